What follows belongs to an exercise in optimizing a design on an open flow for small area, a short achievable clock period and few clock cycles per item; a production flow would make more cautious choices. Where RTL was checked, it was by simulation tests only, not by an equivalence proof against the original. Runs are listed by start time; runs that overlapped did not see each other's results, and the first one shown may already differ from the original design. The series may have gaps, and a smaller design here may also do less where the tests do not look. Function not checked in runs 2 to 10, 13, 19, 23, 26 and 30: the RTL went through the layout flow alone.

==> flow/design.v <==
package mpc_pkg;
   localparam int SPEED_W  = 16;
   localparam int ABS_W    = SPEED_W + 1;
   localparam int LIMIT_W  = 15;
   localparam int HOLD_W   = 24;
   localparam int TIME_W   = 48;
   localparam int CSR_IDX_W  = 3;
   localparam int CSR_DATA_W = 24;
   localparam int QUEUE_DEPTH_DEFAULT = 2;
   localparam logic [HOLD_W-1:0] STATIONARY_HOLD_DEFAULT = 24'd200000;
   localparam logic [LIMIT_W-1:0] STAT_LIN_RESET   = 15'd20;
   localparam logic [LIMIT_W-1:0] STAT_ANG_RESET   = 15'd20;
   localparam logic [LIMIT_W-1:0] TURN_ENTER_RESET = 15'd200;
   localparam logic [LIMIT_W-1:0] TURN_EXIT_RESET  = 15'd100;
   localparam logic [LIMIT_W-1:0] ARC_ENTER_RESET  = 15'd100;
   localparam logic [LIMIT_W-1:0] ARC_EXIT_RESET   = 15'd50;
   localparam logic [HOLD_W-1:0]  ENTER_HOLD_RESET = 24'd100000;
   localparam logic [HOLD_W-1:0]  EXIT_HOLD_RESET  = 24'd200000;
   typedef enum logic [1:0] {
      PH_STRAIGHT   = 2'd0,
      PH_STATIONARY = 2'd1,
      PH_TURNING    = 2'd2,
      PH_ARC        = 2'd3
   } phase_type;
   typedef enum logic [CSR_IDX_W-1:0] {
      REG_STAT_LIN   = 3'd0,
      REG_STAT_ANG   = 3'd1,
      REG_TURN_ENTER = 3'd2,
      REG_TURN_EXIT  = 3'd3,
      REG_ARC_ENTER  = 3'd4,
      REG_ARC_EXIT   = 3'd5,
      REG_ENTER_HOLD = 3'd6,
      REG_EXIT_HOLD  = 3'd7
   } csr_index_type;
   typedef struct packed {
      logic              stationary;
      logic              turn_enter_hit;
      logic              turn_exit_hit;
      logic              arc_enter_hit;
      logic              arc_exit_hit;
      logic              discard;
      logic [TIME_W-1:0] sample_time;
   } sample_flags_type;
   typedef struct packed {
      logic [HOLD_W-1:0] enter_hold;
      logic [HOLD_W-1:0] exit_hold;
   } hold_cfg_type;
   typedef struct packed {
      phase_type phase;
      logic      pending;
   } result_type;
endpackage
module mpc_queue #(
   parameter int  WIDTH     = 1,
   parameter int  DEPTH     = 2
) (
   input  logic     clock,
   input  logic     reset,
   input  logic     push,
   input  logic [WIDTH-1:0] push_data,
   output logic     full,
   input  logic     pop,
   output logic [WIDTH-1:0] pop_data,
   output logic     empty
);
   localparam int PTR_W = (DEPTH > 1) ? $clog2(DEPTH) : 1;
   localparam int CNT_W = $clog2(DEPTH + 1);
   localparam logic [PTR_W-1:0] LAST = PTR_W'(DEPTH - 1);
   logic [WIDTH-1:0]  entry_ff [DEPTH];
   logic [PTR_W-1:0]  wr_ptr_ff, wr_ptr_in;
   logic [PTR_W-1:0]  rd_ptr_ff, rd_ptr_in;
   logic [CNT_W-1:0]  count_ff, count_in;
   logic              do_push, do_pop;
   assign full     = (count_ff == CNT_W'(DEPTH));
   assign empty    = (count_ff == '0);
   assign do_push  = push && !full;
   assign do_pop   = pop && !empty;
   assign pop_data = entry_ff[rd_ptr_ff];
   always_comb begin
      wr_ptr_in = wr_ptr_ff;
      rd_ptr_in = rd_ptr_ff;
      count_in  = count_ff;
      if (do_push) begin
         wr_ptr_in = (wr_ptr_ff == LAST) ? '0 : wr_ptr_ff + 1'b1;
      end
      if (do_pop) begin
         rd_ptr_in = (rd_ptr_ff == LAST) ? '0 : rd_ptr_ff + 1'b1;
      end
      if (do_push && !do_pop) begin
         count_in = count_ff + 1'b1;
      end else if (do_pop && !do_push) begin
         count_in = count_ff - 1'b1;
      end
   end
   always_ff @(posedge clock) begin
      if (reset) begin
         wr_ptr_ff <= '0;
         rd_ptr_ff <= '0;
         count_ff  <= '0;
      end else begin
         wr_ptr_ff <= wr_ptr_in;
         rd_ptr_ff <= rd_ptr_in;
         count_ff  <= count_in;
      end
   end
   always_ff @(posedge clock) begin
      if (do_push) begin
         entry_ff[wr_ptr_ff] <= push_data;
      end
   end
endmodule
import mpc_pkg::*;
module mpc_front (
   input  logic                                clock,
   input  logic                                reset,
   input  logic                                csr_valid,
   input  logic [mpc_pkg::CSR_IDX_W-1:0]       csr_index,
   input  logic [mpc_pkg::CSR_DATA_W-1:0]      csr_data,
   input  logic signed [mpc_pkg::SPEED_W-1:0]  linear_speed,
   input  logic signed [mpc_pkg::SPEED_W-1:0]  angular_rate,
   input  logic [mpc_pkg::TIME_W-1:0]          sample_time,
   input  logic                                discard,
   output mpc_pkg::sample_flags_type           flags,
   output mpc_pkg::hold_cfg_type               hold_cfg
);
   logic [LIMIT_W-1:0] stat_lin_ff, stat_ang_ff;
   logic [LIMIT_W-1:0] turn_enter_ff, turn_exit_ff;
   logic [LIMIT_W-1:0] arc_enter_ff, arc_exit_ff;
   logic [HOLD_W-1:0]  enter_hold_ff, exit_hold_ff;
   logic [ABS_W-1:0]   lin_ext, ang_ext, lin_abs, ang_abs;
   always_ff @(posedge clock) begin
      if (reset) begin
         stat_lin_ff   <= STAT_LIN_RESET;
         stat_ang_ff   <= STAT_ANG_RESET;
         turn_enter_ff <= TURN_ENTER_RESET;
         turn_exit_ff  <= TURN_EXIT_RESET;
         arc_enter_ff  <= ARC_ENTER_RESET;
         arc_exit_ff   <= ARC_EXIT_RESET;
         enter_hold_ff <= ENTER_HOLD_RESET;
         exit_hold_ff  <= EXIT_HOLD_RESET;
      end else if (csr_valid) begin
         unique case (csr_index)
            REG_STAT_LIN:   stat_lin_ff   <= csr_data[LIMIT_W-1:0];
            REG_STAT_ANG:   stat_ang_ff   <= csr_data[LIMIT_W-1:0];
            REG_TURN_ENTER: turn_enter_ff <= csr_data[LIMIT_W-1:0];
            REG_TURN_EXIT:  turn_exit_ff  <= csr_data[LIMIT_W-1:0];
            REG_ARC_ENTER:  arc_enter_ff  <= csr_data[LIMIT_W-1:0];
            REG_ARC_EXIT:   arc_exit_ff   <= csr_data[LIMIT_W-1:0];
            REG_ENTER_HOLD: enter_hold_ff <= csr_data[HOLD_W-1:0];
            REG_EXIT_HOLD:  exit_hold_ff  <= csr_data[HOLD_W-1:0];
         endcase
      end
   end
   assign lin_ext = {linear_speed[SPEED_W-1], linear_speed};
   assign ang_ext = {angular_rate[SPEED_W-1], angular_rate};
   assign lin_abs = linear_speed[SPEED_W-1] ? (ABS_W'(0) - lin_ext) : lin_ext;
   assign ang_abs = angular_rate[SPEED_W-1] ? (ABS_W'(0) - ang_ext) : ang_ext;
   always_comb begin
      flags.stationary     = (lin_abs <= ABS_W'(stat_lin_ff)) &&
                             (ang_abs <= ABS_W'(stat_ang_ff));
      flags.turn_enter_hit = (ang_abs >= ABS_W'(turn_enter_ff));
      flags.turn_exit_hit  = (ang_abs >= ABS_W'(turn_exit_ff));
      flags.arc_enter_hit  = (lin_abs >= ABS_W'(arc_enter_ff));
      flags.arc_exit_hit   = (lin_abs >= ABS_W'(arc_exit_ff));
      flags.discard        = discard;
      flags.sample_time    = sample_time;
   end
   assign hold_cfg.enter_hold = enter_hold_ff;
   assign hold_cfg.exit_hold  = exit_hold_ff;
endmodule
import mpc_pkg::*;
module mpc_back #(
   parameter logic [mpc_pkg::HOLD_W-1:0] STATIONARY_HOLD_US = mpc_pkg::STATIONARY_HOLD_DEFAULT
) (
   input  logic                       clock,
   input  logic                       reset,
   input  mpc_pkg::sample_flags_type  item,
   input  logic                       item_valid,
   output logic                       item_take,
   input  mpc_pkg::hold_cfg_type      hold_cfg,
   input  logic                       result_full,
   output logic                       result_push,
   output mpc_pkg::result_type        result
);
   mpc_pkg::phase_type phase_ff, phase_in;
   logic              pend_valid_ff, pend_valid_in;
   mpc_pkg::phase_type pend_target_ff, pend_target_in;
   logic [TIME_W-1:0] pend_start_ff, pend_start_in;
   logic [TIME_W:0]   diff;
   logic              stale, in_band, turn_hit, arc_hit, held;
   mpc_pkg::phase_type target;
   logic [HOLD_W-1:0] hold;
   assign item_take   = item_valid && !result_full;
   assign result_push = item_take;
   assign diff  = {1'b0, item.sample_time} - {1'b0, pend_start_ff};
   assign stale = pend_valid_ff && (diff[TIME_W] || (diff[TIME_W-1:0] == '0));
   always_comb begin
      in_band  = (phase_ff == PH_TURNING) || (phase_ff == PH_ARC);
      turn_hit = in_band ? item.turn_exit_hit : item.turn_enter_hit;
      arc_hit  = (phase_ff == PH_ARC) ? item.arc_exit_hit : item.arc_enter_hit;
      if (item.stationary) begin
         target = PH_STATIONARY;
      end else if (turn_hit) begin
         target = arc_hit ? PH_ARC : PH_TURNING;
      end else begin
         target = PH_STRAIGHT;
      end
   end
   always_comb begin
      unique case (target)
         PH_STATIONARY: hold = STATIONARY_HOLD_US;
         PH_STRAIGHT:   hold = hold_cfg.exit_hold;
         PH_TURNING,
         PH_ARC:        hold = hold_cfg.enter_hold;
      endcase
      held = (diff[TIME_W-1:0] >= TIME_W'(hold));
   end
   always_comb begin
      phase_in       = phase_ff;
      pend_valid_in  = pend_valid_ff;
      pend_target_in = pend_target_ff;
      pend_start_in  = pend_start_ff;
      if (item_take) begin
         if (item.discard || stale) begin
            phase_in       = PH_STRAIGHT;
            pend_valid_in  = 1'b0;
            pend_target_in = PH_STRAIGHT;
            pend_start_in  = '0;
         end else if (target == phase_ff) begin
            pend_valid_in = 1'b0;
         end else if (phase_ff == PH_STATIONARY) begin
            phase_in      = target;
            pend_valid_in = 1'b0;
         end else if (!pend_valid_ff || (pend_target_ff != target)) begin
            pend_valid_in  = 1'b1;
            pend_target_in = target;
            pend_start_in  = item.sample_time;
         end else if (held) begin
            phase_in      = target;
            pend_valid_in = 1'b0;
         end
      end
   end
   assign result.phase   = phase_in;
   assign result.pending = pend_valid_in;
   always_ff @(posedge clock) begin
      if (reset) begin
         phase_ff       <= PH_STRAIGHT;
         pend_valid_ff  <= 1'b0;
         pend_target_ff <= PH_STRAIGHT;
         pend_start_ff  <= '0;
      end else begin
         phase_ff       <= phase_in;
         pend_valid_ff  <= pend_valid_in;
         pend_target_ff <= pend_target_in;
         pend_start_ff  <= pend_start_in;
      end
   end
endmodule
import mpc_pkg::*;
module motion_phase_classifier #(
   parameter int                          QUEUE_DEPTH = mpc_pkg::QUEUE_DEPTH_DEFAULT,
   parameter logic [mpc_pkg::HOLD_W-1:0] STATIONARY_HOLD_US =
      mpc_pkg::STATIONARY_HOLD_DEFAULT
) (
   input  logic                                clock,
   input  logic                                reset,
   input  logic                                req_push,
   output logic                                req_full,
   input  logic signed [mpc_pkg::SPEED_W-1:0]  req_linear_speed,
   input  logic signed [mpc_pkg::SPEED_W-1:0]  req_angular_rate,
   input  logic [mpc_pkg::TIME_W-1:0]          req_sample_time,
   input  logic                                req_discard,
   output logic                                rsp_empty,
   input  logic                                rsp_pop,
   output logic [1:0]                          rsp_motion_phase,
   output logic                                rsp_switch_pending,
   input  logic                                csr_valid,
   output logic                                csr_ready,
   input  logic [mpc_pkg::CSR_IDX_W-1:0]       csr_index,
   input  logic [mpc_pkg::CSR_DATA_W-1:0]      csr_data
);
   mpc_pkg::sample_flags_type front_flags, back_item;
   mpc_pkg::hold_cfg_type hold_cfg;
   logic             mid_empty, back_take;
   logic             out_full, out_push;
   mpc_pkg::result_type back_result, out_result;
   assign csr_ready = 1'b1;
   mpc_front u_front (
      .clock        (clock),
      .reset        (reset),
      .csr_valid    (csr_valid),
      .csr_index    (csr_index),
      .csr_data     (csr_data),
      .linear_speed (req_linear_speed),
      .angular_rate (req_angular_rate),
      .sample_time  (req_sample_time),
      .discard      (req_discard),
      .flags        (front_flags),
      .hold_cfg     (hold_cfg)
   );
   mpc_queue #(
      .WIDTH     ($bits(front_flags)),
      .DEPTH     (QUEUE_DEPTH)
   ) u_mid_queue (
      .clock     (clock),
      .reset     (reset),
      .push      (req_push),
      .push_data (front_flags),
      .full      (req_full),
      .pop       (back_take),
      .pop_data  (back_item),
      .empty     (mid_empty)
   );
   mpc_back #(
      .STATIONARY_HOLD_US (STATIONARY_HOLD_US)
   ) u_back (
      .clock       (clock),
      .reset       (reset),
      .item        (back_item),
      .item_valid  (!mid_empty),
      .item_take   (back_take),
      .hold_cfg    (hold_cfg),
      .result_full (out_full),
      .result_push (out_push),
      .result      (back_result)
   );
   mpc_queue #(
      .WIDTH     ($bits(back_result)),
      .DEPTH     (QUEUE_DEPTH)
   ) u_out_queue (
      .clock     (clock),
      .reset     (reset),
      .push      (out_push),
      .push_data (back_result),
      .full      (out_full),
      .pop       (rsp_pop),
      .pop_data  (out_result),
      .empty     (rsp_empty)
   );
   assign rsp_motion_phase   = out_result.phase;
   assign rsp_switch_pending = out_result.pending;
endmodule
==> flow/run.sh <==
#!/bin/bash
# synth_recipe.tcl (not shown) runs the flow's synth.tcl, then flattens the netlist and writes it again
# the make line also repeats each setting of config.mk as NAME=value (left out here)
make -C /OpenROAD-flow-scripts/flow DESIGN_CONFIG=/design/flow/config.mk WORK_HOME=/design/flow/orfs CLKGATE_MAP_FILE= SYNTH_SCRIPT=/design/flow/synth_recipe.tcl finish
==> flow/config.mk <==
export PLATFORM = sky130hd
export DESIGN_NAME = motion_phase_classifier
export DESIGN_NICKNAME = motion_phase_classifier
export VERILOG_FILES = /design/flow/design.v
export SDC_FILE = /design/flow/constraint.sdc
export NUM_CORES = 4
export LEC_CHECK = 0
export CAP_MARGIN = 20
export CORE_MARGIN = 2
export CORE_UTILIZATION = 40
export SLEW_MARGIN = 20
==> flow/constraint.sdc <==
create_clock -name core_clock -period 5.5 [get_ports {clock}]
set_input_delay 1.1000 -clock core_clock [delete_from_list [all_inputs] [get_ports {clock}]]
set_output_delay 1.1000 -clock core_clock [all_outputs]
set_load 0.01 [all_outputs]
==> impl_metrics.json, run 1 <==
{
  "clk_pin_slew_worst_paths_ns": 0.05,
  "die_x_um": 219,
  "insertedDiodeCount": 0,
  "synth_top_area_share_pct": 21.8,
  "ys_seq_elements": 315,
  "start_util_pct": 40.6,
  "report.final.hold_viol_count": 0,
  "dieHeight_um": 219,
  "drt_iter0_markers": 762,
  "yosys.area.top_type": "dfxtp_1",
  "gp_congestion": 0.909,
  "worstHoldStart": "u_front.enter_hold_ff[23]$_SDFFE_PP0P_",
  "overflow": 0,
  "rsz0062_at_grt": "false",
  "ios": 119,
  "synth_area_per_cell_um2": 8.78,
  "vias": 15300,
  "yosys_most_used_dff": "dfxtp_1",
  "core_um2": 45500,
  "worst_r2r_endpoint": "u_out_queue.entry_ff[1][2]$_DFFE_PP_",
  "routedWlPerCell_um": 17.8,
  "layout.nets": 2485,
  "tightest_slew_ns": 1.09,
  "max_freq_ghz": 0.193,
  "cts_buffer_depth": 3,
  "finalMaxSlewViolations": 0,
  "slew_headroom_pct": 27.3,
  "synthTopCellsByArea": "dfxtp_1, edfxtp_1, ha_1, nand2_1, a21oi_1",
  "drtAntennaViolNets": 0,
  "htree_levels": 2,
  "min_path_cells": 2,
  "drcViolationCount": 0,
  "reg2regPathDepth": 20,
  "areaGrowthSynthToFinish_pct": 17.3,
  "via_per_inst": 5.40,
  "grt.total_usage_pct": 21.0,
  "clkLatencyLatePin_ns": 0.56,
  "post-route-util_pct": 47.6,
  "cp_data_arrival_time_ns": 5.46,
  "cts_inserted_buffers": 38,
  "synth_edf_count": 114,
  "post-cts-setup-buffer-count": 0,
  "mostFrequentLayoutCell": "nand2_1",
  "row_count": 78,
  "worst_setup_path_end_kind": "flop",
  "dp_hpwl_mm": 37.3,
  "hold_path.class": "reg -> reg",
  "die-area_um2": 47900,
  "final_cell_mix": "nand2_1, a21oi_1, dfxtp_1",
  "path_max_fanout": 20,
  "status": "timing/DRC/antenna clean",
  "cts.sinks": 315,
  "maxCapViolations": 0,
  "grt_pass1_vias": 14800,
  "antenna_found_initial": 0,
  "synth_cell_types": 75,
  "cts-root-buf": "clkbuf_16",
  "crit_type": "reg -> reg",
  "grt_max_degree": 93,
  "setup_viol": 0,
  "min_to": "u_front.enter_hold_ff[23]$_SDFFE_PP0P_",
  "fin_crit_ns": 5.18,
  "crit_path_start_kind": "flop",
  "drive_gt1_share_pct": 9.45,
  "cp_data_required_time_ns": 5.78,
  "whs_ns": 0.450,
  "netlist_instances": 2103,
  "async_flop_share_pct": 0,
  "firstDrtPassIters": 7,
  "fin_crit_sh_pct": 94.3,
  "synth_warnings": 4,
  "numPortBuffers": 117,
  "synth.cell_area_um2": 18500,
  "rrSetupSlack_ns": 0.32,
  "ys_seq_area_share_pct": 40.3,
  "grt_pass1_wl_mm": 79.5,
  "fillers": 4430,
  "drt_wl_total_mm": 50.4,
  "skew_ns": 0.0260,
  "cts_tree": "built",
  "synth_nets": 2384,
  "fin_setup_tns_ns": 0
}
-- area by class of cell --
cell class                      count  area (um2)  area share [%]
Sequential cell                   315        7450            34.4
Inverter                          164         616            2.84
Clock inverter                     17         198           0.912
Clock buffer                       51        1080            5.00
Multi-Input combinational cell   1520       10000            46.2
Timing Repair Buffer              165        1560            7.21
Tap cell                          600         751            3.47
-- Yosys cell counts (all sizes together) (3+ instances only) --
library cell  instances
and4                  3
nand2b               24
buf                  18
xnor2                42
o21a                 21
nor2b                21
a21oi               208
nand3                68
nand3b               17
o22ai                 8
or2                   3
mux2                 70
a31oi                 7
nand2               345
nor2                 95
o21bai                9
edfxtp              114
or4                  12
o211ai               16
o41ai                10
a221oi                5
and3                  7
o21ai               120
mux2i                 7
xor2                 24
ha                  167
dfxtp               201
clkbuf               86
nor4                 14
or3                  13
nor3b                 3
inv                 164
a211oi               17
a2111oi               3
nand4                33
and2                  5
o31ai                13
a211o                17
a21o                 45
nor3                 21
-- state kept, by name (all words and copies together) (netlist names), named ones only --
register and count:
u_mid_queue.entry_ff 108, u_back.pend_start_ff 48, u_front.enter_hold_ff 24, u_front.exit_hold_ff 24, u_front.arc_enter_ff 15, u_front.arc_exit_ff 15
u_front.stat_ang_ff 15, u_front.stat_lin_ff 15, u_front.turn_enter_ff 15, u_front.turn_exit_ff 15, u_out_queue.entry_ff 6, u_back.pend_target_ff 2
u_back.phase_ff 2, u_mid_queue.count_ff 2, u_out_queue.count_ff 2, u_back.pend_valid_ff 1, u_mid_queue.rd_ptr_ff 1, u_mid_queue.wr_ptr_ff 1
u_out_queue.rd_ptr_ff 1, u_out_queue.wr_ptr_ff 1
-- worst max path at each step --
stage	to	slack, ns	cells past startpoint
floorplan	u_out_queue.entry_ff[0][2]$_DFFE_PP_	0.13	23
global placement	u_mid_queue.entry_ff[0][51]$_DFFE_PP_	0.40	17
detailed placement	u_mid_queue.entry_ff[1][51]$_DFFE_PP_	0.39	17
CTS	u_out_queue.entry_ff[1][2]$_DFFE_PP_	0.37	20
global route	u_out_queue.entry_ff[0][2]$_DFFE_PP_	0.01	20
finish	u_out_queue.entry_ff[1][2]$_DFFE_PP_	0.32	20
-- logic make-up after synthesis --
logic type | Yosys count | share of synthesized area [%]
AND/OR/NAND/NOR | 688 | 17.1
AO/OA/AOI/OAI | 518 | 17.4
flip-flops | 315 | 40.3
buffers and inverters | 268 | 5.68
adder cells (fa/ha/maj) | 168 | 11.4
multiplexers | 79 | 4.89
XOR/XNOR | 66 | 3.13
other | 1 | 0.0203
-- what timing repair did --
action / CTS / global route
endpoints found under the setup margin: 0 / 1
resized for setup: 0 / 1
hold buffers: 0 / 0
-- worst max-delay path: stages, from the launching register on --
cell,delay [ns]
dfxtp_2,0.40
buf_12,0.19
mux2_2,0.36
ha_1,0.38
a21oi_1,0.22
o21ai_0,0.21
o21bai_1,0.28
a21oi_1,0.10
or3_1,0.35
and2_1,0.19
ha_1,0.32
a21o_1,0.18
a21o_1,0.16
a21oi_1,0.13
o21ai_0,0.11
a21o_1,0.18
a211o_1,0.34
o31ai_4,0.34
a21oi_1,0.11
o21ai_0,0.22
nand2_1,0.10
-- per-stage QoR --
stage                     worst slack, ns  cell area, um2  cells
final                               0.316           21700   2832
after global placement              0.401           20400   2763
after floorplan                     0.126           18500   2103
after global routing               0.0127           21700   2832
after detailed placement            0.386           20400   2764
after CTS                           0.366           21700   2832
-- routing by layer --
metal	vias up	part of all wire, %	wire, um	global-route usage [%]
li1	7604	-	-	-
met1	7272	44	22000	26.0
met2	342	50	25100	37.7
met3	73	3.9	1990	2.45
met4	0	2.7	1360	7.12
met5	-	0	0	0
Testbench counts, summed over its fixed seeds: cycles 16,016, items 16,000.
Power of run 1 is not shown: the default activity estimate is doubtful for this run.
==> run 2: changes to the inputs <==
==> flow/design.v (replaced) <==
package mpc_pkg;
   localparam int SPEED_W  = 16;
   localparam int ABS_W    = SPEED_W + 1;
   localparam int LIMIT_W  = 15;
   localparam int HOLD_W   = 24;
   localparam int TIME_W   = 48;
   localparam int CSR_IDX_W  = 3;
   localparam int CSR_DATA_W = 24;
   localparam int QUEUE_DEPTH_DEFAULT = 2;
   localparam logic [HOLD_W-1:0] STATIONARY_HOLD_DEFAULT = 24'd200000;
   localparam logic [LIMIT_W-1:0] STAT_LIN_RESET   = 15'd20;
   localparam logic [LIMIT_W-1:0] STAT_ANG_RESET   = 15'd20;
   localparam logic [LIMIT_W-1:0] TURN_ENTER_RESET = 15'd200;
   localparam logic [LIMIT_W-1:0] TURN_EXIT_RESET  = 15'd100;
   localparam logic [LIMIT_W-1:0] ARC_ENTER_RESET  = 15'd100;
   localparam logic [LIMIT_W-1:0] ARC_EXIT_RESET   = 15'd50;
   localparam logic [HOLD_W-1:0]  ENTER_HOLD_RESET = 24'd100000;
   localparam logic [HOLD_W-1:0]  EXIT_HOLD_RESET  = 24'd200000;
   typedef enum logic [1:0] {
      PH_STRAIGHT   = 2'd0,
      PH_STATIONARY = 2'd1,
      PH_TURNING    = 2'd2,
      PH_ARC        = 2'd3
   } phase_type;
   typedef enum logic [CSR_IDX_W-1:0] {
      REG_STAT_LIN   = 3'd0,
      REG_STAT_ANG   = 3'd1,
      REG_TURN_ENTER = 3'd2,
      REG_TURN_EXIT  = 3'd3,
      REG_ARC_ENTER  = 3'd4,
      REG_ARC_EXIT   = 3'd5,
      REG_ENTER_HOLD = 3'd6,
      REG_EXIT_HOLD  = 3'd7
   } csr_index_type;
   typedef struct packed {
      logic              stationary;
      logic              turn_enter_hit;
      logic              turn_exit_hit;
      logic              arc_enter_hit;
      logic              arc_exit_hit;
      logic              discard;
      logic [TIME_W-1:0] sample_time;
   } sample_flags_type;
   typedef struct packed {
      logic [HOLD_W-1:0] enter_hold;
      logic [HOLD_W-1:0] exit_hold;
   } hold_cfg_type;
   typedef struct packed {
      phase_type phase;
      logic      pending;
   } result_type;
endpackage
module mpc_queue #(
   parameter int  WIDTH     = 1,
   parameter int  DEPTH     = 2
) (
   input  logic     clock,
   input  logic     reset,
   input  logic     push,
   input  logic [WIDTH-1:0] push_data,
   output logic     full,
   input  logic     pop,
   output logic [WIDTH-1:0] pop_data,
   output logic     empty
);
   localparam int PTR_W = (DEPTH > 1) ? $clog2(DEPTH) : 1;
   localparam int CNT_W = $clog2(DEPTH + 1);
   localparam logic [PTR_W-1:0] LAST = PTR_W'(DEPTH - 1);
   logic [WIDTH-1:0]  entry_ff [DEPTH];
   logic [PTR_W-1:0]  wr_ptr_ff, wr_ptr_in;
   logic [PTR_W-1:0]  rd_ptr_ff, rd_ptr_in;
   logic [CNT_W-1:0]  count_ff, count_in;
   logic              do_push, do_pop;
   assign full     = (count_ff == CNT_W'(DEPTH));
   assign empty    = (count_ff == '0);
   assign do_push  = push && !full;
   assign do_pop   = pop && !empty;
   assign pop_data = entry_ff[rd_ptr_ff];
   always_comb begin
      wr_ptr_in = wr_ptr_ff;
      rd_ptr_in = rd_ptr_ff;
      count_in  = count_ff;
      if (do_push) begin
         wr_ptr_in = (wr_ptr_ff == LAST) ? '0 : wr_ptr_ff + 1'b1;
      end
      if (do_pop) begin
         rd_ptr_in = (rd_ptr_ff == LAST) ? '0 : rd_ptr_ff + 1'b1;
      end
      if (do_push && !do_pop) begin
         count_in = count_ff + 1'b1;
      end else if (do_pop && !do_push) begin
         count_in = count_ff - 1'b1;
      end
   end
   always_ff @(posedge clock) begin
      if (reset) begin
         wr_ptr_ff <= '0;
         rd_ptr_ff <= '0;
         count_ff  <= '0;
      end else begin
         wr_ptr_ff <= wr_ptr_in;
         rd_ptr_ff <= rd_ptr_in;
         count_ff  <= count_in;
      end
   end
   always_ff @(posedge clock) begin
      if (do_push) begin
         entry_ff[wr_ptr_ff] <= push_data;
      end
   end
endmodule
import mpc_pkg::*;
module motion_phase_classifier #(
   parameter int                          QUEUE_DEPTH = mpc_pkg::QUEUE_DEPTH_DEFAULT,
   parameter logic [mpc_pkg::HOLD_W-1:0] STATIONARY_HOLD_US =
      mpc_pkg::STATIONARY_HOLD_DEFAULT
) (
   input  logic                                clock,
   input  logic                                reset,
   input  logic                                req_push,
   output logic                                req_full,
   input  logic signed [mpc_pkg::SPEED_W-1:0]  req_linear_speed,
   input  logic signed [mpc_pkg::SPEED_W-1:0]  req_angular_rate,
   input  logic [mpc_pkg::TIME_W-1:0]          req_sample_time,
   input  logic                                req_discard,
   output logic                                rsp_empty,
   input  logic                                rsp_pop,
   output logic [1:0]                          rsp_motion_phase,
   output logic                                rsp_switch_pending,
   input  logic                                csr_valid,
   output logic                                csr_ready,
   input  logic [mpc_pkg::CSR_IDX_W-1:0]       csr_index,
   input  logic [mpc_pkg::CSR_DATA_W-1:0]      csr_data
);
   logic [LIMIT_W-1:0] stat_lin_ff, stat_ang_ff;
   logic [LIMIT_W-1:0] turn_enter_ff, turn_exit_ff;
   logic [LIMIT_W-1:0] arc_enter_ff, arc_exit_ff;
   logic [HOLD_W-1:0]  enter_hold_ff, exit_hold_ff;
   logic [1:0]        phase_ff, phase_in, target, cand_target_ff, cand_target_in;
   logic              cand_valid_ff, cand_valid_in;
   logic [TIME_W-1:0] cand_start_ff, cand_start_in;
   logic [HOLD_W-1:0] hold;
   logic [TIME_W:0]   deadline;
   logic [ABS_W-1:0]  lin_abs, ang_abs;
   logic              take, stale, held, stationary, turn_hit, arc_hit;
   logic [2:0]        out_data;
   assign csr_ready = 1'b1;
   always_ff @(posedge clock) begin
      if (reset) begin
         stat_lin_ff   <= STAT_LIN_RESET;
         stat_ang_ff   <= STAT_ANG_RESET;
         turn_enter_ff <= TURN_ENTER_RESET;
         turn_exit_ff  <= TURN_EXIT_RESET;
         arc_enter_ff  <= ARC_ENTER_RESET;
         arc_exit_ff   <= ARC_EXIT_RESET;
         enter_hold_ff <= ENTER_HOLD_RESET;
         exit_hold_ff  <= EXIT_HOLD_RESET;
      end else if (csr_valid) begin
         case (csr_index)
            3'd0: stat_lin_ff   <= csr_data[LIMIT_W-1:0];
            3'd1: stat_ang_ff   <= csr_data[LIMIT_W-1:0];
            3'd2: turn_enter_ff <= csr_data[LIMIT_W-1:0];
            3'd3: turn_exit_ff  <= csr_data[LIMIT_W-1:0];
            3'd4: arc_enter_ff  <= csr_data[LIMIT_W-1:0];
            3'd5: arc_exit_ff   <= csr_data[LIMIT_W-1:0];
            3'd6: enter_hold_ff <= csr_data[HOLD_W-1:0];
            default: exit_hold_ff <= csr_data[HOLD_W-1:0];
         endcase
      end
   end
   assign take = req_push && !req_full;
   assign lin_abs = req_linear_speed[SPEED_W-1] ? ABS_W'(-{req_linear_speed[SPEED_W-1], req_linear_speed})
                                                : ABS_W'(req_linear_speed);
   assign ang_abs = req_angular_rate[SPEED_W-1] ? ABS_W'(-{req_angular_rate[SPEED_W-1], req_angular_rate})
                                                : ABS_W'(req_angular_rate);
   assign hold     = (cand_target_ff == PH_STATIONARY) ? STATIONARY_HOLD_US :
                     (cand_target_ff == PH_STRAIGHT)   ? exit_hold_ff : enter_hold_ff;
   assign deadline = {1'b0, cand_start_ff} + (TIME_W+1)'(hold);
   assign stale    = cand_valid_ff && (req_sample_time <= cand_start_ff);
   assign held     = ({1'b0, req_sample_time} >= deadline);
   always_comb begin
      stationary = (lin_abs <= ABS_W'(stat_lin_ff)) && (ang_abs <= ABS_W'(stat_ang_ff));
      turn_hit   = phase_ff[1] ? (ang_abs >= ABS_W'(turn_exit_ff)) : (ang_abs >= ABS_W'(turn_enter_ff));
      arc_hit    = (phase_ff == PH_ARC) ? (lin_abs >= ABS_W'(arc_exit_ff)) : (lin_abs >= ABS_W'(arc_enter_ff));
      if (stationary)    target = PH_STATIONARY;
      else if (turn_hit) target = arc_hit ? PH_ARC : PH_TURNING;
      else               target = PH_STRAIGHT;
   end
   always_comb begin
      phase_in       = phase_ff;
      cand_valid_in  = cand_valid_ff;
      cand_target_in = cand_target_ff;
      cand_start_in  = cand_start_ff;
      if (req_discard || stale) begin
         phase_in      = PH_STRAIGHT;
         cand_valid_in = 1'b0;
      end else if (target == phase_ff) begin
         cand_valid_in = 1'b0;
      end else if (phase_ff == PH_STATIONARY) begin
         phase_in      = target;
         cand_valid_in = 1'b0;
      end else if (!cand_valid_ff || (cand_target_ff != target)) begin
         cand_valid_in  = 1'b1;
         cand_target_in = target;
         cand_start_in  = req_sample_time;
      end else if (held) begin
         phase_in      = target;
         cand_valid_in = 1'b0;
      end
   end
   always_ff @(posedge clock) begin
      if (reset) begin
         phase_ff       <= PH_STRAIGHT;
         cand_valid_ff  <= 1'b0;
      end else if (take) begin
         phase_ff       <= phase_in;
         cand_valid_ff  <= cand_valid_in;
      end
   end
   always_ff @(posedge clock) begin
      if (take) begin
         cand_target_ff <= cand_target_in;
         cand_start_ff  <= cand_start_in;
      end
   end
   mpc_queue #(
      .WIDTH     (3),
      .DEPTH     (QUEUE_DEPTH)
   ) u_out_queue (
      .clock     (clock),
      .reset     (reset),
      .push      (take),
      .push_data ({phase_in, cand_valid_in}),
      .full      (req_full),
      .pop       (rsp_pop),
      .pop_data  (out_data),
      .empty     (rsp_empty)
   );
   assign rsp_motion_phase   = out_data[2:1];
   assign rsp_switch_pending = out_data[0];
endmodule
==> impl_metrics.json, run 2 <==
{
  "clkLatencyLatePin_ns": 0.52,
  "synth_cell_types": 65,
  "worstHoldStart": "enter_hold_ff[0]$_SDFFE_PP0P_",
  "insertedDiodeCount": 0,
  "cp_data_arrival_time_ns": 5.58,
  "synthTopCellsByCount": "nand2_1, ha_1, a21oi_1",
  "synth.cell_area_um2": 14100,
  "antenna_found_initial": 0,
  "max_freq_ghz": 0.188,
  "numPortBuffers": 117,
  "fillers": 3348,
  "synth_top_area_share_pct": 20.8,
  "timing.rr.start": "cand_target_ff[1]$_DFFE_PP_",
  "crit_path_start_kind": "flop",
  "synth_warnings": 2,
  "ys_seq_area_share_pct": 32.7,
  "status": "timing/DRC/antenna clean",
  "mostFrequentLayoutCell": "nand2_1",
  "yosys_most_used_dff": "dfxtp_1",
  "skew_ns": 0.0158,
  "overflow": 0,
  "start_util_pct": 40.7,
  "ios": 119,
  "worst_setup_path_end_kind": "flop",
  "vias": 12700,
  "tightest_slew_ns": 1.03,
  "drt_wl_total_mm": 39.6,
  "die-area_um2": 36700,
  "yosysMostFrequentCell": "nand2_1",
  "fin_crit_sh_pct": 96.7,
  "holdBufCountCts": 0,
  "firstDrtPassIters": 4,
  "rrSetupSlack_ns": 0.18,
  "crit_type": "reg -> reg",
  "drt_iter0_markers": 683,
  "fin_crit_ns": 5.32,
  "top_regs": "cand_start_ff x48, enter_hold_ff x24, exit_hold_ff x24",
  "setup_viol": 0,
  "largest_register_ffs": 48,
  "cts_tree": "built",
  "via_per_inst": 5.28,
  "min_path_cells": 2,
  "cts-root-buf": "clkbuf_16",
  "reg2regPathDepth": 23,
  "routedWlPerCell_um": 16.5,
  "ys_seq_elements": 202,
  "row_count": 68,
  "netlist_instances": 1731,
  "hold_path.class": "reg -> reg",
  "final_cells": 2403,
  "slew_headroom_pct": 31.3,
  "dp_hpwl_mm": 30.4,
  "synthTopCellsByArea": "dfxtp_1, ha_1, edfxtp_1, nand2_1, a21oi_1",
  "dieHeight_um": 192,
  "min_to": "enter_hold_ff[0]$_SDFFE_PP0P_",
  "cts_buffer_depth": 3,
  "drtAntennaViolNets": 0,
  "worst_r2r_endpoint": "u_out_queue.entry_ff[1][1]$_DFFE_PP_",
  "report.final.hold_viol_count": 0,
  "cp_data_required_time_ns": 5.76,
  "placedCellCount": 2356,
  "grt_pass1_wl_mm": 62.6,
  "core_um2": 34500,
  "synth_edf_count": 56,
  "grt_pass1_vias": 12400,
  "htree_levels": 1,
  "synth_area_per_cell_um2": 8.12,
  "drive_gt1_share_pct": 10.9,
  "grt_max_degree": 98,
  "yosys.area.top_type": "dfxtp_1",
  "cts_inserted_buffers": 25,
  "path_max_fanout": 6,
  "regMostFlops": "cand_start_ff",
  "clk_pin_slew_worst_paths_ns": 0.06,
  "synth_nets": 2058,
  "async_flop_share_pct": 0,
  "gp_congestion": 0.870,
  "layout.nets": 2258,
  "grt.total_usage_pct": 21.3,
  "cts.sinks": 202,
  "final_cell_mix": "nand2_1, ha_1, a21oi_1",
  "finalMaxSlewViolations": 0,
  "drcViolationCount": 0,
  "areaGrowthSynthToFinish_pct": 24.2,
  "die_x_um": 192,
  "maxCapViolations": 0
}
run 2: cell types whose count changed in the layout (fill, tap and decap cells not counted), moves of 44 or more:
cell,change
dfxtp_1,-54
mux2_2,-67
o21ai_0,-61
buf_4,+69
ha_1,+44
edfxtp_1,-58
run 2: what timing repair did:
action	in CTS	in global routing
setup endpoints to repair	9	9
setup buffers	0	2
pin swaps	0	19
cloned	0	1
gates resized for setup	8	45
run 2: metal layers:
metal / track usage (%) / share of wire, %
met5: 0 / 0
met4: 4.85 / 2.0
met3: 2.42 / 4.3
met2: 35.4 / 46
met1: 29.6 / 48
run 2: worst max-delay path, cell delays in order (launching register included):
cell	delay (ns)
edfxtp_1	0.45
buf_6	0.17
buf_4	0.14
o21ai_0	0.41
ha_1	0.37
and2_4	0.16
a221o_1	0.34
a311oi_2	0.25
buf_4	0.17
nor2_2	0.05
buf_4	0.14
a21o_1	0.18
a21oi_2	0.14
xor2_1	0.18
ha_1	0.27
nand3_2	0.08
o22ai_1	0.09
o21a_1	0.17
o21a_1	0.19
o41ai_2	0.33
nand3_1	0.12
o41a_1	0.21
and2_4	0.21
o221a_1	0.25
run 2: area by class of cell:
class                           instances  area [um2]  share of cell area [%]
Multi-Input combinational cell       1302        8800                    50.4
Sequential cell                       202        4600                    26.4
Timing Repair Buffer                  238        2110                    12.1
Clock buffer                           37         732                    4.19
Inverter                              162         608                    3.48
Tap cell                              455         569                    3.26
Clock inverter                          7        36.3                   0.208
run 2: worst max-delay path by stage:
stage | end | slack, ns | start | cells after the start
6_report | u_out_queue.entry_ff[1][1]$_DFFE_PP_ | 0.18 | cand_target_ff[1]$_DFFE_PP_ | 23
3_5_place_dp | cand_start_ff[10]$_DFFE_PP_ | -0.16 | req_linear_speed[4] | 15
3_3_place_gp | cand_start_ff[10]$_DFFE_PP_ | -0.07 | req_linear_speed[4] | 16
4_1_cts | u_out_queue.entry_ff[1][1]$_DFFE_PP_ | 0.03 | cand_target_ff[1]$_DFFE_PP_ | 26
2_1_floorplan | cand_start_ff[0]$_DFFE_PP_ | -0.29 | req_angular_rate[6] | 14
5_1_grt | u_out_queue.entry_ff[1][1]$_DFFE_PP_ | -0.05 | cand_target_ff[1]$_DFFE_PP_ | 28
run 2: through the flow:
stage                     area [um2]  hold WS, ns  worst slack, ns  setup TNS, ns  util, %
after floorplan                14100        0.436           -0.290         -14.49        -
after global placement         16500        0.442          -0.0725          -3.21     47.8
after detailed placement       16500        0.446           -0.163          -7.99     47.8
after CTS                      17300        0.454           0.0293              0     50.0
after global routing           17500        0.465          -0.0470         -0.118     50.6
final                          17500        0.453            0.183              0     50.6
run 2: cell families (layout without fill, tap and decap cells):
group	count (synthesis)	after routing	share of synthesized area, %
buffers and inverters	227	444	6.22
other	1	1	0.0267
adder cells (fa/ha/maj)	214	214	19.1
multiplexers	3	3	0.240
AO/OA/AOI/OAI	408	408	17.9
AND/OR/NAND/NOR	601	601	19.1
XOR/XNOR	75	75	4.67
flip-flops	202	202	32.7
Power of run 2 is not shown: the default activity estimate is doubtful for this run.
==> run 3: changes to the inputs <==
--- a/flow/design.v
+++ b/flow/design.v
@@ -61,7 +61,8 @@
    output logic     full,
    input  logic     pop,
    output logic [WIDTH-1:0] pop_data,
-   output logic     empty
+   output logic     empty,
+   output logic [$clog2(DEPTH + 1)-1:0] count
 );
    localparam int PTR_W = (DEPTH > 1) ? $clog2(DEPTH) : 1;
    localparam int CNT_W = $clog2(DEPTH + 1);
@@ -71,6 +72,7 @@
    logic [PTR_W-1:0]  rd_ptr_ff, rd_ptr_in;
    logic [CNT_W-1:0]  count_ff, count_in;
    logic              do_push, do_pop;
+   assign count    = count_ff;
    assign full     = (count_ff == CNT_W'(DEPTH));
    assign empty    = (count_ff == '0);
    assign do_push  = push && !full;
@@ -144,6 +146,10 @@
    logic [ABS_W-1:0]  lin_abs, ang_abs;
    logic              take, stale, held, stationary, turn_hit, arc_hit;
    logic [2:0]        out_data;
+   logic [1:0]        out_count;
+   logic              s1_valid, s1_disc;
+   logic signed [SPEED_W-1:0] s1_lin, s1_ang;
+   logic [TIME_W-1:0] s1_time;
    assign csr_ready = 1'b1;
    always_ff @(posedge clock) begin
       if (reset) begin
@@ -169,15 +175,25 @@
       end
    end
    assign take = req_push && !req_full;
-   assign lin_abs = req_linear_speed[SPEED_W-1] ? ABS_W'(-{req_linear_speed[SPEED_W-1], req_linear_speed})
-                                                : ABS_W'(req_linear_speed);
-   assign ang_abs = req_angular_rate[SPEED_W-1] ? ABS_W'(-{req_angular_rate[SPEED_W-1], req_angular_rate})
-                                                : ABS_W'(req_angular_rate);
+   always_ff @(posedge clock) begin
+      if (reset) s1_valid <= 1'b0;
+      else       s1_valid <= take;
+   end
+   always_ff @(posedge clock) begin
+      s1_lin  <= req_linear_speed;
+      s1_ang  <= req_angular_rate;
+      s1_time <= req_sample_time;
+      s1_disc <= req_discard;
+   end
+   assign lin_abs = s1_lin[SPEED_W-1] ? ABS_W'(-{s1_lin[SPEED_W-1], s1_lin})
+                                                : ABS_W'(s1_lin);
+   assign ang_abs = s1_ang[SPEED_W-1] ? ABS_W'(-{s1_ang[SPEED_W-1], s1_ang})
+                                                : ABS_W'(s1_ang);
    assign hold     = (cand_target_ff == PH_STATIONARY) ? STATIONARY_HOLD_US :
                      (cand_target_ff == PH_STRAIGHT)   ? exit_hold_ff : enter_hold_ff;
    assign deadline = {1'b0, cand_start_ff} + (TIME_W+1)'(hold);
-   assign stale    = cand_valid_ff && (req_sample_time <= cand_start_ff);
-   assign held     = ({1'b0, req_sample_time} >= deadline);
+   assign stale    = cand_valid_ff && (s1_time <= cand_start_ff);
+   assign held     = ({1'b0, s1_time} >= deadline);
    always_comb begin
       stationary = (lin_abs <= ABS_W'(stat_lin_ff)) && (ang_abs <= ABS_W'(stat_ang_ff));
       turn_hit   = phase_ff[1] ? (ang_abs >= ABS_W'(turn_exit_ff)) : (ang_abs >= ABS_W'(turn_enter_ff));
@@ -191,7 +207,7 @@
       cand_valid_in  = cand_valid_ff;
       cand_target_in = cand_target_ff;
       cand_start_in  = cand_start_ff;
-      if (req_discard || stale) begin
+      if (s1_disc || stale) begin
          phase_in      = PH_STRAIGHT;
          cand_valid_in = 1'b0;
       end else if (target == phase_ff) begin
@@ -202,7 +218,7 @@
       end else if (!cand_valid_ff || (cand_target_ff != target)) begin
          cand_valid_in  = 1'b1;
          cand_target_in = target;
-         cand_start_in  = req_sample_time;
+         cand_start_in  = s1_time;
       end else if (held) begin
          phase_in      = target;
          cand_valid_in = 1'b0;
@@ -212,30 +228,32 @@
       if (reset) begin
          phase_ff       <= PH_STRAIGHT;
          cand_valid_ff  <= 1'b0;
-      end else if (take) begin
+      end else if (s1_valid) begin
          phase_ff       <= phase_in;
          cand_valid_ff  <= cand_valid_in;
       end
    end
    always_ff @(posedge clock) begin
-      if (take) begin
+      if (s1_valid) begin
          cand_target_ff <= cand_target_in;
          cand_start_ff  <= cand_start_in;
       end
    end
    mpc_queue #(
       .WIDTH     (3),
-      .DEPTH     (QUEUE_DEPTH)
+      .DEPTH     (3)
    ) u_out_queue (
       .clock     (clock),
       .reset     (reset),
-      .push      (take),
+      .push      (s1_valid),
       .push_data ({phase_in, cand_valid_in}),
-      .full      (req_full),
+      .full      (),
       .pop       (rsp_pop),
       .pop_data  (out_data),
+      .count     (out_count),
       .empty     (rsp_empty)
    );
+   assign req_full = (out_count + 2'(s1_valid)) >= 2'd3;
    assign rsp_motion_phase   = out_data[2:1];
    assign rsp_switch_pending = out_data[0];
 endmodule
==> impl_metrics.json, run 3 <==
{
  "cts_tree": "built",
  "setup_viol": 0,
  "synthTopCellsByCount": "nand2_1, dfxtp_1, ha_1",
  "top_regs": "cand_start_ff x48, s1_time x48",
  "yosys_most_used_dff": "dfxtp_1",
  "cp_data_required_time_ns": 5.73,
  "fin_crit_sh_pct": 95.5,
  "drt_wl_total_mm": 44.7,
  "synth_edf_count": 59,
  "synth.cell_area_um2": 16100,
  "crit_type": "reg -> reg",
  "status": "timing/DRC/antenna clean",
  "grt_pass1_vias": 13300,
  "post-route-util_pct": 49.3,
  "hold_path.class": "reg -> reg",
  "dieHeight_um": 204,
  "ys_seq_area_share_pct": 39.8,
  "maxCapViolations": 0,
  "path_max_fanout": 18,
  "grt_max_degree": 73,
  "insertedDiodeCount": 0,
  "max_freq_ghz": 0.190,
  "cts_inserted_buffers": 35,
  "areaGrowthSynthToFinish_pct": 21.9,
  "synthTopCellsByArea": "dfxtp_1, ha_1, edfxtp_1, nand2_1, a21oi_1",
  "yosysMostFrequentCell": "nand2_1",
  "min_path_cells": 0,
  "clk_pin_slew_worst_paths_ns": 0.06,
  "clkLatencyLatePin_ns": 0.55,
  "whs_ns": 0.436,
  "tightest_slew_ns": 1.11,
  "placedCellCount": 2497,
  "cts_buffer_depth": 3,
  "layout.nets": 2350,
  "mostFrequentLayoutCell": "nand2_1",
  "finalMaxSlewViolations": 0,
  "yosys.area.top_type": "dfxtp_1",
  "async_flop_share_pct": 0,
  "synth_warnings": 2,
  "crit_path_start_kind": "flop",
  "fin_crit_ns": 5.26,
  "slew_headroom_pct": 25.9,
  "report.final.hold_viol_count": 0,
  "drive_gt1_share_pct": 9.53,
  "antenna_found_initial": 0,
  "gp_congestion": 0.889,
  "final_cell_mix": "nand2_1, dfxtp_1, ha_1",
  "drtAntennaViolNets": 0,
  "grt_pass1_wl_mm": 69.7,
  "firstDrtPassIters": 6,
  "skew_ns": 0.0142,
  "via_per_inst": 5.24,
  "synth_nets": 2187,
  "grt.total_usage_pct": 21.3,
  "regArea_um2": 6400,
  "ios": 119,
  "worst_setup_path_end_kind": "flop",
  "drcViolationCount": 0,
  "vias": 13500,
  "crit_path_start": "s1_lin[4]$_DFF_P_",
  "cp_data_arrival_time_ns": 5.48,
  "final_cells": 2572,
  "multi_input_comb_area_um2": 9020,
  "ys_seq_elements": 290,
  "fillers": 3765,
  "start_util_pct": 40.4,
  "synth_top_area_share_pct": 28.8,
  "dp_hpwl_mm": 32.6,
  "drt_iter0_markers": 720,
  "htree_levels": 2,
  "row_count": 73,
  "die-area_um2": 41800,
  "die_x_um": 204,
  "synth_cell_types": 74,
  "overflow": 0,
  "worstHoldStart": "s1_time[0]$_DFF_P_",
  "cts.sinks": 290,
  "synth_area_per_cell_um2": 8.64,
  "reg2regPathDepth": 17,
  "cts-root-buf": "clkbuf_16",
  "netlist_instances": 1859,
  "numPortBuffers": 117,
  "timing.rr.start": "s1_lin[4]$_DFF_P_",
  "core_um2": 39700,
  "routedWlPerCell_um": 17.4
}
## run 3: cell types whose count changed in the layout (fill, tap and decap cells not counted), sizes merged, moves of 11 or more
cell    delta
dfxtp     +85
buf       -43
o21ai     +30
nand2     +26
o211ai    +17
a21o      -15
nand3b    -15
nor3      +13
a211o     -11
inv       -11
## run 3: routing by layer
| metal | routed length, um | up-vias | track usage [%] |
|---|---|---|---|
| met2 | 21700 | 275 | 37.7 |
| met4 | 1260 | 0 | 7.17 |
| met5 | 0 | - | 0 |
| met3 | 1940 | 73 | 2.98 |
| met1 | 19800 | 6338 | 26.6 |
| li1 | - | 6793 | - |
## run 3: final timing paths
path                                                   end  slack [ns]
worst min register to register  cand_start_ff[0]$_DFFE_PP_        0.44
worst max-delay path            cand_start_ff[9]$_DFFE_PP_        0.24
worst max register to register  cand_start_ff[9]$_DFFE_PP_        0.24
worst min-delay path            cand_start_ff[0]$_DFFE_PP_        0.44
## run 3: timing repair
| action | in CTS | in global routing |
|---|---|---|
| cloned | 0 | 1 |
| setup buffers | 2 | 9 |
| pin swaps | 5 | 25 |
| setup endpoints to repair | 12 | 62 |
| endpoints found under the hold margin | 0 | 0 |
| resized for setup | 14 | 51 |
| hold buffers | 0 | 0 |
## run 3: cells by family (layout without fill, tap and decap cells)
kind of cell | count (synthesis) | after routing | synth area share, %
xor+xnor | 74 | 74 | 4.03
simple gates | 638 | 638 | 17.9
buf+inv | 220 | 408 | 5.45
compound gates | 414 | 414 | 15.6
other cells | 1 | 1 | 0.0233
mux | 7 | 7 | 0.444
fa+ha+maj | 215 | 215 | 16.8
flops | 290 | 290 | 39.8
## run 3: cell type report
type                    count  share of cell area (%)
repair buffers            195                    9.30
multi-input cells        1349                    46.1
clock buffers              46                    5.05
inverters                 151                    2.89
flip-flops and latches    290                    32.7
clock inverters            16                   0.664
well taps                 525                    3.35
## run 3: per-stage QoR
step | worst slack (ns) | setup TNS [ns] | area [um2]
after global routing | -0.00774 | -0.0167 | 19600
final | 0.245 | 0 | 19600
after global placement | -0.178 | -1.58 | 18100
after floorplan | 0.136 | 0 | 16100
after detailed placement | -0.262 | -2.50 | 18100
after CTS | 0.0137 | 0 | 19300
## run 3: worst max-delay path: stages, from the launching register on
cell and delay (ns):
dfxtp_1 0.34, nor4_2 0.38, or4b_4 0.53, nor2_1 0.10
nand2_1 0.07, or2_2 0.29, o21ai_0 0.20, xnor2_1 0.30
ha_1 0.37, a211o_2 0.30, a2111oi_0 0.48, buf_4 0.20
o2111a_4 0.23, o2bb2ai_2 0.28, mux2i_1 0.25, o21ai_1 0.15
nor2_4 0.21, buf_6 0.25
Power of run 3 is not shown: the default activity estimate is doubtful for this run.
==> run 4: changes to the inputs <==
--- a/flow/config.mk
+++ b/flow/config.mk
@@ -5,6 +5,7 @@
 export SDC_FILE = /design/flow/constraint.sdc
 export NUM_CORES = 4
 export LEC_CHECK = 0
+export ABC_AREA = 1
 export CAP_MARGIN = 20
 export CORE_MARGIN = 2
 export CORE_UTILIZATION = 40
==> impl_metrics.json, run 4 <==
{
  "synth_edf_count": 59,
  "drtAntennaViolNets": 0,
  "start_util_pct": 40.7,
  "cts_tree": "built",
  "drcViolationCount": 0,
  "cp_data_required_time_ns": 5.89,
  "path_max_fanout": 14,
  "postPlaceCellArea_um2": 18000,
  "ys_seq_elements": 290,
  "gp_congestion": 0.906,
  "cts_buffer_depth": 3,
  "cts_inserted_buffers": 35,
  "slew_headroom_pct": 25.0,
  "ys_seq_area_share_pct": 39.4,
  "grt.total_usage_pct": 20.1,
  "clk_pin_slew_worst_paths_ns": 0.06,
  "slowest_stage": "edfxtp_1",
  "post-cts-setup-buffer-count": 0,
  "drive_gt1_share_pct": 4.52,
  "placedCellCount": 2628,
  "grt_pass1_wl_mm": 67.1,
  "mostFrequentLayoutCell": "nand2_1",
  "grt_pass1_vias": 13000,
  "yosysMostFrequentCell": "nand2_1",
  "synth_cell_types": 55,
  "numPortBuffers": 117,
  "async_flop_share_pct": 0,
  "skew_ns": 0.0281,
  "final_design_area_no_fill_um2": 19200,
  "drt_wl_total_mm": 41.5,
  "via_per_inst": 4.96,
  "fin_crit_sh_pct": 92.4,
  "dp_hpwl_mm": 32.0,
  "yosys.area.top_type": "dfxtp_1",
  "max_freq_ghz": 0.197,
  "slowest_delay_ns": 0.46,
  "synth_nets": 2350,
  "crit_path_start_kind": "flop",
  "final_cell_mix": "nand2_1, inv_1, dfxtp_1",
  "final_cells": 2691,
  "finalMaxSlewViolations": 0,
  "cts.sinks": 290,
  "synth.cell_area_um2": 16300,
  "htree_levels": 2,
  "areaGrowthSynthToFinish_pct": 18.2,
  "cts-root-buf": "clkbuf_16",
  "ios": 119,
  "synthTopCellsByCount": "nand2_1, inv_1, dfxtp_1",
  "dieHeight_um": 206,
  "status": "timing/DRC/antenna clean",
  "report.final.hold_viol_count": 0,
  "yosys_most_used_dff": "dfxtp_1",
  "grt_max_degree": 77,
  "top_regs": "cand_start_ff x48, s1_time x48",
  "clkLatencyLatePin_ns": 0.55,
  "worst_setup_path_end_kind": "flop",
  "fin_crit_ns": 5.08,
  "synth_area_per_cell_um2": 8.04,
  "netlist_instances": 2022,
  "die_x_um": 206,
  "drt_iter0_markers": 1013,
  "cp_data_arrival_time_ns": 5.47,
  "vias": 13400,
  "synth_top_area_share_pct": 28.5,
  "synth_warnings": 2,
  "rsz0062_at_grt": "false",
  "firstDrtPassIters": 5,
  "die-area_um2": 42300,
  "crit_type": "reg -> reg",
  "fin_setup_tns_ns": 0,
  "maxCapViolations": 0,
  "layout.nets": 2468,
  "antenna_found_initial": 1,
  "setup_viol": 0,
  "synthTopCellsByArea": "dfxtp_1, ha_1, edfxtp_1, nand2_1, inv_1",
  "hold_path.class": "reg -> reg",
  "row_count": 73,
  "insertedDiodeCount": 0,
  "tightest_slew_ns": 1.12,
  "core_um2": 39900,
  "whs_ns": 0.444,
  "overflow": 0,
  "routedWlPerCell_um": 15.4,
  "crit_top_cell": "nand2_1"
}
[run 4: changes by cell type after synthesis, moves of 32 or more]
| cell | previous run | this run |
|---|---|---|
| inv_1 | 151 | 284 |
| nand2b_1 | 32 | 0 |
| nor2_1 | 68 | 203 |
| o21ai_0 | 92 | 144 |
| xnor2_1 | 64 | 15 |
| xor2_1 | 10 | 55 |
[run 4: cells by family (layout without fill, tap and decap cells)]
| kind of cell | count (synthesis) | after routing | share of synthesized area (%) |
|---|---|---|---|
| AO/OA/AOI/OAI | 398 | 398 | 13.7 |
| XOR/XNOR | 70 | 70 | 3.77 |
| adder cells (fa/ha/maj) | 215 | 215 | 16.6 |
| buffers and inverters | 331 | 475 | 7.69 |
| flip-flops | 290 | 290 | 39.4 |
| other | 1 | 1 | 0.0231 |
| AND/OR/NAND/NOR | 717 | 717 | 18.9 |
[run 4: worst max-delay path, delay by kind of cell, from the launching register on]
family | cells | cell delay [ns]
AND/OR/NAND/NOR | 27 | 3.18
flip-flops | 1 | 0.46
buffers and inverters | 3 | 0.38
XOR/XNOR | 1 | 0.15
adder cells (fa/ha/maj) | 2 | 0.53
AO/OA/AOI/OAI | 1 | 0.21
[run 4: final timing paths]
check	from	end	slack, ns	cells past startpoint
setup / recovery	cand_target_ff[0]$_DFFE_PP_	u_out_queue.entry_ff[0][2]$_DFFE_PP_	0.42	34
hold / removal	s1_time[0]$_DFF_P_	cand_start_ff[0]$_DFFE_PP_	0.44	0
setup reg to reg	cand_target_ff[0]$_DFFE_PP_	u_out_queue.entry_ff[0][2]$_DFFE_PP_	0.42	34
hold reg to reg	s1_time[0]$_DFF_P_	cand_start_ff[0]$_DFFE_PP_	0.44	0
[run 4: final cells by class]
type                            instances  area [um2]
Inverter                              288        1080
Fill cell                            3798       20700
Timing Repair Buffer                  124        1250
Clock inverter                         16         196
Tap cell                              525         657
Sequential cell                       290        6400
Clock buffer                           47         993
Multi-Input combinational cell       1401        8630
[run 4: repair_timing]
item	in CTS	in global routing
endpoints found under the setup margin	0	12
resized for setup	0	5
hold buffers	0	0
[run 4: through the flow]
step           utilization, %  setup WS (ns)
6_report                 48.1          0.415
5_1_grt                  48.1         0.0357
4_1_cts                  48.1          0.224
3_5_place_dp             45.1          0.252
3_3_place_gp             45.1          0.417
2_1_floorplan               -         0.0249
[run 4: routing by layer]
| metal | track usage (%) | part of all wire, % | up-vias |
|---|---|---|---|
| met2 | 33.3 | 46 | 296 |
| met4 | 7.01 | 3.1 | 0 |
| met5 | 0 | 0 | - |
| met1 | 26.2 | 46 | 6023 |
| met3 | 3.79 | 4.9 | 78 |
| li1 | - | - | 6957 |
Power of run 4 is not shown: the default activity estimate is doubtful for this run.
==> run 5: changes to the inputs <==
==> flow/design.v (replaced) <==
package mpc_pkg;
   localparam int SPEED_W  = 16;
   localparam int ABS_W    = SPEED_W + 1;
   localparam int LIMIT_W  = 15;
   localparam int HOLD_W   = 24;
   localparam int TIME_W   = 48;
   localparam int CSR_IDX_W  = 3;
   localparam int CSR_DATA_W = 24;
   localparam int QUEUE_DEPTH_DEFAULT = 2;
   localparam logic [HOLD_W-1:0] STATIONARY_HOLD_DEFAULT = 24'd200000;
   localparam logic [LIMIT_W-1:0] STAT_LIN_RESET   = 15'd20;
   localparam logic [LIMIT_W-1:0] STAT_ANG_RESET   = 15'd20;
   localparam logic [LIMIT_W-1:0] TURN_ENTER_RESET = 15'd200;
   localparam logic [LIMIT_W-1:0] TURN_EXIT_RESET  = 15'd100;
   localparam logic [LIMIT_W-1:0] ARC_ENTER_RESET  = 15'd100;
   localparam logic [LIMIT_W-1:0] ARC_EXIT_RESET   = 15'd50;
   localparam logic [HOLD_W-1:0]  ENTER_HOLD_RESET = 24'd100000;
   localparam logic [HOLD_W-1:0]  EXIT_HOLD_RESET  = 24'd200000;
   typedef enum logic [1:0] {
      PH_STRAIGHT   = 2'd0,
      PH_STATIONARY = 2'd1,
      PH_TURNING    = 2'd2,
      PH_ARC        = 2'd3
   } phase_type;
   typedef enum logic [CSR_IDX_W-1:0] {
      REG_STAT_LIN   = 3'd0,
      REG_STAT_ANG   = 3'd1,
      REG_TURN_ENTER = 3'd2,
      REG_TURN_EXIT  = 3'd3,
      REG_ARC_ENTER  = 3'd4,
      REG_ARC_EXIT   = 3'd5,
      REG_ENTER_HOLD = 3'd6,
      REG_EXIT_HOLD  = 3'd7
   } csr_index_type;
   typedef struct packed {
      logic              stationary;
      logic              turn_enter_hit;
      logic              turn_exit_hit;
      logic              arc_enter_hit;
      logic              arc_exit_hit;
      logic              discard;
      logic [TIME_W-1:0] sample_time;
   } sample_flags_type;
   typedef struct packed {
      logic [HOLD_W-1:0] enter_hold;
      logic [HOLD_W-1:0] exit_hold;
   } hold_cfg_type;
   typedef struct packed {
      phase_type phase;
      logic      pending;
   } result_type;
endpackage
import mpc_pkg::*;
module motion_phase_classifier #(
   parameter int                          QUEUE_DEPTH = mpc_pkg::QUEUE_DEPTH_DEFAULT,
   parameter logic [mpc_pkg::HOLD_W-1:0] STATIONARY_HOLD_US =
      mpc_pkg::STATIONARY_HOLD_DEFAULT
) (
   input  logic                                clock,
   input  logic                                reset,
   input  logic                                req_push,
   output logic                                req_full,
   input  logic signed [mpc_pkg::SPEED_W-1:0]  req_linear_speed,
   input  logic signed [mpc_pkg::SPEED_W-1:0]  req_angular_rate,
   input  logic [mpc_pkg::TIME_W-1:0]          req_sample_time,
   input  logic                                req_discard,
   output logic                                rsp_empty,
   input  logic                                rsp_pop,
   output logic [1:0]                          rsp_motion_phase,
   output logic                                rsp_switch_pending,
   input  logic                                csr_valid,
   output logic                                csr_ready,
   input  logic [mpc_pkg::CSR_IDX_W-1:0]       csr_index,
   input  logic [mpc_pkg::CSR_DATA_W-1:0]      csr_data
);
   logic [LIMIT_W-1:0] stat_lin_ff, stat_ang_ff;
   logic [LIMIT_W:0]   turn_enter_ff, turn_exit_ff, arc_enter_ff, arc_exit_ff;
   logic [HOLD_W-1:0]  enter_hold_ff, exit_hold_ff;
   logic [LIMIT_W:0]   limit_less;
   logic [1:0]        phase_ff, target, cand_target_ff;
   logic              cand_valid_ff, out_valid_ff;
   logic [TIME_W-1:0] cand_start_ff;
   logic [HOLD_W-1:0] hold;
   logic signed [TIME_W+1:0] hold_left;
   logic [LIMIT_W-1:0] lin_mag, ang_mag;
   logic [LIMIT_W:0]   turn_thr, arc_thr;
   logic              lin_neg, ang_neg;
   logic              take, stale, held, clear, same, stat_phase, new_cand, adopt;
   logic              stationary, turn_hit, arc_hit;
   assign csr_ready = 1'b1;
   assign limit_less = {1'b0, csr_data[LIMIT_W-1:0]} - 1'b1;
   always_ff @(posedge clock) begin
      if (reset) begin
         stat_lin_ff   <= STAT_LIN_RESET;
         stat_ang_ff   <= STAT_ANG_RESET;
         turn_enter_ff <= {1'b0, TURN_ENTER_RESET} - 1'b1;
         turn_exit_ff  <= {1'b0, TURN_EXIT_RESET} - 1'b1;
         arc_enter_ff  <= {1'b0, ARC_ENTER_RESET} - 1'b1;
         arc_exit_ff   <= {1'b0, ARC_EXIT_RESET} - 1'b1;
         enter_hold_ff <= ENTER_HOLD_RESET;
         exit_hold_ff  <= EXIT_HOLD_RESET;
      end else if (csr_valid) begin
         case (csr_index)
            3'd0: stat_lin_ff   <= csr_data[LIMIT_W-1:0];
            3'd1: stat_ang_ff   <= csr_data[LIMIT_W-1:0];
            3'd2: turn_enter_ff <= limit_less;
            3'd3: turn_exit_ff  <= limit_less;
            3'd4: arc_enter_ff  <= limit_less;
            3'd5: arc_exit_ff   <= limit_less;
            3'd6: enter_hold_ff <= csr_data[HOLD_W-1:0];
            default: exit_hold_ff <= csr_data[HOLD_W-1:0];
         endcase
      end
   end
   assign req_full = out_valid_ff && !rsp_pop;
   assign take     = req_push && !req_full;
   always_ff @(posedge clock) begin
      if (reset)          out_valid_ff <= 1'b0;
      else if (take)      out_valid_ff <= 1'b1;
      else if (rsp_pop)   out_valid_ff <= 1'b0;
   end
   assign rsp_empty          = !out_valid_ff;
   assign rsp_motion_phase   = phase_ff;
   assign rsp_switch_pending = cand_valid_ff;
   assign lin_neg = req_linear_speed[SPEED_W-1];
   assign ang_neg = req_angular_rate[SPEED_W-1];
   assign lin_mag = req_linear_speed[LIMIT_W-1:0] ^ {LIMIT_W{lin_neg}};
   assign ang_mag = req_angular_rate[LIMIT_W-1:0] ^ {LIMIT_W{ang_neg}};
   function automatic logic mag_le(input logic [LIMIT_W:0] lim, input logic [LIMIT_W-1:0] mag,
                                   input logic neg);
      logic [LIMIT_W+1:0] sum;
      sum = {1'b0, lim} + {2'b01, ~mag} + {{(LIMIT_W+1){1'b0}}, !neg};
      mag_le = sum[LIMIT_W+1];
   endfunction
   assign turn_thr = phase_ff[1] ? turn_exit_ff : turn_enter_ff;
   assign arc_thr  = (phase_ff == PH_ARC) ? arc_exit_ff : arc_enter_ff;
   always_comb begin
      stationary = mag_le({1'b0, stat_lin_ff}, lin_mag, lin_neg) &&
                   mag_le({1'b0, stat_ang_ff}, ang_mag, ang_neg);
      turn_hit   = turn_thr[LIMIT_W] || !mag_le(turn_thr, ang_mag, ang_neg);
      arc_hit    = arc_thr[LIMIT_W]  || !mag_le(arc_thr, lin_mag, lin_neg);
      if (stationary)    target = PH_STATIONARY;
      else if (turn_hit) target = arc_hit ? PH_ARC : PH_TURNING;
      else               target = PH_STRAIGHT;
   end
   assign hold      = (cand_target_ff == PH_STATIONARY) ? STATIONARY_HOLD_US :
                      (cand_target_ff == PH_STRAIGHT)   ? exit_hold_ff : enter_hold_ff;
   assign hold_left = $signed({2'b00, req_sample_time}) - $signed({2'b00, cand_start_ff}) -
                      $signed({(TIME_W+2-HOLD_W)'(0), hold});
   assign held      = !hold_left[TIME_W+1];
   assign stale     = cand_valid_ff && (req_sample_time <= cand_start_ff);
   assign clear      = req_discard || stale;
   assign same       = (target == phase_ff);
   assign stat_phase = (phase_ff == PH_STATIONARY);
   assign new_cand   = !cand_valid_ff || (cand_target_ff != target);
   assign adopt      = !same && (stat_phase || (!new_cand && held));
   always_ff @(posedge clock) begin
      if (reset) begin
         phase_ff      <= PH_STRAIGHT;
         cand_valid_ff <= 1'b0;
      end else if (take) begin
         phase_ff      <= clear ? PH_STRAIGHT : (adopt ? target : phase_ff);
         cand_valid_ff <= !clear && !same && !stat_phase && (new_cand || !held);
      end
   end
   always_ff @(posedge clock) begin
      if (take && new_cand) begin
         cand_target_ff <= target;
         cand_start_ff  <= req_sample_time;
      end
   end
endmodule
--- a/flow/config.mk
+++ b/flow/config.mk
@@ -5,7 +5,6 @@
 export SDC_FILE = /design/flow/constraint.sdc
 export NUM_CORES = 4
 export LEC_CHECK = 0
-export ABC_AREA = 1
 export CAP_MARGIN = 20
 export CORE_MARGIN = 2
 export CORE_UTILIZATION = 40
==> impl_metrics.json, run 5 <==
{
  "areaGrowthSynthToFinish_pct": 25.5,
  "dp_hpwl_mm": 30.4,
  "yosys_most_used_dff": "dfxtp_1",
  "mostFrequentLayoutCell": "nand2_1",
  "antenna_found_initial": 2,
  "clkLatencyLatePin_ns": 0.47,
  "cp_data_arrival_time_ns": 5.72,
  "ys_seq_elements": 196,
  "crit_path_start_kind": "input port",
  "cts_buffer_depth": 2,
  "overflow": 0,
  "fin_crit_sh_pct": 97.1,
  "ys_seq_area_share_pct": 32.9,
  "hold_path.class": "reg -> reg",
  "die-area_um2": 35100,
  "cp_data_required_time_ns": 5.87,
  "gp_congestion": 0.925,
  "start_util_pct": 40.3,
  "status": "timing/DRC/antenna clean",
  "final_cells": 2269,
  "grt.total_usage_pct": 22.9,
  "row_count": 67,
  "crit_type": "in -> reg",
  "grt_max_degree": 87,
  "numPortBuffers": 117,
  "firstDrtPassIters": 7,
  "cts_tree": "built",
  "drt_iter0_markers": 799,
  "maxCapViolations": 0,
  "cts-root-buf": "clkbuf_16",
  "synth_warnings": 1,
  "fin_crit_ns": 5.34,
  "drt_wl_total_mm": 40.6,
  "core_um2": 33300,
  "yosys.area.top_type": "dfxtp_1",
  "slew_headroom_pct": 34.4,
  "setup_viol": 0,
  "drtAntennaViolNets": 0,
  "async_flop_share_pct": 0,
  "synth_cell_types": 88,
  "ios": 119,
  "finalMaxSlewViolations": 0,
  "skew_ns": 0.0273,
  "htree_levels": 4,
  "synthTopCellsByArea": "dfxtp_1, ha_1, edfxtp_1, nand2_1, a21oi_1",
  "drive_gt1_share_pct": 15.2,
  "path_max_fanout": 4,
  "regMostFlops": "cand_start_ff",
  "cts_inserted_buffers": 17,
  "top_regs": "cand_start_ff x48, enter_hold_ff x24, exit_hold_ff x24",
  "via_per_inst": 5.52,
  "synth_edf_count": 50,
  "synth.cell_area_um2": 13400,
  "worst_setup_path_end_kind": "flop",
  "grt_pass1_vias": 12000,
  "final_cell_mix": "nand2_1, a21oi_1, dfxtp_1",
  "die_x_um": 187,
  "vias": 12500,
  "report.final.hold_viol_count": 0,
  "clk_pin_slew_worst_paths_ns": 0.08,
  "grt_pass1_wl_mm": 63.9,
  "drcViolationCount": 0,
  "routedWlPerCell_um": 17.9,
  "netlist_instances": 1625,
  "placedCellCount": 2215,
  "dieHeight_um": 187,
  "yosysMostFrequentCell": "nand2_1",
  "synth_top_area_share_pct": 21.8,
  "synth_nets": 1867,
  "cts.sinks": 196,
  "max_freq_ghz": 0.187,
  "synthTopCellsByCount": "nand2_1, a21oi_1, dfxtp_1",
  "layout.nets": 2048,
  "tightest_slew_ns": 0.983,
  "largest_register_ffs": 48,
  "synth_area_per_cell_um2": 8.26
}
## run 5: cell families (layout without fill, tap and decap cells)
logic type | after synthesis | in the layout | synth area share (%)
other cells | 1 | 3 | 0.0279
flops | 196 | 196 | 32.9
simple gates | 577 | 577 | 20.4
fa+ha+maj | 129 | 129 | 12.1
compound gates | 456 | 456 | 22.6
mux | 32 | 32 | 2.66
xor+xnor | 69 | 69 | 4.50
buf+inv | 165 | 359 | 4.86
## run 5: path summary, 6_finish.rpt
| path | startpoint | to | slack, ns | cells past startpoint |
|---|---|---|---|---|
| worst max register to register | cand_start_ff[0]$_DFFE_PP_ | phase_ff[1]$_SDFFE_PP0P_ | 0.67 | 20 |
| worst min register to register | stat_lin_ff[0]$_SDFFE_PP0P_ | stat_lin_ff[0]$_SDFFE_PP0P_ | 0.45 | 2 |
| worst max-delay path | req_sample_time[5] | phase_ff[1]$_SDFFE_PP0P_ | 0.16 | 26 |
| worst min-delay path | stat_lin_ff[0]$_SDFFE_PP0P_ | stat_lin_ff[0]$_SDFFE_PP0P_ | 0.45 | 2 |
## run 5: through the flow
step           hold slack (ns)  worst slack, ns  setup TNS (ns)  area (um2)  util, %
2_1_floorplan            0.427            0.179               0       13400        -
3_3_place_gp             0.436           -0.548           -1.53       15700     47.1
3_5_place_dp             0.441           -0.656           -1.88       15700     47.1
4_1_cts                  0.452          0.00956               0       16400     49.4
5_1_grt                  0.470          -0.0356         -0.0533       16900     50.7
6_report                 0.453            0.157               0       16900     50.7
## run 5: layout make-up
| class | instances | area, um2 |
|---|---|---|
| Sequential cell | 196 | 4420 |
| Tap cell | 448 | 561 |
| Antenna cell | 2 | 5.00 |
| Multi-Input combinational cell | 1264 | 8720 |
| Timing Repair Buffer | 255 | 2240 |
| Fill cell | 3217 | 16400 |
| Clock inverter | 14 | 203 |
| Inverter | 72 | 270 |
| Clock buffer | 18 | 429 |
## run 5: timing repair
| item | 4_1_cts | 5_1_grt |
|---|---|---|
| pin swaps | 14 | 42 |
| hold buffers | 0 | 0 |
| setup buffers | 12 | 7 |
| setup endpoints to repair | 3 | 3 |
| gates resized for setup | 6 | 68 |
## run 5: worst max-delay path, cell delays in order
cell and delay (ns):
clkdlybuf4s50_1 0.43, ha_1 0.31, or2_1 0.25, a21oi_2 0.20, a311oi_2 0.08, buf_4 0.17
buf_4 0.12, buf_4 0.12, buf_4 0.12, buf_4 0.12, buf_4 0.12, buf_4 0.12
buf_4 0.12, buf_4 0.12, buf_4 0.12, buf_4 0.12, buf_4 0.12, buf_4 0.14
o21ai_2 0.23, a2111oi_1 0.16, o21a_1 0.18, o2bb2a_1 0.33, and4_1 0.23, a21oi_2 0.20
nand4_1 0.17, o22ai_1 0.21
## run 5: metal layers
metal,GRT usage [%],up-vias,wire length (um)
li1,-,6252,-
met1,29.7,5905,18200
met2,38.8,321,19800
met3,3.19,52,1660
met4,8.18,0,1000
met5,0,-,0
Power of run 5 is not shown: the default activity estimate is doubtful for this run.
==> run 6: changes to the inputs <==
--- a/flow/design.v
+++ b/flow/design.v
@@ -50,6 +50,32 @@
       logic      pending;
    } result_type;
 endpackage
+module mpc_carry #(
+   parameter int N = 2
+) (
+   input  logic [N-1:0] gen,
+   input  logic [N-1:0] prop,
+   input  logic         carry_in,
+   output logic         carry_out
+);
+   localparam int LEVELS = $clog2(N);
+   localparam int W      = 1 << LEVELS;
+   logic [W-1:0] g, p;
+   always_comb begin
+      g = '0;
+      p = '1;
+      g[N-1:0] = gen;
+      p[N-1:0] = prop;
+      g[0] = gen[0] | (prop[0] & carry_in);
+      for (int l = 0; l < LEVELS; l++) begin
+         for (int j = 0; j < (W >> (l + 1)); j++) begin
+            g[j] = g[2*j+1] | (p[2*j+1] & g[2*j]);
+            p[j] = p[2*j+1] & p[2*j];
+         end
+      end
+      carry_out = g[0];
+   end
+endmodule
 import mpc_pkg::*;
 module motion_phase_classifier #(
    parameter int                          QUEUE_DEPTH = mpc_pkg::QUEUE_DEPTH_DEFAULT,
@@ -81,7 +107,6 @@
    logic              cand_valid_ff, out_valid_ff;
    logic [TIME_W-1:0] cand_start_ff;
    logic [HOLD_W-1:0] hold;
-   logic signed [TIME_W+1:0] hold_left;
    logic [LIMIT_W-1:0] lin_mag, ang_mag;
    logic [LIMIT_W:0]   turn_thr, arc_thr;
    logic              lin_neg, ang_neg;
@@ -89,28 +114,35 @@
    logic              stationary, turn_hit, arc_hit;
    assign csr_ready = 1'b1;
    assign limit_less = {1'b0, csr_data[LIMIT_W-1:0]} - 1'b1;
-   always_ff @(posedge clock) begin
-      if (reset) begin
-         stat_lin_ff   <= STAT_LIN_RESET;
-         stat_ang_ff   <= STAT_ANG_RESET;
-         turn_enter_ff <= {1'b0, TURN_ENTER_RESET} - 1'b1;
-         turn_exit_ff  <= {1'b0, TURN_EXIT_RESET} - 1'b1;
-         arc_enter_ff  <= {1'b0, ARC_ENTER_RESET} - 1'b1;
-         arc_exit_ff   <= {1'b0, ARC_EXIT_RESET} - 1'b1;
-         enter_hold_ff <= ENTER_HOLD_RESET;
-         exit_hold_ff  <= EXIT_HOLD_RESET;
-      end else if (csr_valid) begin
-         case (csr_index)
-            3'd0: stat_lin_ff   <= csr_data[LIMIT_W-1:0];
-            3'd1: stat_ang_ff   <= csr_data[LIMIT_W-1:0];
-            3'd2: turn_enter_ff <= limit_less;
-            3'd3: turn_exit_ff  <= limit_less;
-            3'd4: arc_enter_ff  <= limit_less;
-            3'd5: arc_exit_ff   <= limit_less;
-            3'd6: enter_hold_ff <= csr_data[HOLD_W-1:0];
-            default: exit_hold_ff <= csr_data[HOLD_W-1:0];
-         endcase
-      end
+   localparam logic [LIMIT_W:0] TURN_ENTER_LESS = {1'b0, TURN_ENTER_RESET} - 1'b1;
+   localparam logic [LIMIT_W:0] TURN_EXIT_LESS  = {1'b0, TURN_EXIT_RESET} - 1'b1;
+   localparam logic [LIMIT_W:0] ARC_ENTER_LESS  = {1'b0, ARC_ENTER_RESET} - 1'b1;
+   localparam logic [LIMIT_W:0] ARC_EXIT_LESS   = {1'b0, ARC_EXIT_RESET} - 1'b1;
+   logic [HOLD_W-1:0]  wd_lo, wd_hi;
+   logic [LIMIT_W:0]   wl_lo, wl_hi;
+   logic [7:0]         we;
+   assign wd_lo = csr_data & {HOLD_W{!reset}};
+   assign wd_hi = csr_data | {HOLD_W{reset}};
+   assign wl_lo = limit_less & {(LIMIT_W+1){!reset}};
+   assign wl_hi = limit_less | {(LIMIT_W+1){reset}};
+   always_comb begin
+      for (int k = 0; k < 8; k++) we[k] = reset || (csr_valid && (csr_index == 3'(k)));
+   end
+   function automatic logic [HOLD_W-1:0] pick_d(input logic [HOLD_W-1:0] rv);
+      for (int k = 0; k < HOLD_W; k++) pick_d[k] = rv[k] ? wd_hi[k] : wd_lo[k];
+   endfunction
+   function automatic logic [LIMIT_W:0] pick_l(input logic [LIMIT_W:0] rv);
+      for (int k = 0; k <= LIMIT_W; k++) pick_l[k] = rv[k] ? wl_hi[k] : wl_lo[k];
+   endfunction
+   always_ff @(posedge clock) begin
+      if (we[0]) stat_lin_ff   <= LIMIT_W'(pick_d(HOLD_W'(STAT_LIN_RESET)));
+      if (we[1]) stat_ang_ff   <= LIMIT_W'(pick_d(HOLD_W'(STAT_ANG_RESET)));
+      if (we[2]) turn_enter_ff <= pick_l(TURN_ENTER_LESS);
+      if (we[3]) turn_exit_ff  <= pick_l(TURN_EXIT_LESS);
+      if (we[4]) arc_enter_ff  <= pick_l(ARC_ENTER_LESS);
+      if (we[5]) arc_exit_ff   <= pick_l(ARC_EXIT_LESS);
+      if (we[6]) enter_hold_ff <= pick_d(ENTER_HOLD_RESET);
+      if (we[7]) exit_hold_ff  <= pick_d(EXIT_HOLD_RESET);
    end
    assign req_full = out_valid_ff && !rsp_pop;
    assign take     = req_push && !req_full;
@@ -126,29 +158,47 @@
    assign ang_neg = req_angular_rate[SPEED_W-1];
    assign lin_mag = req_linear_speed[LIMIT_W-1:0] ^ {LIMIT_W{lin_neg}};
    assign ang_mag = req_angular_rate[LIMIT_W-1:0] ^ {LIMIT_W{ang_neg}};
-   function automatic logic mag_le(input logic [LIMIT_W:0] lim, input logic [LIMIT_W-1:0] mag,
-                                   input logic neg);
-      logic [LIMIT_W+1:0] sum;
-      sum = {1'b0, lim} + {2'b01, ~mag} + {{(LIMIT_W+1){1'b0}}, !neg};
-      mag_le = sum[LIMIT_W+1];
-   endfunction
+   logic lin_le_sl, ang_le_sa, ang_le_turn, lin_le_arc;
+   mpc_carry #(.N(LIMIT_W + 1)) u_lin_sl (
+      .gen ({1'b0, stat_lin_ff} & {1'b1, ~lin_mag}), .prop ({1'b0, stat_lin_ff} | {1'b1, ~lin_mag}),
+      .carry_in (!lin_neg), .carry_out (lin_le_sl));
+   mpc_carry #(.N(LIMIT_W + 1)) u_ang_sa (
+      .gen ({1'b0, stat_ang_ff} & {1'b1, ~ang_mag}), .prop ({1'b0, stat_ang_ff} | {1'b1, ~ang_mag}),
+      .carry_in (!ang_neg), .carry_out (ang_le_sa));
+   mpc_carry #(.N(LIMIT_W + 1)) u_ang_turn (
+      .gen (turn_thr & {1'b1, ~ang_mag}), .prop (turn_thr | {1'b1, ~ang_mag}),
+      .carry_in (!ang_neg), .carry_out (ang_le_turn));
+   mpc_carry #(.N(LIMIT_W + 1)) u_lin_arc (
+      .gen (arc_thr & {1'b1, ~lin_mag}), .prop (arc_thr | {1'b1, ~lin_mag}),
+      .carry_in (!lin_neg), .carry_out (lin_le_arc));
    assign turn_thr = phase_ff[1] ? turn_exit_ff : turn_enter_ff;
    assign arc_thr  = (phase_ff == PH_ARC) ? arc_exit_ff : arc_enter_ff;
    always_comb begin
-      stationary = mag_le({1'b0, stat_lin_ff}, lin_mag, lin_neg) &&
-                   mag_le({1'b0, stat_ang_ff}, ang_mag, ang_neg);
-      turn_hit   = turn_thr[LIMIT_W] || !mag_le(turn_thr, ang_mag, ang_neg);
-      arc_hit    = arc_thr[LIMIT_W]  || !mag_le(arc_thr, lin_mag, lin_neg);
+      stationary = lin_le_sl && ang_le_sa;
+      turn_hit   = turn_thr[LIMIT_W] || !ang_le_turn;
+      arc_hit    = arc_thr[LIMIT_W]  || !lin_le_arc;
       if (stationary)    target = PH_STATIONARY;
       else if (turn_hit) target = arc_hit ? PH_ARC : PH_TURNING;
       else               target = PH_STRAIGHT;
    end
-   assign hold      = (cand_target_ff == PH_STATIONARY) ? STATIONARY_HOLD_US :
-                      (cand_target_ff == PH_STRAIGHT)   ? exit_hold_ff : enter_hold_ff;
-   assign hold_left = $signed({2'b00, req_sample_time}) - $signed({2'b00, cand_start_ff}) -
-                      $signed({(TIME_W+2-HOLD_W)'(0), hold});
-   assign held      = !hold_left[TIME_W+1];
-   assign stale     = cand_valid_ff && (req_sample_time <= cand_start_ff);
+   logic [TIME_W+1:0] csa_a, csa_b, csa_c, csa_s, csa_k;
+   assign hold  = (cand_target_ff == PH_STATIONARY) ? STATIONARY_HOLD_US :
+                  (cand_target_ff == PH_STRAIGHT)   ? exit_hold_ff : enter_hold_ff;
+   assign csa_a = {2'b00, req_sample_time};
+   assign csa_b = {2'b11, ~cand_start_ff};
+   assign csa_c = {{(TIME_W+2-HOLD_W){1'b1}}, ~hold};
+   assign csa_s = csa_a ^ csa_b ^ csa_c;
+   assign csa_k = {(csa_a[TIME_W:0] & csa_b[TIME_W:0]) | (csa_a[TIME_W:0] & csa_c[TIME_W:0]) |
+                   (csa_b[TIME_W:0] & csa_c[TIME_W:0]), 1'b1};
+   logic carry_top, start_ge;
+   mpc_carry #(.N(TIME_W + 1)) u_held (
+      .gen (csa_s[TIME_W:0] & csa_k[TIME_W:0]), .prop (csa_s[TIME_W:0] | csa_k[TIME_W:0]),
+      .carry_in (1'b1), .carry_out (carry_top));
+   mpc_carry #(.N(TIME_W)) u_stale (
+      .gen (cand_start_ff & ~req_sample_time), .prop (cand_start_ff | ~req_sample_time),
+      .carry_in (1'b1), .carry_out (start_ge));
+   assign held  = !(csa_s[TIME_W+1] ^ csa_k[TIME_W+1] ^ carry_top);
+   assign stale = cand_valid_ff && start_ge;
    assign clear      = req_discard || stale;
    assign same       = (target == phase_ff);
    assign stat_phase = (phase_ff == PH_STATIONARY);
==> impl_metrics.json, run 6 <==
{
  "status": "timing/DRC/antenna clean",
  "maxCapViolations": 0,
  "crit_type": "in -> reg",
  "setup_viol": 0,
  "drt_wl_total_mm": 32.5,
  "timing.rr.start": "phase_ff[0]$_SDFFE_PP0P_",
  "holdBufCountCts": 0,
  "row_count": 66,
  "synthTopCellsByCount": "edfxtp_1, inv_1, ha_1",
  "top_regs": "cand_start_ff x48, enter_hold_ff x24, exit_hold_ff x24",
  "dieHeight_um": 184,
  "htree_levels": 4,
  "overflow": 0,
  "drive_gt1_share_pct": 6.47,
  "skew_ns": 0.0137,
  "finalMaxSlewViolations": 0,
  "hold_path.class": "reg -> reg",
  "post_cts_resized": 0,
  "slew_headroom_pct": 41.7,
  "grt_pass1_vias": 9163,
  "synthTopCellsByArea": "edfxtp_1, ha_1, inv_1, fa_1, nor2_1",
  "synth_nets": 1461,
  "reg2regPathDepth": 11,
  "synth.cell_area_um2": 13000,
  "max_freq_ghz": 0.227,
  "drcViolationCount": 0,
  "cts.sinks": 196,
  "crit_path_start": "req_linear_speed[15]",
  "synth_area_per_cell_um2": 10.7,
  "fin_crit_sh_pct": 80.1,
  "crit_path_start_kind": "input port",
  "clk_pin_slew_worst_paths_ns": 0.08,
  "insertedDiodeCount": 0,
  "tightest_slew_ns": 0.863,
  "min_to": "out_valid_ff$_SDFFE_PP0P_",
  "vias": 9646,
  "die_x_um": 184,
  "report.final.hold_viol_count": 0,
  "grt_max_degree": 51,
  "start_util_pct": 40.3,
  "antenna_found_initial": 0,
  "fin_setup_tns_ns": 0,
  "async_flop_share_pct": 0,
  "rsz0062_at_grt": "false",
  "numPortBuffers": 117,
  "min_path_cells": 4,
  "yosys_most_used_dff": "edfxtp_1",
  "worstHoldStart": "out_valid_ff$_SDFFE_PP0P_",
  "regArea_um2": 5850,
  "clkLatencyLatePin_ns": 0.44,
  "synth_cell_types": 84,
  "cts_buffer_depth": 2,
  "worst_setup_path_end_kind": "flop",
  "areaGrowthSynthToFinish_pct": 16.8,
  "path_max_fanout": 50,
  "cts_inserted_buffers": 17,
  "largest_register_ffs": 48,
  "fillers": 2945,
  "yosysMostFrequentCell": "edfxtp_1",
  "firstDrtPassIters": 8,
  "core_um2": 32300,
  "synth_warnings": 4,
  "final_design_area_no_fill_um2": 15200,
  "postPlaceCellArea_um2": 14600,
  "grt_pass1_wl_mm": 50.2,
  "ys_seq_area_share_pct": 45.0,
  "dp_hpwl_mm": 24.2,
  "routedWlPerCell_um": 18.3,
  "yosys.area.top_type": "edfxtp_1",
  "fin_crit_ns": 4.41,
  "final_cell_mix": "edfxtp_1, inv_1, clkdlybuf4s50_1",
  "mostFrequentLayoutCell": "edfxtp_1",
  "cp_data_required_time_ns": 5.61,
  "drt_iter0_markers": 709,
  "worst_r2r_endpoint": "cand_start_ff[7]$_DFFE_PP_",
  "whs_ns": 0.682,
  "post-route-util_pct": 47.0,
  "rrSetupSlack_ns": 1.49,
  "cp_data_arrival_time_ns": 4.51,
  "synth_edf_count": 192,
  "via_per_inst": 5.45,
  "ios": 119,
  "grt.total_usage_pct": 19.4,
  "die-area_um2": 34000,
  "synth_top_area_share_pct": 44.4,
  "cts_tree": "built",
  "regMostFlops": "cand_start_ff",
  "netlist_instances": 1215,
  "multi_input_comb_area_um2": 6380,
  "drtAntennaViolNets": 0,
  "ys_seq_elements": 196,
  "post-cts-setup-buffer-count": 0,
  "cts-root-buf": "clkbuf_16",
  "gp_congestion": 0.920,
  "layout.nets": 1562
}
## run 6: changes by cell type in the layout (fill, tap and decap cells not counted), moves of 34 or more
| cell | change |
|---|---|
| inv_1 | +79 |
| nand2_1 | -185 |
| a21oi_1 | -111 |
| dfxtp_1 | -143 |
| xnor2_1 | -38 |
| a211oi_1 | -46 |
| edfxtp_1 | +142 |
| nor2_1 | -34 |
| buf_4 | -130 |
## run 6: stage by stage
stage	worst slack, ns	cells
global placement	0.723	1739
detailed placement	0.649	1739
floorplan	0.745	1215
CTS	1.11	1771
global route	0.796	1771
finish	1.09	1771
## run 6: routing by layer
layer | GRT usage (%) | wire (um) | vias to the layer above
met4 | 4.58 | 487 | 0
met1 | 27.1 | 15100 | 4677
met3 | 3.14 | 1770 | 27
met5 | 0 | 0 | -
met2 | 31.7 | 15200 | 287
li1 | - | - | 4655
## run 6: how the worst max path moves through the flow
stage / endpoint / slack (ns) / depth (start not counted)
floorplan: cand_start_ff[0]$_DFFE_PP_ / 0.75 / 11
detailed placement: cand_start_ff[41]$_DFFE_PP_ / 0.65 / 13
global route: cand_start_ff[7]$_DFFE_PP_ / 0.80 / 11
finish: cand_start_ff[7]$_DFFE_PP_ / 1.09 / 11
global placement: cand_start_ff[41]$_DFFE_PP_ / 0.72 / 11
CTS: cand_start_ff[7]$_DFFE_PP_ / 1.11 / 13
## run 6: cells by family (layout without fill, tap and decap cells)
family                   after synthesis  in the layout  synth area share [%]
AO/OA/AOI/OAI                        319            319                  17.8
XOR/XNOR                              33             33                  2.22
adder cells (fa/ha/maj)              141            141                  14.7
buffers and inverters                195            309                  6.03
flip-flops                           196            196                  45.0
multiplexers                          32             32                  2.66
other                                  1              1                0.0288
AND/OR/NAND/NOR                      298            298                  11.5
## run 6: area by class of cell
type	instances	area share, %
Clock buffer	18	2.83
Clock inverter	14	1.07
Inverter	151	3.73
Multi-Input combinational cell	824	42.0
Sequential cell	196	38.5
Tap cell	442	3.64
Timing Repair Buffer	126	8.18
## run 6: critical path: stages
cell	delay, ns
clkdlybuf4s50_1	0.59
inv_1	0.48
o221ai_1	0.21
a222oi_1	0.36
o22ai_1	0.16
a311oi_1	0.50
o22ai_1	0.28
mux2i_1	0.19
o21a_1	0.24
nor2_4	0.10
buf_12	0.29
Power of run 6 is not shown: the default activity estimate is doubtful for this run.
==> run 7: changes to the inputs <==
--- a/flow/config.mk
+++ b/flow/config.mk
@@ -8,4 +8,5 @@
 export CAP_MARGIN = 20
 export CORE_MARGIN = 2
 export CORE_UTILIZATION = 40
+export SETUP_SLACK_MARGIN = 1.5
 export SLEW_MARGIN = 20
==> impl_metrics.json, run 7 <==
{
  "antenna_found_initial": 0,
  "synth.cell_area_um2": 13000,
  "start_util_pct": 40.3,
  "regMostFlops": "cand_start_ff",
  "overflow": 0,
  "yosys.area.top_type": "edfxtp_1",
  "cp-endpoint": "cand_start_ff[5]$_DFFE_PP_",
  "drive_gt1_share_pct": 8.23,
  "drtAntennaViolNets": 0,
  "via_per_inst": 5.40,
  "ys_seq_elements": 196,
  "mostFrequentLayoutCell": "edfxtp_1",
  "path_buf_inv": 3,
  "vias": 9603,
  "dp_hpwl_mm": 25.0,
  "die_x_um": 184,
  "synth_area_per_cell_um2": 10.7,
  "synth_edf_count": 192,
  "fin_setup_tns_ns": 0,
  "synth_top_area_share_pct": 44.4,
  "gp_congestion": 0.865,
  "numPortBuffers": 117,
  "rsz0062_at_grt": "false",
  "crit_top_cell": "o21a_1",
  "slowest_delay_ns": 0.56,
  "yosys_most_used_dff": "edfxtp_1",
  "drt_iter0_markers": 766,
  "maxCapViolations": 0,
  "cp_top_family": "compound AO/OA/AOI/OAI gates",
  "tightest_slew_ns": 0.833,
  "rrSetupSlack_ns": 1.72,
  "grt.total_usage_pct": 19.9,
  "drt_wl_total_mm": 33.7,
  "grt_pass1_vias": 9184,
  "worstHoldStart": "out_valid_ff$_SDFFE_PP0P_",
  "worst_r2r_endpoint": "phase_ff[1]$_SDFFE_PP0P_",
  "final_cell_mix": "edfxtp_1, inv_1, ha_1",
  "synth_cell_types": 84,
  "areaGrowthSynthToFinish_pct": 18.2,
  "crit_type": "in -> reg",
  "cts_tree": "built",
  "ios": 119,
  "top_regs": "cand_start_ff x48, enter_hold_ff x24, exit_hold_ff x24",
  "grt_pass1_wl_mm": 51.3,
  "synthTopCellsByArea": "edfxtp_1, ha_1, inv_1, fa_1, nor2_1",
  "insertedDiodeCount": 0,
  "cp_data_arrival_time_ns": 4.02,
  "async_flop_share_pct": 0,
  "clk_pin_slew_worst_paths_ns": 0.08,
  "synth_nets": 1461,
  "finalMaxSlewViolations": 0,
  "htree_levels": 4,
  "crit_path_start_kind": "input port",
  "yosysMostFrequentCell": "edfxtp_1",
  "status": "timing/DRC/antenna clean",
  "worst_setup_path_end_kind": "flop",
  "cts.sinks": 196,
  "skew_ns": 0.0220,
  "crit_cells": 12,
  "cts_inserted_buffers": 17,
  "grt_max_degree": 51,
  "cts_buffer_depth": 2,
  "fin_crit_sh_pct": 70.6,
  "reg2regPathDepth": 13,
  "timing.rr.start": "cand_target_ff[0]$_DFFE_PP_",
  "path_max_fanout": 25,
  "setup_viol": 0,
  "row_count": 66,
  "cts-root-buf": "clkbuf_16",
  "die-area_um2": 34000,
  "crit_chain": "clkdlybuf4s50_1 > inv_2 > a211oi_1 > a221oi_2 > nor2_1 > or4_4 > a311oi_2 > nor4b_2 > o21a_1 > o21a_1 > nor2_4 > clkbuf_16",
  "ys_seq_area_share_pct": 45.0,
  "report.final.hold_viol_count": 0,
  "synthTopCellsByCount": "edfxtp_1, inv_1, ha_1",
  "netlist_instances": 1215,
  "dieHeight_um": 184,
  "hold_path.class": "reg -> reg",
  "crit_path_start": "req_linear_speed[6]",
  "slowest_stage": "clkdlybuf4s50_1",
  "layout.nets": 1570,
  "holdBufCountCts": 0,
  "drcViolationCount": 0,
  "core_um2": 32300,
  "max_freq_ghz": 0.258,
  "largest_register_ffs": 48,
  "routedWlPerCell_um": 19.0,
  "firstDrtPassIters": 7,
  "slew_headroom_pct": 44.4,
  "cp_data_required_time_ns": 5.64,
  "clkLatencyLatePin_ns": 0.44,
  "fin_crit_ns": 3.88,
  "synth_warnings": 4
}
-- run 7: stage by stage --
stage | cell area [um2] | setup WS, ns | utilization (%) | cells | hold slack (ns)
4_1_cts | 15200 | 1.52 | 47.2 | 1773 | 0.752
6_report | 15400 | 1.62 | 47.6 | 1779 | 0.757
3_5_place_dp | 14600 | 0.781 | 45.3 | 1741 | 0.731
2_1_floorplan | 13100 | 1.43 | - | 1215 | 0.624
5_1_grt | 15400 | 1.46 | 47.6 | 1779 | 0.816
3_3_place_gp | 14600 | 0.817 | 45.3 | 1741 | 0.729
-- run 7: metal layers --
layer / vias to the layer above / track usage, % / share of wire [%]
li1: 4666 / - / -
met1: 4639 / 27.6 / 46
met2: 259 / 32.8 / 47
met3: 39 / 2.88 / 4.3
met4: 0 / 5.34 / 1.9
met5: - / 0 / 0
-- run 7: timing repair --
action | in CTS | in global routing
setup buffers | 0 | 5
pin swaps | 0 | 13
endpoints found under the setup margin | 52 | 53
resized for setup | 4 | 28
cloned | 0 | 1
-- run 7: cell type report --
cell class	count	area [um2]
Multi-Input combinational cell	824	6450
Timing Repair Buffer	134	1350
Clock buffer	18	429
Clock inverter	14	178
Inverter	151	567
Fill cell	2956	16900
Sequential cell	196	5850
Tap cell	442	553
-- run 7: worst min path at each step --
stage                                      endpoint  slack [ns]  cells after the start
after global routing       phase_ff[0]$_SDFFE_PP0P_        0.82                      4
after floorplan           out_valid_ff$_SDFFE_PP0P_        0.62                      4
final                     out_valid_ff$_SDFFE_PP0P_        0.76                      4
after CTS                 out_valid_ff$_SDFFE_PP0P_        0.75                      4
after detailed placement  out_valid_ff$_SDFFE_PP0P_        0.73                      4
after global placement    out_valid_ff$_SDFFE_PP0P_        0.73                      4
-- run 7: cells by family (layout without fill, tap and decap cells) --
kind of cell | Yosys count | in the layout | share of synthesized area [%]
mux | 32 | 32 | 2.66
flops | 196 | 196 | 45.0
compound gates | 319 | 319 | 17.8
buf+inv | 195 | 317 | 6.03
fa+ha+maj | 141 | 141 | 14.7
other cells | 1 | 1 | 0.0288
xor+xnor | 33 | 33 | 2.22
simple gates | 298 | 298 | 11.5
-- run 7: worst min-delay path, delay by kind of cell (launching register included) --
kind	cells	cell delay, ns
flip-flops	1	0.33
AND/OR/NAND/NOR	3	0.28
buffers and inverters	1	0.12
Power of run 7 is not shown: the default activity estimate is doubtful for this run.
==> run 8: changes to the inputs <==
--- a/flow/config.mk
+++ b/flow/config.mk
@@ -8,5 +8,5 @@
 export CAP_MARGIN = 20
 export CORE_MARGIN = 2
 export CORE_UTILIZATION = 40
-export SETUP_SLACK_MARGIN = 1.5
+export SETUP_SLACK_MARGIN = 2.5
 export SLEW_MARGIN = 20
==> impl_metrics.json, run 8 <==
{
  "cts_buffer_depth": 2,
  "antenna_found_initial": 0,
  "drt_iter0_markers": 742,
  "drcViolationCount": 0,
  "worst_setup_path_end_kind": "flop",
  "mostFrequentLayoutCell": "edfxtp_1",
  "drtAntennaViolNets": 0,
  "grt_pass1_wl_mm": 55.0,
  "rsz0062_at_grt": "true",
  "largest_register_ffs": 48,
  "synth_warnings": 4,
  "synth.cell_area_um2": 13000,
  "dieHeight_um": 184,
  "grt_max_degree": 54,
  "insertedDiodeCount": 0,
  "via_per_inst": 5.43,
  "row_count": 66,
  "min_path_cells": 4,
  "cts.sinks": 196,
  "path_max_fanout": 7,
  "vias": 10200,
  "firstDrtPassIters": 5,
  "synth_top_area_share_pct": 44.4,
  "hold_path.class": "reg -> reg",
  "setup_viol": 0,
  "netlist_instances": 1215,
  "synth_nets": 1461,
  "final_cell_mix": "edfxtp_1, inv_1, ha_1",
  "finalMaxSlewViolations": 0,
  "cts-root-buf": "clkbuf_16",
  "routedWlPerCell_um": 19.1,
  "cts_inserted_buffers": 17,
  "ys_seq_area_share_pct": 45.0,
  "start_util_pct": 40.3,
  "tightest_slew_ns": 0.807,
  "reg2regPathDepth": 16,
  "yosys.area.top_type": "edfxtp_1",
  "drive_gt1_share_pct": 22.1,
  "synthTopCellsByCount": "edfxtp_1, inv_1, ha_1",
  "dp_hpwl_mm": 24.7,
  "synthTopCellsByArea": "edfxtp_1, ha_1, inv_1, fa_1, nor2_1",
  "worstHoldStart": "out_valid_ff$_SDFFE_PP0P_",
  "status": "timing/DRC/antenna clean",
  "cp_data_required_time_ns": 5.71,
  "fin_setup_tns_ns": 0,
  "regMostFlops": "cand_start_ff",
  "slew_headroom_pct": 46.2,
  "grt.total_usage_pct": 21.4,
  "timing.rr.start": "phase_ff[1]$_SDFFE_PP0P_",
  "layout.nets": 1661,
  "crit_type": "reg -> reg",
  "fin_crit_sh_pct": 63.5,
  "gp_congestion": 0.879,
  "core_um2": 32300,
  "skew_ns": 0.0199,
  "worst_r2r_endpoint": "cand_target_ff[1]$_DFFE_PP_",
  "report.final.hold_viol_count": 0,
  "ios": 119,
  "crit_path_start_kind": "flop",
  "synth_cell_types": 84,
  "yosys_most_used_dff": "edfxtp_1",
  "rrSetupSlack_ns": 2.01,
  "maxCapViolations": 0,
  "synth_area_per_cell_um2": 10.7,
  "numPortBuffers": 117,
  "min_to": "out_valid_ff$_SDFFE_PP0P_",
  "async_flop_share_pct": 0,
  "max_freq_ghz": 0.287,
  "fin_crit_ns": 3.49,
  "top_regs": "cand_start_ff x48, enter_hold_ff x24, exit_hold_ff x24",
  "yosysMostFrequentCell": "edfxtp_1",
  "clk_pin_slew_worst_paths_ns": 0.08,
  "cts_tree": "built",
  "synth_edf_count": 192,
  "grt_pass1_vias": 9817,
  "overflow": 0,
  "post-route-util_pct": 52.5,
  "clkLatencyLatePin_ns": 0.46,
  "drt_wl_total_mm": 35.8,
  "areaGrowthSynthToFinish_pct": 30.4,
  "ys_seq_elements": 196,
  "cp_data_arrival_time_ns": 3.70,
  "die_x_um": 184,
  "die-area_um2": 34000,
  "htree_levels": 4
}
==> run 8: cell types whose count changed in the layout (fill, tap and decap cells not counted), sizes merged, moves of 5 or more <==
| cell | delta |
|---|---|
| clkdlybuf4s50 | -48 |
| dlygate4sd2 | +23 |
| dlymetal6s2s | -11 |
| buf | +109 |
| clkdlybuf4s15 | +14 |
| inv | -5 |
==> run 8: cell families after synthesis <==
family          after synthesis  synth area share, %
fa+ha+maj                   141                 14.7
buf+inv                     195                 6.03
xor+xnor                     33                 2.22
mux                          32                 2.66
other cells                   1               0.0288
flops                       196                 45.0
simple gates                298                 11.5
compound gates              319                 17.8
==> run 8: per-layer routing <==
layer	up-vias	GRT usage, %	routed length (um)
met5	-	0	0
met4	0	6.50	741
met3	44	3.36	1920
met2	332	35.2	17000
met1	4915	29.0	16100
li1	4859	-	-
==> run 8: repair_timing <==
action | 4_1_cts | 5_1_grt
gates resized for setup | 309 | 62
setup buffers | 61 | 23
gates cloned | 13 | 0
hold buffers | 0 | 0
setup endpoints to repair | 63 | 61
pin swaps | 62 | 42
==> run 8: per-stage QoR <==
step	worst slack, ns	hold WS [ns]	instances	cell area (um2)
final	2.01	0.604	1869	16900
after global routing	1.90	0.660	1869	16900
after CTS	2.10	0.630	1846	16500
after detailed placement	0.827	0.667	1741	14600
after global placement	0.889	0.669	1741	14600
after floorplan	1.43	0.624	1215	13100
==> run 8: worst max-delay path by stage <==
stage / start / end / slack (ns)
2_1_floorplan: req_angular_rate[15] / cand_start_ff[0]$_DFFE_PP_ / 1.43
3_3_place_gp: req_linear_speed[15] / cand_start_ff[38]$_DFFE_PP_ / 0.89
3_5_place_dp: req_linear_speed[15] / cand_start_ff[38]$_DFFE_PP_ / 0.83
4_1_cts: cand_target_ff[1]$_DFFE_PP_ / phase_ff[1]$_SDFFE_PP0P_ / 2.10
5_1_grt: phase_ff[1]$_SDFFE_PP0P_ / cand_target_ff[1]$_DFFE_PP_ / 1.90
6_report: phase_ff[1]$_SDFFE_PP0P_ / cand_target_ff[1]$_DFFE_PP_ / 2.01
==> run 8: final cells by class <==
cell class / instances / area (um2)
Multi-Input combinational cell: 825 / 7040
Fill cell: 2798 / 15300
Clock buffer: 20 / 437
Inverter: 151 / 584
Clock inverter: 11 / 128
Tap cell: 442 / 553
Timing Repair Buffer: 224 / 2350
Sequential cell: 196 / 5850
==> run 8: worst max-delay path: stages (launching register included) <==
cell	delay, ns
dfxtp_4	0.41
buf_12	0.14
buf_4	0.12
mux2i_4	0.37
buf_4	0.18
nand2_1	0.05
nand4b_1	0.09
o21ai_0	0.14
o41ai_4	0.42
o211ai_4	0.17
nor4b_2	0.27
o21a_1	0.21
o21a_1	0.19
nor2_4	0.06
buf_12	0.15
buf_12	0.13
buf_16	0.14
Power of run 8 is not shown: the default activity estimate is doubtful for this run.
==> run 9: changes to the inputs <==
==> flow/flow/run.sh (new file) <==
#!/bin/bash
# The standard layout, with every port buffered by a plain buffer cell
# (repair may still resize it) instead of the default delay-buffer choice.
set -e
cp standard.sh synth_recipe.tcl config.mk constraint.sdc out/ 2>/dev/null || true
export BUFFER_PORTS_ARGS="-buffer_cell sky130_fd_sc_hd__buf_1"
bash standard.sh > standard.log 2>&1
==> flow/standard.sh (new file) <==
#!/bin/bash
# synth_recipe.tcl (not shown) runs the flow's synth.tcl, then flattens the netlist and writes it again
# the make line also repeats each setting of config.mk as NAME=value (left out here)
make -C /OpenROAD-flow-scripts/flow DESIGN_CONFIG=/design/flow/config.mk WORK_HOME=/design/flow/orfs CLKGATE_MAP_FILE= SYNTH_SCRIPT=/design/flow/synth_recipe.tcl "${@:-finish}"
--- a/flow/config.mk
+++ b/flow/config.mk
@@ -8,5 +8,5 @@
 export CAP_MARGIN = 20
 export CORE_MARGIN = 2
 export CORE_UTILIZATION = 40
-export SETUP_SLACK_MARGIN = 2.5
+export SETUP_SLACK_MARGIN = 2.0
 export SLEW_MARGIN = 20
removed: flow/run.sh
==> impl_metrics.json, run 9 <==
{
  "crit_cells": 15,
  "largest_register_ffs": 48,
  "cts.sinks": 196,
  "gp_congestion": 0.887,
  "drt_wl_total_mm": 35.2,
  "cts_tree": "built",
  "synth_warnings": 4,
  "rsz0062_at_grt": "true",
  "report.final.hold_viol_count": 0,
  "cts_inserted_buffers": 17,
  "setup_viol": 0,
  "ios": 119,
  "synth_nets": 1461,
  "cts-root-buf": "clkbuf_16",
  "synth_area_per_cell_um2": 10.7,
  "clk_pin_slew_worst_paths_ns": 0.08,
  "regMostFlops": "cand_start_ff",
  "async_flop_share_pct": 0,
  "areaGrowthSynthToFinish_pct": 20.8,
  "core_um2": 32300,
  "synth_top_area_share_pct": 44.4,
  "overflow": 0,
  "synthTopCellsByCount": "edfxtp_1, inv_1, ha_1",
  "layout.nets": 1620,
  "drive_gt1_share_pct": 15.1,
  "cp_data_required_time_ns": 5.86,
  "top_regs": "cand_start_ff x48, enter_hold_ff x24, exit_hold_ff x24",
  "grt_max_degree": 37,
  "via_per_inst": 5.55,
  "maxCapViolations": 0,
  "path_buf_inv": 3,
  "slew_headroom_pct": 45.3,
  "dieHeight_um": 184,
  "grt_pass1_vias": 9536,
  "pre_cts_ws_ns": 1.12,
  "dp_hpwl_mm": 24.8,
  "grt.total_usage_pct": 20.6,
  "synth.cell_area_um2": 13000,
  "clkLatencyLatePin_ns": 0.45,
  "antenna_found_initial": 1,
  "fin_setup_tns_ns": 0,
  "row_count": 66,
  "crit_type": "reg -> reg",
  "synth_edf_count": 192,
  "max_freq_ghz": 0.278,
  "finalMaxSlewViolations": 0,
  "netlist_instances": 1215,
  "worst_setup_path_end_kind": "flop",
  "hold_path.class": "reg -> reg",
  "vias": 10200,
  "die-area_um2": 34000,
  "synth_cell_types": 84,
  "insertedDiodeCount": 0,
  "start_util_pct": 40.3,
  "placedCellCount": 1739,
  "status": "timing/DRC/antenna clean",
  "path_max_fanout": 9,
  "final_cells": 1829,
  "final_cell_mix": "edfxtp_1, inv_1, ha_1",
  "crit_chain": "buf_6 > buf_12 > a22o_4 > fa_1 > a222oi_1 > buf_4 > a221oi_4 > o21ai_1 > a32oi_1 > o31a_1 > o2111ai_2 > a21o_1 > o211a_1 > o21a_1 > mux2i_1",
  "tightest_slew_ns": 0.820,
  "yosys.area.top_type": "edfxtp_1",
  "firstDrtPassIters": 5,
  "drcViolationCount": 0,
  "die_x_um": 184,
  "crit_path_start_kind": "flop",
  "yosys_most_used_dff": "edfxtp_1",
  "cp_data_arrival_time_ns": 3.95,
  "grt_pass1_wl_mm": 52.9,
  "ys_seq_elements": 196,
  "drtAntennaViolNets": 0,
  "synthTopCellsByArea": "edfxtp_1, ha_1, inv_1, fa_1, nor2_1",
  "ys_seq_area_share_pct": 45.0,
  "yosysMostFrequentCell": "edfxtp_1",
  "fin_crit_ns": 3.59,
  "skew_ns": 0.0175,
  "fillers": 2923,
  "cts_buffer_depth": 2,
  "fin_ws_ns": 1.91,
  "mostFrequentLayoutCell": "edfxtp_1",
  "routedWlPerCell_um": 19.2,
  "cp_top_family": "compound AO/OA/AOI/OAI gates",
  "min_path_cells": 4,
  "fin_crit_sh_pct": 65.3,
  "numPortBuffers": 117,
  "slowest_stage": "fa_1",
  "htree_levels": 4,
  "drt_iter0_markers": 787,
  "reg2regPathDepth": 15,
  "slowest_delay_ns": 0.57
}
run 9: cell counts after synthesis:
Identical to the previous run, type by type.
run 9: through the flow:
step	util [%]	hold WS, ns	instance area [um2]
after global routing	48.6	0.743	15700
after CTS	46.9	0.699	15200
final	48.6	0.693	15700
after detailed placement	43.0	0.682	13900
after floorplan	-	0.624	13100
after global placement	43.0	0.682	13900
run 9: cell families (layout without fill, tap and decap cells):
logic type      Yosys count  after routing  synth area share [%]
compound gates          319            319                  17.8
xor+xnor                 33             33                  2.22
fa+ha+maj               141            141                  14.7
buf+inv                 195            367                  6.03
flops                   196            196                  45.0
mux                      32             32                  2.66
other cells               1              1                0.0288
simple gates            298            298                  11.5
run 9: layout make-up:
class / count / area (um2) / area share, %
flip-flops and latches: 196 / 5850 / 37.3
well taps: 442 / 553 / 3.52
repair buffers: 184 / 1420 / 9.02
clock buffers: 18 / 429 / 2.73
clock inverters: 14 / 161 / 1.03
inverters: 151 / 573 / 3.65
multi-input cells: 824 / 6720 / 42.8
run 9: layer usage:
layer | track usage, % | vias up | share of wire [%]
met1 | 27.3 | 5024 | 44
met4 | 5.86 | 2 | 2.1
li1 | - | 4772 | -
met2 | 34.7 | 311 | 49
met3 | 3.79 | 45 | 5.7
met5 | 0 | - | 0.037
run 9: repair_timing:
action / CTS / global route
gates resized for setup: 57 / 67
pin swaps: 17 / 35
setup buffers: 23 / 22
hold buffers: 0 / 0
endpoints found under the setup margin: 53 / 53
cloned: 8 / 5
run 9: worst reg2reg max path: stages, from the launching register on:
cell and delay, ns:
edfxtp_1 0.39, buf_6 0.16, buf_12 0.15, a22o_4 0.26, fa_1 0.57, a222oi_1 0.09, buf_4 0.16, a221oi_4 0.26
o21ai_1 0.09, a32oi_1 0.22, o31a_1 0.22, o2111ai_2 0.16, a21o_1 0.26, o211a_1 0.15, o21a_1 0.22, mux2i_1 0.17
run 9: path summary, 6_finish.rpt:
check                              start                         to  slack [ns]
max          cand_target_ff[1]$_DFFE_PP_   phase_ff[0]$_SDFFE_PP0P_        1.91
min reg2reg    out_valid_ff$_SDFFE_PP0P_  out_valid_ff$_SDFFE_PP0P_        0.69
min            out_valid_ff$_SDFFE_PP0P_  out_valid_ff$_SDFFE_PP0P_        0.69
max reg2reg  cand_target_ff[1]$_DFFE_PP_   phase_ff[0]$_SDFFE_PP0P_        1.91
Power of run 9 is not shown: the default activity estimate is doubtful for this run.
==> run 10: changes to the inputs <==
==> flow/run.sh (new file) <==
#!/bin/bash
# synth_recipe.tcl (not shown) runs the flow's synth.tcl, then flattens the netlist and writes it again
# the make line also repeats each setting of config.mk as NAME=value (left out here)
make -C /OpenROAD-flow-scripts/flow DESIGN_CONFIG=/design/flow/config.mk WORK_HOME=/design/flow/orfs CLKGATE_MAP_FILE= SYNTH_SCRIPT=/design/flow/synth_recipe.tcl finish
--- a/flow/config.mk
+++ b/flow/config.mk
@@ -7,6 +7,6 @@
 export LEC_CHECK = 0
 export CAP_MARGIN = 20
 export CORE_MARGIN = 2
-export CORE_UTILIZATION = 40
-export SETUP_SLACK_MARGIN = 2.0
+export CORE_UTILIZATION = 65
+export SETUP_SLACK_MARGIN = 2.5
 export SLEW_MARGIN = 20
removed: flow/flow/run.sh
removed: flow/standard.sh
==> impl_metrics.json, run 10 <==
{
  "status": "timing/DRC/antenna clean",
  "async_flop_share_pct": 0,
  "gp_congestion": 0.912,
  "cts_inserted_buffers": 17,
  "synth_cell_types": 84,
  "ios": 119,
  "fin_crit_sh_pct": 67.1,
  "max_freq_ghz": 0.271,
  "grt_max_degree": 47,
  "ys_seq_elements": 196,
  "crit_type": "reg -> reg",
  "dp_hpwl_mm": 22.4,
  "yosys_most_used_dff": "edfxtp_1",
  "placedCellCount": 1560,
  "crit_path_start_kind": "flop",
  "synth_top_area_share_pct": 44.4,
  "via_per_inst": 6.40,
  "hold_path.class": "reg -> reg",
  "final_cells": 1677,
  "clk_pin_slew_worst_paths_ns": 0.08,
  "maxCapViolations": 0,
  "firstDrtPassIters": 6,
  "final_cell_mix": "edfxtp_1, inv_1, ha_1",
  "layout.nets": 1642,
  "htree_levels": 4,
  "synth.cell_area_um2": 13000,
  "top_regs": "cand_start_ff x48, enter_hold_ff x24, exit_hold_ff x24",
  "overflow": 0,
  "synth_area_per_cell_um2": 10.7,
  "antenna_found_initial": 2,
  "areaGrowthSynthToFinish_pct": 25.8,
  "drtAntennaViolNets": 0,
  "synth_warnings": 4,
  "die-area_um2": 21100,
  "start_util_pct": 66.6,
  "cts-root-buf": "clkbuf_16",
  "die_x_um": 145,
  "report.final.hold_viol_count": 0,
  "drt_iter0_markers": 973,
  "cts_buffer_depth": 2,
  "cp_data_arrival_time_ns": 4.06,
  "slew_headroom_pct": 44.2,
  "drive_gt1_share_pct": 18.8,
  "cts_tree": "built",
  "synthTopCellsByCount": "edfxtp_1, inv_1, ha_1",
  "setup_viol": 0,
  "fin_setup_tns_ns": 0,
  "cp_data_required_time_ns": 5.87,
  "regMostFlops": "cand_start_ff",
  "yosys.area.top_type": "edfxtp_1",
  "synthTopCellsByArea": "edfxtp_1, ha_1, inv_1, fa_1, nor2_1",
  "yosysMostFrequentCell": "edfxtp_1",
  "tightest_slew_ns": 0.836,
  "synth_nets": 1461,
  "holdBufCountCts": 0,
  "core_um2": 19500,
  "worst_setup_path_end_kind": "flop",
  "row_count": 51,
  "fillers": 1098,
  "pre_cts_ws_ns": 0.816,
  "grt_pass1_vias": 10200,
  "mostFrequentLayoutCell": "edfxtp_1",
  "multi_input_comb_area_um2": 6850,
  "rsz0062_at_grt": "true",
  "grt.total_usage_pct": 32.7,
  "routedWlPerCell_um": 21.7,
  "largest_register_ffs": 48,
  "numPortBuffers": 117,
  "path_max_fanout": 7,
  "synth_edf_count": 192,
  "fin_crit_ns": 3.69,
  "vias": 10700,
  "fin_ws_ns": 1.81,
  "cts.sinks": 196,
  "finalMaxSlewViolations": 0,
  "drt_wl_total_mm": 36.4,
  "regArea_um2": 5850,
  "drcViolationCount": 0,
  "netlist_instances": 1215,
  "dieHeight_um": 145,
  "clkLatencyLatePin_ns": 0.45,
  "ys_seq_area_share_pct": 45.0,
  "grt_pass1_wl_mm": 54.1,
  "skew_ns": 0.0119
}
## run 10: final cells by class
cell class	instances	share of cell area, %
Antenna cell	3	0.0459
Clock buffer	18	2.63
Clock inverter	14	0.987
Inverter	151	3.52
Multi-Input combinational cell	824	41.9
Sequential cell	196	35.8
Tap cell	265	2.03
Timing Repair Buffer	206	13.1
## run 10: metrics by stage
stage	cell area (um2)	utilization [%]	hold WS, ns
global route	16300	83.7	0.672
floorplan	13100	-	0.624
finish	16300	83.7	0.618
global placement	14400	73.6	0.602
CTS	16100	82.2	0.616
detailed placement	14400	73.6	0.619
## run 10: repair_timing
| action | in CTS | in global routing |
|---|---|---|
| resized for setup | 222 | 36 |
| endpoints found under the setup margin | 64 | 57 |
| setup buffers | 53 | 17 |
| pin swaps | 61 | 27 |
| cloned | 10 | 2 |
## run 10: cells by family after synthesis
| family | share of synthesized area [%] |
|---|---|
| compound gates | 17.8 |
| buf+inv | 6.03 |
| xor+xnor | 2.22 |
| other cells | 0.0288 |
| mux | 2.66 |
| flops | 45.0 |
| fa+ha+maj | 14.7 |
| simple gates | 11.5 |
## run 10: metal layers
layer  share of wire, %  wire (um)  vias to the layer above  global-route usage (%)
li1                   -          -                     4836                       -
met1                 39      14200                     5077                    44.4
met2                 46      16900                      694                    52.7
met3                 11       3910                      118                    7.93
met4                4.0       1440                        0                    9.61
met5                  0          0                        -                       0
## run 10: critical path: stages, from the launching register on
cell and delay [ns]:
edfxtp_1 0.45, buf_6 0.17, bufbuf_16 0.28, a22o_1 0.25, fa_1 0.47, nand2b_1 0.19
o21ai_1 0.11, a21oi_1 0.11, a21boi_2 0.19, o31a_1 0.33, o2111ai_2 0.25, a21o_1 0.23
o211a_1 0.21, o21a_1 0.18, mux2i_1 0.19
## run 10: worst paths after layout
kind	start	end	slack, ns	cells past startpoint
worst max-delay path	cand_target_ff[1]$_DFFE_PP_	phase_ff[0]$_SDFFE_PP0P_	1.81	14
worst min-delay path	out_valid_ff$_SDFFE_PP0P_	out_valid_ff$_SDFFE_PP0P_	0.62	4
worst max register to register	cand_target_ff[1]$_DFFE_PP_	phase_ff[0]$_SDFFE_PP0P_	1.81	14
worst min register to register	out_valid_ff$_SDFFE_PP0P_	out_valid_ff$_SDFFE_PP0P_	0.62	4
Power of run 10 is not shown: the default activity estimate is doubtful for this run.
==> run 11: changes to the inputs <==
--- a/flow/design.v
+++ b/flow/design.v
@@ -181,24 +181,40 @@
       else if (turn_hit) target = arc_hit ? PH_ARC : PH_TURNING;
       else               target = PH_STRAIGHT;
    end
-   logic [TIME_W+1:0] csa_a, csa_b, csa_c, csa_s, csa_k;
-   assign hold  = (cand_target_ff == PH_STATIONARY) ? STATIONARY_HOLD_US :
-                  (cand_target_ff == PH_STRAIGHT)   ? exit_hold_ff : enter_hold_ff;
-   assign csa_a = {2'b00, req_sample_time};
-   assign csa_b = {2'b11, ~cand_start_ff};
-   assign csa_c = {{(TIME_W+2-HOLD_W){1'b1}}, ~hold};
-   assign csa_s = csa_a ^ csa_b ^ csa_c;
-   assign csa_k = {(csa_a[TIME_W:0] & csa_b[TIME_W:0]) | (csa_a[TIME_W:0] & csa_c[TIME_W:0]) |
-                   (csa_b[TIME_W:0] & csa_c[TIME_W:0]), 1'b1};
-   logic carry_top, start_ge;
+   localparam int LO_W = HOLD_W;
+   logic [TIME_W-1:0] t_above, s_above;
+   logic [LO_W-1:0]   lo_s, lo_k;
+   logic [TIME_W:0]   held_g, held_p;
+   logic              carry_top, t_after;
+   assign hold    = (cand_target_ff == PH_STATIONARY) ? STATIONARY_HOLD_US :
+                    (cand_target_ff == PH_STRAIGHT)   ? exit_hold_ff : enter_hold_ff;
+   assign t_above = req_sample_time & ~cand_start_ff;
+   assign s_above = ~req_sample_time & cand_start_ff;
+   assign lo_s    = (req_sample_time[LO_W-1:0] ^ ~hold) ^ ~cand_start_ff[LO_W-1:0];
+   assign lo_k    = (req_sample_time[LO_W-1:0] & ~cand_start_ff[LO_W-1:0]) |
+                    (req_sample_time[LO_W-1:0] & ~hold) | (~cand_start_ff[LO_W-1:0] & ~hold);
+   always_comb begin
+      held_g[0] = lo_s[0];
+      held_p[0] = 1'b1;
+      for (int i = 1; i < LO_W; i++) begin
+         held_g[i] = lo_s[i] & lo_k[i-1];
+         held_p[i] = lo_s[i] | lo_k[i-1];
+      end
+      held_g[LO_W] = (t_above[LO_W] & lo_k[LO_W-1]) | (s_above[LO_W] & lo_k[LO_W-1]);
+      held_p[LO_W] = t_above[LO_W] | (s_above[LO_W] | lo_k[LO_W-1]);
+      for (int i = LO_W + 1; i < TIME_W; i++) begin
+         held_g[i] = (t_above[i] & ~s_above[i-1]) | (s_above[i] & ~s_above[i-1]);
+         held_p[i] = t_above[i] | (s_above[i] | ~s_above[i-1]);
+      end
+      held_g[TIME_W] = 1'b0;
+      held_p[TIME_W] = ~s_above[TIME_W-1];
+   end
    mpc_carry #(.N(TIME_W + 1)) u_held (
-      .gen (csa_s[TIME_W:0] & csa_k[TIME_W:0]), .prop (csa_s[TIME_W:0] | csa_k[TIME_W:0]),
-      .carry_in (1'b1), .carry_out (carry_top));
+      .gen (held_g), .prop (held_p), .carry_in (1'b1), .carry_out (carry_top));
    mpc_carry #(.N(TIME_W)) u_stale (
-      .gen (cand_start_ff & ~req_sample_time), .prop (cand_start_ff | ~req_sample_time),
-      .carry_in (1'b1), .carry_out (start_ge));
-   assign held  = !(csa_s[TIME_W+1] ^ csa_k[TIME_W+1] ^ carry_top);
-   assign stale = cand_valid_ff && start_ge;
+      .gen (t_above), .prop (~s_above), .carry_in (1'b0), .carry_out (t_after));
+   assign held  = carry_top;
+   assign stale = cand_valid_ff && !t_after;
    assign clear      = req_discard || stale;
    assign same       = (target == phase_ff);
    assign stat_phase = (phase_ff == PH_STATIONARY);
==> flow/flow/run.sh (new file) <==
#!/bin/bash
# The standard layout, with every port buffered by a plain buffer cell
# (repair may still resize it) instead of the default delay-buffer choice.
set -e
export BUFFER_PORTS_ARGS="-buffer_cell sky130_fd_sc_hd__buf_1"
bash standard.sh > standard.log 2>&1
==> flow/standard.sh (new file) <==
#!/bin/bash
# synth_recipe.tcl (not shown) runs the flow's synth.tcl, then flattens the netlist and writes it again
# the make line also repeats each setting of config.mk as NAME=value (left out here)
make -C /OpenROAD-flow-scripts/flow DESIGN_CONFIG=/design/flow/config.mk WORK_HOME=/design/flow/orfs CLKGATE_MAP_FILE= SYNTH_SCRIPT=/design/flow/synth_recipe.tcl "${@:-finish}"
--- a/flow/config.mk
+++ b/flow/config.mk
@@ -7,6 +7,6 @@
 export LEC_CHECK = 0
 export CAP_MARGIN = 20
 export CORE_MARGIN = 2
-export CORE_UTILIZATION = 65
-export SETUP_SLACK_MARGIN = 2.5
+export CORE_UTILIZATION = 40
+export SETUP_SLACK_MARGIN = 2.0
 export SLEW_MARGIN = 20
removed: flow/run.sh
==> impl_metrics.json, run 11 <==
{
  "grt_pass1_wl_mm": 48.9,
  "synth.cell_area_um2": 11900,
  "yosys.area.top_type": "edfxtp_1",
  "ys_seq_elements": 196,
  "synth_cell_types": 86,
  "clk_pin_slew_worst_paths_ns": 0.07,
  "synthTopCellsByCount": "edfxtp_1, inv_1, nor2b_1",
  "slowest_stage": "a311oi_4",
  "path_max_fanout": 6,
  "synth_warnings": 4,
  "fin_ws_ns": 1.91,
  "grt.total_usage_pct": 20.5,
  "htree_levels": 4,
  "crit_type": "in -> reg",
  "largest_register_ffs": 48,
  "cp_data_arrival_time_ns": 3.75,
  "yosysMostFrequentCell": "edfxtp_1",
  "gp_congestion": 0.834,
  "die_x_um": 177,
  "firstDrtPassIters": 7,
  "cts_tree": "built",
  "top_regs": "cand_start_ff x48, enter_hold_ff x24, exit_hold_ff x24",
  "dp_hpwl_mm": 23.1,
  "multi_input_comb_area_um2": 5920,
  "tightest_slew_ns": 0.773,
  "slowest_delay_ns": 0.34,
  "max_freq_ghz": 0.279,
  "drt_wl_total_mm": 31.9,
  "yosys_most_used_dff": "edfxtp_1",
  "crit_top_cell": "buf_12",
  "numPortBuffers": 117,
  "regArea_um2": 5850,
  "crit_chain": "buf_16 > bufbuf_16 > buf_6 > xor2_4 > a32oi_1 > o211ai_1 > a311oi_4 > o21ai_2 > xnor2_2 > a221oi_4 > and2_4 > buf_12 > buf_12 > clkbuf_16",
  "crit_path_start_kind": "input port",
  "maxCapViolations": 0,
  "ios": 119,
  "async_flop_share_pct": 0,
  "rsz0062_at_grt": "true",
  "grt_max_degree": 39,
  "routed-wl-met3_mm": 1.97,
  "via_per_inst": 5.57,
  "regMostFlops": "cand_start_ff",
  "cts_inserted_buffers": 17,
  "skew_ns": 0.0168,
  "fin_crit_sh_pct": 65.3,
  "cts.sinks": 196,
  "drive_gt1_share_pct": 14.4,
  "start_util_pct": 40.4,
  "cts-root-buf": "clkbuf_16",
  "synth_edf_count": 192,
  "pre_cts_ws_ns": 0.578,
  "fin_setup_tns_ns": 0,
  "grt_pass1_vias": 8881,
  "layout.nets": 1403,
  "antenna_found_initial": 4,
  "drtAntennaViolNets": 0,
  "mostFrequentLayoutCell": "edfxtp_1",
  "routedWlPerCell_um": 19.1,
  "m1WireLength_mm": 14.4,
  "synth_nets": 1248,
  "synth_area_per_cell_um2": 10.8,
  "report.final.hold_viol_count": 0,
  "synth_top_area_share_pct": 48.3,
  "vias": 9315,
  "die-area_um2": 31300,
  "row_count": 63,
  "ys_seq_area_share_pct": 48.9,
  "fin_crit_ns": 3.59,
  "cp_data_required_time_ns": 5.66,
  "slew_headroom_pct": 48.5,
  "final_cell_mix": "edfxtp_1, buf_1, inv_1",
  "netlist_instances": 1111,
  "setup_viol": 0,
  "drt_iter0_markers": 744,
  "status": "timing/DRC/antenna clean",
  "cts_buffer_depth": 2,
  "finalMaxSlewViolations": 0,
  "worst_setup_path_end_kind": "flop",
  "drcViolationCount": 0,
  "clkLatencyLatePin_ns": 0.44,
  "synthTopCellsByArea": "edfxtp_1, fa_1, nor2b_1, inv_1, a21oi_1",
  "overflow": 0,
  "dieHeight_um": 177,
  "highest_layer": "met5",
  "areaGrowthSynthToFinish_pct": 20.8,
  "core_um2": 29600,
  "routed-wl-met2_mm": 14.8,
  "hold_path.class": "reg -> reg",
  "fillers": 2701
}
==> run 11: final cells by class <==
class                   instances  share of cell area (%)
multi-input cells             792                    41.0
repair buffers                171                    8.58
inverters                      88                    2.35
flip-flops and latches        196                    40.5
diodes                          2                  0.0347
clock inverters                15                    1.14
clock buffers                  17                    2.95
well taps                     390                    3.38
==> run 11: per-stage QoR <==
stage	instance area [um2]	utilization [%]	instances	hold slack [ns]
after floorplan	12000	-	1111	0.556
after global placement	12800	43.3	1592	0.639
after detailed placement	12800	43.3	1592	0.638
after CTS	14100	47.8	1654	0.650
after global routing	14400	48.8	1669	0.663
final	14400	48.8	1671	0.650
==> run 11: final timing paths <==
| check | start | slack (ns) | endpoint | depth (start not counted) |
|---|---|---|---|---|
| min | out_valid_ff$_SDFFE_PP0P_ | 0.65 | out_valid_ff$_SDFFE_PP0P_ | 4 |
| max reg2reg | cand_target_ff[0]$_DFFE_PP_ | 1.95 | phase_ff[1]$_SDFFE_PP0P_ | 14 |
| min reg2reg | out_valid_ff$_SDFFE_PP0P_ | 0.65 | out_valid_ff$_SDFFE_PP0P_ | 4 |
| max | req_linear_speed[15] | 1.91 | cand_start_ff[25]$_DFFE_PP_ | 14 |
==> run 11: cell families after synthesis <==
family | after synthesis | share of synthesized area, %
AOI/OAI and AO/OA | 343 | 20.8
and+or+nand+nor | 341 | 15.2
DFF | 196 | 48.9
buffers and inverters | 126 | 4.49
xor gates and xnor gates | 34 | 2.56
other | 1 | 0.0314
adders and majority gates | 43 | 5.56
muxes | 27 | 2.39
==> run 11: repair_timing <==
| action | in CTS | in global routing |
|---|---|---|
| gates cloned | 7 | 5 |
| hold buffers | 0 | 0 |
| gates resized for setup | 73 | 26 |
| endpoints found under the setup margin | 53 | 53 |
| setup buffers | 23 | 10 |
| pin swaps | 24 | 12 |
==> run 11: critical path: cells and delay by family <==
family | cells | cell delay, ns
buf+inv | 6 | 0.89
simple gates | 1 | 0.22
compound gates | 5 | 1.19
xor+xnor | 2 | 0.36
==> run 11: metal layers <==
| metal | up-vias | track usage [%] |
|---|---|---|
| met5 | - | 0 |
| met4 | 2 | 6.20 |
| met3 | 36 | 4.62 |
| met2 | 247 | 32.4 |
| met1 | 4481 | 28.1 |
| li1 | 4549 | - |
Testbench counts for the RTL of run 11, summed over its fixed seeds: cycles 16,008, items 16,000.
Power of run 11 is not shown: the default activity estimate is doubtful for this run.
==> run 12: changes to the inputs <==
--- a/flow/config.mk
+++ b/flow/config.mk
@@ -8,5 +8,7 @@
 export CAP_MARGIN = 20
 export CORE_MARGIN = 2
 export CORE_UTILIZATION = 40
+export CTS_BUF_LIST = sky130_fd_sc_hd__clkbuf_8
+export CTS_CLUSTER_SIZE = 25
 export SETUP_SLACK_MARGIN = 2.0
 export SLEW_MARGIN = 20
==> impl_metrics.json, run 12 <==
{
  "status": "timing/DRC/antenna clean",
  "cts_buffer_depth": 2,
  "rsz0062_at_grt": "true",
  "synth_cell_types": 86,
  "fillers": 2732,
  "async_flop_share_pct": 0,
  "synth_nets": 1248,
  "finalMaxSlewViolations": 0,
  "die-area_um2": 31300,
  "yosys_most_used_dff": "edfxtp_1",
  "report.final.hold_viol_count": 0,
  "clk_pin_slew_worst_paths_ns": 0.11,
  "die_x_um": 177,
  "vias": 9399,
  "slew_headroom_pct": 47.8,
  "slowest_stage": "edfxtp_1",
  "drtAntennaViolNets": 0,
  "netlist_instances": 1111,
  "max_freq_ghz": 0.279,
  "grt_pass1_vias": 8792,
  "synth_warnings": 4,
  "final_cell_mix": "edfxtp_1, buf_1, inv_1",
  "fin_setup_tns_ns": 0,
  "synth_edf_count": 192,
  "worst_setup_path_end_kind": "flop",
  "crit_top_cell": "o311a_1",
  "routedWlPerCell_um": 19.0,
  "htree_levels": 4,
  "firstDrtPassIters": 7,
  "cts_inserted_buffers": 17,
  "crit_chain": "buf_12 > nor2_4 > buf_8 > buf_4 > a22o_1 > fa_1 > nand2_1 > o2111ai_2 > a211oi_2 > nor2_2 > a311oi_2 > o311a_1 > nor3_4 > o221a_4 > o311a_1 > a41o_1",
  "drt_wl_total_mm": 32.0,
  "cp_data_arrival_time_ns": 3.95,
  "ys_seq_area_share_pct": 48.9,
  "gp_congestion": 0.834,
  "drt_iter0_markers": 746,
  "grt_pass1_wl_mm": 48.1,
  "crit_type": "reg -> reg",
  "layout.nets": 1414,
  "yosysMostFrequentCell": "edfxtp_1",
  "drcViolationCount": 0,
  "numPortBuffers": 117,
  "fin_crit_sh_pct": 65.1,
  "mostFrequentLayoutCell": "edfxtp_1",
  "grt_max_degree": 39,
  "yosys.area.top_type": "edfxtp_1",
  "cp_top_family": "compound AO/OA/AOI/OAI gates",
  "dp_hpwl_mm": 23.1,
  "ios": 119,
  "synth.cell_area_um2": 11900,
  "grt.total_usage_pct": 20.1,
  "cts-root-buf": "clkbuf_8",
  "synthTopCellsByCount": "edfxtp_1, inv_1, nor2b_1",
  "maxCapViolations": 0,
  "dieHeight_um": 177,
  "slowest_delay_ns": 0.41,
  "worstHoldStart": "cand_valid_ff$_SDFFE_PP0P_",
  "clkLatencyLatePin_ns": 0.48,
  "fin_crit_ns": 3.58,
  "cts_tree": "built",
  "crit_path_start": "cand_target_ff[1]$_DFFE_PP_",
  "regMostFlops": "cand_start_ff",
  "synth_area_per_cell_um2": 10.8,
  "ys_seq_elements": 196,
  "areaGrowthSynthToFinish_pct": 19.3,
  "cp_data_required_time_ns": 5.87,
  "synthTopCellsByArea": "edfxtp_1, fa_1, nor2b_1, inv_1, a21oi_1",
  "timing.rr.start": "cand_target_ff[1]$_DFFE_PP_",
  "core_um2": 29600,
  "overflow": 0,
  "row_count": 63,
  "cts.sinks": 196,
  "start_util_pct": 40.4,
  "setup_viol": 0,
  "path_max_fanout": 7,
  "hold_path.class": "reg -> reg",
  "top_regs": "cand_start_ff x48, enter_hold_ff x24, exit_hold_ff x24",
  "synth_top_area_share_pct": 48.3,
  "crit_path_start_kind": "flop",
  "tightest_slew_ns": 0.784,
  "via_per_inst": 5.59,
  "antenna_found_initial": 3,
  "skew_ns": 0.0266,
  "drive_gt1_share_pct": 15.7,
  "path_buf_inv": 3,
  "largest_register_ffs": 48
}
## run 12: cell count changes in the layout (fill, tap and decap cells not counted), moves of 3 or more
cell       change
bufbuf_16      -3
clkbuf_16     -15
clkbuf_8      +17
buf_4         +18
clkbuf_2       +4
## run 12: cell type report
cell class	instances	area (um2)	area share (%)
clock buffer	17	234	1.64
antenna	2	5.00	0.0351
timing repair buffer	184	1250	8.77
multi-input combinational	790	5920	41.5
inverter	88	342	2.40
sequential	196	5850	41.0
clock inverter	15	165	1.16
tap	390	488	3.42
## run 12: worst min-delay path, cell delays in order, from the launching register on
cell and delay (ns):
dfxtp_1 0.43, nand3b_1 0.13, o21ai_1 0.06
## run 12: per-stage QoR
stage | instance area [um2] | setup slack, ns | util (%) | hold slack [ns] | std cells
floorplan | 12000 | 1.61 | - | 0.556 | 1111
global placement | 12800 | 0.652 | 43.3 | 0.639 | 1592
detailed placement | 12800 | 0.578 | 43.3 | 0.638 | 1592
CTS | 13700 | 1.97 | 46.2 | 0.655 | 1647
global route | 14300 | 1.78 | 48.2 | 0.667 | 1680
finish | 14300 | 1.92 | 48.2 | 0.655 | 1682
## run 12: per-layer routing
| metal | routed length (um) | part of all wire [%] | global-route usage (%) | up-vias |
|---|---|---|---|---|
| li1 | - | - | - | 4563 |
| met1 | 14300 | 45 | 27.1 | 4537 |
| met2 | 15000 | 47 | 32.4 | 261 |
| met3 | 1910 | 6.0 | 4.70 | 36 |
| met4 | 741 | 2.3 | 5.68 | 2 |
| met5 | 11 | 0.034 | 0 | - |
## run 12: cells by family (layout without fill, tap and decap cells)
family,Yosys count,after routing,share of synthesized area (%)
other,1,3,0.0314
AOI/OAI and AO/OA,343,343,20.8
xor gates and xnor gates,34,34,2.56
adders and majority gates,43,43,5.56
muxes,27,27,2.39
buffers and inverters,126,304,4.49
DFF,196,196,48.9
and+or+nand+nor,341,342,15.2
## run 12: path summary, 6_finish.rpt
kind / to / slack [ns] / cells after the start
hold / removal: cand_valid_ff$_SDFFE_PP0P_ / 0.65 / 2
setup / recovery: phase_ff[1]$_SDFFE_PP0P_ / 1.92 / 16
hold reg to reg: cand_valid_ff$_SDFFE_PP0P_ / 0.65 / 2
setup reg to reg: phase_ff[1]$_SDFFE_PP0P_ / 1.92 / 16
## run 12: timing repair
item / 4_1_cts / 5_1_grt
hold buffers: 0 / 0
endpoints found under the setup margin: 53 / 53
cloned: 3 / 5
pin swaps: 21 / 18
setup buffers: 20 / 28
resized for setup: 46 / 61
Power of run 12 is not shown: the default activity estimate is doubtful for this run.
==> run 13: changes to the inputs <==
--- a/flow/design.v
+++ b/flow/design.v
@@ -105,9 +105,9 @@
    logic [LIMIT_W:0]   limit_less;
    logic [1:0]        phase_ff, target, cand_target_ff;
    logic              cand_valid_ff, out_valid_ff;
+   logic              hold_stat_ff, hold_exit_ff, hold_enter_ff;
    logic [TIME_W-1:0] cand_start_ff;
    logic [HOLD_W-1:0] hold;
-   logic [LIMIT_W-1:0] lin_mag, ang_mag;
    logic [LIMIT_W:0]   turn_thr, arc_thr;
    logic              lin_neg, ang_neg;
    logic              take, stale, held, clear, same, stat_phase, new_cand, adopt;
@@ -154,23 +154,41 @@
    assign rsp_empty          = !out_valid_ff;
    assign rsp_motion_phase   = phase_ff;
    assign rsp_switch_pending = cand_valid_ff;
+   logic [LIMIT_W-1:0] lin_lo, ang_lo;
+   logic lin_le_sl, ang_le_sa, ang_le_turn, lin_le_arc;
+   logic [1:0] lin_sl_c, ang_sa_c, ang_turn_c, lin_arc_c;
    assign lin_neg = req_linear_speed[SPEED_W-1];
    assign ang_neg = req_angular_rate[SPEED_W-1];
-   assign lin_mag = req_linear_speed[LIMIT_W-1:0] ^ {LIMIT_W{lin_neg}};
-   assign ang_mag = req_angular_rate[LIMIT_W-1:0] ^ {LIMIT_W{ang_neg}};
-   logic lin_le_sl, ang_le_sa, ang_le_turn, lin_le_arc;
-   mpc_carry #(.N(LIMIT_W + 1)) u_lin_sl (
-      .gen ({1'b0, stat_lin_ff} & {1'b1, ~lin_mag}), .prop ({1'b0, stat_lin_ff} | {1'b1, ~lin_mag}),
-      .carry_in (!lin_neg), .carry_out (lin_le_sl));
-   mpc_carry #(.N(LIMIT_W + 1)) u_ang_sa (
-      .gen ({1'b0, stat_ang_ff} & {1'b1, ~ang_mag}), .prop ({1'b0, stat_ang_ff} | {1'b1, ~ang_mag}),
-      .carry_in (!ang_neg), .carry_out (ang_le_sa));
-   mpc_carry #(.N(LIMIT_W + 1)) u_ang_turn (
-      .gen (turn_thr & {1'b1, ~ang_mag}), .prop (turn_thr | {1'b1, ~ang_mag}),
-      .carry_in (!ang_neg), .carry_out (ang_le_turn));
-   mpc_carry #(.N(LIMIT_W + 1)) u_lin_arc (
-      .gen (arc_thr & {1'b1, ~lin_mag}), .prop (arc_thr | {1'b1, ~lin_mag}),
-      .carry_in (!lin_neg), .carry_out (lin_le_arc));
+   assign lin_lo  = req_linear_speed[LIMIT_W-1:0];
+   assign ang_lo = req_angular_rate[LIMIT_W-1:0];
+   mpc_carry #(.N(LIMIT_W + 1)) u_lin_sl_p (
+      .gen ({1'b0, stat_lin_ff} & {1'b1, ~lin_lo}), .prop ({1'b0, stat_lin_ff} | {1'b1, ~lin_lo}),
+      .carry_in (1'b1), .carry_out (lin_sl_c[0]));
+   mpc_carry #(.N(LIMIT_W + 1)) u_lin_sl_n (
+      .gen ({1'b0, stat_lin_ff} & {1'b1, lin_lo}), .prop ({1'b0, stat_lin_ff} | {1'b1, lin_lo}),
+      .carry_in (1'b0), .carry_out (lin_sl_c[1]));
+   mpc_carry #(.N(LIMIT_W + 1)) u_ang_sa_p (
+      .gen ({1'b0, stat_ang_ff} & {1'b1, ~ang_lo}), .prop ({1'b0, stat_ang_ff} | {1'b1, ~ang_lo}),
+      .carry_in (1'b1), .carry_out (ang_sa_c[0]));
+   mpc_carry #(.N(LIMIT_W + 1)) u_ang_sa_n (
+      .gen ({1'b0, stat_ang_ff} & {1'b1, ang_lo}), .prop ({1'b0, stat_ang_ff} | {1'b1, ang_lo}),
+      .carry_in (1'b0), .carry_out (ang_sa_c[1]));
+   mpc_carry #(.N(LIMIT_W + 1)) u_ang_turn_p (
+      .gen (turn_thr & {1'b1, ~ang_lo}), .prop (turn_thr | {1'b1, ~ang_lo}),
+      .carry_in (1'b1), .carry_out (ang_turn_c[0]));
+   mpc_carry #(.N(LIMIT_W + 1)) u_ang_turn_n (
+      .gen (turn_thr & {1'b1, ang_lo}), .prop (turn_thr | {1'b1, ang_lo}),
+      .carry_in (1'b0), .carry_out (ang_turn_c[1]));
+   mpc_carry #(.N(LIMIT_W + 1)) u_lin_arc_p (
+      .gen (arc_thr & {1'b1, ~lin_lo}), .prop (arc_thr | {1'b1, ~lin_lo}),
+      .carry_in (1'b1), .carry_out (lin_arc_c[0]));
+   mpc_carry #(.N(LIMIT_W + 1)) u_lin_arc_n (
+      .gen (arc_thr & {1'b1, lin_lo}), .prop (arc_thr | {1'b1, lin_lo}),
+      .carry_in (1'b0), .carry_out (lin_arc_c[1]));
+   assign lin_le_sl   = lin_neg ? lin_sl_c[1]   : lin_sl_c[0];
+   assign ang_le_sa   = ang_neg ? ang_sa_c[1]   : ang_sa_c[0];
+   assign ang_le_turn = ang_neg ? ang_turn_c[1] : ang_turn_c[0];
+   assign lin_le_arc  = lin_neg ? lin_arc_c[1]  : lin_arc_c[0];
    assign turn_thr = phase_ff[1] ? turn_exit_ff : turn_enter_ff;
    assign arc_thr  = (phase_ff == PH_ARC) ? arc_exit_ff : arc_enter_ff;
    always_comb begin
@@ -186,8 +204,9 @@
    logic [LO_W-1:0]   lo_s, lo_k;
    logic [TIME_W:0]   held_g, held_p;
    logic              carry_top, t_after;
-   assign hold    = (cand_target_ff == PH_STATIONARY) ? STATIONARY_HOLD_US :
-                    (cand_target_ff == PH_STRAIGHT)   ? exit_hold_ff : enter_hold_ff;
+   assign hold    = ({HOLD_W{hold_stat_ff}} & STATIONARY_HOLD_US) |
+                    ({HOLD_W{hold_exit_ff}} & exit_hold_ff) |
+                    ({HOLD_W{hold_enter_ff}} & enter_hold_ff);
    assign t_above = req_sample_time & ~cand_start_ff;
    assign s_above = ~req_sample_time & cand_start_ff;
    assign lo_s    = (req_sample_time[LO_W-1:0] ^ ~hold) ^ ~cand_start_ff[LO_W-1:0];
@@ -232,6 +251,9 @@
    always_ff @(posedge clock) begin
       if (take && new_cand) begin
          cand_target_ff <= target;
+         hold_stat_ff   <= (target == PH_STATIONARY);
+         hold_exit_ff   <= (target == PH_STRAIGHT);
+         hold_enter_ff  <= target[1];
          cand_start_ff  <= req_sample_time;
       end
    end
--- a/flow/config.mk
+++ b/flow/config.mk
@@ -8,7 +8,5 @@
 export CAP_MARGIN = 20
 export CORE_MARGIN = 2
 export CORE_UTILIZATION = 40
-export CTS_BUF_LIST = sky130_fd_sc_hd__clkbuf_8
-export CTS_CLUSTER_SIZE = 25
 export SETUP_SLACK_MARGIN = 2.0
 export SLEW_MARGIN = 20
==> impl_metrics.json, run 13 <==
{
  "areaGrowthSynthToFinish_pct": 17.1,
  "fin_crit_sh_pct": 69.6,
  "numPortBuffers": 117,
  "cts_buffer_depth": 2,
  "drive_gt1_share_pct": 13.6,
  "maxCapViolations": 0,
  "clk_pin_slew_worst_paths_ns": 0.07,
  "ys_seq_area_share_pct": 49.2,
  "multi_input_comb_area_um2": 5760,
  "fillers": 2761,
  "drcViolationCount": 0,
  "m1WireLength_mm": 15.1,
  "hold_path.class": "reg -> reg",
  "die_x_um": 177,
  "synthTopCellsByCount": "edfxtp_1, inv_1, nor2_1",
  "synth_edf_count": 194,
  "synth_top_area_share_pct": 48.6,
  "final_cell_mix": "edfxtp_1, buf_1, inv_1",
  "slowest_delay_ns": 0.47,
  "synth_area_per_cell_um2": 10.9,
  "crit_top_cell": "maj3_2",
  "routed-wl-met3_mm": 1.90,
  "worst_setup_path_end_kind": "flop",
  "dieHeight_um": 177,
  "rsz0062_at_grt": "true",
  "skew_ns": 0.0147,
  "highest_layer": "met4",
  "routed-wl-met2_mm": 15.3,
  "async_flop_share_pct": 0,
  "slowest_stage": "fa_1",
  "finalMaxSlewViolations": 0,
  "cts_inserted_buffers": 17,
  "ys_seq_elements": 198,
  "start_util_pct": 40.6,
  "drtAntennaViolNets": 0,
  "crit_path_start_kind": "input port",
  "crit_chain": "buf_1 > inv_1 > fa_1 > a222oi_1 > a22oi_1 > maj3_2 > o2bb2ai_2 > maj3_2 > o31a_2 > o311a_4 > a31oi_4 > and4_1 > a21oi_2",
  "max_freq_ghz": 0.261,
  "fin_crit_ns": 3.83,
  "synth_nets": 1238,
  "row_count": 63,
  "placedCellCount": 1589,
  "crit_type": "in -> reg",
  "yosysMostFrequentCell": "edfxtp_1",
  "regArea_um2": 5910,
  "layout.nets": 1382,
  "path_max_fanout": 5,
  "antenna_found_initial": 0,
  "grt_pass1_vias": 8947,
  "holdBufCountCts": 0,
  "regMostFlops": "cand_start_ff",
  "rrSetupSlack_ns": 1.68,
  "cts.sinks": 198,
  "report.final.hold_viol_count": 0,
  "synth.cell_area_um2": 12000,
  "gp_congestion": 0.914,
  "ios": 119,
  "clkLatencyLatePin_ns": 0.44,
  "fin_setup_tns_ns": 0,
  "slew_headroom_pct": 31.2,
  "top_regs": "cand_start_ff x48, enter_hold_ff x24, exit_hold_ff x24",
  "drt_iter0_markers": 842,
  "firstDrtPassIters": 5,
  "insertedDiodeCount": 0,
  "final_cells": 1648,
  "tightest_slew_ns": 1.02,
  "mostFrequentLayoutCell": "edfxtp_1",
  "cts-root-buf": "clkbuf_16",
  "synthTopCellsByArea": "edfxtp_1, fa_1, maj3_1, inv_1, nor2b_1",
  "yosys_most_used_dff": "edfxtp_1",
  "cts_tree": "built",
  "vias": 9478,
  "overflow": 0,
  "htree_levels": 4,
  "synth_cell_types": 89,
  "grt.total_usage_pct": 21.1,
  "via_per_inst": 5.75,
  "cp_data_required_time_ns": 5.82,
  "setup_viol": 0,
  "synth_warnings": 4,
  "cp_data_arrival_time_ns": 4.15,
  "dp_hpwl_mm": 24.6,
  "drt_wl_total_mm": 33.1,
  "largest_register_ffs": 48,
  "core_um2": 29600,
  "routedWlPerCell_um": 20.1,
  "status": "timing/DRC/antenna clean",
  "grt_max_degree": 67,
  "grt_pass1_wl_mm": 50.4,
  "die-area_um2": 31400,
  "post-route-util_pct": 47.5,
  "yosys.area.top_type": "edfxtp_1",
  "netlist_instances": 1101
}
[run 13: cell count changes after synthesis, moves of 7 or more]
cell      previous run  this run
maj3_1              18        44
nor2b_1             73        52
o21ai_0             55        38
nand2_1             49        62
a31oi_1              6        17
mux2_2               6        17
a221oi_1            19        11
xnor2_1             18        11
[run 13: per-layer routing]
layer	vias up	track usage, %
met5	-	0
met4	0	6.20
met3	46	3.24
met2	301	33.3
met1	4633	30.0
li1	4498	-
[run 13: worst paths after layout]
check                                           startpoint                    endpoint  cells past startpoint
worst max-delay path                   req_sample_time[10]    phase_ff[1]$_SDFFE_PP0P_                     13
worst min-delay path            cand_valid_ff$_SDFFE_PP0P_  cand_valid_ff$_SDFFE_PP0P_                      2
worst max register to register      hold_exit_ff$_DFFE_PP_    phase_ff[1]$_SDFFE_PP0P_                     13
worst min register to register  cand_valid_ff$_SDFFE_PP0P_  cand_valid_ff$_SDFFE_PP0P_                      2
[run 13: cells by family (layout without fill, tap and decap cells)]
logic type / count (synthesis) / in the layout / share of synthesized area [%]
AOI/OAI and AO/OA: 321 / 321 / 19.4
xor gates and xnor gates: 24 / 24 / 1.75
adders and majority gates: 71 / 71 / 7.89
buffers and inverters: 126 / 282 / 4.42
DFF: 198 / 198 / 49.2
muxes: 33 / 33 / 2.93
other: 1 / 1 / 0.0313
and+or+nand+nor: 327 / 328 / 14.3
[run 13: worst max-delay path, delay by kind of cell]
kind,cells,cell delay (ns)
compound gates,7,1.49
fa+ha+maj,3,1.10
buf+inv,2,0.23
simple gates,1,0.23
[run 13: metrics by stage]
stage               setup slack, ns  area (um2)  hold WS, ns
finish                         1.67       14000        0.681
CTS                            1.72       13700        0.682
global route                   1.50       14000        0.722
global placement              0.465       12900        0.659
detailed placement            0.387       12900        0.673
floorplan                      1.27       12000        0.582
[run 13: layout make-up]
class,instances,share of cell area (%)
multi-input combinational,778,41.0
timing repair buffer,155,6.56
sequential,198,42.1
tap,390,3.47
clock inverter,15,1.32
inverter,95,2.54
clock buffer,17,3.03
[run 13: timing repair]
action | 4_1_cts | 5_1_grt
gates cloned | 2 | 2
resized for setup | 25 | 56
endpoints found under the setup margin | 57 | 55
setup buffers | 16 | 7
pin swaps | 10 | 17
Power of run 13 is not shown: the default activity estimate is doubtful for this run.
==> run 14: changes to the inputs <==
--- a/flow/design.v
+++ b/flow/design.v
@@ -105,7 +105,6 @@
    logic [LIMIT_W:0]   limit_less;
    logic [1:0]        phase_ff, target, cand_target_ff;
    logic              cand_valid_ff, out_valid_ff;
-   logic              hold_stat_ff, hold_exit_ff, hold_enter_ff;
    logic [TIME_W-1:0] cand_start_ff;
    logic [HOLD_W-1:0] hold;
    logic [LIMIT_W:0]   turn_thr, arc_thr;
@@ -204,9 +203,8 @@
    logic [LO_W-1:0]   lo_s, lo_k;
    logic [TIME_W:0]   held_g, held_p;
    logic              carry_top, t_after;
-   assign hold    = ({HOLD_W{hold_stat_ff}} & STATIONARY_HOLD_US) |
-                    ({HOLD_W{hold_exit_ff}} & exit_hold_ff) |
-                    ({HOLD_W{hold_enter_ff}} & enter_hold_ff);
+   assign hold    = (cand_target_ff == PH_STATIONARY) ? STATIONARY_HOLD_US :
+                    (cand_target_ff == PH_STRAIGHT)   ? exit_hold_ff : enter_hold_ff;
    assign t_above = req_sample_time & ~cand_start_ff;
    assign s_above = ~req_sample_time & cand_start_ff;
    assign lo_s    = (req_sample_time[LO_W-1:0] ^ ~hold) ^ ~cand_start_ff[LO_W-1:0];
@@ -251,9 +249,6 @@
    always_ff @(posedge clock) begin
       if (take && new_cand) begin
          cand_target_ff <= target;
-         hold_stat_ff   <= (target == PH_STATIONARY);
-         hold_exit_ff   <= (target == PH_STRAIGHT);
-         hold_enter_ff  <= target[1];
          cand_start_ff  <= req_sample_time;
       end
    end
--- a/flow/config.mk
+++ b/flow/config.mk
@@ -8,5 +8,7 @@
 export CAP_MARGIN = 20
 export CORE_MARGIN = 2
 export CORE_UTILIZATION = 40
-export SETUP_SLACK_MARGIN = 2.0
+export CTS_BUF_LIST = sky130_fd_sc_hd__clkbuf_8
+export CTS_CLUSTER_SIZE = 25
+export SETUP_SLACK_MARGIN = 2.5
 export SLEW_MARGIN = 20
==> impl_metrics.json, run 14 <==
{
  "status": "timing/DRC/antenna clean",
  "yosysMostFrequentCell": "edfxtp_1",
  "cts-root-buf": "clkbuf_8",
  "areaGrowthSynthToFinish_pct": 19.6,
  "ys_seq_area_share_pct": 48.4,
  "report.final.hold_viol_count": 0,
  "synth_area_per_cell_um2": 10.4,
  "clkLatencyLatePin_ns": 0.49,
  "holdBufCountCts": 0,
  "synthAdderAreaFrac_pct": 6.57,
  "muxShareOfSynthArea_pct": 3.49,
  "fin_crit_sh_pct": 65.0,
  "synth_comb_area_leader": "compound AO/OA/AOI/OAI gates",
  "min_path_cells": 4,
  "async_flop_share_pct": 0,
  "reg2regPathDepth": 14,
  "cp_data_required_time_ns": 5.87,
  "insertedDiodeCount": 0,
  "vias": 9833,
  "largest_register_ffs": 48,
  "setup_viol": 0,
  "synth-simple-area-share_pct": 15.9,
  "grt_max_degree": 59,
  "drtAntennaViolNets": 0,
  "worst_setup_path_end_kind": "flop",
  "drt_wl_total_mm": 33.9,
  "routedWlPerCell_um": 19.7,
  "rsz0062_at_grt": "true",
  "fin_crit_ns": 3.57,
  "row_count": 63,
  "cts_inserted_buffers": 17,
  "synth_top_area_share_pct": 47.8,
  "regMostFlops": "cand_start_ff",
  "die-area_um2": 31600,
  "drive_gt1_share_pct": 15.7,
  "synthTopCellsByCount": "edfxtp_1, inv_1, nand2_1, nor2_1, o21ai_0",
  "crit_path_start_kind": "flop",
  "final_cell_mix": "edfxtp_1, buf_1, inv_1",
  "grt_pass1_vias": 9428,
  "crit_type": "reg -> reg",
  "hold_path.class": "reg -> reg",
  "grt_pass1_wl_mm": 52.2,
  "max_freq_ghz": 0.280,
  "synth_edf_count": 192,
  "layout.nets": 1456,
  "synth-compound-area-share_pct": 19.2,
  "via_per_inst": 5.71,
  "fillers": 2743,
  "fin_setup_tns_ns": 0,
  "grt.total_usage_pct": 21.8,
  "synth_nets": 1294,
  "yosys.area.top_type": "edfxtp_1",
  "core_um2": 29600,
  "cts_tree": "built",
  "clk_pin_slew_worst_paths_ns": 0.10,
  "antenna_found_initial": 0,
  "synth.cell_area_um2": 12100,
  "ios": 119,
  "synth_xor_xnor_area_share_pct": 1.89,
  "synth_warnings": 4,
  "gp_congestion": 0.880,
  "slew_headroom_pct": 45.9,
  "synth_cell_types": 83,
  "drcViolationCount": 0,
  "netlist_instances": 1157,
  "numPortBuffers": 117,
  "yosys_most_used_dff": "edfxtp_1",
  "synthTopCellsByArea": "edfxtp_1, fa_1, inv_1, nor2b_1, nand2_1",
  "start_util_pct": 40.7,
  "maxCapViolations": 0,
  "skew_ns": 0.0228,
  "cts_buffer_depth": 2,
  "ys_seq_elements": 196,
  "dieHeight_um": 178,
  "overflow": 0,
  "path_max_fanout": 7,
  "cts.sinks": 196,
  "dp_hpwl_mm": 23.7,
  "tightest_slew_ns": 0.811,
  "finalMaxSlewViolations": 0,
  "firstDrtPassIters": 8,
  "drt_iter0_markers": 707,
  "die_x_um": 178,
  "htree_levels": 4,
  "mostFrequentLayoutCell": "edfxtp_1",
  "cp_data_arrival_time_ns": 3.94,
  "top_regs": "cand_start_ff x48, enter_hold_ff x24, exit_hold_ff x24"
}
[run 14: cells by family (layout without fill, tap and decap cells)]
logic type               Yosys count  count (layout)
flip-flops                       196             196
AND/OR/NAND/NOR                  375             375
multiplexers                      39              39
AO/OA/AOI/OAI                    332             332
XOR/XNOR                          26              26
adder cells (fa/ha/maj)           56              56
buffers and inverters            132             306
other                              1               1
[run 14: worst max-delay path, stage by stage (launching register included)]
cell and delay (ns):
edfxtp_1 0.49, buf_12 0.19, a22o_1 0.24, fa_1 0.50, a222oi_1 0.40, o21ai_1 0.12, o2111ai_1 0.10, nand3_1 0.11
a21oi_2 0.17, or3_1 0.14, or4b_4 0.46, nand4b_1 0.11, a32o_2 0.18, a21oi_2 0.07, a32o_1 0.20
[run 14: worst paths after layout]
path,endpoint,from,slack (ns)
setup / recovery,cand_valid_ff$_SDFFE_PP0P_,cand_target_ff[1]$_DFFE_PP_,1.93
hold / removal,out_valid_ff$_SDFFE_PP0P_,out_valid_ff$_SDFFE_PP0P_,0.67
setup reg to reg,cand_valid_ff$_SDFFE_PP0P_,cand_target_ff[1]$_DFFE_PP_,1.93
hold reg to reg,out_valid_ff$_SDFFE_PP0P_,out_valid_ff$_SDFFE_PP0P_,0.67
[run 14: repair_timing]
action | 4_1_cts | 5_1_grt
setup buffers | 37 | 10
hold endpoints to repair | 0 | 0
pin swaps | 34 | 16
gates cloned | 9 | 0
endpoints found under the setup margin | 59 | 62
gates resized for setup | 91 | 29
[run 14: stage by stage]
step / cells / setup slack (ns) / hold WS (ns) / cell area (um2) / utilization (%)
2_1_floorplan: 1157 / 1.48 / 0.609 / 12100 / -
3_3_place_gp: 1634 / 1.39 / 0.592 / 12900 / 43.6
3_5_place_dp: 1634 / 1.33 / 0.596 / 12900 / 43.6
4_1_cts: 1711 / 1.92 / 0.674 / 14200 / 47.9
5_1_grt: 1721 / 1.74 / 0.732 / 14400 / 48.7
6_report: 1721 / 1.93 / 0.672 / 14400 / 48.7
[run 14: final cells by class]
| type | instances | area (um2) | area share (%) |
|---|---|---|---|
| inverters | 96 | 360 | 2.50 |
| clock buffers | 17 | 234 | 1.62 |
| well taps | 390 | 488 | 3.38 |
| repair buffers | 179 | 1290 | 8.96 |
| multi-input cells | 829 | 6080 | 42.2 |
| clock inverters | 14 | 119 | 0.824 |
| flip-flops and latches | 196 | 5850 | 40.6 |
[run 14: per-layer routing]
metal  GRT usage, %  vias up  share of wire, %
met5              0        -                 0
met4           4.82        0               1.2
met3           3.66       26               5.3
met2           37.2      297                49
met1           29.2     4813                45
li1               -     4697                 -
Testbench counts for the RTL of run 14, summed over its fixed seeds: cycles 16,008, items 16,000.
Power of run 14 is not shown: the default activity estimate is doubtful for this run.
==> run 15: changes to the inputs <==
--- a/flow/config.mk
+++ b/flow/config.mk
@@ -10,5 +10,5 @@
 export CORE_UTILIZATION = 40
 export CTS_BUF_LIST = sky130_fd_sc_hd__clkbuf_8
 export CTS_CLUSTER_SIZE = 25
-export SETUP_SLACK_MARGIN = 2.5
+export SETUP_SLACK_MARGIN = 2.0
 export SLEW_MARGIN = 20
==> impl_metrics.json, run 15 <==
{
  "grt.total_usage_pct": 21.2,
  "postPlaceCellArea_um2": 12900,
  "crit_type": "reg -> reg",
  "muxShareOfSynthArea_pct": 3.49,
  "synth_area_per_cell_um2": 10.4,
  "clk_pin_slew_worst_paths_ns": 0.11,
  "dp_hpwl_mm": 23.8,
  "layout.nets": 1434,
  "gp_congestion": 0.865,
  "fin_crit_sh_pct": 64.6,
  "cts_inserted_buffers": 17,
  "synth-compound-area-share_pct": 19.2,
  "hold_path.class": "reg -> reg",
  "worst_r2r_endpoint": "phase_ff[1]$_SDFFE_PP0P_",
  "slew_headroom_pct": 34.2,
  "slowest_delay_ns": 0.49,
  "report.final.hold_viol_count": 0,
  "clkLatencyLatePin_ns": 0.50,
  "final_design_area_no_fill_um2": 14100,
  "areaGrowthSynthToFinish_pct": 16.4,
  "vias": 9690,
  "timing.rr.start": "cand_target_ff[1]$_DFFE_PP_",
  "row_count": 63,
  "ios": 119,
  "die_x_um": 178,
  "max_freq_ghz": 0.281,
  "firstDrtPassIters": 5,
  "drt_iter0_markers": 705,
  "yosys_most_used_dff": "edfxtp_1",
  "maxCapViolations": 0,
  "final_cell_mix": "edfxtp_1, buf_1, inv_1",
  "cts.sinks": 196,
  "synth_edf_count": 192,
  "cp_data_required_time_ns": 5.87,
  "crit_chain": "buf_12 > buf_4 > buf_6 > a22o_1 > fa_2 > o211a_1 > a21oi_1 > a31oi_1 > maj3_1 > maj3_1 > o2111ai_1 > a32o_2 > and3_4 > o211ai_1",
  "crit_top_cell": "maj3_1",
  "synthAdderAreaFrac_pct": 6.57,
  "die-area_um2": 31600,
  "netlist_instances": 1157,
  "synth_comb_area_leader": "compound AO/OA/AOI/OAI gates",
  "drcViolationCount": 0,
  "antenna_found_initial": 1,
  "grt_max_degree": 59,
  "synth_nets": 1294,
  "min_to": "cand_valid_ff$_SDFFE_PP0P_",
  "placedCellCount": 1634,
  "routedWlPerCell_um": 19.6,
  "core_um2": 29600,
  "grt_pass1_vias": 9092,
  "overflow": 0,
  "reg2regPathDepth": 14,
  "finalMaxSlewViolations": 0,
  "fin_crit_ns": 3.55,
  "synth_xor_xnor_area_share_pct": 1.89,
  "mostFrequentLayoutCell": "edfxtp_1",
  "cts_buffer_depth": 2,
  "synth-simple-area-share_pct": 15.9,
  "fin_setup_tns_ns": 0,
  "synthTopCellsByCount": "edfxtp_1, inv_1, nand2_1, nor2_1, o21ai_0",
  "cts_tree": "built",
  "holdBufCountCts": 0,
  "tightest_slew_ns": 0.979,
  "ys_seq_area_share_pct": 48.4,
  "numPortBuffers": 117,
  "ys_seq_elements": 196,
  "worst_setup_path_end_kind": "flop",
  "fin_ws_ns": 1.95,
  "min_path_cells": 1,
  "synthTopCellsByArea": "edfxtp_1, fa_1, inv_1, nor2b_1, nand2_1",
  "htree_levels": 4,
  "crit_path_start_kind": "flop",
  "yosys.area.top_type": "edfxtp_1",
  "synth_top_area_share_pct": 47.8,
  "final_cells": 1700,
  "drt_wl_total_mm": 33.3,
  "setup_viol": 0,
  "pre_cts_ws_ns": 1.32,
  "dieHeight_um": 178,
  "drtAntennaViolNets": 0,
  "cp_top_family": "compound AO/OA/AOI/OAI gates",
  "synth_warnings": 4,
  "cts-root-buf": "clkbuf_8",
  "top_regs": "cand_start_ff x48, enter_hold_ff x24, exit_hold_ff x24",
  "worstHoldStart": "cand_valid_ff$_SDFFE_PP0P_",
  "synth.cell_area_um2": 12100,
  "status": "timing/DRC/antenna clean",
  "start_util_pct": 40.7,
  "crit_cells": 14,
  "cp_data_arrival_time_ns": 3.93,
  "skew_ns": 0.0198,
  "regMostFlops": "cand_start_ff",
  "synth_cell_types": 83,
  "path_buf_inv": 3,
  "path_max_fanout": 7,
  "largest_register_ffs": 48,
  "grt_pass1_wl_mm": 50.6,
  "yosysMostFrequentCell": "edfxtp_1",
  "async_flop_share_pct": 0,
  "rsz0062_at_grt": "true",
  "rrSetupSlack_ns": 1.95,
  "drive_gt1_share_pct": 13.0,
  "via_per_inst": 5.70,
  "slowest_stage": "edfxtp_1",
  "insertedDiodeCount": 0
}
## run 15: timing repair
action	4_1_cts	5_1_grt
cloned	5	4
setup buffers	18	7
resized for setup	35	43
pin swaps	22	12
endpoints found under the setup margin	53	53
## run 15: stage by stage
step	hold slack, ns	util [%]
after floorplan	0.609	-
after global placement	0.630	43.6
after detailed placement	0.639	43.6
after CTS	0.672	46.4
after global routing	0.707	47.4
final	0.677	47.4
## run 15: worst max path at each step
stage                                 from                         end  slack, ns
4_1_cts        cand_target_ff[1]$_DFFE_PP_    phase_ff[1]$_SDFFE_PP0P_       1.92
5_1_grt        cand_target_ff[1]$_DFFE_PP_    phase_ff[1]$_SDFFE_PP0P_       1.74
3_5_place_dp           req_sample_time[17]  cand_valid_ff$_SDFFE_PP0P_       1.32
2_1_floorplan          req_linear_speed[6]  cand_start_ff[0]$_DFFE_PP_       1.48
6_report       cand_target_ff[1]$_DFFE_PP_    phase_ff[1]$_SDFFE_PP0P_       1.95
3_3_place_gp           req_sample_time[17]  cand_valid_ff$_SDFFE_PP0P_       1.39
## run 15: routing by layer
layer / vias to the layer above / routed length (um) / track usage [%]
met3: 33 / 1840 / 3.38
met2: 286 / 16100 / 36.0
met5: - / 13 / 0
li1: 4637 / - / -
met1: 4732 / 14700 / 28.1
met4: 2 / 711 / 5.67
## run 15: cells by family (layout without fill, tap and decap cells)
| logic type | Yosys count | count (layout) |
|---|---|---|
| flip-flops | 196 | 196 |
| AND/OR/NAND/NOR | 375 | 376 |
| buffers and inverters | 132 | 284 |
| adder cells (fa/ha/maj) | 56 | 56 |
| multiplexers | 39 | 39 |
| XOR/XNOR | 26 | 26 |
| other | 1 | 1 |
| AO/OA/AOI/OAI | 332 | 332 |
## run 15: final cells by class
class                           instances  area [um2]
Clock buffer                           17         234
Clock inverter                         15         163
Fill cell                            2793       15600
Inverter                               96         360
Multi-Input combinational cell        830        5980
Sequential cell                       196        5850
Tap cell                              390         488
Timing Repair Buffer                  156         980
Power of run 15 is not shown: the default activity estimate is doubtful for this run.
==> run 16: changes to the inputs <==
--- a/flow/config.mk
+++ b/flow/config.mk
@@ -8,7 +8,5 @@
 export CAP_MARGIN = 20
 export CORE_MARGIN = 2
 export CORE_UTILIZATION = 40
-export CTS_BUF_LIST = sky130_fd_sc_hd__clkbuf_8
-export CTS_CLUSTER_SIZE = 25
-export SETUP_SLACK_MARGIN = 2.0
+export SETUP_SLACK_MARGIN = 1.5
 export SLEW_MARGIN = 20
==> impl_metrics.json, run 16 <==
{
  "gp_congestion": 0.879,
  "ios": 119,
  "dieHeight_um": 178,
  "synthTopCellsByCount": "edfxtp_1, inv_1, nand2_1, nor2_1, o21ai_0",
  "areaGrowthSynthToFinish_pct": 12.5,
  "async_flop_share_pct": 0,
  "top_regs": "cand_start_ff x48, enter_hold_ff x24, exit_hold_ff x24",
  "worst_setup_path_end_kind": "flop",
  "grtUsageMet2_pct": 29.4,
  "cts.sinks": 196,
  "drcViolationCount": 0,
  "overflow": 0,
  "dp_hpwl_mm": 23.7,
  "setup_viol": 0,
  "numPortBuffers": 117,
  "hold_path.class": "reg -> reg",
  "grt_max_degree": 59,
  "cts-root-buf": "clkbuf_16",
  "regMostFlops": "cand_start_ff",
  "max_freq_ghz": 0.265,
  "mostFrequentLayoutCell": "edfxtp_1",
  "yosys_most_used_dff": "edfxtp_1",
  "maxCapViolations": 0,
  "final_cell_mix": "edfxtp_1, buf_1, inv_1",
  "yosys.area.top_type": "edfxtp_1",
  "die-area_um2": 31600,
  "largest_register_ffs": 48,
  "muxShareOfSynthArea_pct": 3.49,
  "firstDrtPassIters": 5,
  "ys_seq_area_share_pct": 48.4,
  "drtAntennaViolNets": 0,
  "drt_iter0_markers": 805,
  "synth_area_per_cell_um2": 10.4,
  "netlist_instances": 1157,
  "grt.total_usage_pct": 20.1,
  "grt_pass1_wl_mm": 48.6,
  "fin_setup_tns_ns": 0,
  "synth-compound-area-share_pct": 19.2,
  "via_per_inst": 5.65,
  "grt_use_met1_pct": 29.9,
  "regArea_um2": 5850,
  "fillers": 2879,
  "synth_edf_count": 192,
  "cp_data_required_time_ns": 5.84,
  "synthTopCellsByArea": "edfxtp_1, fa_1, inv_1, nor2b_1, nand2_1",
  "synth_top_area_share_pct": 47.8,
  "cts_tree": "built",
  "synth.cell_area_um2": 12100,
  "path_max_fanout": 34,
  "insertedDiodeCount": 0,
  "use_met3_pct": 3.51,
  "ys_seq_elements": 196,
  "synth_comb_area_leader": "compound AO/OA/AOI/OAI gates",
  "slowest_stage": "or4b_2",
  "core_um2": 29600,
  "yosysMostFrequentCell": "edfxtp_1",
  "cp_data_arrival_time_ns": 4.11,
  "skew_ns": 0.0163,
  "synth-simple-area-share_pct": 15.9,
  "top_usage_layer": "met1",
  "holdBufCountCts": 0,
  "clkLatencyLatePin_ns": 0.44,
  "crit_type": "reg -> reg",
  "drive_gt1_share_pct": 7.91,
  "status": "timing/DRC/antenna clean",
  "finalMaxSlewViolations": 0,
  "slew_headroom_pct": 36.2,
  "report.final.hold_viol_count": 0,
  "tightest_slew_ns": 0.943,
  "rsz0062_at_grt": "false",
  "synthAdderAreaFrac_pct": 6.57,
  "htree_levels": 4,
  "crit_chain": "buf_6 > a22o_1 > fa_1 > a222oi_1 > o21ai_0 > o2111ai_1 > nand3_1 > a21oi_1 > or3_1 > or4b_2 > nand4b_1 > a32o_1 > a21oi_1 > a32o_1",
  "drt_wl_total_mm": 31.6,
  "row_count": 63,
  "slowest_delay_ns": 0.58,
  "start_util_pct": 40.7,
  "synth_cell_types": 83,
  "layout.nets": 1402,
  "multi_input_comb_area_um2": 5770,
  "fin_crit_sh_pct": 68.6,
  "cts_inserted_buffers": 17,
  "grt_pass1_vias": 8835,
  "cts_buffer_depth": 2,
  "clk_pin_slew_worst_paths_ns": 0.08,
  "fin_crit_ns": 3.77,
  "antenna_found_initial": 0,
  "die_x_um": 178,
  "synth_nets": 1294,
  "synth_xor_xnor_area_share_pct": 1.89,
  "synth_warnings": 4,
  "crit_path_start_kind": "flop",
  "vias": 9423,
  "routedWlPerCell_um": 18.9
}
run 16: routing by layer:
layer	wire [um]	part of all wire, %	up-vias
li1	-	-	4584
met1	15000	48	4493
met2	13600	43	306
met3	2170	6.9	40
met4	693	2.2	0
met5	0	0	-
run 16: what timing repair did:
action | CTS | global route
gates resized for setup | 2 | 10
pin swaps | 0 | 1
setup buffers | 0 | 2
cloned | 0 | 0
endpoints found under the setup margin | 49 | 53
endpoints found under the hold margin | 0 | 0
run 16: logic make-up after synthesis:
kind of cell | count (synthesis)
simple gates | 375
compound gates | 332
flops | 196
buf+inv | 132
fa+ha+maj | 56
mux | 39
xor+xnor | 26
other cells | 1
run 16: critical path: cells and delay by family (launching register included):
family | cells | cell delay, ns
adders and majority gates | 1 | 0.45
and+or+nand+nor | 4 | 0.95
buffers and inverters | 1 | 0.23
AOI/OAI and AO/OA | 8 | 1.58
DFF | 1 | 0.46
run 16: final timing paths:
path,startpoint,end,slack (ns),depth (start not counted)
worst max-delay path,cand_target_ff[1]$_DFFE_PP_,cand_valid_ff$_SDFFE_PP0P_,1.73,14
worst min-delay path,cand_valid_ff$_SDFFE_PP0P_,cand_valid_ff$_SDFFE_PP0P_,0.69,1
worst max register to register,cand_target_ff[1]$_DFFE_PP_,cand_valid_ff$_SDFFE_PP0P_,1.73,14
worst min register to register,cand_valid_ff$_SDFFE_PP0P_,cand_valid_ff$_SDFFE_PP0P_,0.69,1
run 16: layout make-up:
type | instances | area share, %
clock inverter | 14 | 1.22
timing repair buffer | 125 | 3.86
multi-input combinational | 829 | 42.5
tap | 390 | 3.59
sequential | 196 | 43.1
clock buffer | 17 | 3.13
inverter | 96 | 2.65
run 16: metrics by stage:
stage	cell area (um2)	std cells	setup WS, ns	hold WS, ns	util (%)
floorplan	12100	1157	1.48	0.609	-
global placement	12900	1634	1.36	0.646	43.6
global route	13600	1667	1.50	0.715	45.8
finish	13600	1667	1.73	0.686	45.8
detailed placement	12900	1634	1.28	0.669	43.6
CTS	13500	1665	1.54	0.683	45.6
Power of run 16 is not shown: the default activity estimate is doubtful for this run.
==> run 17: changes to the inputs <==
--- a/flow/config.mk
+++ b/flow/config.mk
@@ -8,5 +8,5 @@
 export CAP_MARGIN = 20
 export CORE_MARGIN = 2
 export CORE_UTILIZATION = 40
-export SETUP_SLACK_MARGIN = 1.5
+export SETUP_SLACK_MARGIN = 2.0
 export SLEW_MARGIN = 20
==> impl_metrics.json, run 17 <==
{
  "status": "timing/DRC/antenna clean",
  "areaGrowthSynthToFinish_pct": 18.1,
  "m1WireLength_mm": 14.5,
  "numPortBuffers": 117,
  "synth_cell_types": 83,
  "ys_seq_elements": 196,
  "dp_hpwl_mm": 23.8,
  "synthTopCellsByArea": "edfxtp_1, fa_1, inv_1, nor2b_1, nand2_1",
  "cp_top_family": "compound AO/OA/AOI/OAI gates",
  "synth_edf_count": 192,
  "via_per_inst": 5.70,
  "insertedDiodeCount": 0,
  "start_util_pct": 40.7,
  "fin_setup_tns_ns": 0,
  "routed-wl-met2_mm": 15.9,
  "tightest_slew_ns": 0.922,
  "worst_setup_path_end_kind": "flop",
  "core_um2": 29600,
  "hold_path.class": "reg -> reg",
  "path_buf_inv": 3,
  "synth_nets": 1294,
  "grt_pass1_wl_mm": 50.5,
  "drcViolationCount": 0,
  "yosysMostFrequentCell": "edfxtp_1",
  "grt_max_degree": 59,
  "drt_wl_total_mm": 33.5,
  "top_regs": "cand_start_ff x48, enter_hold_ff x24, exit_hold_ff x24",
  "regMostFlops": "cand_start_ff",
  "final_cell_mix": "edfxtp_1, buf_1, inv_1",
  "yosys_most_used_dff": "edfxtp_1",
  "routed-wl-met3_mm": 2.18,
  "clkLatencyLatePin_ns": 0.46,
  "fillers": 2781,
  "cts.sinks": 196,
  "clk_pin_slew_worst_paths_ns": 0.08,
  "slowest_delay_ns": 0.48,
  "drt_iter0_markers": 707,
  "routedWlPerCell_um": 19.7,
  "fin_crit_sh_pct": 64.0,
  "vias": 9689,
  "antenna_found_initial": 0,
  "dieHeight_um": 178,
  "report.final.hold_viol_count": 0,
  "highest_layer": "met4",
  "max_freq_ghz": 0.284,
  "crit_path_start_kind": "flop",
  "overflow": 0,
  "path_max_fanout": 7,
  "cts_tree": "built",
  "die-area_um2": 31600,
  "synth_area_per_cell_um2": 10.4,
  "cp_data_required_time_ns": 5.83,
  "cts_inserted_buffers": 17,
  "largest_register_ffs": 48,
  "crit_chain": "buf_12 > buf_4 > buf_6 > a22o_1 > fa_2 > o211a_1 > a21oi_1 > a31oi_1 > maj3_1 > maj3_1 > o2111ai_2 > a32o_2 > and3_4 > o211ai_1",
  "layout.nets": 1435,
  "fin_crit_ns": 3.52,
  "row_count": 63,
  "slowest_stage": "edfxtp_1",
  "yosys.area.top_type": "edfxtp_1",
  "grt_pass1_vias": 9146,
  "cts-root-buf": "clkbuf_16",
  "synth_warnings": 4,
  "die_x_um": 178,
  "maxCapViolations": 0,
  "htree_levels": 4,
  "ios": 119,
  "async_flop_share_pct": 0,
  "whs_ns": 0.664,
  "drtAntennaViolNets": 0,
  "synthTopCellsByCount": "edfxtp_1, inv_1, nand2_1, nor2_1, o21ai_0",
  "ys_seq_area_share_pct": 48.4,
  "netlist_instances": 1157,
  "slew_headroom_pct": 38.0,
  "grt.total_usage_pct": 21.2,
  "firstDrtPassIters": 5,
  "finalMaxSlewViolations": 0,
  "cts_buffer_depth": 2,
  "rsz0062_at_grt": "true",
  "crit_top_cell": "maj3_1",
  "cp_data_arrival_time_ns": 3.85,
  "synth.cell_area_um2": 12100,
  "crit_type": "reg -> reg",
  "gp_congestion": 0.865,
  "setup_viol": 0,
  "skew_ns": 0.0158,
  "drive_gt1_share_pct": 13.3,
  "mostFrequentLayoutCell": "edfxtp_1",
  "synth_top_area_share_pct": 47.8
}
## run 17: cell count changes in the layout (fill, tap and decap cells not counted), moves of 4 or more
cell      delta
buf_4       +20
buf_1       -18
clkbuf_2    +15
mux2i_4      +7
buf_12       +5
mux2i_2      -4
## run 17: worst paths after layout
| path | startpoint | end | slack (ns) | depth (start not counted) |
|---|---|---|---|---|
| max | cand_target_ff[1]$_DFFE_PP_ | phase_ff[1]$_SDFFE_PP0P_ | 1.98 | 14 |
| min | out_valid_ff$_SDFFE_PP0P_ | out_valid_ff$_SDFFE_PP0P_ | 0.66 | 4 |
| max reg2reg | cand_target_ff[1]$_DFFE_PP_ | phase_ff[1]$_SDFFE_PP0P_ | 1.98 | 14 |
| min reg2reg | out_valid_ff$_SDFFE_PP0P_ | out_valid_ff$_SDFFE_PP0P_ | 0.66 | 4 |
## run 17: area by class of cell
type / instances / area [um2] / area share, %
Multi-Input combinational cell: 830 / 5970 / 41.9
Timing Repair Buffer: 157 / 986 / 6.92
Sequential cell: 196 / 5850 / 41.1
Clock inverter: 15 / 163 / 1.14
Clock buffer: 17 / 425 / 2.99
Tap cell: 390 / 488 / 3.42
Inverter: 96 / 360 / 2.53
## run 17: repair_timing
| item | CTS | global route |
|---|---|---|
| cloned | 4 | 4 |
| pin swaps | 19 | 11 |
| hold buffers | 0 | 0 |
| setup endpoints to repair | 53 | 53 |
| setup buffers | 10 | 17 |
| gates resized for setup | 33 | 42 |
## run 17: kinds of logic after synthesis
family	Yosys count	synth area share (%)
DFF	196	48.4
AOI/OAI and AO/OA	332	19.2
adders and majority gates	56	6.57
and+or+nand+nor	375	15.9
buffers and inverters	132	4.55
muxes	39	3.49
other	1	0.0311
xor gates and xnor gates	26	1.89
## run 17: tightest hold or removal path, stage by stage, from the launching register on
cell	delay [ns]
dfxtp_1	0.33
nand2b_1	0.11
inv_1	0.09
nor2_1	0.04
nor2_1	0.07
## run 17: per-stage QoR
stage / std cells / worst slack, ns / utilization [%] / cell area, um2
after floorplan: 1157 / 1.48 / - / 12100
after global placement: 1634 / 1.39 / 43.6 / 12900
after detailed placement: 1634 / 1.32 / 43.6 / 12900
after CTS: 1680 / 1.95 / 46.8 / 13900
after global routing: 1701 / 1.73 / 48.1 / 14200
final: 1701 / 1.98 / 48.1 / 14200
## run 17: per-layer routing
metal / up-vias / global-route usage, %
li1: 4643 / -
met5: - / 0
met3: 40 / 4.22
met2: 321 / 35.4
met1: 4685 / 27.6
met4: 0 / 7.00
Power of run 17 is not shown: the default activity estimate is doubtful for this run.
==> run 18: changes to the inputs <==
--- a/flow/config.mk
+++ b/flow/config.mk
@@ -5,8 +5,9 @@
 export SDC_FILE = /design/flow/constraint.sdc
 export NUM_CORES = 4
 export LEC_CHECK = 0
+export ABC_AREA = 1
 export CAP_MARGIN = 20
 export CORE_MARGIN = 2
 export CORE_UTILIZATION = 40
-export SETUP_SLACK_MARGIN = 2.0
+export SETUP_SLACK_MARGIN = 2.5
 export SLEW_MARGIN = 20
==> impl_metrics.json, run 18 <==
{
  "regMostFlops": "cand_start_ff",
  "skew_ns": 0.0209,
  "rsz0062_at_grt": "true",
  "ys_seq_elements": 196,
  "drtAntennaViolNets": 0,
  "grt_pass1_vias": 9439,
  "cp_data_arrival_time_ns": 3.52,
  "dieHeight_um": 175,
  "synth_top_area_share_pct": 49.0,
  "synth_area_per_cell_um2": 8.11,
  "fillers": 2801,
  "cts_tree": "built",
  "cp_top_family": "simple AND/OR/NAND/NOR gates",
  "row_count": 62,
  "largest_register_ffs": 48,
  "postPlaceCellArea_um2": 12800,
  "crit_chain": "buf_12 > nor2_4 > buf_6 > buf_4 > a22oi_2 > fa_1 > nor2_2 > a21oi_2 > o211a_1 > nand3_1 > nand2_1 > nand2_1 > nand2_1 > nand2_1 > nand2_2 > nand2_2 > nand2_2 > nand4_1 > nand2_2 > nand4_1 > a21oi_2",
  "drcViolationCount": 0,
  "holdBufCountCts": 0,
  "top_regs": "cand_start_ff x48, enter_hold_ff x24, exit_hold_ff x24",
  "yosysMostFrequentCell": "nand2_1",
  "firstDrtPassIters": 5,
  "maxCapViolations": 0,
  "status": "timing/DRC/antenna clean",
  "synth.cell_area_um2": 11800,
  "slowest_stage": "fa_1",
  "overflow": 0,
  "die-area_um2": 30800,
  "ys_seq_area_share_pct": 49.7,
  "synthTopCellsByCount": "nand2_1, inv_1, edfxtp_1",
  "grt_pass1_wl_mm": 47.8,
  "fin_setup_tns_ns": 0,
  "setup_viol": 0,
  "mostFrequentLayoutCell": "nand2_1",
  "areaGrowthSynthToFinish_pct": 18.8,
  "cts_buffer_depth": 2,
  "path_max_fanout": 6,
  "finalMaxSlewViolations": 0,
  "slew_headroom_pct": 26.4,
  "synth_cell_types": 51,
  "cts_inserted_buffers": 17,
  "core_um2": 28900,
  "ios": 119,
  "report.final.hold_viol_count": 0,
  "clkLatencyLatePin_ns": 0.44,
  "drive_gt1_share_pct": 11.1,
  "netlist_instances": 1451,
  "placedCellCount": 1947,
  "cts-root-buf": "clkbuf_16",
  "crit_path_start_kind": "flop",
  "antenna_found_initial": 2,
  "async_flop_share_pct": 0,
  "pre_cts_ws_ns": 1.44,
  "yosys_most_used_dff": "edfxtp_1",
  "via_per_inst": 4.96,
  "slowest_delay_ns": 0.56,
  "drt_iter0_markers": 657,
  "synth_edf_count": 192,
  "cp_data_required_time_ns": 5.87,
  "fin_crit_sh_pct": 57.4,
  "dp_hpwl_mm": 22.7,
  "htree_levels": 4,
  "max_freq_ghz": 0.317,
  "fin_ws_ns": 2.34,
  "clk_pin_slew_worst_paths_ns": 0.08,
  "gp_congestion": 0.858,
  "start_util_pct": 40.8,
  "synth_nets": 1588,
  "synthTopCellsByArea": "edfxtp_1, nand2_1, inv_1, nand3_1, nor2_1",
  "drt_wl_total_mm": 30.2,
  "numPortBuffers": 117,
  "cts.sinks": 196,
  "path_buf_inv": 3,
  "hold_path.class": "reg -> reg",
  "grt.total_usage_pct": 19.7,
  "fin_crit_ns": 3.16,
  "yosys.area.top_type": "edfxtp_1",
  "vias": 9948,
  "grt_max_degree": 45,
  "layout.nets": 1745,
  "final_cell_mix": "nand2_1, inv_1, edfxtp_1",
  "crit_type": "reg -> reg",
  "final_cells": 2006,
  "worst_setup_path_end_kind": "flop",
  "synth_warnings": 4,
  "die_x_um": 175,
  "tightest_slew_ns": 1.10,
  "final_design_area_no_fill_um2": 14000,
  "routedWlPerCell_um": 15.1
}
[run 18: cell types whose count changed after synthesis, moves of 11 or more]
cell | before | now
nor2b_1 | 55 | 0
nand2b_1 | 44 | 1
a21oi_1 | 57 | 74
nand3_1 | 16 | 117
inv_1 | 96 | 215
mux2i_1 | 22 | 1
mux2_2 | 12 | 0
nor2_1 | 89 | 149
nor4_1 | 12 | 1
clkbuf_1 | 24 | 10
a22oi_1 | 23 | 7
maj3_1 | 32 | 1
nand2_1 | 89 | 443
[run 18: worst paths after layout]
check,from,to,slack [ns],depth (start not counted)
worst max-delay path,cand_target_ff[1]$_DFFE_PP_,phase_ff[0]$_SDFFE_PP0P_,2.34,21
worst min-delay path,cand_valid_ff$_SDFFE_PP0P_,cand_valid_ff$_SDFFE_PP0P_,0.54,2
worst max register to register,cand_target_ff[1]$_DFFE_PP_,phase_ff[0]$_SDFFE_PP0P_,2.34,21
worst min register to register,cand_valid_ff$_SDFFE_PP0P_,cand_valid_ff$_SDFFE_PP0P_,0.54,2
[run 18: worst register-to-register path: cells and delay by family (launching register included)]
kind / cells / cell delay (ns)
adder cells (fa/ha/maj): 1 / 0.56
AND/OR/NAND/NOR: 13 / 1.15
AO/OA/AOI/OAI: 4 / 0.52
flip-flops: 1 / 0.43
buffers and inverters: 3 / 0.43
[run 18: layout make-up]
type	instances	area, um2	share of cell area [%]
clock buffers	17	425	3.04
diodes	1	2.50	0.0179
well taps	384	480	3.44
inverters	221	846	6.05
repair buffers	156	910	6.51
flip-flops and latches	196	5850	41.8
clock inverters	15	208	1.49
multi-input cells	1016	5260	37.6
[run 18: cell families (layout without fill, tap and decap cells)]
| kind of cell | count (synthesis) | after routing | synth area share, % |
|---|---|---|---|
| other | 1 | 2 | 0.0319 |
| AO/OA/AOI/OAI | 214 | 214 | 10.9 |
| AND/OR/NAND/NOR | 767 | 767 | 26.8 |
| adder cells (fa/ha/maj) | 25 | 25 | 4.11 |
| XOR/XNOR | 8 | 8 | 0.596 |
| multiplexers | 1 | 1 | 0.0851 |
| buffers and inverters | 239 | 409 | 7.77 |
| flip-flops | 196 | 196 | 49.7 |
[run 18: metrics by stage]
stage	hold WS [ns]	utilization, %
after floorplan	0.513	-
after global placement	0.555	44.5
after detailed placement	0.542	44.5
after CTS	0.553	47.4
after global routing	0.565	48.4
final	0.542	48.4
[run 18: layer usage]
layer | vias up | global-route usage, % | routed length (um)
met1 | 4559 | 27.3 | 14500
met3 | 34 | 3.16 | 1250
li1 | 5144 | - | -
met4 | 2 | 4.92 | 503
met5 | - | 0 | 13
met2 | 209 | 32.4 | 14000
[run 18: repair_timing]
item | 4_1_cts | 5_1_grt
cloned | 1 | 3
pin swaps | 18 | 18
resized for setup | 26 | 45
setup buffers | 9 | 12
setup endpoints to repair | 53 | 73
Power of run 18 is not shown: the default activity estimate is doubtful for this run.
==> run 19: changes to the inputs <==
--- a/flow/design.v
+++ b/flow/design.v
@@ -105,6 +105,7 @@
    logic [LIMIT_W:0]   limit_less;
    logic [1:0]        phase_ff, target, cand_target_ff;
    logic              cand_valid_ff, out_valid_ff;
+   logic              hold_stat_ff, hold_exit_ff, hold_enter_ff;
    logic [TIME_W-1:0] cand_start_ff;
    logic [HOLD_W-1:0] hold;
    logic [LIMIT_W:0]   turn_thr, arc_thr;
@@ -203,8 +204,9 @@
    logic [LO_W-1:0]   lo_s, lo_k;
    logic [TIME_W:0]   held_g, held_p;
    logic              carry_top, t_after;
-   assign hold    = (cand_target_ff == PH_STATIONARY) ? STATIONARY_HOLD_US :
-                    (cand_target_ff == PH_STRAIGHT)   ? exit_hold_ff : enter_hold_ff;
+   assign hold    = ({HOLD_W{hold_stat_ff}} & STATIONARY_HOLD_US) |
+                    ({HOLD_W{hold_exit_ff}} & exit_hold_ff) |
+                    ({HOLD_W{hold_enter_ff}} & enter_hold_ff);
    assign t_above = req_sample_time & ~cand_start_ff;
    assign s_above = ~req_sample_time & cand_start_ff;
    assign lo_s    = (req_sample_time[LO_W-1:0] ^ ~hold) ^ ~cand_start_ff[LO_W-1:0];
@@ -249,6 +251,9 @@
    always_ff @(posedge clock) begin
       if (take && new_cand) begin
          cand_target_ff <= target;
+         hold_stat_ff   <= (target == PH_STATIONARY);
+         hold_exit_ff   <= (target == PH_STRAIGHT);
+         hold_enter_ff  <= target[1];
          cand_start_ff  <= req_sample_time;
       end
    end
--- a/flow/config.mk
+++ b/flow/config.mk
@@ -9,5 +9,5 @@
 export CAP_MARGIN = 20
 export CORE_MARGIN = 2
 export CORE_UTILIZATION = 40
-export SETUP_SLACK_MARGIN = 2.5
+export SETUP_SLACK_MARGIN = 2.0
 export SLEW_MARGIN = 20
==> impl_metrics.json, run 19 <==
{
  "status": "timing/DRC/antenna clean",
  "numPortBuffers": 117,
  "cts.sinks": 198,
  "final_cells": 1979,
  "cts_buffer_depth": 2,
  "report.final.hold_viol_count": 0,
  "async_flop_share_pct": 0,
  "netlist_instances": 1449,
  "dp_hpwl_mm": 23.1,
  "via_per_inst": 5.02,
  "start_util_pct": 40.9,
  "routedWlPerCell_um": 15.2,
  "drcViolationCount": 0,
  "setup_viol": 0,
  "crit_top_cell": "nand2_1",
  "synth_nets": 1586,
  "die-area_um2": 31000,
  "clkLatencyLatePin_ns": 0.44,
  "antenna_found_initial": 2,
  "overflow": 0,
  "grt_pass1_vias": 9326,
  "row_count": 62,
  "synth_edf_count": 194,
  "crit_type": "reg -> reg",
  "fin_crit_sh_pct": 58.7,
  "synthTopCellsByCount": "nand2_1, inv_1, edfxtp_1",
  "synth_warnings": 4,
  "yosys_most_used_dff": "edfxtp_1",
  "drt_iter0_markers": 853,
  "dieHeight_um": 176,
  "postPlaceCellArea_um2": 12800,
  "yosysMostFrequentCell": "nand2_1",
  "path_max_fanout": 21,
  "mostFrequentLayoutCell": "nand2_1",
  "ys_seq_area_share_pct": 49.9,
  "worstHoldStart": "cand_valid_ff$_SDFFE_PP0P_",
  "rrSetupSlack_ns": 2.27,
  "rsz0062_at_grt": "true",
  "fin_setup_tns_ns": 0,
  "areaGrowthSynthToFinish_pct": 13.4,
  "slew_headroom_pct": 31.2,
  "crit_path_start": "phase_ff[1]$_SDFFE_PP0P_",
  "ys_seq_elements": 198,
  "synth.cell_area_um2": 11800,
  "regArea_um2": 5910,
  "layout.nets": 1717,
  "cp_data_required_time_ns": 5.84,
  "hold_path.class": "reg -> reg",
  "timing.rr.start": "phase_ff[1]$_SDFFE_PP0P_",
  "regMostFlops": "cand_start_ff",
  "firstDrtPassIters": 5,
  "post-route-util_pct": 46.4,
  "maxCapViolations": 0,
  "cp_data_arrival_time_ns": 3.57,
  "reg2regPathDepth": 21,
  "ios": 119,
  "yosys.area.top_type": "edfxtp_1",
  "synth_cell_types": 46,
  "cts-root-buf": "clkbuf_16",
  "multi_input_comb_area_um2": 5000,
  "drive_gt1_share_pct": 5.34,
  "fin_crit_ns": 3.23,
  "largest_register_ffs": 48,
  "slowest_delay_ns": 0.50,
  "worst_r2r_endpoint": "phase_ff[1]$_SDFFE_PP0P_",
  "min_to": "cand_valid_ff$_SDFFE_PP0P_",
  "cts_inserted_buffers": 17,
  "vias": 9929,
  "synth_top_area_share_pct": 49.2,
  "final_cell_mix": "nand2_1, inv_1, edfxtp_1",
  "crit_chain": "buf_4 > inv_4 > nand2_1 > nand2_1 > nand2_1 > nand2_1 > nand2_1 > nand2_1 > nand2_1 > nand2_1 > nand2_1 > nand3_1 > nand3_2 > nand2_1 > nand2_1 > nand3_1 > nor2_2 > nand2_2 > nand2_2 > nand4_1 > a21oi_1",
  "min_path_cells": 2,
  "core_um2": 28900,
  "max_freq_ghz": 0.310,
  "finalMaxSlewViolations": 0,
  "die_x_um": 176,
  "synth_area_per_cell_um2": 8.17,
  "top_regs": "cand_start_ff x48, enter_hold_ff x24, exit_hold_ff x24",
  "skew_ns": 0.0158,
  "synthTopCellsByArea": "edfxtp_1, nand2_1, inv_1, nand3_1, nor2_1",
  "gp_congestion": 0.946,
  "fillers": 2850,
  "clk_pin_slew_worst_paths_ns": 0.07,
  "grt_pass1_wl_mm": 48.1,
  "drt_wl_total_mm": 30.0,
  "drtAntennaViolNets": 0,
  "slowest_stage": "dfxtp_2",
  "worst_setup_path_end_kind": "flop",
  "crit_path_start_kind": "flop",
  "tightest_slew_ns": 1.03,
  "placedCellCount": 1939,
  "grt_max_degree": 33,
  "htree_levels": 4,
  "cts_tree": "built",
  "grt.total_usage_pct": 20.0,
  "final_design_area_no_fill_um2": 13400
}
==> run 19: cell count changes after synthesis, sizes merged, moves of 3 or more <==
cell | previous run | this run
a21oi | 75 | 59
o21ai | 65 | 77
inv | 219 | 226
a221o | 0 | 6
o22a | 6 | 0
a22oi | 7 | 2
o22ai | 17 | 22
a22o | 15 | 19
nand2 | 446 | 443
o21a | 6 | 3
==> run 19: cell type report <==
cell class | instances | area share (%)
repair buffers | 132 | 4.21
well taps | 384 | 3.58
clock buffers | 17 | 3.17
inverters | 226 | 6.36
diodes | 2 | 0.0373
flip-flops and latches | 198 | 44.0
multi-input cells | 1005 | 37.2
clock inverters | 15 | 1.36
==> run 19: through the flow <==
step	hold WS [ns]	setup WS, ns
3_3_place_gp	0.548	1.64
6_report	0.563	2.27
5_1_grt	0.583	1.96
3_5_place_dp	0.544	1.57
2_1_floorplan	0.513	2.11
4_1_cts	0.555	2.02
==> run 19: logic make-up (layout without fill, tap and decap cells) <==
logic type	Yosys count	after routing	synth area share (%)
XOR/XNOR	8	8	0.592
AO/OA/AOI/OAI	214	214	11.0
flip-flops	198	198	49.9
AND/OR/NAND/NOR	757	758	26.3
other	1	3	0.0317
buffers and inverters	247	390	8.23
adder cells (fa/ha/maj)	24	24	4.00
==> run 19: worst max-delay path: cells and delay by family, from the launching register on <==
family / cells / cell delay, ns
flops: 1 / 0.50
simple gates: 18 / 1.89
buf+inv: 2 / 0.56
compound gates: 1 / 0.19
==> run 19: timing repair <==
action                     CTS  global route
pin swaps                    1             1
setup endpoints to repair   52            55
gates cloned                 1             0
gates resized for setup      2             1
hold buffers                 0             0
setup buffers                0             5
==> run 19: how the worst max path moves through the flow <==
stage / to / slack [ns] / depth (start not counted)
CTS: phase_ff[1]$_SDFFE_PP0P_ / 2.02 / 18
floorplan: cand_start_ff[0]$_DFFE_PP_ / 2.11 / 16
global placement: cand_start_ff[37]$_DFFE_PP_ / 1.64 / 19
finish: phase_ff[1]$_SDFFE_PP0P_ / 2.27 / 21
detailed placement: cand_start_ff[25]$_DFFE_PP_ / 1.57 / 18
global route: phase_ff[1]$_SDFFE_PP0P_ / 1.96 / 20
==> run 19: per-layer routing <==
metal / vias up / share of wire [%] / track usage, %
met4: 2 / 2.4 / 6.92
met1: 4505 / 46 / 27.4
met3: 45 / 6.4 / 3.79
li1: 5082 / - / -
met2: 295 / 45 / 31.9
met5: - / 0.037 / 0
Power of run 19 is not shown: the default activity estimate is doubtful for this run.
==> run 20: changes to the inputs <==
--- a/flow/design.v
+++ b/flow/design.v
@@ -105,7 +105,6 @@
    logic [LIMIT_W:0]   limit_less;
    logic [1:0]        phase_ff, target, cand_target_ff;
    logic              cand_valid_ff, out_valid_ff;
-   logic              hold_stat_ff, hold_exit_ff, hold_enter_ff;
    logic [TIME_W-1:0] cand_start_ff;
    logic [HOLD_W-1:0] hold;
    logic [LIMIT_W:0]   turn_thr, arc_thr;
@@ -204,9 +203,8 @@
    logic [LO_W-1:0]   lo_s, lo_k;
    logic [TIME_W:0]   held_g, held_p;
    logic              carry_top, t_after;
-   assign hold    = ({HOLD_W{hold_stat_ff}} & STATIONARY_HOLD_US) |
-                    ({HOLD_W{hold_exit_ff}} & exit_hold_ff) |
-                    ({HOLD_W{hold_enter_ff}} & enter_hold_ff);
+   assign hold    = (cand_target_ff == PH_STATIONARY) ? STATIONARY_HOLD_US :
+                    (cand_target_ff == PH_STRAIGHT)   ? exit_hold_ff : enter_hold_ff;
    assign t_above = req_sample_time & ~cand_start_ff;
    assign s_above = ~req_sample_time & cand_start_ff;
    assign lo_s    = (req_sample_time[LO_W-1:0] ^ ~hold) ^ ~cand_start_ff[LO_W-1:0];
@@ -251,9 +249,6 @@
    always_ff @(posedge clock) begin
       if (take && new_cand) begin
          cand_target_ff <= target;
-         hold_stat_ff   <= (target == PH_STATIONARY);
-         hold_exit_ff   <= (target == PH_STRAIGHT);
-         hold_enter_ff  <= target[1];
          cand_start_ff  <= req_sample_time;
       end
    end
==> impl_metrics.json, run 20 <==
{
  "status": "timing/DRC/antenna clean",
  "dieHeight_um": 175,
  "reg2regPathDepth": 20,
  "setup_viol": 0,
  "firstDrtPassIters": 7,
  "mostFrequentLayoutCell": "nand2_1",
  "crit_type": "reg -> reg",
  "routedWlPerCell_um": 14.9,
  "drcViolationCount": 0,
  "maxCapViolations": 0,
  "clkLatencyLatePin_ns": 0.44,
  "drtAntennaViolNets": 0,
  "placedCellCount": 1946,
  "synth_top_area_share_pct": 49.0,
  "async_flop_share_pct": 0,
  "dp_hpwl_mm": 22.4,
  "layout.nets": 1728,
  "drt_wl_total_mm": 29.7,
  "vias": 9922,
  "fin_setup_tns_ns": 0,
  "post-route-util_pct": 46.7,
  "synth_nets": 1588,
  "final_cell_mix": "nand2_1, inv_1, edfxtp_1",
  "synth_warnings": 4,
  "htree_levels": 4,
  "worstHoldStart": "cand_valid_ff$_SDFFE_PP0P_",
  "gp_congestion": 0.898,
  "yosysMostFrequentCell": "nand2_1",
  "grt_pass1_wl_mm": 46.3,
  "synth_edf_count": 192,
  "cts.sinks": 196,
  "grt_max_degree": 51,
  "cp-endpoint": "phase_ff[1]$_SDFFE_PP0P_",
  "final_cells": 1990,
  "fin_ws_ns": 2.27,
  "core_um2": 28900,
  "ios": 119,
  "grt.total_usage_pct": 19.2,
  "synthTopCellsByCount": "nand2_1, inv_1, edfxtp_1",
  "worst_r2r_endpoint": "phase_ff[1]$_SDFFE_PP0P_",
  "ys_seq_area_share_pct": 49.7,
  "cts_inserted_buffers": 17,
  "die-area_um2": 30800,
  "worst_setup_path_end_kind": "flop",
  "cts_buffer_depth": 2,
  "regMostFlops": "cand_start_ff",
  "row_count": 62,
  "netlist_instances": 1451,
  "slew_headroom_pct": 30.4,
  "ys_seq_elements": 196,
  "timing.rr.start": "cand_target_ff[1]$_DFFE_PP_",
  "cts-root-buf": "clkbuf_16",
  "areaGrowthSynthToFinish_pct": 14.5,
  "overflow": 0,
  "cts_tree": "built",
  "synth.cell_area_um2": 11800,
  "cp_data_arrival_time_ns": 3.58,
  "rsz0062_at_grt": "true",
  "top_regs": "cand_start_ff x48, enter_hold_ff x24, exit_hold_ff x24",
  "crit_path_start_kind": "flop",
  "holdBufCountCts": 0,
  "skew_ns": 0.0130,
  "synthTopCellsByArea": "edfxtp_1, nand2_1, inv_1, nand3_1, nor2_1",
  "tightest_slew_ns": 1.04,
  "fillers": 2881,
  "via_per_inst": 4.99,
  "synth_cell_types": 51,
  "path_max_fanout": 4,
  "max_freq_ghz": 0.310,
  "report.final.hold_viol_count": 0,
  "cp_data_required_time_ns": 5.85,
  "crit_path_start": "cand_target_ff[1]$_DFFE_PP_",
  "drt_iter0_markers": 741,
  "yosys.area.top_type": "edfxtp_1",
  "drive_gt1_share_pct": 6.17,
  "numPortBuffers": 117,
  "yosys_most_used_dff": "edfxtp_1",
  "clk_pin_slew_worst_paths_ns": 0.08,
  "start_util_pct": 40.8,
  "antenna_found_initial": 2,
  "hold_path.class": "reg -> reg",
  "finalMaxSlewViolations": 0,
  "pre_cts_ws_ns": 1.58,
  "synth_area_per_cell_um2": 8.11,
  "grt_pass1_vias": 9206,
  "fin_crit_sh_pct": 58.7,
  "largest_register_ffs": 48,
  "fin_crit_ns": 3.23,
  "die_x_um": 175,
  "rrSetupSlack_ns": 2.27
}
run 20: cell count changes in the layout (fill, tap and decap cells not counted), moves of 4 or more:
cell / previous run / this run
a221o_1: 6 / 0
o22a_1: 0 / 6
a22oi_1: 2 / 6
o21ai_1: 4 / 11
inv_1: 224 / 214
o21ai_0: 64 / 45
o22ai_1: 22 / 17
a21oi_1: 57 / 72
a22o_1: 19 / 15
inv_2: 0 / 4
run 20: kinds of logic (layout without fill, tap and decap cells):
| family | Yosys count | in the layout | synth area share [%] |
|---|---|---|---|
| AO/OA/AOI/OAI | 214 | 214 | 10.9 |
| XOR/XNOR | 8 | 8 | 0.596 |
| adder cells (fa/ha/maj) | 25 | 25 | 4.11 |
| buffers and inverters | 239 | 392 | 7.77 |
| flip-flops | 196 | 196 | 49.7 |
| multiplexers | 1 | 1 | 0.0851 |
| other | 1 | 3 | 0.0319 |
| AND/OR/NAND/NOR | 767 | 767 | 26.8 |
run 20: area by class of cell:
class | instances | area, um2 | area share, %
flip-flops and latches | 196 | 5850 | 43.4
multi-input cells | 1016 | 5080 | 37.7
inverters | 221 | 833 | 6.19
repair buffers | 139 | 659 | 4.89
well taps | 384 | 480 | 3.57
clock buffers | 18 | 429 | 3.19
clock inverters | 14 | 138 | 1.02
diodes | 2 | 5.00 | 0.0371
run 20: worst min-delay path by stage:
stage / end / slack (ns) / cells past startpoint
after floorplan: cand_valid_ff$_SDFFE_PP0P_ / 0.51 / 2
after global placement: cand_valid_ff$_SDFFE_PP0P_ / 0.56 / 2
after detailed placement: cand_valid_ff$_SDFFE_PP0P_ / 0.54 / 2
after CTS: cand_valid_ff$_SDFFE_PP0P_ / 0.56 / 2
after global routing: cand_valid_ff$_SDFFE_PP0P_ / 0.59 / 2
final: cand_valid_ff$_SDFFE_PP0P_ / 0.55 / 2
run 20: worst max-delay path: stages (launching register included):
cell and delay, ns:
edfxtp_1 0.43, buf_12 0.16, nor2_4 0.13, buf_8 0.13, buf_4 0.15, a22oi_2 0.09, fa_1 0.47, or2_2 0.32
o21ai_0 0.11, o211ai_1 0.15, a21oi_1 0.14, nor2_1 0.05, nor2_1 0.13, nand2_2 0.08, nand2_1 0.06, nand2_1 0.06
nand4_1 0.14, nand2_2 0.09, nand2_2 0.07, nand3_1 0.06, a21oi_1 0.13
run 20: through the flow:
| step | cell area (um2) | hold WS, ns |
|---|---|---|
| 2_1_floorplan | 11800 | 0.513 |
| 3_3_place_gp | 12700 | 0.564 |
| 3_5_place_dp | 12700 | 0.543 |
| 4_1_cts | 13300 | 0.556 |
| 5_1_grt | 13500 | 0.592 |
| 6_report | 13500 | 0.549 |
run 20: repair_timing:
item                       CTS  global route
setup buffers                0             8
setup endpoints to repair   50            53
cloned                       0             2
pin swaps                    0            12
resized for setup            2            24
run 20: per-layer routing:
layer | up-vias | track usage, % | wire length (um) | part of all wire (%)
li1 | 5094 | - | - | -
met1 | 4562 | 26.4 | 14100 | 47
met2 | 238 | 31.5 | 13600 | 46
met3 | 28 | 3.33 | 1530 | 5.2
met4 | 0 | 4.82 | 503 | 1.7
met5 | - | 0 | 0 | 0
Testbench counts for the RTL of run 20, summed over its fixed seeds: cycles 16,008, items 16,000.
Power of run 20 is not shown: the default activity estimate is doubtful for this run.
==> run 21: changes to the inputs <==
--- a/flow/config.mk
+++ b/flow/config.mk
@@ -9,5 +9,7 @@
 export CAP_MARGIN = 20
 export CORE_MARGIN = 2
 export CORE_UTILIZATION = 40
+export CTS_BUF_LIST = sky130_fd_sc_hd__clkbuf_8
+export CTS_CLUSTER_SIZE = 16
 export SETUP_SLACK_MARGIN = 2.0
 export SLEW_MARGIN = 20
==> impl_metrics.json, run 21 <==
{
  "status": "timing/DRC/antenna clean",
  "largest_register_ffs": 48,
  "fin_setup_tns_ns": 0,
  "die-area_um2": 30800,
  "synth.cell_area_um2": 11800,
  "fillers": 2895,
  "ys_seq_area_share_pct": 49.7,
  "final_cells": 1990,
  "firstDrtPassIters": 5,
  "maxCapViolations": 0,
  "mostFrequentLayoutCell": "nand2_1",
  "pre_cts_ws_ns": 1.58,
  "grt_pass1_wl_mm": 46.2,
  "min_path_cells": 2,
  "finalMaxSlewViolations": 0,
  "clk_pin_slew_worst_paths_ns": 0.11,
  "rsz0062_at_grt": "false",
  "dieHeight_um": 175,
  "drive_gt1_share_pct": 6.29,
  "drcViolationCount": 0,
  "die_x_um": 175,
  "dp_hpwl_mm": 22.4,
  "synthTopCellsByCount": "nand2_1, inv_1, edfxtp_1",
  "synth_cell_types": 51,
  "yosysMostFrequentCell": "nand2_1",
  "grt_pass1_vias": 9170,
  "vias": 9878,
  "regMostFlops": "cand_start_ff",
  "hold_path.class": "reg -> reg",
  "drtAntennaViolNets": 0,
  "worstHoldStart": "cand_valid_ff$_SDFFE_PP0P_",
  "cts-root-buf": "clkbuf_8",
  "holdBufCountCts": 0,
  "setup_viol": 0,
  "grt_max_degree": 51,
  "placedCellCount": 1946,
  "ios": 119,
  "final_cell_mix": "nand2_1, inv_1, edfxtp_1",
  "overflow": 0,
  "cts_buffer_depth": 2,
  "skew_ns": 0.0192,
  "worst_setup_path_end_kind": "flop",
  "cp_data_required_time_ns": 5.89,
  "timing.rr.start": "cand_target_ff[1]$_DFFE_PP_",
  "cts_tree": "built",
  "core_um2": 28900,
  "htree_levels": 4,
  "antenna_found_initial": 1,
  "synth_edf_count": 192,
  "path_max_fanout": 7,
  "min_to": "cand_valid_ff$_SDFFE_PP0P_",
  "synth_nets": 1588,
  "max_freq_ghz": 0.309,
  "slew_headroom_pct": 31.7,
  "synth_top_area_share_pct": 49.0,
  "via_per_inst": 4.96,
  "yosys.area.top_type": "edfxtp_1",
  "layout.nets": 1729,
  "report.final.hold_viol_count": 0,
  "worst_r2r_endpoint": "phase_ff[1]$_SDFFE_PP0P_",
  "ys_seq_elements": 196,
  "rrSetupSlack_ns": 2.26,
  "async_flop_share_pct": 0,
  "reg2regPathDepth": 20,
  "yosys_most_used_dff": "edfxtp_1",
  "clkLatencyLatePin_ns": 0.48,
  "top_regs": "cand_start_ff x48, enter_hold_ff x24, exit_hold_ff x24",
  "crit_path_start_kind": "flop",
  "fin_ws_ns": 2.26,
  "synth_area_per_cell_um2": 8.11,
  "cp_data_arrival_time_ns": 3.63,
  "row_count": 62,
  "numPortBuffers": 117,
  "synth_warnings": 4,
  "synthTopCellsByArea": "edfxtp_1, nand2_1, inv_1, nand3_1, nor2_1",
  "fin_crit_sh_pct": 58.9,
  "fin_crit_ns": 3.24,
  "crit_type": "reg -> reg",
  "cts_inserted_buffers": 17,
  "tightest_slew_ns": 1.03,
  "cts.sinks": 196,
  "netlist_instances": 1451,
  "gp_congestion": 0.898,
  "start_util_pct": 40.8,
  "areaGrowthSynthToFinish_pct": 12.9,
  "regArea_um2": 5850,
  "drt_wl_total_mm": 29.7,
  "routedWlPerCell_um": 14.9,
  "grt.total_usage_pct": 19.1,
  "post-route-util_pct": 46.0,
  "multi_input_comb_area_um2": 5080,
  "drt_iter0_markers": 739
}
run 21: metrics by stage:
| step | cell area [um2] | hold slack [ns] |
|---|---|---|
| 2_1_floorplan | 11800 | 0.513 |
| 3_3_place_gp | 12700 | 0.564 |
| 3_5_place_dp | 12700 | 0.543 |
| 4_1_cts | 13100 | 0.561 |
| 5_1_grt | 13300 | 0.597 |
| 6_report | 13300 | 0.550 |
run 21: kinds of logic after synthesis:
kind of cell,after synthesis,share of synthesized area [%]
XOR/XNOR,8,0.596
flip-flops,196,49.7
buffers and inverters,239,7.77
other,1,0.0319
AND/OR/NAND/NOR,767,26.8
AO/OA/AOI/OAI,214,10.9
multiplexers,1,0.0851
adder cells (fa/ha/maj),25,4.11
run 21: repair_timing:
action | in CTS | in global routing
cloned | 0 | 2
endpoints found under the setup margin | 50 | 53
resized for setup | 2 | 24
setup buffers | 0 | 9
pin swaps | 0 | 11
run 21: area by class of cell:
class	count	share of cell area, %
inverter	221	6.27
clock inverter	15	1.06
timing repair buffer	140	4.99
clock buffer	17	1.76
antenna	1	0.0188
tap	384	3.62
multi-input combinational	1016	38.3
sequential	196	44.0
run 21: layer usage:
| metal | global-route usage [%] | part of all wire, % | up-vias | wire [um] |
|---|---|---|---|---|
| met5 | 0 | 0 | - | 0 |
| met2 | 31.8 | 46 | 241 | 13800 |
| li1 | - | - | 5087 | - |
| met4 | 4.30 | 1.0 | 0 | 311 |
| met3 | 3.16 | 5.1 | 18 | 1530 |
| met1 | 26.4 | 47 | 4532 | 14000 |
run 21: worst max path at each step:
stage	cells after the start	from	to
final	20	cand_target_ff[1]$_DFFE_PP_	phase_ff[1]$_SDFFE_PP0P_
after global placement	14	req_linear_speed[14]	cand_start_ff[22]$_DFFE_PP_
after detailed placement	14	req_linear_speed[14]	cand_start_ff[21]$_DFFE_PP_
after CTS	19	cand_target_ff[1]$_DFFE_PP_	phase_ff[1]$_SDFFE_PP0P_
after global routing	22	cand_target_ff[1]$_DFFE_PP_	phase_ff[0]$_SDFFE_PP0P_
after floorplan	12	req_linear_speed[14]	cand_start_ff[0]$_DFFE_PP_
run 21: critical path: stages (launching register included):
cell        delay, ns
edfxtp_1         0.44
buf_12           0.16
nor2_4           0.11
buf_6            0.16
clkinvlp_4       0.16
o22a_1           0.22
fa_1             0.51
nand2_1          0.05
and3_1           0.17
a22o_1           0.18
a21oi_1          0.12
nor2_1           0.06
nor2_1           0.13
nand2_2          0.08
nand2_1          0.06
nand2_1          0.06
nand4_1          0.14
nand2_2          0.09
nand2_2          0.07
nand3_1          0.06
a21oi_1          0.13
Power of run 21 is not shown: the default activity estimate is doubtful for this run.
==> run 22: changes to the inputs <==
==> flow/design.v: back to that of run 11 <==
--- a/flow/config.mk
+++ b/flow/config.mk
@@ -9,7 +9,5 @@
 export CAP_MARGIN = 20
 export CORE_MARGIN = 2
 export CORE_UTILIZATION = 40
-export CTS_BUF_LIST = sky130_fd_sc_hd__clkbuf_8
-export CTS_CLUSTER_SIZE = 16
 export SETUP_SLACK_MARGIN = 2.0
 export SLEW_MARGIN = 20
==> impl_metrics.json, run 22 <==
{
  "fin_crit_ns": 3.20,
  "via_per_inst": 4.83,
  "worst_setup_path_end_kind": "flop",
  "path_buf_inv": 4,
  "cp_data_required_time_ns": 5.62,
  "maxCapViolations": 0,
  "ys_seq_area_share_pct": 51.0,
  "drt_iter0_markers": 652,
  "skew_ns": 0.0139,
  "slowest_stage": "buf_4",
  "crit_cells": 16,
  "clk_pin_slew_worst_paths_ns": 0.07,
  "rrSetupSlack_ns": 2.35,
  "worst_r2r_endpoint": "phase_ff[1]$_SDFFE_PP0P_",
  "regMostFlops": "cand_start_ff",
  "rsz0062_at_grt": "false",
  "post-route-util_pct": 46.3,
  "crit_top_cell": "nand2_1",
  "routedWlPerCell_um": 15.0,
  "die-area_um2": 30000,
  "insertedDiodeCount": 0,
  "dieHeight_um": 173,
  "yosys_most_used_dff": "edfxtp_1",
  "yosysMostFrequentCell": "nand2_1",
  "ios": 119,
  "synth.cell_area_um2": 11500,
  "ys_seq_elements": 196,
  "setup_viol": 0,
  "grt_pass1_wl_mm": 44.8,
  "slowest_delay_ns": 0.29,
  "fin_setup_tns_ns": 0,
  "drive_gt1_share_pct": 7.87,
  "synth_cell_types": 61,
  "status": "timing/DRC/antenna clean",
  "synth_top_area_share_pct": 50.3,
  "reg2regPathDepth": 20,
  "overflow": 0,
  "grt_max_degree": 44,
  "vias": 8875,
  "max_freq_ghz": 0.313,
  "cts-root-buf": "clkbuf_16",
  "top_regs": "cand_start_ff x48, enter_hold_ff x24, exit_hold_ff x24",
  "path_max_fanout": 38,
  "areaGrowthSynthToFinish_pct": 13.0,
  "mostFrequentLayoutCell": "nand2_1",
  "drt_wl_total_mm": 27.6,
  "firstDrtPassIters": 5,
  "worstHoldStart": "cand_valid_ff$_SDFFE_PP0P_",
  "dp_hpwl_mm": 20.7,
  "synth_nets": 1454,
  "synthTopCellsByCount": "nand2_1, inv_1, edfxtp_1",
  "tightest_slew_ns": 1.01,
  "clkLatencyLatePin_ns": 0.44,
  "synth_edf_count": 192,
  "die_x_um": 173,
  "cp-endpoint": "cand_start_ff[5]$_DFFE_PP_",
  "timing.rr.start": "cand_target_ff[0]$_DFFE_PP_",
  "crit_path_start_kind": "input port",
  "cts_tree": "built",
  "crit_chain": "clkbuf_2 > buf_4 > xnor2_1 > inv_1 > nand2_1 > nand2_1 > nor2_2 > nand2_1 > nor2_1 > nand2_1 > nand2_2 > nand2_4 > a21oi_2 > nor2_2 > a31oi_4 > buf_12",
  "report.final.hold_viol_count": 0,
  "synth_area_per_cell_um2": 8.71,
  "cp_top_family": "buffers and inverters",
  "yosys.area.top_type": "edfxtp_1",
  "core_um2": 28000,
  "whs_ns": 0.555,
  "htree_levels": 4,
  "row_count": 61,
  "drcViolationCount": 0,
  "synthTopCellsByArea": "edfxtp_1, nand2_1, inv_1, nor2_1, fa_1",
  "netlist_instances": 1317,
  "largest_register_ffs": 48,
  "hold_path.class": "reg -> reg",
  "fillers": 2729,
  "async_flop_share_pct": 0,
  "fin_crit_sh_pct": 58.1,
  "start_util_pct": 40.9,
  "slew_headroom_pct": 32.6,
  "layout.nets": 1585,
  "crit_type": "in -> reg",
  "cts_buffer_depth": 2,
  "grt.total_usage_pct": 19.1,
  "numPortBuffers": 117,
  "final_cell_mix": "nand2_1, inv_1, edfxtp_1",
  "cts_inserted_buffers": 17,
  "grt_pass1_vias": 8578,
  "cp_data_arrival_time_ns": 3.32,
  "crit_path_start": "req_angular_rate[15]",
  "antenna_found_initial": 0,
  "gp_congestion": 0.880,
  "finalMaxSlewViolations": 0,
  "drtAntennaViolNets": 0,
  "synth_warnings": 4,
  "cts.sinks": 196
}
[run 22: per-stage QoR]
stage | std cells | area (um2) | setup slack (ns)
after floorplan | 1317 | 11500 | 1.87
after global placement | 1798 | 12300 | 1.37
after detailed placement | 1798 | 12300 | 1.33
after CTS | 1834 | 12900 | 2.11
after global routing | 1839 | 13000 | 2.09
final | 1839 | 13000 | 2.30
[run 22: worst min path at each step]
| stage | endpoint | slack (ns) | depth (start not counted) |
|---|---|---|---|
| floorplan | cand_valid_ff$_SDFFE_PP0P_ | 0.51 | 2 |
| global placement | cand_valid_ff$_SDFFE_PP0P_ | 0.54 | 2 |
| detailed placement | cand_valid_ff$_SDFFE_PP0P_ | 0.54 | 2 |
| CTS | cand_valid_ff$_SDFFE_PP0P_ | 0.55 | 2 |
| global route | cand_valid_ff$_SDFFE_PP0P_ | 0.56 | 2 |
| finish | cand_valid_ff$_SDFFE_PP0P_ | 0.55 | 2 |
[run 22: worst reg2reg max path: stages (launching register included)]
cell,delay [ns]
edfxtp_1,0.44
nor2_1,0.15
buf_6,0.16
inv_1,0.14
o22a_1,0.20
fa_1,0.52
nor2_1,0.06
maj3_1,0.34
a21oi_1,0.12
nand2_1,0.10
nand2_1,0.07
nand2_1,0.04
nand2_1,0.06
nand2_1,0.07
nand2_1,0.07
nand2_1,0.07
nand4_2,0.11
nand2_2,0.07
nand2_1,0.08
nand3_1,0.07
a21oi_1,0.14
[run 22: kinds of logic (layout without fill, tap and decap cells)]
| kind of cell | count (synthesis) | in the layout | synth area share (%) |
|---|---|---|---|
| AOI/OAI and AO/OA | 157 | 157 | 8.31 |
| xor gates and xnor gates | 24 | 24 | 2.36 |
| adders and majority gates | 26 | 26 | 4.30 |
| buffers and inverters | 228 | 372 | 8.63 |
| DFF | 196 | 196 | 51.0 |
| muxes | 2 | 2 | 0.175 |
| other | 1 | 1 | 0.0327 |
| and+or+nand+nor | 683 | 683 | 25.2 |
[run 22: cell type report]
cell class / count / area, um2 / share of cell area, %
inverters: 206 / 776 / 5.99
clock inverters: 14 / 125 / 0.966
repair buffers: 134 / 586 / 4.52
multi-input cells: 893 / 4720 / 36.4
well taps: 378 / 473 / 3.65
clock buffers: 18 / 429 / 3.31
flip-flops and latches: 196 / 5850 / 45.1
[run 22: routing by layer]
metal	track usage, %	up-vias	share of wire, %
met1	25.8	4066	47
met3	3.25	35	5.1
li1	-	4538	-
met5	0	-	0
met4	6.89	0	2.5
met2	31.1	236	45
[run 22: what timing repair did]
| item | 4_1_cts | 5_1_grt |
|---|---|---|
| setup endpoints to repair | 41 | 52 |
| pin swaps | 1 | 0 |
| setup buffers | 4 | 5 |
| hold buffers | 0 | 0 |
| cloned | 0 | 0 |
| gates resized for setup | 0 | 3 |
Testbench counts for the RTL of run 22, summed over its fixed seeds: cycles 16,008, items 16,000.
Power of run 22 is not shown: the default activity estimate is doubtful for this run.
==> run 23: changes to the inputs <==
--- a/flow/design.v
+++ b/flow/design.v
@@ -105,6 +105,7 @@
    logic [LIMIT_W:0]   limit_less;
    logic [1:0]        phase_ff, target, cand_target_ff;
    logic              cand_valid_ff, out_valid_ff;
+   logic              hold_stat_ff, hold_exit_ff, hold_enter_ff;
    logic [TIME_W-1:0] cand_start_ff;
    logic [HOLD_W-1:0] hold;
    logic [LIMIT_W-1:0] lin_mag, ang_mag;
@@ -186,8 +187,9 @@
    logic [LO_W-1:0]   lo_s, lo_k;
    logic [TIME_W:0]   held_g, held_p;
    logic              carry_top, t_after;
-   assign hold    = (cand_target_ff == PH_STATIONARY) ? STATIONARY_HOLD_US :
-                    (cand_target_ff == PH_STRAIGHT)   ? exit_hold_ff : enter_hold_ff;
+   assign hold    = ({HOLD_W{hold_stat_ff}} & STATIONARY_HOLD_US) |
+                    ({HOLD_W{hold_exit_ff}} & exit_hold_ff) |
+                    ({HOLD_W{hold_enter_ff}} & enter_hold_ff);
    assign t_above = req_sample_time & ~cand_start_ff;
    assign s_above = ~req_sample_time & cand_start_ff;
    assign lo_s    = (req_sample_time[LO_W-1:0] ^ ~hold) ^ ~cand_start_ff[LO_W-1:0];
@@ -232,6 +234,9 @@
    always_ff @(posedge clock) begin
       if (take && new_cand) begin
          cand_target_ff <= target;
+         hold_stat_ff   <= (target == PH_STATIONARY);
+         hold_exit_ff   <= (target == PH_STRAIGHT);
+         hold_enter_ff  <= target[1];
          cand_start_ff  <= req_sample_time;
       end
    end
==> impl_metrics.json, run 23 <==
{
  "status": "timing/DRC/antenna clean",
  "clkLatencyLatePin_ns": 0.45,
  "yosysMostFrequentCell": "nand2_1",
  "skew_ns": 0.0168,
  "largest_register_ffs": 48,
  "crit_path_start": "req_linear_speed[15]",
  "numPortBuffers": 117,
  "cp_data_arrival_time_ns": 3.40,
  "dieHeight_um": 174,
  "gp_congestion": 0.844,
  "final_design_area_no_fill_um2": 13300,
  "fillers": 2800,
  "finalMaxSlewViolations": 0,
  "cts_tree": "built",
  "yosys_most_used_dff": "edfxtp_1",
  "core_um2": 28600,
  "layout.nets": 1669,
  "report.final.hold_viol_count": 0,
  "cts_buffer_depth": 2,
  "async_flop_share_pct": 0,
  "holdBufCountCts": 0,
  "postPlaceCellArea_um2": 12500,
  "netlist_instances": 1402,
  "synth_area_per_cell_um2": 8.27,
  "tightest_slew_ns": 1.01,
  "grt_pass1_wl_mm": 44.0,
  "synth_top_area_share_pct": 50.2,
  "drt_iter0_markers": 569,
  "cp_data_required_time_ns": 5.69,
  "fin_crit_sh_pct": 58.4,
  "synth_warnings": 4,
  "cp-endpoint": "cand_start_ff[47]$_DFFE_PP_",
  "path_max_fanout": 23,
  "hold_path.class": "reg -> reg",
  "final_cell_mix": "nand2_1, inv_1, edfxtp_1",
  "ios": 119,
  "vias": 9284,
  "synth.cell_area_um2": 11600,
  "cts_inserted_buffers": 17,
  "die-area_um2": 30400,
  "row_count": 62,
  "setup_viol": 0,
  "yosys.area.top_type": "edfxtp_1",
  "fin_crit_ns": 3.21,
  "max_freq_ghz": 0.311,
  "synth_nets": 1539,
  "synthTopCellsByArea": "edfxtp_1, nand2_1, inv_1, nor2_1, fa_1",
  "mostFrequentLayoutCell": "nand2_1",
  "rrSetupSlack_ns": 2.31,
  "areaGrowthSynthToFinish_pct": 14.6,
  "drt_wl_total_mm": 28.0,
  "htree_levels": 4,
  "drive_gt1_share_pct": 7.06,
  "regMostFlops": "cand_start_ff",
  "synth_edf_count": 194,
  "maxCapViolations": 0,
  "slowest_delay_ns": 0.30,
  "pre_cts_ws_ns": 0.953,
  "timing.rr.start": "cand_target_ff[1]$_DFFE_PP_",
  "worst_setup_path_end_kind": "flop",
  "reg2regPathDepth": 18,
  "top_regs": "cand_start_ff x48, enter_hold_ff x24, exit_hold_ff x24",
  "insertedDiodeCount": 0,
  "fin_ws_ns": 2.29,
  "overflow": 0,
  "grt.total_usage_pct": 18.8,
  "slowest_stage": "buf_4",
  "grt_max_degree": 47,
  "synth_cell_types": 48,
  "rsz0062_at_grt": "false",
  "via_per_inst": 4.81,
  "grt_pass1_vias": 8688,
  "cts-root-buf": "clkbuf_16",
  "worst_r2r_endpoint": "phase_ff[1]$_SDFFE_PP0P_",
  "drcViolationCount": 0,
  "dp_hpwl_mm": 21.2,
  "antenna_found_initial": 0,
  "routedWlPerCell_um": 14.5,
  "clk_pin_slew_worst_paths_ns": 0.07,
  "cts.sinks": 198,
  "synthTopCellsByCount": "nand2_1, inv_1, edfxtp_1",
  "drtAntennaViolNets": 0,
  "fin_setup_tns_ns": 0,
  "ys_seq_elements": 198,
  "crit_chain": "buf_1 > buf_4 > inv_4 > nand2_1 > nand2_1 > nand2_1 > nand2_1 > inv_1 > nand2_1 > nand2_1 > nand2_1 > nand2_1 > nand2_1 > nand2_2 > nand2_4 > nand3_1 > nand2_1 > nor2_1 > a31oi_4 > buf_12 > clkbuf_16",
  "crit_top_cell": "nand2_1",
  "ys_seq_area_share_pct": 50.9,
  "start_util_pct": 40.5,
  "crit_type": "in -> reg",
  "slew_headroom_pct": 32.7,
  "crit_path_start_kind": "input port",
  "die_x_um": 174,
  "firstDrtPassIters": 5
}
## run 23: layout make-up
type / instances / area, um2 / share of cell area, %
clock buffers: 17 / 425 / 3.20
well taps: 384 / 480 / 3.61
flip-flops and latches: 198 / 5910 / 44.4
inverters: 237 / 892 / 6.71
multi-input cells: 942 / 4760 / 35.8
clock inverters: 15 / 195 / 1.47
repair buffers: 136 / 637 / 4.79
## run 23: repair_timing
action,in CTS,in global routing
endpoints found under the setup margin,48,48
gates cloned,0,1
setup buffers,3,5
pin swaps,0,1
resized for setup,5,4
## run 23: worst max-delay path: cells and delay by family
kind	cells	cell delay, ns
and+or+nand+nor	14	1.22
buffers and inverters	6	0.91
AOI/OAI and AO/OA	1	0.14
## run 23: how the worst min path moves through the flow
stage,cells past startpoint,slack [ns],start,to
3_5_place_dp,2,0.52,cand_valid_ff$_SDFFE_PP0P_,cand_valid_ff$_SDFFE_PP0P_
2_1_floorplan,2,0.51,cand_valid_ff$_SDFFE_PP0P_,cand_valid_ff$_SDFFE_PP0P_
6_report,2,0.53,cand_valid_ff$_SDFFE_PP0P_,cand_valid_ff$_SDFFE_PP0P_
3_3_place_gp,2,0.53,cand_valid_ff$_SDFFE_PP0P_,cand_valid_ff$_SDFFE_PP0P_
5_1_grt,2,0.57,cand_valid_ff$_SDFFE_PP0P_,cand_valid_ff$_SDFFE_PP0P_
4_1_cts,2,0.54,cand_valid_ff$_SDFFE_PP0P_,cand_valid_ff$_SDFFE_PP0P_
## run 23: cell families (layout without fill, tap and decap cells)
kind of cell / count (synthesis) / in the layout / share of synthesized area (%)
multiplexers: 1 / 1 / 0.0863
AND/OR/NAND/NOR: 745 / 745 / 26.1
buffers and inverters: 262 / 405 / 9.02
XOR/XNOR: 19 / 19 / 1.69
AO/OA/AOI/OAI: 151 / 151 / 7.96
flip-flops: 198 / 198 / 50.9
other: 1 / 1 / 0.0323
adder cells (fa/ha/maj): 25 / 25 / 4.16
## run 23: per-layer routing
metal  vias up  GRT usage (%)  share of wire, %  wire length (um)
met4         0           6.23               2.0               555
li1       4790              -                 -                 -
met1      4281           24.6                46             12900
met2       186           31.6                48             13400
met3        27           3.30               4.0              1120
met5         -              0                 0                 0
## run 23: metrics by stage
step                hold slack [ns]  utilization, %  instances
floorplan                     0.514               -       1402
global placement              0.530            43.8       1888
detailed placement            0.525            43.8       1888
CTS                           0.536            46.2       1923
global route                  0.567            46.4       1929
finish                        0.534            46.4       1929
Power of run 23 is not shown: the default activity estimate is doubtful for this run.
==> run 24: changes to the inputs <==
--- a/flow/design.v
+++ b/flow/design.v
@@ -105,7 +105,6 @@
    logic [LIMIT_W:0]   limit_less;
    logic [1:0]        phase_ff, target, cand_target_ff;
    logic              cand_valid_ff, out_valid_ff;
-   logic              hold_stat_ff, hold_exit_ff, hold_enter_ff;
    logic [TIME_W-1:0] cand_start_ff;
    logic [HOLD_W-1:0] hold;
    logic [LIMIT_W-1:0] lin_mag, ang_mag;
@@ -187,9 +186,8 @@
    logic [LO_W-1:0]   lo_s, lo_k;
    logic [TIME_W:0]   held_g, held_p;
    logic              carry_top, t_after;
-   assign hold    = ({HOLD_W{hold_stat_ff}} & STATIONARY_HOLD_US) |
-                    ({HOLD_W{hold_exit_ff}} & exit_hold_ff) |
-                    ({HOLD_W{hold_enter_ff}} & enter_hold_ff);
+   assign hold    = (cand_target_ff == PH_STATIONARY) ? STATIONARY_HOLD_US :
+                    (cand_target_ff == PH_STRAIGHT)   ? exit_hold_ff : enter_hold_ff;
    assign t_above = req_sample_time & ~cand_start_ff;
    assign s_above = ~req_sample_time & cand_start_ff;
    assign lo_s    = (req_sample_time[LO_W-1:0] ^ ~hold) ^ ~cand_start_ff[LO_W-1:0];
@@ -234,9 +232,6 @@
    always_ff @(posedge clock) begin
       if (take && new_cand) begin
          cand_target_ff <= target;
-         hold_stat_ff   <= (target == PH_STATIONARY);
-         hold_exit_ff   <= (target == PH_STRAIGHT);
-         hold_enter_ff  <= target[1];
          cand_start_ff  <= req_sample_time;
       end
    end
--- a/flow/config.mk
+++ b/flow/config.mk
@@ -9,5 +9,7 @@
 export CAP_MARGIN = 20
 export CORE_MARGIN = 2
 export CORE_UTILIZATION = 40
+export CTS_BUF_LIST = sky130_fd_sc_hd__clkbuf_8 sky130_fd_sc_hd__clkbuf_16
+export CTS_CLUSTER_SIZE = 16
 export SETUP_SLACK_MARGIN = 2.0
 export SLEW_MARGIN = 20
==> impl_metrics.json, run 24 <==
{
  "status": "timing/DRC/antenna clean",
  "synth_area_per_cell_um2": 8.71,
  "synth_top_area_share_pct": 50.3,
  "crit_top_cell": "nand2_1",
  "row_count": 61,
  "report.final.hold_viol_count": 0,
  "path_max_fanout": 38,
  "htree_levels": 4,
  "placedCellCount": 1798,
  "grt.total_usage_pct": 19.1,
  "clk_pin_slew_worst_paths_ns": 0.07,
  "setup_viol": 0,
  "crit_chain": "clkbuf_2 > buf_4 > xnor2_1 > inv_1 > nand2_1 > nand2_1 > nor2_2 > nand2_1 > nor2_1 > nand2_1 > nand2_2 > nand2_4 > a21oi_2 > nor2_2 > a31oi_4 > buf_12",
  "fin_ws_ns": 2.30,
  "cts.sinks": 196,
  "pre_cts_ws_ns": 1.33,
  "largest_register_ffs": 48,
  "drt_iter0_markers": 652,
  "grt_max_degree": 44,
  "rsz0062_at_grt": "false",
  "synthTopCellsByArea": "edfxtp_1, nand2_1, inv_1, nor2_1, fa_1",
  "ys_seq_area_share_pct": 51.0,
  "yosys.area.top_type": "edfxtp_1",
  "synth_cell_types": 61,
  "regMostFlops": "cand_start_ff",
  "netlist_instances": 1317,
  "drtAntennaViolNets": 0,
  "holdBufCountCts": 0,
  "areaGrowthSynthToFinish_pct": 13.0,
  "cp_data_required_time_ns": 5.62,
  "routedWlPerCell_um": 15.0,
  "via_per_inst": 4.82,
  "vias": 8865,
  "synth_edf_count": 192,
  "finalMaxSlewViolations": 0,
  "worst_setup_path_end_kind": "flop",
  "slew_headroom_pct": 32.6,
  "start_util_pct": 40.9,
  "max_freq_ghz": 0.313,
  "core_um2": 28000,
  "firstDrtPassIters": 5,
  "top_regs": "cand_start_ff x48, enter_hold_ff x24, exit_hold_ff x24",
  "drt_wl_total_mm": 27.6,
  "crit_type": "in -> reg",
  "yosysMostFrequentCell": "nand2_1",
  "die_x_um": 173,
  "fin_setup_tns_ns": 0,
  "cts_inserted_buffers": 17,
  "fin_crit_ns": 3.20,
  "synthTopCellsByCount": "nand2_1, inv_1, edfxtp_1",
  "layout.nets": 1585,
  "gp_congestion": 0.880,
  "synth_nets": 1454,
  "overflow": 0,
  "tightest_slew_ns": 1.01,
  "async_flop_share_pct": 0,
  "cp_data_arrival_time_ns": 3.32,
  "cts-root-buf": "clkbuf_16",
  "clkLatencyLatePin_ns": 0.44,
  "ys_seq_elements": 196,
  "cts_tree": "built",
  "slowest_stage": "buf_4",
  "dieHeight_um": 173,
  "hold_path.class": "reg -> reg",
  "final_cell_mix": "nand2_1, inv_1, edfxtp_1",
  "yosys_most_used_dff": "edfxtp_1",
  "skew_ns": 0.0139,
  "drcViolationCount": 0,
  "drive_gt1_share_pct": 7.87,
  "synth.cell_area_um2": 11500,
  "final_cells": 1839,
  "grt_pass1_wl_mm": 44.8,
  "ios": 119,
  "slowest_delay_ns": 0.29,
  "numPortBuffers": 117,
  "dp_hpwl_mm": 20.7,
  "antenna_found_initial": 0,
  "fin_crit_sh_pct": 58.1,
  "mostFrequentLayoutCell": "nand2_1",
  "insertedDiodeCount": 0,
  "synth_warnings": 4,
  "die-area_um2": 30000,
  "maxCapViolations": 0,
  "cts_buffer_depth": 2,
  "grt_pass1_vias": 8578,
  "crit_path_start_kind": "input port"
}
==> run 24: logic make-up (layout without fill, tap and decap cells) <==
group / Yosys count / count (layout) / synth area share, %
simple gates: 683 / 683 / 25.2
flops: 196 / 196 / 51.0
mux: 2 / 2 / 0.175
buf+inv: 228 / 372 / 8.63
fa+ha+maj: 26 / 26 / 4.30
compound gates: 157 / 157 / 8.31
other cells: 1 / 1 / 0.0327
xor+xnor: 24 / 24 / 2.36
==> run 24: stage by stage <==
step / instance area, um2 / hold WS (ns) / utilization, %
2_1_floorplan: 11500 / 0.511 / -
3_3_place_gp: 12300 / 0.541 / 44.0
3_5_place_dp: 12300 / 0.539 / 44.0
4_1_cts: 12900 / 0.549 / 46.1
5_1_grt: 13000 / 0.562 / 46.3
6_report: 13000 / 0.555 / 46.3
==> run 24: area by class of cell <==
class | instances | area (um2)
Sequential cell | 196 | 5850
Tap cell | 378 | 473
Multi-Input combinational cell | 893 | 4720
Timing Repair Buffer | 134 | 586
Clock buffer | 17 | 425
Inverter | 206 | 776
Fill cell | 2729 | 15100
Clock inverter | 15 | 129
==> run 24: per-layer routing <==
layer / global-route usage (%) / vias to the layer above / wire length, um
li1: - / 4538 / -
met1: 25.8 / 4060 / 13000
met2: 31.1 / 232 / 12600
met3: 3.25 / 35 / 1400
met4: 6.89 / 0 / 704
met5: 0 / - / 0
==> run 24: repair_timing <==
item	CTS	global route
endpoints found under the setup margin	41	52
pin swaps	1	0
setup buffers	4	5
resized for setup	0	3
==> run 24: worst max-delay path, delay by kind of cell <==
kind | cells | cell delay, ns
and+or+nand+nor | 9 | 0.73
xor gates and xnor gates | 1 | 0.20
buffers and inverters | 4 | 0.87
AOI/OAI and AO/OA | 2 | 0.38
==> run 24: worst paths after layout <==
check / slack, ns / start / end / cells after the start
worst max-delay path: 2.30 / req_angular_rate[15] / cand_start_ff[5]$_DFFE_PP_ / 16
worst min register to register: 0.55 / cand_valid_ff$_SDFFE_PP0P_ / cand_valid_ff$_SDFFE_PP0P_ / 2
worst min-delay path: 0.55 / cand_valid_ff$_SDFFE_PP0P_ / cand_valid_ff$_SDFFE_PP0P_ / 2
worst max register to register: 2.35 / cand_target_ff[0]$_DFFE_PP_ / phase_ff[1]$_SDFFE_PP0P_ / 20
Testbench counts for the RTL of run 24, summed over its fixed seeds: cycles 16,008, items 16,000.
Power of run 24 is not shown: the default activity estimate is doubtful for this run.
==> run 25: changes to the inputs <==
==> flow/flow/run.sh (replaced) <==
#!/bin/bash
# The standard layout with two changes: every port is buffered by a plain
# buffer cell (repair may still resize it) instead of the default
# delay-buffer choice, and synthesis leaves adders to ABC instead of
# extracting full/half adder cells (same script, registers and names).
set -e
export BUFFER_PORTS_ARGS="-buffer_cell sky130_fd_sc_hd__buf_1"
export ADDER_MAP_FILE=
bash standard.sh > standard.log 2>&1
--- a/flow/config.mk
+++ b/flow/config.mk
@@ -9,7 +9,5 @@
 export CAP_MARGIN = 20
 export CORE_MARGIN = 2
 export CORE_UTILIZATION = 40
-export CTS_BUF_LIST = sky130_fd_sc_hd__clkbuf_8 sky130_fd_sc_hd__clkbuf_16
-export CTS_CLUSTER_SIZE = 16
 export SETUP_SLACK_MARGIN = 2.0
 export SLEW_MARGIN = 20
==> impl_metrics.json, run 25 <==
{
  "finalMaxSlewViolations": 0,
  "path_max_fanout": 4,
  "synth_top_area_share_pct": 48.8,
  "slowest_stage": "a21oi_1",
  "fin_crit_sh_pct": 58.9,
  "cts.sinks": 196,
  "maxCapViolations": 0,
  "rsz0062_at_grt": "false",
  "insertedDiodeCount": 0,
  "gp_congestion": 0.864,
  "report.final.hold_viol_count": 0,
  "cts-root-buf": "clkbuf_16",
  "cp_data_required_time_ns": 5.68,
  "ys_seq_elements": 196,
  "drive_gt1_share_pct": 7.01,
  "synthTopCellsByArea": "edfxtp_1, nand2_1, inv_1, nor2_1, nand3_1",
  "die-area_um2": 30900,
  "cts_buffer_depth": 2,
  "max_freq_ghz": 0.309,
  "drt_iter0_markers": 612,
  "fin_crit_ns": 3.24,
  "synth_edf_count": 192,
  "grt_max_degree": 51,
  "regMostFlops": "cand_start_ff",
  "layout.nets": 1769,
  "placedCellCount": 2020,
  "crit_type": "in -> reg",
  "antenna_found_initial": 0,
  "fin_setup_tns_ns": 0,
  "hold_path.class": "reg -> reg",
  "cp_data_arrival_time_ns": 3.42,
  "yosysMostFrequentCell": "nand2_1",
  "ios": 119,
  "clk_pin_slew_worst_paths_ns": 0.08,
  "htree_levels": 4,
  "path_buf_inv": 6,
  "drtAntennaViolNets": 0,
  "mostFrequentLayoutCell": "nand2_1",
  "cts_inserted_buffers": 17,
  "cp_top_family": "simple AND/OR/NAND/NOR gates",
  "numPortBuffers": 117,
  "netlist_instances": 1534,
  "post-cts-setup-buffer-count": 0,
  "yosys_most_used_dff": "edfxtp_1",
  "final_cells": 2053,
  "status": "timing/DRC/antenna clean",
  "post-route-util_pct": 46.5,
  "grt.total_usage_pct": 19.3,
  "synthTopCellsByCount": "nand2_1, inv_1, edfxtp_1",
  "async_flop_share_pct": 0,
  "drt_wl_total_mm": 29.6,
  "ys_seq_area_share_pct": 49.5,
  "start_util_pct": 40.9,
  "firstDrtPassIters": 5,
  "synth_nets": 1647,
  "tightest_slew_ns": 0.958,
  "core_um2": 28900,
  "dieHeight_um": 176,
  "overflow": 0,
  "worst_setup_path_end_kind": "flop",
  "fillers": 2903,
  "cts_tree": "built",
  "row_count": 62,
  "die_x_um": 176,
  "via_per_inst": 4.78,
  "drcViolationCount": 0,
  "clkLatencyLatePin_ns": 0.46,
  "crit_path_start_kind": "input port",
  "top_regs": "cand_start_ff x48, enter_hold_ff x24, exit_hold_ff x24",
  "setup_viol": 0,
  "skew_ns": 0.0224,
  "crit_top_cell": "nor2_2",
  "crit_chain": "buf_1 > nor2_2 > nand2_1 > nor2_2 > inv_1 > nor2_2 > inv_2 > nor3_2 > nand2_1 > nor2_1 > inv_1 > nor2_1 > inv_1 > nor2_1 > inv_2 > nor2_2 > nand2_1 > a21oi_1",
  "slew_headroom_pct": 36.1,
  "grt_pass1_wl_mm": 46.2,
  "final_cell_mix": "nand2_1, inv_1, edfxtp_1",
  "synth_cell_types": 53,
  "areaGrowthSynthToFinish_pct": 13.6,
  "slowest_delay_ns": 0.49,
  "yosys.area.top_type": "edfxtp_1",
  "synth.cell_area_um2": 11800,
  "dp_hpwl_mm": 22.5,
  "vias": 9808,
  "grt_pass1_vias": 9051,
  "largest_register_ffs": 48,
  "synth_area_per_cell_um2": 7.70,
  "routedWlPerCell_um": 14.4,
  "synth_warnings": 4
}
==> run 25: cell count changes in the layout (fill, tap and decap cells not counted), moves of 11 or more <==
cell,delta
nand2_1,+169
fa_1,-23
inv_1,+35
a22o_1,-12
o22ai_1,-12
nand3_1,+33
nand4_1,+11
==> run 25: area by class of cell <==
type | instances | area (um2) | area share (%)
Timing Repair Buffer | 127 | 551 | 4.10
Clock buffer | 17 | 425 | 3.17
Clock inverter | 15 | 233 | 1.73
Tap cell | 384 | 480 | 3.58
Sequential cell | 196 | 5850 | 43.6
Inverter | 247 | 927 | 6.91
Multi-Input combinational cell | 1067 | 4950 | 36.9
==> run 25: per-layer routing <==
| layer | global-route usage, % | share of wire, % | wire (um) |
|---|---|---|---|
| met4 | 5.44 | 1.8 | 527 |
| met5 | 0 | 0 | 0 |
| met2 | 33.5 | 49 | 14500 |
| met3 | 3.18 | 5.2 | 1530 |
| met1 | 24.9 | 44 | 13100 |
==> run 25: final timing paths <==
kind	slack [ns]	endpoint	from	cells past startpoint
setup / recovery	2.26	turn_exit_ff[12]$_DFFE_PP_	csr_data[0]	18
hold / removal	0.60	cand_valid_ff$_SDFFE_PP0P_	cand_valid_ff$_SDFFE_PP0P_	2
setup reg to reg	2.42	cand_target_ff[0]$_DFFE_PP_	phase_ff[1]$_SDFFE_PP0P_	17
hold reg to reg	0.60	cand_valid_ff$_SDFFE_PP0P_	cand_valid_ff$_SDFFE_PP0P_	2
==> run 25: cell families (layout without fill, tap and decap cells) <==
logic type,Yosys count,count (layout),share of synthesized area [%]
other,1,1,0.0317
buffers and inverters,271,406,9.30
AO/OA/AOI/OAI,137,137,6.29
AND/OR/NAND/NOR,892,892,31.3
flip-flops,196,196,49.5
XOR/XNOR,36,36,3.50
multiplexers,1,1,0.0847
==> run 25: timing repair <==
action / CTS / global route
endpoints found under the hold margin: 0 / 0
setup endpoints to repair: 50 / 64
hold buffers: 0 / 0
gates cloned: 0 / 1
resized for setup: 4 / 11
==> run 25: tightest hold or removal path, delay by kind of cell, from the launching register on <==
| kind | cells | cell delay [ns] |
|---|---|---|
| simple gates | 1 | 0.10 |
| flops | 1 | 0.40 |
| compound gates | 1 | 0.06 |
==> run 25: metrics by stage <==
step / setup WS, ns / hold WS (ns) / cell area, um2
3_3_place_gp: 1.25 / 0.565 / 12700
2_1_floorplan: 2.00 / 0.523 / 11900
6_report: 2.26 / 0.597 / 13400
4_1_cts: 2.06 / 0.585 / 13400
5_1_grt: 2.01 / 0.604 / 13400
3_5_place_dp: 1.19 / 0.573 / 12700
Power of run 25 is not shown: the default activity estimate is doubtful for this run.
==> run 26: changes to the inputs <==
--- a/flow/design.v
+++ b/flow/design.v
@@ -100,39 +100,39 @@
    input  logic [mpc_pkg::CSR_DATA_W-1:0]      csr_data
 );
    logic [LIMIT_W-1:0] stat_lin_ff, stat_ang_ff;
-   logic [LIMIT_W:0]   turn_enter_ff, turn_exit_ff, arc_enter_ff, arc_exit_ff;
+   logic [LIMIT_W-1:0] turn_enter_ff, turn_exit_ff, arc_enter_ff, arc_exit_ff;
    logic [HOLD_W-1:0]  enter_hold_ff, exit_hold_ff;
-   logic [LIMIT_W:0]   limit_less;
+   logic [LIMIT_W-1:0] limit_less;
    logic [1:0]        phase_ff, target, cand_target_ff;
    logic              cand_valid_ff, out_valid_ff;
    logic [TIME_W-1:0] cand_start_ff;
    logic [HOLD_W-1:0] hold;
    logic [LIMIT_W-1:0] lin_mag, ang_mag;
-   logic [LIMIT_W:0]   turn_thr, arc_thr;
+   logic [LIMIT_W-1:0] turn_thr, arc_thr;
    logic              lin_neg, ang_neg;
    logic              take, stale, held, clear, same, stat_phase, new_cand, adopt;
    logic              stationary, turn_hit, arc_hit;
    assign csr_ready = 1'b1;
-   assign limit_less = {1'b0, csr_data[LIMIT_W-1:0]} - 1'b1;
-   localparam logic [LIMIT_W:0] TURN_ENTER_LESS = {1'b0, TURN_ENTER_RESET} - 1'b1;
-   localparam logic [LIMIT_W:0] TURN_EXIT_LESS  = {1'b0, TURN_EXIT_RESET} - 1'b1;
-   localparam logic [LIMIT_W:0] ARC_ENTER_LESS  = {1'b0, ARC_ENTER_RESET} - 1'b1;
-   localparam logic [LIMIT_W:0] ARC_EXIT_LESS   = {1'b0, ARC_EXIT_RESET} - 1'b1;
+   assign limit_less = csr_data[LIMIT_W-1:0] - 1'b1;
+   localparam logic [LIMIT_W-1:0] TURN_ENTER_LESS = TURN_ENTER_RESET - 1'b1;
+   localparam logic [LIMIT_W-1:0] TURN_EXIT_LESS  = TURN_EXIT_RESET - 1'b1;
+   localparam logic [LIMIT_W-1:0] ARC_ENTER_LESS  = ARC_ENTER_RESET - 1'b1;
+   localparam logic [LIMIT_W-1:0] ARC_EXIT_LESS   = ARC_EXIT_RESET - 1'b1;
    logic [HOLD_W-1:0]  wd_lo, wd_hi;
-   logic [LIMIT_W:0]   wl_lo, wl_hi;
+   logic [LIMIT_W-1:0] wl_lo, wl_hi;
    logic [7:0]         we;
    assign wd_lo = csr_data & {HOLD_W{!reset}};
    assign wd_hi = csr_data | {HOLD_W{reset}};
-   assign wl_lo = limit_less & {(LIMIT_W+1){!reset}};
-   assign wl_hi = limit_less | {(LIMIT_W+1){reset}};
+   assign wl_lo = limit_less & {LIMIT_W{!reset}};
+   assign wl_hi = limit_less | {LIMIT_W{reset}};
    always_comb begin
       for (int k = 0; k < 8; k++) we[k] = reset || (csr_valid && (csr_index == 3'(k)));
    end
    function automatic logic [HOLD_W-1:0] pick_d(input logic [HOLD_W-1:0] rv);
       for (int k = 0; k < HOLD_W; k++) pick_d[k] = rv[k] ? wd_hi[k] : wd_lo[k];
    endfunction
-   function automatic logic [LIMIT_W:0] pick_l(input logic [LIMIT_W:0] rv);
-      for (int k = 0; k <= LIMIT_W; k++) pick_l[k] = rv[k] ? wl_hi[k] : wl_lo[k];
+   function automatic logic [LIMIT_W-1:0] pick_l(input logic [LIMIT_W-1:0] rv);
+      for (int k = 0; k < LIMIT_W; k++) pick_l[k] = rv[k] ? wl_hi[k] : wl_lo[k];
    endfunction
    always_ff @(posedge clock) begin
       if (we[0]) stat_lin_ff   <= LIMIT_W'(pick_d(HOLD_W'(STAT_LIN_RESET)));
@@ -166,17 +166,17 @@
       .gen ({1'b0, stat_ang_ff} & {1'b1, ~ang_mag}), .prop ({1'b0, stat_ang_ff} | {1'b1, ~ang_mag}),
       .carry_in (!ang_neg), .carry_out (ang_le_sa));
    mpc_carry #(.N(LIMIT_W + 1)) u_ang_turn (
-      .gen (turn_thr & {1'b1, ~ang_mag}), .prop (turn_thr | {1'b1, ~ang_mag}),
+      .gen ({1'b0, turn_thr} & {1'b1, ~ang_mag}), .prop ({1'b0, turn_thr} | {1'b1, ~ang_mag}),
       .carry_in (!ang_neg), .carry_out (ang_le_turn));
    mpc_carry #(.N(LIMIT_W + 1)) u_lin_arc (
-      .gen (arc_thr & {1'b1, ~lin_mag}), .prop (arc_thr | {1'b1, ~lin_mag}),
+      .gen ({1'b0, arc_thr} & {1'b1, ~lin_mag}), .prop ({1'b0, arc_thr} | {1'b1, ~lin_mag}),
       .carry_in (!lin_neg), .carry_out (lin_le_arc));
    assign turn_thr = phase_ff[1] ? turn_exit_ff : turn_enter_ff;
    assign arc_thr  = (phase_ff == PH_ARC) ? arc_exit_ff : arc_enter_ff;
    always_comb begin
       stationary = lin_le_sl && ang_le_sa;
-      turn_hit   = turn_thr[LIMIT_W] || !ang_le_turn;
-      arc_hit    = arc_thr[LIMIT_W]  || !lin_le_arc;
+      turn_hit   = (&turn_thr) || !ang_le_turn;
+      arc_hit    = (&arc_thr)  || !lin_le_arc;
       if (stationary)    target = PH_STATIONARY;
       else if (turn_hit) target = arc_hit ? PH_ARC : PH_TURNING;
       else               target = PH_STRAIGHT;
==> flow/flow/run.sh (replaced) <==
#!/bin/bash
# The standard layout, with every port buffered by a plain buffer cell
# (repair may still resize it) instead of the default delay-buffer choice.
set -e
export BUFFER_PORTS_ARGS="-buffer_cell sky130_fd_sc_hd__buf_1"
bash standard.sh > standard.log 2>&1
==> impl_metrics.json, run 26 <==
{
  "status": "timing/DRC/antenna clean",
  "slew_headroom_pct": 33.8,
  "clk_pin_slew_worst_paths_ns": 0.07,
  "yosys.area.top_type": "edfxtp_1",
  "numPortBuffers": 117,
  "grt_max_degree": 51,
  "synth_cell_types": 51,
  "regMostFlops": "cand_start_ff",
  "top_regs": "cand_start_ff x48, enter_hold_ff x24, exit_hold_ff x24",
  "drt_iter0_markers": 702,
  "synth_nets": 1429,
  "setup_viol": 0,
  "drt_wl_total_mm": 27.5,
  "ys_seq_elements": 192,
  "layout.nets": 1560,
  "fin_setup_tns_ns": 0,
  "rsz0062_at_grt": "false",
  "synth.cell_area_um2": 11200,
  "path_max_fanout": 50,
  "synth_warnings": 4,
  "drtAntennaViolNets": 0,
  "cp_data_required_time_ns": 5.61,
  "antenna_found_initial": 0,
  "vias": 8847,
  "via_per_inst": 4.88,
  "firstDrtPassIters": 5,
  "min_path_cells": 2,
  "die-area_um2": 29400,
  "dieHeight_um": 171,
  "synthTopCellsByCount": "nand2_1, inv_1, edfxtp_1",
  "whs_ns": 0.557,
  "grt_pass1_vias": 8237,
  "multi_input_comb_area_um2": 4630,
  "max_freq_ghz": 0.304,
  "reg2regPathDepth": 19,
  "grt.total_usage_pct": 19.4,
  "gp_congestion": 0.921,
  "crit_type": "in -> reg",
  "cts_tree": "built",
  "skew_ns": 0.0153,
  "htree_levels": 4,
  "fillers": 2714,
  "routedWlPerCell_um": 15.2,
  "final_cell_mix": "nand2_1, inv_1, edfxtp_1",
  "drcViolationCount": 0,
  "insertedDiodeCount": 0,
  "mostFrequentLayoutCell": "nand2_1",
  "worst_setup_path_end_kind": "flop",
  "report.final.hold_viol_count": 0,
  "crit_path_start_kind": "input port",
  "die_x_um": 171,
  "yosys_most_used_dff": "edfxtp_1",
  "cts-root-buf": "clkbuf_16",
  "async_flop_share_pct": 0,
  "cts.sinks": 192,
  "cts_inserted_buffers": 17,
  "dp_hpwl_mm": 20.8,
  "maxCapViolations": 0,
  "clkLatencyLatePin_ns": 0.44,
  "grt_pass1_wl_mm": 43.2,
  "fin_ws_ns": 2.21,
  "tightest_slew_ns": 0.993,
  "synth_edf_count": 188,
  "drive_gt1_share_pct": 7.87,
  "finalMaxSlewViolations": 0,
  "overflow": 0,
  "synth_top_area_share_pct": 50.4,
  "synth_area_per_cell_um2": 8.67,
  "ys_seq_area_share_pct": 51.1,
  "ios": 119,
  "cp_data_arrival_time_ns": 3.40,
  "yosysMostFrequentCell": "nand2_1",
  "pre_cts_ws_ns": 1.14,
  "cts_buffer_depth": 2,
  "fin_crit_ns": 3.29,
  "row_count": 61,
  "hold_path.class": "reg -> reg",
  "fin_crit_sh_pct": 59.8,
  "regArea_um2": 5730,
  "largest_register_ffs": 48,
  "netlist_instances": 1292,
  "synthTopCellsByArea": "edfxtp_1, nand2_1, inv_1, nor2_1, fa_1",
  "areaGrowthSynthToFinish_pct": 14.0,
  "start_util_pct": 40.5,
  "core_um2": 27700
}
run 26: logic make-up after synthesis:
family	count (synthesis)	synth area share, %
fa+ha+maj	24	4.22
flops	192	51.1
buf+inv	227	8.28
other cells	1	0.0335
simple gates	636	23.3
xor+xnor	33	3.18
compound gates	179	9.86
run 26: repair_timing:
| item | CTS | global route |
|---|---|---|
| pin swaps | 0 | 1 |
| resized for setup | 5 | 11 |
| hold buffers | 0 | 0 |
| setup endpoints to repair | 53 | 53 |
| setup buffers | 0 | 4 |
run 26: final timing paths:
kind	from	to	slack [ns]
setup / recovery	req_linear_speed[15]	cand_start_ff[46]$_DFFE_PP_	2.21
hold / removal	cand_valid_ff$_SDFFE_PP0P_	cand_valid_ff$_SDFFE_PP0P_	0.56
setup reg to reg	cand_target_ff[1]$_DFFE_PP_	phase_ff[0]$_SDFFE_PP0P_	2.28
hold reg to reg	cand_valid_ff$_SDFFE_PP0P_	cand_valid_ff$_SDFFE_PP0P_	0.56
run 26: per-stage QoR:
step / utilization, % / instances / area (um2)
final: 46.1 / 1814 / 12800
after global routing: 46.1 / 1814 / 12800
after CTS: 45.9 / 1810 / 12700
after detailed placement: 43.7 / 1778 / 12100
after global placement: 43.7 / 1778 / 12100
after floorplan: - / 1292 / 11200
run 26: area by class of cell:
| type | instances | share of cell area, % |
|---|---|---|
| clock buffer | 17 | 3.33 |
| clock inverter | 15 | 1.29 |
| inverter | 204 | 5.99 |
| multi-input combinational | 873 | 36.2 |
| sequential | 192 | 44.8 |
| tap | 378 | 3.70 |
| timing repair buffer | 135 | 4.68 |
run 26: critical path: stages:
cell and delay [ns]:
clkdlybuf4s18_2 0.46, buf_4 0.27, xor2_1 0.25, nand2_1 0.09
nand2_1 0.07, nor2_1 0.04, nand2_1 0.07, nor2_1 0.05
nor2_1 0.09, nand2_1 0.06, nand2_1 0.08, nand2_2 0.08
nand2_2 0.09, nand2_1 0.05, nand2_1 0.07, nor2_2 0.06
nor2_4 0.10, buf_12 0.28
run 26: routing by layer:
metal	part of all wire (%)	wire length [um]	vias to the layer above	global-route usage [%]
li1	-	-	4499	-
met1	47	12800	4073	27.3
met2	46	12500	245	30.9
met3	6.0	1640	30	3.06
met4	1.9	519	0	5.86
met5	0	0	-	0
Power of run 26 is not shown: the default activity estimate is doubtful for this run.
==> run 27: changes to the inputs <==
==> flow/design.v: back to that of run 11 <==
--- a/flow/config.mk
+++ b/flow/config.mk
@@ -9,5 +9,5 @@
 export CAP_MARGIN = 20
 export CORE_MARGIN = 2
 export CORE_UTILIZATION = 40
-export SETUP_SLACK_MARGIN = 2.0
+export SETUP_SLACK_MARGIN = 2.5
 export SLEW_MARGIN = 20
==> impl_metrics.json, run 27 <==
{
  "status": "timing/DRC/antenna clean",
  "insertedDiodeCount": 0,
  "layout.nets": 1614,
  "path_max_fanout": 5,
  "slowest_stage": "xnor2_4",
  "cp_data_required_time_ns": 5.66,
  "fin_crit_sh_pct": 55.3,
  "crit_path_start_kind": "input port",
  "die-area_um2": 30000,
  "drt_wl_total_mm": 29.2,
  "overflow": 0,
  "regArea_um2": 5850,
  "pre_cts_ws_ns": 1.33,
  "fillers": 2683,
  "fin_ws_ns": 2.46,
  "fin_crit_ns": 3.04,
  "ys_seq_area_share_pct": 51.0,
  "ios": 119,
  "max_freq_ghz": 0.329,
  "fin_setup_tns_ns": 0,
  "ys_seq_elements": 196,
  "path_buf_inv": 6,
  "setup_viol": 0,
  "slowest_delay_ns": 0.22,
  "synth_top_area_share_pct": 50.3,
  "cts_tree": "built",
  "yosysMostFrequentCell": "nand2_1",
  "cts-root-buf": "clkbuf_16",
  "drtAntennaViolNets": 0,
  "clkLatencyLatePin_ns": 0.44,
  "grt_pass1_vias": 8877,
  "die_x_um": 173,
  "synthTopCellsByArea": "edfxtp_1, nand2_1, inv_1, nor2_1, fa_1",
  "row_count": 61,
  "drt_iter0_markers": 708,
  "post-route-util_pct": 49.2,
  "core_um2": 28000,
  "holdBufCountCts": 0,
  "dp_hpwl_mm": 20.5,
  "final_cell_mix": "nand2_1, inv_1, edfxtp_1",
  "cts_inserted_buffers": 17,
  "synth.cell_area_um2": 11500,
  "largest_register_ffs": 48,
  "cts.sinks": 196,
  "top_regs": "cand_start_ff x48, enter_hold_ff x24, exit_hold_ff x24",
  "cts_buffer_depth": 2,
  "routedWlPerCell_um": 15.6,
  "synth_warnings": 4,
  "mostFrequentLayoutCell": "nand2_1",
  "cp_data_arrival_time_ns": 3.20,
  "grt_max_degree": 44,
  "grt.total_usage_pct": 19.6,
  "yosys_most_used_dff": "edfxtp_1",
  "yosys.area.top_type": "edfxtp_1",
  "firstDrtPassIters": 5,
  "report.final.hold_viol_count": 0,
  "grt_pass1_wl_mm": 46.1,
  "start_util_pct": 40.9,
  "regMostFlops": "cand_start_ff",
  "gp_congestion": 0.858,
  "synth_edf_count": 192,
  "async_flop_share_pct": 0,
  "multi_input_comb_area_um2": 4970,
  "tightest_slew_ns": 1.01,
  "cp_top_family": "buffers and inverters",
  "slew_headroom_pct": 32.7,
  "synth_cell_types": 61,
  "finalMaxSlewViolations": 0,
  "htree_levels": 4,
  "drcViolationCount": 0,
  "maxCapViolations": 0,
  "via_per_inst": 4.89,
  "rsz0062_at_grt": "true",
  "clk_pin_slew_worst_paths_ns": 0.08,
  "hold_path.class": "reg -> reg",
  "skew_ns": 0.0158,
  "areaGrowthSynthToFinish_pct": 20.2,
  "crit_type": "in -> reg",
  "numPortBuffers": 117,
  "crit_chain": "buf_12 > buf_12 > buf_8 > xnor2_4 > nor2_2 > nor2_2 > nand2_1 > nor2_2 > nand2_2 > nand2_4 > nand2_4 > a21oi_4 > nor2_4 > a31oi_4 > buf_6 > buf_6 > clkbuf_16",
  "crit_top_cell": "nor2_2",
  "synth_area_per_cell_um2": 8.71,
  "drive_gt1_share_pct": 13.8,
  "synthTopCellsByCount": "nand2_1, inv_1, edfxtp_1",
  "worst_setup_path_end_kind": "flop",
  "dieHeight_um": 173,
  "synth_nets": 1454,
  "antenna_found_initial": 0,
  "vias": 9132,
  "netlist_instances": 1317
}
==> run 27: layer usage <==
layer  vias up  GRT usage [%]  share of wire, %
li1       4601              -                 -
met1      4220           26.5                45
met2       270           31.7                47
met3        41           3.31               5.7
met4         0           7.03               3.0
met5         -              0                 0
==> run 27: worst register-to-register path: cells and delay by family (launching register included) <==
family                     cells  cell delay, ns
buffers and inverters          2            0.25
adders and majority gates      2            0.87
DFF                            1            0.41
and+or+nand+nor               13            0.96
AOI/OAI and AO/OA              3            0.46
==> run 27: worst paths after layout <==
check | cells past startpoint | slack (ns) | startpoint | to
hold / removal | 2 | 0.55 | phase_ff[1]$_SDFFE_PP0P_ | phase_ff[1]$_SDFFE_PP0P_
setup / recovery | 17 | 2.46 | req_angular_rate[15] | cand_start_ff[9]$_DFFE_PP_
setup reg to reg | 20 | 2.47 | cand_target_ff[0]$_DFFE_PP_ | phase_ff[0]$_SDFFE_PP0P_
hold reg to reg | 2 | 0.55 | phase_ff[1]$_SDFFE_PP0P_ | phase_ff[1]$_SDFFE_PP0P_
==> run 27: stage by stage <==
stage               cells  hold WS [ns]  instance area [um2]
floorplan            1317         0.511                11500
global placement     1797         0.535                12300
detailed placement   1797         0.540                12300
CTS                  1862         0.553                13500
global route         1868         0.578                13800
finish               1868         0.553                13800
==> run 27: kinds of logic after synthesis <==
family | synth area share, %
simple gates | 25.2
mux | 0.175
compound gates | 8.31
buf+inv | 8.63
other cells | 0.0327
fa+ha+maj | 4.30
flops | 51.0
xor+xnor | 2.36
==> run 27: timing repair <==
| item | CTS | global route |
|---|---|---|
| setup buffers | 27 | 2 |
| gates cloned | 6 | 4 |
| endpoints found under the setup margin | 53 | 65 |
| pin swaps | 15 | 33 |
| gates resized for setup | 57 | 49 |
==> run 27: final cells by class <==
cell class	count	share of cell area (%)
clock buffer	17	3.09
timing repair buffer	163	8.15
inverter	206	5.74
clock inverter	15	1.15
multi-input combinational	893	36.0
sequential	196	42.4
tap	378	3.43
Testbench counts for the RTL of run 27, summed over its fixed seeds: cycles 16,008, items 16,000.
Power of run 27 is not shown: the default activity estimate is doubtful for this run.
==> run 28: changes to the inputs <==
--- a/flow/config.mk
+++ b/flow/config.mk
@@ -9,5 +9,7 @@
 export CAP_MARGIN = 20
 export CORE_MARGIN = 2
 export CORE_UTILIZATION = 40
-export SETUP_SLACK_MARGIN = 2.5
+export CTS_BUF_LIST = sky130_fd_sc_hd__clkbuf_8
+export CTS_CLUSTER_SIZE = 12
+export SETUP_SLACK_MARGIN = 2.0
 export SLEW_MARGIN = 20
==> impl_metrics.json, run 28 <==
{
  "maxCapViolations": 0,
  "grt_pass1_wl_mm": 44.8,
  "tightest_slew_ns": 1.01,
  "clkLatencyLatePin_ns": 0.48,
  "ios": 119,
  "fin_crit_ns": 3.15,
  "antenna_found_initial": 0,
  "synth_edf_count": 192,
  "synth_area_per_cell_um2": 8.71,
  "yosysMostFrequentCell": "nand2_1",
  "holdBufCountCts": 0,
  "top_regs": "cand_start_ff x48, enter_hold_ff x24, exit_hold_ff x24",
  "setup_viol": 0,
  "cp_data_arrival_time_ns": 3.54,
  "cp_data_required_time_ns": 5.90,
  "htree_levels": 4,
  "cts_tree": "built",
  "drcViolationCount": 0,
  "drt_iter0_markers": 654,
  "drive_gt1_share_pct": 7.87,
  "grt_pass1_vias": 8605,
  "final_cell_mix": "nand2_1, inv_1, edfxtp_1",
  "slew_headroom_pct": 32.8,
  "firstDrtPassIters": 5,
  "synth_cell_types": 61,
  "synth_top_area_share_pct": 50.3,
  "dieHeight_um": 173,
  "skew_ns": 0.0172,
  "die-area_um2": 30000,
  "cts_inserted_buffers": 17,
  "rsz0062_at_grt": "false",
  "largest_register_ffs": 48,
  "max_freq_ghz": 0.318,
  "synthTopCellsByCount": "nand2_1, inv_1, edfxtp_1",
  "vias": 8877,
  "netlist_instances": 1317,
  "mostFrequentLayoutCell": "nand2_1",
  "ys_seq_elements": 196,
  "regMostFlops": "cand_start_ff",
  "reg2regPathDepth": 20,
  "yosys_most_used_dff": "edfxtp_1",
  "finalMaxSlewViolations": 0,
  "overflow": 0,
  "status": "timing/DRC/antenna clean",
  "grt_max_degree": 44,
  "min_path_cells": 2,
  "insertedDiodeCount": 0,
  "fin_crit_sh_pct": 57.2,
  "crit_type": "reg -> reg",
  "routedWlPerCell_um": 15.1,
  "synth_nets": 1454,
  "synth_warnings": 4,
  "placedCellCount": 1798,
  "drt_wl_total_mm": 27.7,
  "row_count": 61,
  "hold_path.class": "reg -> reg",
  "cts_buffer_depth": 2,
  "start_util_pct": 40.9,
  "dp_hpwl_mm": 20.7,
  "synthTopCellsByArea": "edfxtp_1, nand2_1, inv_1, nor2_1, fa_1",
  "synth.cell_area_um2": 11500,
  "via_per_inst": 4.83,
  "report.final.hold_viol_count": 0,
  "yosys.area.top_type": "edfxtp_1",
  "die_x_um": 173,
  "crit_path_start_kind": "flop",
  "cts.sinks": 196,
  "gp_congestion": 0.880,
  "layout.nets": 1585,
  "drtAntennaViolNets": 0,
  "path_max_fanout": 11,
  "async_flop_share_pct": 0,
  "clk_pin_slew_worst_paths_ns": 0.10,
  "final_cells": 1839,
  "areaGrowthSynthToFinish_pct": 11.3,
  "worst_setup_path_end_kind": "flop",
  "cts-root-buf": "clkbuf_8",
  "core_um2": 28000,
  "ys_seq_area_share_pct": 51.0,
  "fin_setup_tns_ns": 0,
  "numPortBuffers": 117,
  "grt.total_usage_pct": 19.1
}
-- run 28: cell counts after synthesis --
Identical to the previous run, type by type.
-- run 28: kinds of logic (layout without fill, tap and decap cells) --
group	after synthesis	in the layout	share of synthesized area, %
AND/OR/NAND/NOR	683	683	25.2
buffers and inverters	228	372	8.63
flip-flops	196	196	51.0
AO/OA/AOI/OAI	157	157	8.31
adder cells (fa/ha/maj)	26	26	4.30
XOR/XNOR	24	24	2.36
multiplexers	2	2	0.175
other	1	1	0.0327
-- run 28: per-layer routing --
layer	global-route usage (%)	up-vias	routed length, um
met5	0	-	0
met4	7.80	0	935
met3	3.31	44	1540
met2	30.6	246	12300
met1	25.6	4051	12900
li1	-	4536	-
-- run 28: worst paths after layout --
kind                           endpoint  slack (ns)                         from
max            phase_ff[1]$_SDFFE_PP0P_        2.35  cand_target_ff[0]$_DFFE_PP_
min          cand_valid_ff$_SDFFE_PP0P_        0.56   cand_valid_ff$_SDFFE_PP0P_
max reg2reg    phase_ff[1]$_SDFFE_PP0P_        2.35  cand_target_ff[0]$_DFFE_PP_
min reg2reg  cand_valid_ff$_SDFFE_PP0P_        0.56   cand_valid_ff$_SDFFE_PP0P_
-- run 28: worst max-delay path, stage by stage, from the launching register on --
cell      delay (ns)
edfxtp_1        0.44
nor2_1          0.15
buf_6           0.16
inv_1           0.13
o22a_1          0.20
fa_1            0.52
nor2_1          0.06
maj3_1          0.34
a21oi_1         0.12
nand2_1         0.11
nand2_1         0.07
nand2_1         0.04
nand2_1         0.05
nand2_1         0.07
nand2_1         0.07
nand2_1         0.07
nand4_2         0.11
nand2_2         0.07
nand2_1         0.07
nand3_1         0.06
a21oi_1         0.14
-- run 28: repair_timing --
| action | 4_1_cts | 5_1_grt |
|---|---|---|
| resized for setup | 1 | 2 |
| pin swaps | 1 | 0 |
| endpoints found under the setup margin | 41 | 52 |
| hold endpoints to repair | 0 | 0 |
| setup buffers | 4 | 5 |
| gates cloned | 0 | 0 |
-- run 28: layout make-up --
type / count / area [um2]
Tap cell: 378 / 473
Multi-Input combinational cell: 893 / 4720
Clock inverter: 15 / 129
Timing Repair Buffer: 134 / 586
Fill cell: 2746 / 15200
Clock buffer: 17 / 234
Sequential cell: 196 / 5850
Inverter: 206 / 776
-- run 28: through the flow --
step / hold slack [ns] / cell area [um2] / setup slack [ns] / util (%)
3_5_place_dp: 0.539 / 12300 / 1.33 / 44.0
2_1_floorplan: 0.511 / 11500 / 1.87 / -
4_1_cts: 0.553 / 12700 / 2.11 / 45.4
3_3_place_gp: 0.541 / 12300 / 1.37 / 44.0
5_1_grt: 0.566 / 12800 / 2.08 / 45.6
6_report: 0.559 / 12800 / 2.35 / 45.6
Power of run 28 is not shown: the default activity estimate is doubtful for this run.
==> run 29: changes to the inputs <==
--- a/flow/config.mk
+++ b/flow/config.mk
@@ -10,6 +10,6 @@
 export CORE_MARGIN = 2
 export CORE_UTILIZATION = 40
 export CTS_BUF_LIST = sky130_fd_sc_hd__clkbuf_8
-export CTS_CLUSTER_SIZE = 12
+export CTS_CLUSTER_SIZE = 16
 export SETUP_SLACK_MARGIN = 2.0
 export SLEW_MARGIN = 20
==> impl_metrics.json, run 29 <==
{
  "dieHeight_um": 173,
  "core_um2": 28000,
  "fin_crit_sh_pct": 57.2,
  "dp_hpwl_mm": 20.7,
  "cts_inserted_buffers": 17,
  "yosys_most_used_dff": "edfxtp_1",
  "drt_wl_total_mm": 27.7,
  "cts-root-buf": "clkbuf_8",
  "synth_cell_types": 61,
  "worstHoldStart": "cand_valid_ff$_SDFFE_PP0P_",
  "worst_r2r_endpoint": "phase_ff[1]$_SDFFE_PP0P_",
  "clkLatencyLatePin_ns": 0.48,
  "cts.sinks": 196,
  "top_regs": "cand_start_ff x48, enter_hold_ff x24, exit_hold_ff x24",
  "cp_data_arrival_time_ns": 3.54,
  "crit_type": "reg -> reg",
  "start_util_pct": 40.9,
  "fin_crit_ns": 3.15,
  "status": "timing/DRC/antenna clean",
  "min_to": "cand_valid_ff$_SDFFE_PP0P_",
  "via_per_inst": 4.83,
  "ys_seq_area_share_pct": 51.0,
  "regMostFlops": "cand_start_ff",
  "hold_path.class": "reg -> reg",
  "ios": 119,
  "cts_tree": "built",
  "rrSetupSlack_ns": 2.35,
  "htree_levels": 4,
  "die_x_um": 173,
  "clk_pin_slew_worst_paths_ns": 0.10,
  "overflow": 0,
  "firstDrtPassIters": 5,
  "grt_pass1_vias": 8605,
  "rsz0062_at_grt": "false",
  "yosys.area.top_type": "edfxtp_1",
  "async_flop_share_pct": 0,
  "drcViolationCount": 0,
  "crit_path_start_kind": "flop",
  "antenna_found_initial": 0,
  "insertedDiodeCount": 0,
  "netlist_instances": 1317,
  "areaGrowthSynthToFinish_pct": 11.3,
  "grt_pass1_wl_mm": 44.8,
  "synth_top_area_share_pct": 50.3,
  "worst_setup_path_end_kind": "flop",
  "numPortBuffers": 117,
  "max_freq_ghz": 0.318,
  "synth_nets": 1454,
  "synth_area_per_cell_um2": 8.71,
  "fin_setup_tns_ns": 0,
  "die-area_um2": 30000,
  "slew_headroom_pct": 32.8,
  "report.final.hold_viol_count": 0,
  "layout.nets": 1585,
  "fillers": 2746,
  "vias": 8877,
  "skew_ns": 0.0172,
  "min_path_cells": 2,
  "yosysMostFrequentCell": "nand2_1",
  "synth_warnings": 4,
  "whs_ns": 0.559,
  "timing.rr.start": "cand_target_ff[0]$_DFFE_PP_",
  "tightest_slew_ns": 1.01,
  "reg2regPathDepth": 20,
  "largest_register_ffs": 48,
  "final_cell_mix": "nand2_1, inv_1, edfxtp_1",
  "synthTopCellsByCount": "nand2_1, inv_1, edfxtp_1",
  "synth.cell_area_um2": 11500,
  "ys_seq_elements": 196,
  "mostFrequentLayoutCell": "nand2_1",
  "routedWlPerCell_um": 15.1,
  "synthTopCellsByArea": "edfxtp_1, nand2_1, inv_1, nor2_1, fa_1",
  "cp_data_required_time_ns": 5.90,
  "drive_gt1_share_pct": 7.87,
  "cts_buffer_depth": 2,
  "path_max_fanout": 11,
  "drt_iter0_markers": 654,
  "maxCapViolations": 0,
  "row_count": 61,
  "synth_edf_count": 192,
  "holdBufCountCts": 0,
  "gp_congestion": 0.880,
  "grt.total_usage_pct": 19.1,
  "setup_viol": 0,
  "drtAntennaViolNets": 0,
  "grt_max_degree": 44,
  "finalMaxSlewViolations": 0
}
-- run 29: cell counts in the layout (fill, tap and decap cells not counted) --
No cell type changed its count.
-- run 29: cells by family after synthesis --
family / synth area share (%)
simple gates: 25.2
buf+inv: 8.63
flops: 51.0
compound gates: 8.31
fa+ha+maj: 4.30
xor+xnor: 2.36
mux: 0.175
other cells: 0.0327
-- run 29: final cells by class --
cell class	instances	area, um2	area share [%]
flip-flops and latches	196	5850	45.8
multi-input cells	893	4720	37.0
inverters	206	776	6.08
repair buffers	134	586	4.59
well taps	378	473	3.71
clock buffers	17	234	1.83
clock inverters	15	129	1.01
-- run 29: how the worst max path moves through the flow --
stage / start / end / cells past startpoint
after floorplan: req_angular_rate[15] / cand_start_ff[0]$_DFFE_PP_ / 14
after global placement: req_angular_rate[15] / cand_start_ff[0]$_DFFE_PP_ / 16
after detailed placement: req_angular_rate[15] / cand_start_ff[0]$_DFFE_PP_ / 16
after CTS: cand_target_ff[0]$_DFFE_PP_ / phase_ff[1]$_SDFFE_PP0P_ / 20
after global routing: cand_target_ff[0]$_DFFE_PP_ / phase_ff[0]$_SDFFE_PP0P_ / 20
final: cand_target_ff[0]$_DFFE_PP_ / phase_ff[1]$_SDFFE_PP0P_ / 20
-- run 29: stage by stage --
stage          setup slack (ns)  utilization, %  cells  instance area (um2)
2_1_floorplan              1.87               -   1317                11500
3_3_place_gp               1.37            44.0   1798                12300
3_5_place_dp               1.33            44.0   1798                12300
4_1_cts                    2.11            45.4   1834                12700
5_1_grt                    2.08            45.6   1839                12800
6_report                   2.35            45.6   1839                12800
-- run 29: metal layers --
metal  track usage, %  share of wire [%]  up-vias
met5                0                  0        -
met4             7.80                3.4        0
met3             3.31                5.6       44
met2             30.6                 44      246
met1             25.6                 47     4051
li1                 -                  -     4536
-- run 29: worst max-delay path, stage by stage (launching register included) --
cell      delay [ns]
edfxtp_1        0.44
nor2_1          0.15
buf_6           0.16
inv_1           0.13
o22a_1          0.20
fa_1            0.52
nor2_1          0.06
maj3_1          0.34
a21oi_1         0.12
nand2_1         0.11
nand2_1         0.07
nand2_1         0.04
nand2_1         0.05
nand2_1         0.07
nand2_1         0.07
nand2_1         0.07
nand4_2         0.11
nand2_2         0.07
nand2_1         0.07
nand3_1         0.06
a21oi_1         0.14
-- run 29: what timing repair did --
| item | CTS | global route |
|---|---|---|
| pin swaps | 1 | 0 |
| setup endpoints to repair | 41 | 52 |
| setup buffers | 4 | 5 |
| gates resized for setup | 1 | 2 |
Power of run 29 is not shown: the default activity estimate is doubtful for this run.
==> run 30: changes to the inputs <==
==> flow/design.v: back to that of run 26 <==
==> impl_metrics.json, run 30 <==
{
  "status": "timing/DRC/antenna clean",
  "yosysMostFrequentCell": "nand2_1",
  "die-area_um2": 29400,
  "clk_pin_slew_worst_paths_ns": 0.09,
  "cts_tree": "built",
  "synth.cell_area_um2": 11200,
  "largest_register_ffs": 48,
  "via_per_inst": 4.89,
  "regMostFlops": "cand_start_ff",
  "htree_levels": 4,
  "multi_input_comb_area_um2": 4630,
  "regArea_um2": 5730,
  "yosys.area.top_type": "edfxtp_1",
  "ys_seq_area_share_pct": 51.1,
  "fin_setup_tns_ns": 0,
  "cts_buffer_depth": 2,
  "drt_wl_total_mm": 27.6,
  "fillers": 2746,
  "async_flop_share_pct": 0,
  "worst_setup_path_end_kind": "flop",
  "hold_path.class": "reg -> reg",
  "ios": 119,
  "drt_iter0_markers": 761,
  "synthTopCellsByArea": "edfxtp_1, nand2_1, inv_1, nor2_1, fa_1",
  "report.final.hold_viol_count": 0,
  "insertedDiodeCount": 0,
  "holdBufCountCts": 0,
  "grt_pass1_vias": 8237,
  "synth_cell_types": 51,
  "fin_ws_ns": 2.23,
  "tightest_slew_ns": 0.926,
  "grt.total_usage_pct": 19.4,
  "dp_hpwl_mm": 20.8,
  "cp_data_arrival_time_ns": 3.41,
  "synth_top_area_share_pct": 50.4,
  "cts_inserted_buffers": 17,
  "row_count": 61,
  "cp_data_required_time_ns": 5.65,
  "rsz0062_at_grt": "false",
  "path_max_fanout": 50,
  "ys_seq_elements": 192,
  "yosys_most_used_dff": "edfxtp_1",
  "cts-root-buf": "clkbuf_8",
  "clkLatencyLatePin_ns": 0.48,
  "fin_crit_sh_pct": 59.4,
  "mostFrequentLayoutCell": "nand2_1",
  "finalMaxSlewViolations": 0,
  "grt_max_degree": 51,
  "synthTopCellsByCount": "nand2_1, inv_1, edfxtp_1",
  "die_x_um": 171,
  "start_util_pct": 40.5,
  "final_cell_mix": "nand2_1, inv_1, edfxtp_1",
  "cts.sinks": 192,
  "maxCapViolations": 0,
  "synth_nets": 1429,
  "pre_cts_ws_ns": 1.14,
  "drcViolationCount": 0,
  "top_regs": "cand_start_ff x48, enter_hold_ff x24, exit_hold_ff x24",
  "antenna_found_initial": 0,
  "gp_congestion": 0.921,
  "drive_gt1_share_pct": 7.87,
  "areaGrowthSynthToFinish_pct": 12.3,
  "dieHeight_um": 171,
  "drtAntennaViolNets": 0,
  "setup_viol": 0,
  "skew_ns": 0.0180,
  "overflow": 0,
  "fin_crit_ns": 3.27,
  "crit_type": "in -> reg",
  "synth_warnings": 4,
  "crit_path_start_kind": "input port",
  "max_freq_ghz": 0.306,
  "netlist_instances": 1292,
  "vias": 8876,
  "synth_edf_count": 188,
  "routedWlPerCell_um": 15.2,
  "numPortBuffers": 117,
  "synth_area_per_cell_um2": 8.67,
  "slew_headroom_pct": 38.3,
  "core_um2": 27700,
  "layout.nets": 1560,
  "firstDrtPassIters": 7,
  "grt_pass1_wl_mm": 43.1
}
[run 30: cell count changes after synthesis, moves of 5 or more]
cell,change
nand2_1,-25
nor3_1,+9
nor2_2,-5
nor2_1,-8
o21ai_0,+7
nand4_1,+5
o21ai_2,+6
xor2_2,+5
[run 30: repair_timing]
item                       CTS  global route
pin swaps                    0             1
setup endpoints to repair   53            53
setup buffers                0             4
hold endpoints to repair     0             0
gates resized for setup      5             9
[run 30: final timing paths]
path                                             startpoint                          end  slack, ns  cells past startpoint
worst max-delay path                   req_linear_speed[15]  cand_start_ff[46]$_DFFE_PP_       2.23                     18
worst min-delay path             cand_valid_ff$_SDFFE_PP0P_   cand_valid_ff$_SDFFE_PP0P_       0.56                      2
worst max register to register  cand_target_ff[1]$_DFFE_PP_     phase_ff[0]$_SDFFE_PP0P_       2.27                     19
worst min register to register   cand_valid_ff$_SDFFE_PP0P_   cand_valid_ff$_SDFFE_PP0P_       0.56                      2
[run 30: per-layer routing]
| layer | global-route usage [%] | part of all wire [%] |
|---|---|---|
| met5 | 0 | 0 |
| met4 | 6.04 | 1.9 |
| met1 | 27.2 | 47 |
| met3 | 3.24 | 6.1 |
| met2 | 30.9 | 45 |
[run 30: layout make-up]
type | count | area share (%)
well taps | 378 | 3.76
flip-flops and latches | 192 | 45.5
multi-input cells | 873 | 36.8
repair buffers | 135 | 4.73
inverters | 204 | 6.08
clock buffers | 17 | 1.86
clock inverters | 15 | 1.31
[run 30: stage by stage]
step                      hold slack (ns)  cell area, um2  utilization (%)  std cells
after CTS                           0.557           12500             45.2       1810
after global routing                0.605           12600             45.4       1814
final                               0.560           12600             45.4       1814
after detailed placement            0.543           12100             43.7       1778
after global placement              0.538           12100             43.7       1778
after floorplan                     0.513           11200                -       1292
[run 30: worst max-delay path, cell delays in order]
cell and delay [ns]:
clkdlybuf4s15_2 0.47, buf_4 0.28, xor2_1 0.25, nand2_1 0.09, nand2_1 0.07, nor2_1 0.04
nand2_1 0.07, nor2_1 0.05, nor2_1 0.09, nand2_1 0.06, nand2_1 0.08, nand2_2 0.08
nand2_2 0.09, nand2_1 0.05, nand2_1 0.07, nor2_2 0.06, nor2_4 0.10, buf_12 0.28
[run 30: logic make-up after synthesis]
group	after synthesis	share of synthesized area [%]
buffers and inverters	227	8.28
AO/OA/AOI/OAI	179	9.86
other	1	0.0335
AND/OR/NAND/NOR	636	23.3
adder cells (fa/ha/maj)	24	4.22
XOR/XNOR	33	3.18
flip-flops	192	51.1
Power of run 30 is not shown: the default activity estimate is doubtful for this run.

[afterwards: timing with drivers on the ports]
In the flow no input, the clock included, has a driving cell. The finished layouts below were timed again as built, in two steps. Step 1 assumes that a clkbuf_16 drives the clock port and a buf_2 every other input. Step 2 adds t to the input delays and takes it off the output delays; t is the mean of the earliest and latest rising clock arrival at the registers after step 1. Input paths then give back, and output paths get back, about the clock's delay inside the block. Three values: ideal, step 1, step 2; two values: the first two.
| run | shift t [ns] | slack for setup (ns) | hold WS [ns] | clock arrival spread, ns |
|---|---|---|---|---|
| run 1 | 0.606 | 0.316 / 0.316 / 0.316 | 0.450 / 0.450 / 0.450 | 0.028 / 0.028 |
| run 2 | 0.568 | 0.183 / 0.183 / -0.208 | 0.453 / 0.453 / 0.453 | 0.016 / 0.016 |
| run 3 | 0.597 | 0.245 / 0.245 / 0.245 | 0.436 / 0.436 / 0.436 | 0.014 / 0.015 |
| run 4 | 0.587 | 0.415 / 0.415 / 0.415 | 0.444 / 0.444 / 0.444 | 0.028 / 0.029 |
| run 5 | 0.506 | 0.157 / 0.188 / -0.318 | 0.453 / 0.453 / 0.453 | 0.028 / 0.028 |
| run 6 | 0.485 | 1.093 / 1.126 / 0.641 | 0.682 / 0.682 / 0.682 | 0.014 / 0.014 |
| run 7 | 0.485 | 1.619 / 1.648 / 1.163 | 0.757 / 0.757 / 0.757 | 0.022 / 0.022 |
| run 8 | 0.496 | 2.010 / 1.893 / 1.397 | 0.604 / 0.604 / 0.604 | 0.020 / 0.020 |
| run 9 | 0.488 | 1.907 / 1.903 / 1.415 | 0.693 / 0.693 / 0.693 | 0.018 / 0.018 |
| run 10 | 0.489 | 1.807 / 1.807 / 1.389 | 0.618 / 0.618 / 0.618 | 0.013 / 0.012 |
| run 11 | 0.481 | 1.910 / 1.864 / 1.382 | 0.650 / 0.650 / 0.650 | 0.017 / 0.017 |
| run 12 | 0.517 | 1.921 / 1.921 / 1.478 | 0.655 / 0.655 / 0.655 | 0.026 / 0.026 |
| run 13 | 0.486 | 1.671 / 1.677 / 1.193 | 0.681 / 0.681 / 0.681 | 0.015 / 0.015 |
| run 14 | 0.524 | 1.926 / 1.926 / 1.473 | 0.672 / 0.672 / 0.672 | 0.024 / 0.023 |
| run 15 | 0.535 | 1.947 / 1.947 / 1.460 | 0.677 / 0.677 / 0.677 | 0.022 / 0.022 |
| run 16 | 0.490 | 1.728 / 1.728 / 1.265 | 0.686 / 0.686 / 0.686 | 0.019 / 0.019 |
| run 17 | 0.500 | 1.978 / 1.978 / 1.558 | 0.664 / 0.664 / 0.664 | 0.016 / 0.016 |
| run 18 | 0.478 | 2.344 / 2.344 / 2.022 | 0.542 / 0.542 / 0.542 | 0.021 / 0.021 |
| run 19 | 0.490 | 2.269 / 2.269 / 1.832 | 0.563 / 0.563 / 0.563 | 0.016 / 0.016 |
| run 20 | 0.478 | 2.274 / 2.274 / 1.880 | 0.549 / 0.549 / 0.549 | 0.015 / 0.016 |
| run 21 | 0.509 | 2.262 / 2.262 / 1.915 | 0.550 / 0.550 / 0.550 | 0.020 / 0.020 |
| run 22 | 0.484 | 2.304 / 2.334 / 1.850 | 0.555 / 0.555 / 0.555 | 0.014 / 0.014 |
| run 23 | 0.497 | 2.289 / 2.314 / 1.821 | 0.534 / 0.534 / 0.534 | 0.017 / 0.017 |
| run 24 | 0.484 | 2.304 / 2.334 / 1.850 | 0.555 / 0.555 / 0.555 | 0.014 / 0.014 |
| run 25 | 0.501 | 2.263 / 2.290 / 1.789 | 0.597 / 0.597 / 0.597 | 0.023 / 0.024 |
| run 26 | 0.482 | 2.211 / 2.237 / 1.755 | 0.557 / 0.557 / 0.557 | 0.015 / 0.016 |
| run 27 | 0.485 | 2.456 / 2.455 / 1.970 | 0.553 / 0.553 / 0.553 | 0.015 / 0.016 |
| run 28 | 0.522 | 2.354 / 2.354 / 1.863 | 0.559 / 0.559 / 0.559 | 0.017 / 0.017 |
| run 29 | 0.522 | 2.354 / 2.354 / 1.863 | 0.559 / 0.559 / 0.559 | 0.017 / 0.017 |
| run 30 | 0.511 | 2.233 / 2.256 / 1.745 | 0.560 / 0.560 / 0.560 | 0.018 / 0.018 |
With both steps, setup timing fails in run 2 and run 5, where it was met with ideal ports. For run 8, which loses most, drivers alone change the setup slack by -0.117 ns; drivers and shift together by -0.613 ns.
